Context: an optimization exercise on an open-source flow, tuned for small area and a short achievable clock period. The choices shown serve that exercise and are no tape-out recipe.
Only simulation tests tie the RTL to the original design; equivalence was not proved.
The runs stand in the order in which they began. Some may have run side by side, so a run need not build on the results above it, and the first need not be the original design.
The series may have gaps, and a smaller design here may also do less where the tests do not look.
Power figures rest on the tool's default switching activity, not on a simulated workload.

**design/flow/design.v**
```verilog
package snoop_fifo_pkg;
    localparam int unsigned MAX_AW = 16;
    typedef struct packed {
        logic              valid;
        logic              match;
        logic [MAX_AW-1:0] age;
        logic [MAX_AW:0]   hits;
    } snoop_resp_t;
    function automatic int unsigned next_idx(input int unsigned idx, input int unsigned depth);
        next_idx = (idx == depth - 1) ? 0 : idx + 1;
    endfunction
    function automatic int unsigned age(input int unsigned idx, input int unsigned rd_idx,
                                        input int unsigned depth);
        age = (idx >= rd_idx) ? idx - rd_idx : idx + depth - rd_idx;
    endfunction
endpackage
module snoop_fifo_match #(
    parameter int unsigned DEPTH = 48,
    parameter int unsigned KEY_W = 16,
    parameter int unsigned AW    = $clog2(DEPTH)
) (
    input  logic [DEPTH-1:0][KEY_W-1:0] keys,
    input  logic [DEPTH-1:0]            occ,
    input  logic [KEY_W-1:0]            key,
    input  logic [AW-1:0]               rd_idx,
    output logic                        match,
    output logic [AW-1:0]               oldest_age,
    output logic [AW:0]                 hits
);
    logic [AW-1:0] entry_age;
    always_comb begin
        match      = 1'b0;
        oldest_age = '0;
        hits       = '0;
        entry_age  = '0;
        for (int unsigned i = 0; i < DEPTH; i++) begin
            if (occ[i] && keys[i] == key) begin
                entry_age = AW'(snoop_fifo_pkg::age(i, 32'(rd_idx), DEPTH));
                if (!match || entry_age < oldest_age)
                    oldest_age = entry_age;
                match = 1'b1;
                hits  = hits + (AW+1)'(1);
            end
        end
    end
endmodule
module snoop_fifo_param #(
    parameter int unsigned WIDTH   = 64,
    parameter int unsigned DEPTH   = 48,
    parameter int unsigned KEY_W   = 16,
    parameter int unsigned KEY_LSB = 0,
    parameter int unsigned AW      = $clog2(DEPTH)
) (
    input  logic             clk,
    input  logic             rst,
    input  logic [WIDTH-1:0] wdata,
    input  logic             wvalid,
    output logic             wready,
    output logic [WIDTH-1:0] rdata,
    output logic             rvalid,
    input  logic             rready,
    input  logic [KEY_W-1:0] sdata,
    input  logic             svalid,
    output logic             sresp_valid,
    output logic             smatch,
    output logic [AW-1:0]    sage,
    output logic [AW:0]      shits,
    output logic [AW:0]      count
);
    logic [DEPTH-1:0][WIDTH-1:0] mem;
    logic [DEPTH-1:0][KEY_W-1:0] keys;
    logic [DEPTH-1:0]            occ;
    logic [AW-1:0]               wr_idx;
    logic [AW-1:0]               rd_idx;
    logic                        push;
    logic                        pop;
    logic                        m_match;
    logic [AW-1:0]               m_age;
    logic [AW:0]                 m_hits;
    snoop_fifo_pkg::snoop_resp_t               resp_d;
    snoop_fifo_pkg::snoop_resp_t               resp_q;
    assign wready = (count != (AW+1)'(DEPTH));
    assign rvalid = (count != '0);
    assign push   = wvalid & wready;
    assign pop    = rvalid & rready;
    assign rdata  = mem[rd_idx];
    always_comb begin
        keys = '0;
        for (int unsigned i = 0; i < DEPTH; i++)
            keys[i] = mem[i][KEY_LSB +: KEY_W];
    end
    snoop_fifo_match #(
        .DEPTH (DEPTH),
        .KEY_W (KEY_W),
        .AW    (AW)
    ) u_match (
        .keys       (keys),
        .occ        (occ),
        .key        (sdata),
        .rd_idx     (rd_idx),
        .match      (m_match),
        .oldest_age (m_age),
        .hits       (m_hits)
    );
    always_comb begin
        resp_d = '0;
        if (svalid) begin
            resp_d.valid = 1'b1;
            resp_d.match = m_match;
            resp_d.age   = snoop_fifo_pkg::MAX_AW'(m_age);
            resp_d.hits  = (snoop_fifo_pkg::MAX_AW+1)'(m_hits);
        end
    end
    always_ff @(posedge clk or posedge rst) begin
        if (rst) begin
            occ    <= '0;
            wr_idx <= '0;
            rd_idx <= '0;
            count  <= '0;
            resp_q <= '0;
        end else begin
            if (push) begin
                occ[wr_idx] <= 1'b1;
                wr_idx      <= AW'(snoop_fifo_pkg::next_idx(32'(wr_idx), DEPTH));
            end
            if (pop) begin
                occ[rd_idx] <= 1'b0;
                rd_idx      <= AW'(snoop_fifo_pkg::next_idx(32'(rd_idx), DEPTH));
            end
            case ({push, pop})
                2'b10:   count <= count + (AW+1)'(1);
                2'b01:   count <= count - (AW+1)'(1);
                default: count <= count;
            endcase
            resp_q <= resp_d;
        end
    end
    always_ff @(posedge clk) begin
        if (push)
            mem[wr_idx] <= wdata;
    end
    assign sresp_valid = resp_q.valid;
    assign smatch      = resp_q.match;
    assign sage        = resp_q.age[AW-1:0];
    assign shits       = resp_q.hits[AW:0];
endmodule
```
**design/flow/run.sh**
```bash
#!/bin/bash
# synth_recipe.tcl (not shown) runs the flow's synth.tcl, then flattens the netlist and writes it again
# the make line also repeats each setting of config.mk as NAME=value (left out here)
make -C /OpenROAD-flow-scripts/flow DESIGN_CONFIG=/design/flow/config.mk WORK_HOME=/design/flow/orfs CLKGATE_MAP_FILE= SYNTH_SCRIPT=/design/flow/synth_recipe.tcl finish
```
**design/flow/config.mk**
```make
export PLATFORM = sky130hd
export DESIGN_NAME = snoop_fifo_param
export DESIGN_NICKNAME = snoop_fifo_param
export VERILOG_FILES = /design/flow/design.v
export SDC_FILE = /design/flow/constraint.sdc
export NUM_CORES = 4
export LEC_CHECK = 0
export CAP_MARGIN = 20
export CORE_MARGIN = 2
export CORE_UTILIZATION = 38
export SLEW_MARGIN = 20
```
**design/flow/constraint.sdc**
```tcl
create_clock -name core_clock -period 140.0 [get_ports {clk}]
set_input_delay 28.0000 -clock core_clock [delete_from_list [all_inputs] [get_ports {clk}]]
set_output_delay 28.0000 -clock core_clock [all_outputs]
set_load 0.01 [all_outputs]
```
==> results.toml, run 1 <==
[timing]
fin_tns_setup_ps = 0
fmax_mhz = 8.45
fin_crit_sh = 0.845
relSlewSlack = 0.129
fin_skew_ps = 86.0
report.final.slew_viol_count = 0
min_period_ps = 118340
final-setup-viol-count = 0
hold_violations = 0
worst_pin_slew_ps = 1310
rsz0062_at_grt = "false"

[yosys]
synthArstFlopShare = 0.0260
ys_seq_elements = 3154
synth.area.top_cells = "edfxtp_1 (49%), mux4_2 (12%), mux2_2 (5.8%), a22o_1 (5.7%), xnor2_1 (3.8%)"
synthCells = 14700
yosysWarnings = 2
synth_nets = 15100
syn_area_um2 = 187000
synth_edf_count = 3072
seq_area_frac_synth = 0.505
yosysMostFrequentCell = "edfxtp_1"
avgSynthCellArea_um2 = 12.7
synth_common_cells = "edfxtp_1 (3072), nand2_1 (1683), o21ai_0 (1248)"
synth.distinct_cells = 171
synth_flop_cell = "edfxtp_1"
synth.top_cell.area_share = 0.494
synth_largest_area_cell = "edfxtp_1"

[cells_and_area]
drive_gt1_frac = 0.216
fin_util = 0.422
syn2layout_area_growth_pct = 10.5
stdcell_area_um2 = 206000
final_cells = 21200
final_nets = 14700
fillCellCount = 45000

[power]
ir_drop_mv = 0.0247
intPower_mw = 2.48
swShare = 0.425
clockPowerShare = 0.214
combPwrFrac = 0.467
power_leakage_nw = 75.1
power.net_switching_mw = 1.83
p_seq_frac = 0.319
power_density_nw_per_um2 = 20.9

[placed_design]
dpl_cell_area_um2 = 195000
port_buffers = 172
hpwl_um = 469000
place.gp.congestion = 0.976
dpl.cell_count = 20500

[hold_path]
worstHoldStart = "count[6]"
min_path_type = "reg2reg"
holdPathEnd = "count[6]"
hold_path_depth = 1

[cts]
cts-root-buf = "clkbuf_16"
htree_levels = 5
cts_tree = "built"
clock_latency_ps = 1030
ctsResizeCount = 0
cts.sinks = 3154
clk_pin_slew_ps = 60
cts_made_buffers = 352
postCtsHoldBufs = 0
clockBufferDepth = 4
postCtsSetupBuffers = 0

[setup_path]
path_class = "in2reg"
slowest_delay_ps = 830
r2r_slack_ps = 47920
crit_arrival_ps = 119220
reg2reg_to = "resp_q[21]"
cpMaxStageDelayCell = "a21boi_1"
path_buf_inv = 15
reg2reg_depth = 384
cp.depth = 384
crit_family = "compound AO/OA/AOI/OAI gates"
cp_max_fo = 25
critPathLaunchType = "input port"
end_kind = "flop"
cpMostUsedCell = "ha_1"
worstPathRequired_ps = 140880
worstReg2RegStart = "rd_idx[1]"

[routing]
vias_per_cell = 6.69
dr.pass1.iters = 7
drtIter0Drc = 23700
wire_per_inst_um = 35.8
vias = 142000
drtAntennaViolNets = 0
totalWireLength_um = 757000
route.detailed.drc = 0

[die]
core_um2 = 490000
dieArea_um2 = 497000
rows = 257
pin_count = 173
die_w_um = 705
initial_core_util = 0.381
die_y_um = 705

[run_status]
status = "timing/DRC/antenna clean"

[global_routing]
track_usage = 0.293
antenna_found_initial = 96
grt_pass1_wl_um = 1050000
grt_pass1_vias = 133000
grt_overflow_total = 0
grt_start_max_net_pins = 196

[flow_run]
drv_cap = 0
layout make-up:
type / count / area (um2) / share of cell area
sequential: 3154 / 94300 / 0.457
multi-input combinational: 10100 / 87300 / 0.423
clock buffer: 442 / 9370 / 0.0454
tap: 6475 / 8100 / 0.0392
timing repair buffer: 557 / 4790 / 0.0232
clock inverter: 198 / 1610 / 0.00782
inverter: 227 / 885 / 0.00428
antenna: 45 / 113 / 0.000545
cell usage in the layout (no fill, tap or decap), types with 45 or more instances in the layout:
cell,Yosys,routed
a21oi_1,327,326
clkdlybuf4s50_1,0,154
a22o_1,1208,1208
diode_2,0,45
clkbuf_1,992,77
mux2_2,957,957
xor2_1,285,285
clkinv_1,3,95
dfrtp_1,82,76
mux2i_1,140,139
clkinv_2,0,55
mux4_2,960,960
inv_1,216,213
nor2_1,366,346
xnor2_1,821,818
nand2_1,1683,1642
a31oi_1,134,127
nand3_1,175,158
nor4_1,106,79
o22ai_1,66,65
nand2b_1,53,53
clkbuf_16,0,360
ha_1,229,228
nor3_1,87,81
nand4_1,172,172
and3_1,58,56
edfxtp_1,3072,3072
and2_1,116,108
o21ai_0,1248,1248
buf_4,16,383
flip-flops by register name, indices dropped and copies added (netlist names):
signal and count:
count 7, rd_idx 6, occ 48, wr_idx 6
mem 3072, resp_q 15
power by group through the flow:
| stage | clock network [mW] | registers (mW) | logic (mW) |
|---|---|---|---|
| after detailed placement | 0 | 1.39 | 1.94 |
| after CTS | 0.922 | 1.37 | 1.95 |
| after global routing | 0.956 | 1.39 | 2.07 |
| final | 0.920 | 1.38 | 2.01 |
| after floorplan | 0 | 1.58 | 1.17 |
| after global placement | 0 | 1.38 | 1.93 |
cell families (layout without fill, tap and decap cells):
group	count (synthesis)	in the layout	share of synthesized area
AO/OA/AOI/OAI	3536	3536	0.133
flip-flops	3154	3154	0.505
AND/OR/NAND/NOR	3108	3108	0.0775
multiplexers	2077	2077	0.182
buffers and inverters	1506	1424	0.0333
XOR/XNOR	1110	1110	0.0522
adder cells (fa/ha/maj)	248	248	0.0164
other	0	45	0
worst max-delay path by stage:
stage                     startpoint         end  slack (ps)
after floorplan               wvalid   wr_idx[0]       23440
after global placement      sdata[4]  resp_q[21]       23290
after detailed placement    sdata[4]  resp_q[21]       22400
after CTS                   sdata[4]  resp_q[21]       23110
after global routing        sdata[4]  resp_q[21]       14990
final                       sdata[4]  resp_q[21]       21660
layer usage:
metal  vias to the layer above  global-route usage  wire length [um]  share of wire
met5                         -             0.00336               539        0.00071
met4                        50               0.159             49400          0.065
met3                      2043              0.0813            102000           0.13
met2                     10800               0.433            325000           0.43
met1                     72100               0.390            280000           0.37
li1                      56800                   -                 -              -
per-stage QoR:
step / hold slack (ps) / power (mW) / worst slack, ps
5_1_grt: 531 / 4.42 / 14990
3_5_place_dp: 511 / 3.33 / 22400
4_1_cts: 519 / 4.24 / 23110
2_1_floorplan: 460 / 2.75 / 23440
3_3_place_gp: 488 / 3.32 / 23290
6_report: 511 / 4.31 / 21660
==> inputs of run 2 (changes only) <==
==> design/flow/design.v (replaced) <==
package snoop_fifo_pkg;
    localparam int unsigned MAX_AW = 16;
endpackage
module snoop_fifo_match #(
    parameter int unsigned DEPTH = 48,
    parameter int unsigned AW    = $clog2(DEPTH)
) (
    input  logic [DEPTH-1:0] m,         
    input  logic [AW-1:0]    head,      
    output logic             match,
    output logic [AW-1:0]    oldest_age,
    output logic [AW:0]      hits
);
    logic pc_1;
    logic pc_2;
    logic pc_3;
    logic pc_4;
    logic pc_5;
    logic pc_6;
    logic pc_7;
    logic pc_8;
    logic pc_9;
    logic pc_10;
    logic pc_11;
    logic pc_12;
    logic pc_13;
    logic pc_14;
    logic pc_15;
    logic pc_16;
    logic pc_17;
    logic pc_18;
    logic pc_19;
    logic pc_20;
    logic pc_21;
    logic pc_22;
    logic pc_23;
    logic pc_24;
    logic pc_25;
    logic pc_26;
    logic pc_27;
    logic pc_28;
    logic pc_29;
    logic pc_30;
    logic pc_31;
    logic pc_32;
    logic pc_33;
    logic pc_34;
    logic pc_35;
    logic pc_36;
    logic pc_37;
    logic pc_38;
    logic pc_39;
    logic pc_40;
    logic pc_41;
    logic pc_42;
    logic pc_43;
    logic pc_44;
    logic pc_45;
    logic pc_46;
    logic pc_47;
    logic pc_48;
    logic pc_49;
    logic pc_50;
    logic pc_51;
    logic pc_52;
    logic pc_53;
    logic pc_54;
    logic pc_55;
    logic pc_56;
    logic pc_57;
    logic pc_58;
    logic pc_59;
    logic pc_60;
    logic pc_61;
    logic pc_62;
    logic pc_63;
    logic pc_64;
    logic pc_65;
    logic pc_66;
    logic pc_67;
    logic pc_68;
    logic pc_69;
    logic pc_70;
    logic pc_71;
    logic pc_72;
    logic pc_73;
    logic pc_74;
    logic pc_75;
    logic pc_76;
    logic pc_77;
    logic pc_78;
    logic pc_79;
    logic pc_80;
    logic pc_81;
    logic pc_82;
    logic pc_83;
    logic pc_84;
    logic pc_85;
    logic pc_86;
    logic pc_87;
    logic pc_88;
    logic pc_89;
    logic pc_90;
    logic pc_91;
    logic pc_92;
    assign pc_1 = m[0] ^ m[1] ^ m[2];
    assign pc_2 = (m[0] & m[1]) | (m[0] & m[2]) | (m[1] & m[2]);
    assign pc_3 = m[3] ^ m[4] ^ m[5];
    assign pc_4 = (m[3] & m[4]) | (m[3] & m[5]) | (m[4] & m[5]);
    assign pc_5 = m[6] ^ m[7] ^ m[8];
    assign pc_6 = (m[6] & m[7]) | (m[6] & m[8]) | (m[7] & m[8]);
    assign pc_7 = m[9] ^ m[10] ^ m[11];
    assign pc_8 = (m[9] & m[10]) | (m[9] & m[11]) | (m[10] & m[11]);
    assign pc_9 = m[12] ^ m[13] ^ m[14];
    assign pc_10 = (m[12] & m[13]) | (m[12] & m[14]) | (m[13] & m[14]);
    assign pc_11 = m[15] ^ m[16] ^ m[17];
    assign pc_12 = (m[15] & m[16]) | (m[15] & m[17]) | (m[16] & m[17]);
    assign pc_13 = m[18] ^ m[19] ^ m[20];
    assign pc_14 = (m[18] & m[19]) | (m[18] & m[20]) | (m[19] & m[20]);
    assign pc_15 = m[21] ^ m[22] ^ m[23];
    assign pc_16 = (m[21] & m[22]) | (m[21] & m[23]) | (m[22] & m[23]);
    assign pc_17 = m[24] ^ m[25] ^ m[26];
    assign pc_18 = (m[24] & m[25]) | (m[24] & m[26]) | (m[25] & m[26]);
    assign pc_19 = m[27] ^ m[28] ^ m[29];
    assign pc_20 = (m[27] & m[28]) | (m[27] & m[29]) | (m[28] & m[29]);
    assign pc_21 = m[30] ^ m[31] ^ m[32];
    assign pc_22 = (m[30] & m[31]) | (m[30] & m[32]) | (m[31] & m[32]);
    assign pc_23 = m[33] ^ m[34] ^ m[35];
    assign pc_24 = (m[33] & m[34]) | (m[33] & m[35]) | (m[34] & m[35]);
    assign pc_25 = m[36] ^ m[37] ^ m[38];
    assign pc_26 = (m[36] & m[37]) | (m[36] & m[38]) | (m[37] & m[38]);
    assign pc_27 = m[39] ^ m[40] ^ m[41];
    assign pc_28 = (m[39] & m[40]) | (m[39] & m[41]) | (m[40] & m[41]);
    assign pc_29 = m[42] ^ m[43] ^ m[44];
    assign pc_30 = (m[42] & m[43]) | (m[42] & m[44]) | (m[43] & m[44]);
    assign pc_31 = m[45] ^ m[46] ^ m[47];
    assign pc_32 = (m[45] & m[46]) | (m[45] & m[47]) | (m[46] & m[47]);
    assign pc_33 = pc_1 ^ pc_3 ^ pc_5;
    assign pc_34 = (pc_1 & pc_3) | (pc_1 & pc_5) | (pc_3 & pc_5);
    assign pc_35 = pc_7 ^ pc_9 ^ pc_11;
    assign pc_36 = (pc_7 & pc_9) | (pc_7 & pc_11) | (pc_9 & pc_11);
    assign pc_37 = pc_13 ^ pc_15 ^ pc_17;
    assign pc_38 = (pc_13 & pc_15) | (pc_13 & pc_17) | (pc_15 & pc_17);
    assign pc_39 = pc_19 ^ pc_21 ^ pc_23;
    assign pc_40 = (pc_19 & pc_21) | (pc_19 & pc_23) | (pc_21 & pc_23);
    assign pc_41 = pc_25 ^ pc_27 ^ pc_29;
    assign pc_42 = (pc_25 & pc_27) | (pc_25 & pc_29) | (pc_27 & pc_29);
    assign pc_43 = pc_31 ^ pc_33 ^ pc_35;
    assign pc_44 = (pc_31 & pc_33) | (pc_31 & pc_35) | (pc_33 & pc_35);
    assign pc_45 = pc_37 ^ pc_39 ^ pc_41;
    assign pc_46 = (pc_37 & pc_39) | (pc_37 & pc_41) | (pc_39 & pc_41);
    assign pc_47 = pc_43 ^ pc_45;
    assign pc_48 = pc_43 & pc_45;
    assign pc_49 = pc_2 ^ pc_4 ^ pc_6;
    assign pc_50 = (pc_2 & pc_4) | (pc_2 & pc_6) | (pc_4 & pc_6);
    assign pc_51 = pc_8 ^ pc_10 ^ pc_12;
    assign pc_52 = (pc_8 & pc_10) | (pc_8 & pc_12) | (pc_10 & pc_12);
    assign pc_53 = pc_14 ^ pc_16 ^ pc_18;
    assign pc_54 = (pc_14 & pc_16) | (pc_14 & pc_18) | (pc_16 & pc_18);
    assign pc_55 = pc_20 ^ pc_22 ^ pc_24;
    assign pc_56 = (pc_20 & pc_22) | (pc_20 & pc_24) | (pc_22 & pc_24);
    assign pc_57 = pc_26 ^ pc_28 ^ pc_30;
    assign pc_58 = (pc_26 & pc_28) | (pc_26 & pc_30) | (pc_28 & pc_30);
    assign pc_59 = pc_32 ^ pc_34 ^ pc_36;
    assign pc_60 = (pc_32 & pc_34) | (pc_32 & pc_36) | (pc_34 & pc_36);
    assign pc_61 = pc_38 ^ pc_40 ^ pc_42;
    assign pc_62 = (pc_38 & pc_40) | (pc_38 & pc_42) | (pc_40 & pc_42);
    assign pc_63 = pc_49 ^ pc_51 ^ pc_53;
    assign pc_64 = (pc_49 & pc_51) | (pc_49 & pc_53) | (pc_51 & pc_53);
    assign pc_65 = pc_55 ^ pc_57 ^ pc_44;
    assign pc_66 = (pc_55 & pc_57) | (pc_55 & pc_44) | (pc_57 & pc_44);
    assign pc_67 = pc_46 ^ pc_59 ^ pc_61;
    assign pc_68 = (pc_46 & pc_59) | (pc_46 & pc_61) | (pc_59 & pc_61);
    assign pc_69 = pc_63 ^ pc_48 ^ pc_65;
    assign pc_70 = (pc_63 & pc_48) | (pc_63 & pc_65) | (pc_48 & pc_65);
    assign pc_71 = pc_67 ^ pc_69;
    assign pc_72 = pc_67 & pc_69;
    assign pc_73 = pc_50 ^ pc_52 ^ pc_54;
    assign pc_74 = (pc_50 & pc_52) | (pc_50 & pc_54) | (pc_52 & pc_54);
    assign pc_75 = pc_56 ^ pc_58 ^ pc_60;
    assign pc_76 = (pc_56 & pc_58) | (pc_56 & pc_60) | (pc_58 & pc_60);
    assign pc_77 = pc_62 ^ pc_64 ^ pc_73;
    assign pc_78 = (pc_62 & pc_64) | (pc_62 & pc_73) | (pc_64 & pc_73);
    assign pc_79 = pc_66 ^ pc_68 ^ pc_75;
    assign pc_80 = (pc_66 & pc_68) | (pc_66 & pc_75) | (pc_68 & pc_75);
    assign pc_81 = pc_77 ^ pc_70 ^ pc_79;
    assign pc_82 = (pc_77 & pc_70) | (pc_77 & pc_79) | (pc_70 & pc_79);
    assign pc_83 = pc_72 ^ pc_81;
    assign pc_84 = pc_72 & pc_81;
    assign pc_85 = pc_74 ^ pc_76 ^ pc_78;
    assign pc_86 = (pc_74 & pc_76) | (pc_74 & pc_78) | (pc_76 & pc_78);
    assign pc_87 = pc_80 ^ pc_85 ^ pc_82;
    assign pc_88 = (pc_80 & pc_85) | (pc_80 & pc_82) | (pc_85 & pc_82);
    assign pc_89 = pc_84 ^ pc_87;
    assign pc_90 = pc_84 & pc_87;
    assign pc_91 = pc_86 ^ pc_88 ^ pc_90;
    assign pc_92 = (pc_86 & pc_88) | (pc_86 & pc_90) | (pc_88 & pc_90);
    assign hits = {pc_92, pc_91, pc_89, pc_83, pc_71, pc_47};
    localparam int unsigned L = 64;
    logic [L-1:0] any0;
    assign any0 = L'(m);
    logic [31:0] any1;
    logic [31:0][0:0] idx1;
    logic [15:0] any2;
    logic [15:0][1:0] idx2;
    logic [7:0] any3;
    logic [7:0][2:0] idx3;
    logic [3:0] any4;
    logic [3:0][3:0] idx4;
    logic [1:0] any5;
    logic [1:0][4:0] idx5;
    logic [0:0] any6;
    logic [0:0][5:0] idx6;
    always_comb begin
        for (int i = 0; i < 32; i++) begin
            any1[i] = any0[2*i+1] | any0[2*i];
            idx1[i] = any0[2*i+1];
        end
        for (int i = 0; i < 16; i++) begin
            any2[i] = any1[2*i+1] | any1[2*i];
            idx2[i] = any1[2*i+1] ? {1'b1, idx1[2*i+1]} : {1'b0, idx1[2*i]};
        end
        for (int i = 0; i < 8; i++) begin
            any3[i] = any2[2*i+1] | any2[2*i];
            idx3[i] = any2[2*i+1] ? {1'b1, idx2[2*i+1]} : {1'b0, idx2[2*i]};
        end
        for (int i = 0; i < 4; i++) begin
            any4[i] = any3[2*i+1] | any3[2*i];
            idx4[i] = any3[2*i+1] ? {1'b1, idx3[2*i+1]} : {1'b0, idx3[2*i]};
        end
        for (int i = 0; i < 2; i++) begin
            any5[i] = any4[2*i+1] | any4[2*i];
            idx5[i] = any4[2*i+1] ? {1'b1, idx4[2*i+1]} : {1'b0, idx4[2*i]};
        end
        for (int i = 0; i < 1; i++) begin
            any6[i] = any5[2*i+1] | any5[2*i];
            idx6[i] = any5[2*i+1] ? {1'b1, idx5[2*i+1]} : {1'b0, idx5[2*i]};
        end
    end
    assign match      = any6[0];
    assign oldest_age = match ? AW'(head - idx6[0]) : '0;
endmodule
module snoop_fifo_param #(
    parameter int unsigned WIDTH   = 64,
    parameter int unsigned DEPTH   = 48,
    parameter int unsigned KEY_W   = 16,
    parameter int unsigned KEY_LSB = 0,
    parameter int unsigned AW      = $clog2(DEPTH)
) (
    input  logic             clk,
    input  logic             rst,
    input  logic [WIDTH-1:0] wdata,
    input  logic             wvalid,
    output logic             wready,
    output logic [WIDTH-1:0] rdata,
    output logic             rvalid,
    input  logic             rready,
    input  logic [KEY_W-1:0] sdata,
    input  logic             svalid,
    output logic             sresp_valid,
    output logic             smatch,
    output logic [AW-1:0]    sage,
    output logic [AW:0]      shits,
    output logic [AW:0]      count
);
    logic [DEPTH-1:0][WIDTH-1:0] mem;
    logic                        push;
    logic                        pop;
    logic [DEPTH-1:0]            eq;
    logic [DEPTH-1:0]            m_q;
    logic [AW-1:0]               head_q;
    logic                        v_q;
    logic                        m_match;
    logic [AW-1:0]               m_age;
    logic [AW:0]                 m_hits;
    assign wready = (count != (AW+1)'(DEPTH));
    assign rvalid = (count != '0);
    assign push   = wvalid & wready;
    assign pop    = rvalid & rready;
    always_ff @(posedge clk or posedge rst) begin
        if (rst) begin
            count <= '0;
            v_q   <= 1'b0;
        end else begin
            case ({push, pop})
                2'b10:   count <= count + (AW+1)'(1);
                2'b01:   count <= count - (AW+1)'(1);
                default: count <= count;
            endcase
            v_q <= svalid;
        end
    end
    always_ff @(posedge clk) begin
        if (push)
            mem <= {mem[DEPTH-2:0], wdata};
    end
    always_comb begin
        rdata = '0;
        for (int unsigned i = 0; i < DEPTH; i++)
            rdata = rdata | (mem[i] & {WIDTH{count == (AW+1)'(i + 1)}});
    end
    always_comb begin
        for (int unsigned i = 0; i < DEPTH; i++)
            eq[i] = (mem[i][KEY_LSB +: KEY_W] == sdata) && (count > (AW+1)'(i));
    end
    always_ff @(posedge clk) begin
        m_q    <= eq;
        head_q <= AW'(count - (AW+1)'(1));
    end
    snoop_fifo_match #(
        .DEPTH (DEPTH),
        .AW    (AW)
    ) u_match (
        .m          (m_q),
        .head       (head_q),
        .match      (m_match),
        .oldest_age (m_age),
        .hits       (m_hits)
    );
    assign sresp_valid = v_q;
    assign smatch      = v_q & m_match;
    assign sage        = v_q ? m_age : '0;
    assign shits       = v_q ? m_hits : '0;
endmodule
==> run 2 against run 1 <==
  * Combinational power down 76%
  * Global-route usage up 2.5 points
  * Register-to-register slack better by 83000 ps
  * Total power down 41%
  * Critical path depth down 375
  * Critical endpoint is now rdata[6]
==> results.toml, run 2 <==
[cts]
cts_made_buffers = 330
cts.sinks = 3134
clk_pin_slew_ps = 60
clock_latency_ps = 960
postCtsSetupBuffers = 0
ctsResizeCount = 0
cts_tree = "built"
postCtsHoldBufs = 0
cts-root-buf = "clkbuf_16"
htree_levels = 5
clockBufferDepth = 4

[timing]
final-setup-viol-count = 0
fin_crit_sh = 0.252
fmax_mhz = 28.4
relSlewSlack = 0.102
hold_violations = 0
fin_ws_ps = 104760
min_period_ps = 35240
whs_ps = 425
report.final.slew_viol_count = 0
fin_tns_setup_ps = 0
worst_pin_slew_ps = 1340
fin_skew_ps = 47.0
rsz0062_at_grt = "false"

[cells_and_area]
layout_commonest_cell = "edfxtp_1"
syn2layout_area_growth_pct = 14.6
reg.largest.list = "mem: 3072 flops, m_q: 48 flops, count: 7 flops"
layout_common_cells = "edfxtp_1 (3072), a22oi_1 (545), xor2_1 (465), a22o_1 (447), a221oi_1 (428)"
final_nets = 7500
drive_gt1_frac = 0.107
largest_reg_flops = 3072
final_cells = 11900
fillCellCount = 28100
max_flop_register = "mem"
seq_area_um2 = 93500
stdcell_area_um2 = 140000
multi_input_area_um2 = 27300
fin_util = 0.437

[power]
power_density_nw_per_um2 = 18.2
p_total_mw = 2.56
power_leakage_nw = 46.3
ir_drop_mv = 0.0150

[die]
pin_count = 173
die_w_um = 572
core_um2 = 321000
dieArea_um2 = 327000
initial_core_util = 0.382
die_y_um = 572
rows = 208

[setup_path]
critPathLaunchType = "flop"
cp_max_fo = 32
crit_arrival_ps = 7240
worstPathRequired_ps = 112000
path_class = "reg2out"
end_kind = "primary output"
r2r_slack_ps = 130910

[yosys]
synth.area.top_cells = "edfxtp_1 (75%), a22oi_1 (3.3%), xor2_1 (3.3%), a22o_1 (3.2%), a221oi_1 (3.1%)"
synth_edf_count = 3072
synth.distinct_cells = 77
synthArstFlopShare = 0.00255
yosysWarnings = 2
yosysMostFrequentCell = "edfxtp_1"
seq_area_frac_synth = 0.763
avgSynthCellArea_um2 = 17.3
synth.top_cell.area_share = 0.753
synth_nets = 7227
synth_largest_area_cell = "edfxtp_1"
synth_common_cells = "edfxtp_1 (3072), a22oi_1 (545), xor2_1 (467)"
synth_flop_cell = "edfxtp_1"
synthCells = 7076
syn_area_um2 = 123000
ys_seq_elements = 3134

[global_routing]
grt_pass1_wl_um = 695000
grt_start_max_net_pins = 200
grt_overflow_total = 0
grt_pass1_vias = 74700
track_usage = 0.318
antenna_found_initial = 62

[flow_run]
drv_cap = 0

[run_status]
status = "timing/DRC/antenna clean"

[placed_design]
dpl.cell_count = 11300
port_buffers = 171
dpl_cell_area_um2 = 130000
dp_slack_ps = 105260
place.gp.congestion = 1.07
hpwl_um = 336000

[routing]
vias_per_cell = 6.67
drtIter0Drc = 15000
totalWireLength_um = 532000
wire_per_inst_um = 44.5
vias = 79700
route.detailed.drc = 0
dr.pass1.iters = 8
drtAntennaViolNets = 0

[hold_path]
min_path_type = "reg2reg"
==> run 2: changes by cell type after synthesis, sizes merged, moves of 761 or more <==
cell    delta
nand2   -1535
o21ai   -1269
mux4     -960
mux2     -953
clkbuf   -808
a22o     -761
==> run 2: layer usage <==
metal / track usage / part of all wire / vias up
met5: 0 / 0.00059 / -
met4: 0.179 / 0.067 / 46
met3: 0.0989 / 0.14 / 1421
met2: 0.452 / 0.42 / 7295
met1: 0.430 / 0.37 / 41300
li1: - / - / 29700
==> run 2: where the power goes <==
part | switching (mW) | internal (mW) | total (mW)
combinational | 0.337 | 0.144 | 0.481
sequential | 0.0714 | 1.14 | 1.21
clock | 0.387 | 0.487 | 0.874
total | 0.796 | 1.77 | 2.56
==> run 2: cell type report <==
type                            count  area share
Sequential cell                  3134       0.666
Multi-Input combinational cell   3412       0.194
Clock buffer                      396      0.0609
Tap cell                         4305      0.0384
Timing Repair Buffer              390      0.0245
Clock inverter                    198      0.0135
Inverter                           81     0.00222
Antenna cell                       28    0.000499
==> run 2: worst max-delay path, cell delays in order (launching register included) <==
cell and delay, ps:
dfrtp_4 830, buf_4 620, or3b_2 640, nor2_4 970, buf_4 800, buf_4 740, a222oi_1 160, nand4_1 160
or4_1 530, clkdlybuf4s50_1 660
==> run 2: path summary, 6_finish.rpt <==
| kind | start | end | cells after the start |
|---|---|---|---|
| hold / removal | mem[2286] | mem[2350] | 0 |
| setup / recovery | count[4] | rdata[6] | 9 |
| max in group asynchronous | rst | count[4] | 2 |
| setup reg to reg | count[1] | mem[2280] | 14 |
| min in group asynchronous | rst | count[5] | 2 |
| hold reg to reg | mem[2286] | mem[2350] | 0 |
==> run 2: kinds of logic after synthesis <==
group           after synthesis  synth area share
mux                          20           0.00182
fa+ha+maj                    66           0.00937
xor+xnor                    782            0.0559
other cells                   1         0.0000306
compound gates             1611             0.107
simple gates                932            0.0439
flops                      3134             0.763
buf+inv                     530            0.0189
==> inputs of run 3 (changes only) <==
==> design/flow/design.v (replaced) <==
package snoop_fifo_pkg;
    localparam int unsigned MAX_AW = 16;
endpackage
module sf_aoi222 (input logic a0, b0, a1, b1, a2, b2, output logic y);
    assign y = ~((a0 & b0) | (a1 & b1) | (a2 & b2));
endmodule
module sf_nand4 (input logic a, b, c, d, output logic y);
    assign y = ~(a & b & c & d);
endmodule
module sf_nor4 (input logic a, b, c, d, output logic y);
    assign y = ~(a | b | c | d);
endmodule
module sf_or4 (input logic a, b, c, d, output logic y);
    assign y = a | b | c | d;
endmodule
module sf_and2 (input logic a, b, output logic y);
    assign y = a & b;
endmodule
module sf_xnor2 (input logic a, b, output logic y);
    assign y = ~(a ^ b);
endmodule
module snoop_fifo_match (
    input  logic [23:0] m,
    output logic [4:0]  cnt,
    output logic        any,
    output logic [4:0]  idx
);
    logic pc_1;
    logic pc_2;
    logic pc_3;
    logic pc_4;
    logic pc_5;
    logic pc_6;
    logic pc_7;
    logic pc_8;
    logic pc_9;
    logic pc_10;
    logic pc_11;
    logic pc_12;
    logic pc_13;
    logic pc_14;
    logic pc_15;
    logic pc_16;
    logic pc_17;
    logic pc_18;
    logic pc_19;
    logic pc_20;
    logic pc_21;
    logic pc_22;
    logic pc_23;
    logic pc_24;
    logic pc_25;
    logic pc_26;
    logic pc_27;
    logic pc_28;
    logic pc_29;
    logic pc_30;
    logic pc_31;
    logic pc_32;
    logic pc_33;
    logic pc_34;
    logic pc_35;
    logic pc_36;
    logic pc_37;
    logic pc_38;
    logic pc_39;
    logic pc_40;
    logic pc_41;
    logic pc_42;
    logic pc_43;
    logic pc_44;
    assign pc_1 = m[0] ^ m[1] ^ m[2];
    assign pc_2 = (m[0] & m[1]) | (m[0] & m[2]) | (m[1] & m[2]);
    assign pc_3 = m[3] ^ m[4] ^ m[5];
    assign pc_4 = (m[3] & m[4]) | (m[3] & m[5]) | (m[4] & m[5]);
    assign pc_5 = m[6] ^ m[7] ^ m[8];
    assign pc_6 = (m[6] & m[7]) | (m[6] & m[8]) | (m[7] & m[8]);
    assign pc_7 = m[9] ^ m[10] ^ m[11];
    assign pc_8 = (m[9] & m[10]) | (m[9] & m[11]) | (m[10] & m[11]);
    assign pc_9 = m[12] ^ m[13] ^ m[14];
    assign pc_10 = (m[12] & m[13]) | (m[12] & m[14]) | (m[13] & m[14]);
    assign pc_11 = m[15] ^ m[16] ^ m[17];
    assign pc_12 = (m[15] & m[16]) | (m[15] & m[17]) | (m[16] & m[17]);
    assign pc_13 = m[18] ^ m[19] ^ m[20];
    assign pc_14 = (m[18] & m[19]) | (m[18] & m[20]) | (m[19] & m[20]);
    assign pc_15 = m[21] ^ m[22] ^ m[23];
    assign pc_16 = (m[21] & m[22]) | (m[21] & m[23]) | (m[22] & m[23]);
    assign pc_17 = pc_1 ^ pc_3 ^ pc_5;
    assign pc_18 = (pc_1 & pc_3) | (pc_1 & pc_5) | (pc_3 & pc_5);
    assign pc_19 = pc_7 ^ pc_9 ^ pc_11;
    assign pc_20 = (pc_7 & pc_9) | (pc_7 & pc_11) | (pc_9 & pc_11);
    assign pc_21 = pc_13 ^ pc_15 ^ pc_17;
    assign pc_22 = (pc_13 & pc_15) | (pc_13 & pc_17) | (pc_15 & pc_17);
    assign pc_23 = pc_19 ^ pc_21;
    assign pc_24 = pc_19 & pc_21;
    assign pc_25 = pc_2 ^ pc_4 ^ pc_6;
    assign pc_26 = (pc_2 & pc_4) | (pc_2 & pc_6) | (pc_4 & pc_6);
    assign pc_27 = pc_8 ^ pc_10 ^ pc_12;
    assign pc_28 = (pc_8 & pc_10) | (pc_8 & pc_12) | (pc_10 & pc_12);
    assign pc_29 = pc_14 ^ pc_16 ^ pc_18;
    assign pc_30 = (pc_14 & pc_16) | (pc_14 & pc_18) | (pc_16 & pc_18);
    assign pc_31 = pc_20 ^ pc_25 ^ pc_27;
    assign pc_32 = (pc_20 & pc_25) | (pc_20 & pc_27) | (pc_25 & pc_27);
    assign pc_33 = pc_22 ^ pc_29 ^ pc_31;
    assign pc_34 = (pc_22 & pc_29) | (pc_22 & pc_31) | (pc_29 & pc_31);
    assign pc_35 = pc_24 ^ pc_33;
    assign pc_36 = pc_24 & pc_33;
    assign pc_37 = pc_26 ^ pc_28 ^ pc_30;
    assign pc_38 = (pc_26 & pc_28) | (pc_26 & pc_30) | (pc_28 & pc_30);
    assign pc_39 = pc_32 ^ pc_34 ^ pc_37;
    assign pc_40 = (pc_32 & pc_34) | (pc_32 & pc_37) | (pc_34 & pc_37);
    assign pc_41 = pc_36 ^ pc_39;
    assign pc_42 = pc_36 & pc_39;
    assign pc_43 = pc_38 ^ pc_40 ^ pc_42;
    assign pc_44 = (pc_38 & pc_40) | (pc_38 & pc_42) | (pc_40 & pc_42);
    assign cnt = {pc_44, pc_43, pc_41, pc_35, pc_23};
    logic [31:0] any0;
    assign any0 = 32'(m);
    logic [15:0] any1;
    logic [15:0][0:0] idx1;
    logic [7:0] any2;
    logic [7:0][1:0] idx2;
    logic [3:0] any3;
    logic [3:0][2:0] idx3;
    logic [1:0] any4;
    logic [1:0][3:0] idx4;
    logic [0:0] any5;
    logic [0:0][4:0] idx5;
    always_comb begin
        for (int i = 0; i < 16; i++) begin
            any1[i] = any0[2*i+1] | any0[2*i];
            idx1[i] = any0[2*i+1];
        end
        for (int i = 0; i < 8; i++) begin
            any2[i] = any1[2*i+1] | any1[2*i];
            idx2[i] = any1[2*i+1] ? {1'b1, idx1[2*i+1]} : {1'b0, idx1[2*i]};
        end
        for (int i = 0; i < 4; i++) begin
            any3[i] = any2[2*i+1] | any2[2*i];
            idx3[i] = any2[2*i+1] ? {1'b1, idx2[2*i+1]} : {1'b0, idx2[2*i]};
        end
        for (int i = 0; i < 2; i++) begin
            any4[i] = any3[2*i+1] | any3[2*i];
            idx4[i] = any3[2*i+1] ? {1'b1, idx3[2*i+1]} : {1'b0, idx3[2*i]};
        end
        for (int i = 0; i < 1; i++) begin
            any5[i] = any4[2*i+1] | any4[2*i];
            idx5[i] = any4[2*i+1] ? {1'b1, idx4[2*i+1]} : {1'b0, idx4[2*i]};
        end
    end
    assign any = any5[0];
    assign idx = idx5[0];
endmodule
module snoop_fifo_param #(
    parameter int unsigned WIDTH   = 64,
    parameter int unsigned DEPTH   = 48,
    parameter int unsigned KEY_W   = 16,
    parameter int unsigned KEY_LSB = 0,
    parameter int unsigned AW      = $clog2(DEPTH)
) (
    input  logic             clk,
    input  logic             rst,
    input  logic [WIDTH-1:0] wdata,
    input  logic             wvalid,
    output logic             wready,
    output logic [WIDTH-1:0] rdata,
    output logic             rvalid,
    input  logic             rready,
    input  logic [KEY_W-1:0] sdata,
    input  logic             svalid,
    output logic             sresp_valid,
    output logic             smatch,
    output logic [AW-1:0]    sage,
    output logic [AW:0]      shits,
    output logic [AW:0]      count
);
    localparam int unsigned NG = DEPTH / 3;     
    localparam int unsigned NK = KEY_W / 4;     
    localparam int unsigned HALF = DEPTH / 2;   
    localparam int unsigned HW = 5;             
    logic [DEPTH-2:0][WIDTH-1:0] mem;      
    logic                        push;
    logic                        pop;
    logic [DEPTH-1:0]            sel;
    logic [DEPTH-1:0][WIDTH-1:0] src;
    logic [WIDTH-1:0]            rd_d;
    logic [WIDTH-1:0]            rd_q;
    logic [DEPTH-1:0][KEY_W-1:0] key;
    logic [DEPTH-1:0]            occ;
    logic [DEPTH-1:0]            eq;
    logic [HW-1:0]               cnt_lo, cnt_hi, cnt_lo_q, cnt_hi_q;
    logic [HW-1:0]               idx_lo, idx_hi;
    logic                        any_lo, any_hi;
    logic [AW-1:0]               age_lo, age_hi, age_lo_q, age_hi_q;
    logic                        v_q, match_q, any_hi_q;
    assign wready = (count != (AW+1)'(DEPTH));
    assign rvalid = (count != '0);
    assign push   = wvalid & wready;
    assign pop    = rvalid & rready;
    always_ff @(posedge clk or posedge rst) begin
        if (rst) begin
            count <= '0;
        end else begin
            case ({push, pop})
                2'b10:   count <= count + (AW+1)'(1);
                2'b01:   count <= count - (AW+1)'(1);
                default: count <= count;
            endcase
        end
    end
    always_ff @(posedge clk) begin
        if (push)
            mem <= {mem[DEPTH-3:0], wdata};
    end
    always_comb begin
        sel[0] = (count < (AW+1)'(2));
        for (int unsigned i = 1; i < DEPTH; i++)
            sel[i] = (count == (AW+1)'(i + 1));
        for (int unsigned i = 0; i < DEPTH; i++)
            occ[i] = (count > (AW+1)'(i));
    end
    assign src[0] = wdata;
    for (genvar i = 1; i < DEPTH; i++) begin : g_src
        assign src[i] = mem[i-1];
    end
    for (genvar b = 0; b < WIDTH; b++) begin : g_rd
        logic [NG-1:0]   t;
        logic [NG/4-1:0] u;
        for (genvar j = 0; j < NG; j++) begin : g_t
            sf_aoi222 u_t (
                .a0(src[3*j][b]),   .b0(sel[3*j]),
                .a1(src[3*j+1][b]), .b1(sel[3*j+1]),
                .a2(src[3*j+2][b]), .b2(sel[3*j+2]),
                .y (t[j])
            );
        end
        for (genvar j = 0; j < NG/4; j++) begin : g_u
            sf_nand4 u_u (.a(t[4*j]), .b(t[4*j+1]), .c(t[4*j+2]), .d(t[4*j+3]), .y(u[j]));
        end
        sf_or4 u_o (.a(u[0]), .b(u[1]), .c(u[2]), .d(u[3]), .y(rd_d[b]));
    end
    always_ff @(posedge clk) begin
        if (pop || !rvalid)
            rd_q <= rd_d;
    end
    assign rdata = rd_q;
    always_comb begin
        for (int unsigned i = 0; i < DEPTH - 1; i++)
            key[i] = mem[i][KEY_LSB +: KEY_W];
        key[DEPTH-1] = rd_q[KEY_LSB +: KEY_W];
    end
    for (genvar i = 0; i < DEPTH; i++) begin : g_eq
        logic [KEY_W-1:0] x;
        logic [NK-1:0]    n;
        logic             e;
        for (genvar b = 0; b < KEY_W; b++) begin : g_x
            sf_xnor2 u_x (.a(key[i][b]), .b(sdata[b]), .y(x[b]));
        end
        for (genvar j = 0; j < NK; j++) begin : g_n
            sf_nand4 u_n (.a(x[4*j]), .b(x[4*j+1]), .c(x[4*j+2]), .d(x[4*j+3]), .y(n[j]));
        end
        sf_nor4 u_e (.a(n[0]), .b(n[1]), .c(n[2]), .d(n[3]), .y(e));
        sf_and2 u_m (.a(e), .b(occ[i]), .y(eq[i]));
    end
    snoop_fifo_match u_lo (.m(eq[HALF-1:0]),     .cnt(cnt_lo), .any(any_lo), .idx(idx_lo));
    snoop_fifo_match u_hi (.m(eq[DEPTH-1:HALF]), .cnt(cnt_hi), .any(any_hi), .idx(idx_hi));
    assign age_lo = AW'(count - (AW+1)'(1) - (AW+1)'(idx_lo));
    assign age_hi = AW'(count - (AW+1)'(1 + HALF) - (AW+1)'(idx_hi));
    always_ff @(posedge clk or posedge rst) begin
        if (rst) begin
            v_q      <= 1'b0;
            match_q  <= 1'b0;
            any_hi_q <= 1'b0;
            cnt_lo_q <= '0;
            cnt_hi_q <= '0;
            age_lo_q <= '0;
        end else begin
            v_q      <= svalid;
            match_q  <= svalid & (any_lo | any_hi);
            any_hi_q <= svalid & any_hi;
            cnt_lo_q <= svalid ? cnt_lo : '0;
            cnt_hi_q <= svalid ? cnt_hi : '0;
            age_lo_q <= (svalid & any_lo) ? age_lo : '0;
        end
    end
    always_ff @(posedge clk) begin
        age_hi_q <= age_hi;
    end
    assign sresp_valid = v_q;
    assign smatch      = match_q;
    assign sage        = any_hi_q ? age_hi_q : age_lo_q;
    assign shits       = (AW+1)'(cnt_lo_q) + (AW+1)'(cnt_hi_q);
endmodule
--- a/design/flow/config.mk
+++ b/design/flow/config.mk
@@ -7,5 +7,7 @@
 export LEC_CHECK = 0
 export CAP_MARGIN = 20
 export CORE_MARGIN = 2
-export CORE_UTILIZATION = 38
+export CORE_UTILIZATION = 60
+export CTS_CLUSTER_SIZE = 30
 export SLEW_MARGIN = 20
+export SYNTH_HIERARCHICAL = 1
==> run 3 against run 2 <==
  * Register-to-register slack improved by 500 ps
  * Largest power group unchanged
  * Clock-buffer cell count grew 19
  * Utilization increased by 25 points
  * Global-route usage decreased by 0.67 points
  * Critical path type is now in2reg
  * Die area fell by 39%
  * Combinational power decreased by 34%
==> results.toml, run 3 <==
[power]
power_leakage_nw = 43.6
ir_drop_mv = 0.0137
power_density_nw_per_um2 = 17.5

[setup_path]
path_class = "in2reg"
crit_arrival_ps = 34980
end_kind = "flop"
worstPathRequired_ps = 140540
cpMostUsedCell = "buf_4"
critPathLaunch = "wvalid"
path_buf_inv = 8
crit_chain = "clkdlybuf4s50_1 > nand2_1 > inv_8 > buf_4 > buf_4 > buf_4 > buf_12 > buf_4 > buf_12"
crit_family = "buffers and inverters"
slowest_delay_ps = 940
cpMaxStageDelayCell = "buf_4"
critPathLaunchType = "input port"
cp_max_fo = 198
worstReg2RegStart = "count[3]"

[global_routing]
grt_start_max_net_pins = 215
grt_pass1_vias = 65700
antenna_found_initial = 26
track_usage = 0.311
grt_overflow_total = 0
grt_pass1_wl_um = 452000

[timing]
relSlewSlack = 0.209
min_period_ps = 34440
fin_ws_ps = 105570
report.final.slew_viol_count = 0
rsz0062_at_grt = "false"
fin_crit_sh = 0.246
hold_violations = 0
fin_skew_ps = 37.5
final-setup-viol-count = 0
fin_tns_setup_ps = 0
fmax_mhz = 29.0
worst_pin_slew_ps = 1190

[cells_and_area]
multi_input_area_um2 = 24700
layout_common_cells = "edfxtp_1 (3072), a222oi_1 (1024), xnor2_1 (781), nand4_1 (448), clkbuf_16 (334)"
max_flop_register = "mem"
final_nets = 6827
syn2layout_area_growth_pct = 13.4
reg.largest.list = "mem: 3008 flops, rd_q: 64 flops, count: 7 flops"
drive_gt1_frac = 0.0967
fin_util = 0.686
fillCellCount = 12800
layout_commonest_cell = "edfxtp_1"
largest_reg_flops = 3008
seq_area_um2 = 93000

[yosys]
seq_area_frac_synth = 0.788
synth.top_cell.area_share = 0.781
synth_common_cells = "edfxtp_1 (3072), a222oi_1 (1024), xnor2_1 (781)"
yosysWarnings = 8
synth_nets = 6245
synthArstFlopShare = 0.00838
synth_edf_count = 3072
avgSynthCellArea_um2 = 19.4
synth.distinct_cells = 54
synth.area.top_cells = "edfxtp_1 (78%), a222oi_1 (8.7%), xnor2_1 (5.8%), nand4_1 (2.4%), fa_1 (0.70%)"
yosysMostFrequentCell = "edfxtp_1"
ys_seq_elements = 3104
synthCells = 6080
syn_area_um2 = 118000
synth_largest_area_cell = "edfxtp_1"
synth_flop_cell = "edfxtp_1"

[die]
core_um2 = 195000
die_w_um = 448
pin_count = 173
die_y_um = 448
initial_core_util = 0.605
dieArea_um2 = 200000
rows = 162

[routing]
wire_per_inst_um = 33.0
drtAntennaViolNets = 0
vias_per_cell = 7.12
drtIter0Drc = 13400
totalWireLength_um = 314000
vias = 67800
route.detailed.drc = 0
dr.pass1.iters = 12

[placed_design]
hpwl_um = 184000
place.gp.congestion = 0.919
dp_slack_ps = 104770
port_buffers = 171

[cts]
ctsResizeCount = 0
cts_tree = "built"
cts.sinks = 3104
postCtsHoldBufs = 0
htree_levels = 5
clk_pin_slew_ps = 60
postCtsSetupBuffers = 0
cts_made_buffers = 325
clockBufferDepth = 4
cts-root-buf = "clkbuf_16"
clock_latency_ps = 940

[run_status]
status = "timing/DRC/antenna clean"

[flow_run]
drv_cap = 0

[hold_path]
min_path_type = "reg2reg"
worstHoldStart = "mem[923]"
==> run 3: cell count changes after synthesis, moves of 52 or more <==
cell      before   now
buf_1         79     1
a22oi_1      545     0
a221oi_1     428     0
buf_2        150    10
nor4_2         0    52
nand4_1      277   448
a222oi_1      36  1024
nand2_1      154    60
clkbuf_1     193    14
xor2_1       467     7
nor4_1       136     0
xnor2_1      315   781
a22o_1       447     0
==> run 3: per-module statistics from Yosys, one instance, submodules excluded, excerpt <==
module	copies in the design	cell area, um2
sf_and2	48	6.26
sf_aoi222	1024	10.0
sf_nand4	448	6.26
sf_or4	64	7.51
sf_xnor2	768	8.76
snoop_fifo_match	2	850
==> run 3: logic make-up (layout without fill, tap and decap cells) <==
family	count (synthesis)	count (layout)	share of synthesized area
compound gates	1118	1118	0.0916
xor+xnor	788	788	0.0584
fa+ha+maj	80	80	0.0111
buf+inv	154	963	0.00599
flops	3104	3104	0.788
mux	8	8	0.000763
other cells	1	9	0.0000318
simple gates	827	827	0.0444
==> run 3: where the power goes <==
| group | leakage (nW) | switching [mW] | internal, mW | total, mW |
|---|---|---|---|---|
| registers | 30.5 | 0.0623 | 1.15 | 1.22 |
| clock network | 4.73 | 0.342 | 0.462 | 0.804 |
| logic | 8.38 | 0.209 | 0.110 | 0.319 |
| total | 43.6 | 0.613 | 1.73 | 2.34 |
==> run 3: stage by stage <==
step / std cells / area [um2] / hold WS, ps / total power, mW
after floorplan: 6080 / 118000 / 426 / 1.48
after global placement: 8956 / 124000 / 429 / 1.54
after detailed placement: 8957 / 124000 / 431 / 1.55
after CTS: 9511 / 134000 / 435 / 2.35
after global routing: 9516 / 134000 / 448 / 2.41
final: 9521 / 134000 / 430 / 2.34
==> run 3: layout make-up <==
type / instances / share of cell area
antenna: 8 / 0.000150
sequential: 3104 / 0.695
tap: 2624 / 0.0245
multi-input combinational: 2822 / 0.184
timing repair buffer: 309 / 0.0209
inverter: 100 / 0.00287
clock inverter: 139 / 0.00748
clock buffer: 415 / 0.0648
==> run 3: metal layers <==
metal  track usage  up-vias  share of wire
met5             0        -        0.00020
met4         0.125       10          0.040
met3        0.0582      612           0.11
met2         0.482     4109           0.47
met1         0.441    34900           0.38
li1              -    28200              -
==> run 3: path summary, 6_finish.rpt <==
path,to,slack [ps],cells past startpoint
max in group asynchronous,cnt_lo_q[2],112300,3
worst max-delay path,mem[1342],105570,9
min in group asynchronous,age_lo_q[2],27310,2
worst min register to register,mem[987],430,0
worst min-delay path,mem[987],430,0
worst max register to register,mem[1342],131410,11
==> inputs of run 4 (changes only) <==
==> design/flow/flow/run.sh (new file) <==
#!/bin/bash
# The standard layout (standard.sh: the ORFS flow and synthesis, unchanged steps),
# with two make settings that only change how hard the tools work:
#  - BUFFER_PORTS_ARGS: the port buffers are buf_2 cells rather than the default delay cells.
# make's full output goes to standard.log; ORFS keeps each step's own log under orfs/logs/.
set -euo pipefail
cd "$(dirname "$0")/.."
bash standard.sh SETUP_SLACK_MARGIN=109 "BUFFER_PORTS_ARGS=-buffer_cell sky130_fd_sc_hd__buf_2" finish > standard.log 2>&1
==> design/flow/standard.sh (new file) <==
#!/bin/bash
# synth_recipe.tcl (not shown) runs the flow's synth.tcl, then flattens the netlist and writes it again
# the make line also repeats each setting of config.mk as NAME=value (left out here)
make -C /OpenROAD-flow-scripts/flow DESIGN_CONFIG=/design/flow/config.mk WORK_HOME=/design/flow/orfs CLKGATE_MAP_FILE= SYNTH_SCRIPT=/design/flow/synth_recipe.tcl "${@:-finish}"
removed: design/flow/run.sh
==> run 4 against run 3 <==
  * Utilization is 1.9 points higher
  * Total power increased by 0.58%
  * Global-route usage increased by 2.1 points
  * Area after synthesis unchanged
  * Critical path type unchanged
==> results.toml, run 4 <==
[yosys]
yosysMostFrequentCell = "edfxtp_1"
synth.area.top_cells = "edfxtp_1 (78%), a222oi_1 (8.7%), xnor2_1 (5.8%), nand4_1 (2.4%), fa_1 (0.70%)"
seq_area_frac_synth = 0.788
synth_edf_count = 3072
synthArstFlopShare = 0.00838
yosysWarnings = 8
synthCells = 6080
ys_seq_elements = 3104
synth.distinct_cells = 54
synth_nets = 6245
syn_area_um2 = 118000
synth_largest_area_cell = "edfxtp_1"
synth.top_cell.area_share = 0.781
avgSynthCellArea_um2 = 19.4
synth_common_cells = "edfxtp_1 (3072), a222oi_1 (1024), xnor2_1 (781)"
synth_flop_cell = "edfxtp_1"

[setup_path]
end_kind = "flop"
critPathLaunchType = "input port"
cp_max_fo = 10
crit_arrival_ps = 32480
critPathLaunch = "sdata[9]"
worstPathRequired_ps = 140850
path_class = "in2reg"
worstReg2RegStart = "count[0]"

[placed_design]
port_buffers = 171
hpwl_um = 187000
place.gp.congestion = 0.910
dpl_cell_area_um2 = 124000

[die]
rows = 162
pin_count = 173
initial_core_util = 0.605
die_y_um = 448
dieArea_um2 = 200000
die_w_um = 448
core_um2 = 195000

[timing]
hold_violations = 0
fin_skew_ps = 62.0
report.final.slew_viol_count = 0
fin_crit_sh = 0.226
relSlewSlack = 0.141
worst_pin_slew_ps = 1290
fmax_mhz = 31.6
final-setup-viol-count = 0
fin_tns_setup_ps = 0
whs_ps = 422
min_period_ps = 31640
rsz0062_at_grt = "true"

[routing]
drtIter0Drc = 15000
totalWireLength_um = 338000
dr.pass1.iters = 15
vias_per_cell = 7.26
drtAntennaViolNets = 0
wire_per_inst_um = 35.0
route.detailed.drc = 0
vias = 70100

[cts]
htree_levels = 5
postCtsHoldBufs = 0
cts_tree = "built"
cts-root-buf = "clkbuf_16"
clockBufferDepth = 4
cts.sinks = 3104
clk_pin_slew_ps = 60
clock_latency_ps = 950
cts_made_buffers = 324

[power]
power_density_nw_per_um2 = 17.1
power_leakage_nw = 46.2
intPower_mw = 1.73
ir_drop_mv = 0.0134
power.net_switching_uw = 627
swShare = 0.266
combPwrFrac = 0.142
clockPowerShare = 0.341
p_seq_frac = 0.516

[global_routing]
grt.busiest_layer = "met2"
grt_overflow_total = 0
grtUsageMet2 = 0.494
grt_pass1_wl_um = 475000
track_usage = 0.332
use_met3 = 0.0793
use_met1 = 0.475
grt_pass1_vias = 66900
grt_start_max_net_pins = 213
antenna_found_initial = 30

[cells_and_area]
largest_reg_flops = 3008
stdcell_area_um2 = 138000
layout_commonest_cell = "edfxtp_1"
final_nets = 6954
syn2layout_area_growth_pct = 16.4
max_flop_register = "mem"
drive_gt1_frac = 0.161
reg.largest.list = "mem: 3008 flops, rd_q: 64 flops, count: 7 flops"
layout_common_cells = "edfxtp_1 (3072), a222oi_1 (1024), xnor2_1 (696), nand4_1 (448), clkbuf_16 (338)"

[hold_path]
min_path_type = "reg2reg"
worstHoldStart = "mem[1681]"

[run_status]
status = "timing/DRC/antenna clean"

[flow_run]
drv_cap = 0
[run 4: cell counts after synthesis]
Identical to the previous run, type by type.
[run 4: power by group through the flow]
| stage | registers (mW) | logic [mW] | clock network [mW] |
|---|---|---|---|
| 2_1_floorplan | 1.23 | 0.171 | 0 |
| 3_5_place_dp | 1.23 | 0.305 | 0 |
| 3_3_place_gp | 1.23 | 0.303 | 0 |
| 5_1_grt | 1.22 | 0.349 | 0.850 |
| 4_1_cts | 1.21 | 0.323 | 0.815 |
| 6_report | 1.21 | 0.335 | 0.803 |
[run 4: final timing paths]
kind,slack [ps],endpoint,depth (start not counted)
worst max register to register,134390,cnt_lo_q[3],15
max in group asynchronous,112470,count[4],2
worst max-delay path,108360,cnt_lo_q[3],17
worst min-delay path,420,mem[1745],0
worst min register to register,420,mem[1745],0
min in group asynchronous,27100,age_lo_q[3],2
[run 4: layout make-up]
| type | count | area [um2] |
|---|---|---|
| clock inverters | 154 | 1080 |
| flip-flops and latches | 3104 | 93000 |
| multi-input cells | 2822 | 26000 |
| fillers | 12400 | 57700 |
| repair inverters | 1 | 16.3 |
| inverters | 100 | 403 |
| clock buffers | 399 | 8580 |
| diodes | 12 | 30.0 |
| repair buffers | 436 | 5050 |
| well taps | 2624 | 3280 |
[run 4: what timing repair did]
action | 4_1_cts | 5_1_grt
resized for setup | 308 | 99
endpoints found under the setup margin | 1366 | 243
cloned | 55 | 6
setup buffers | 36 | 29
pin swaps | 87 | 61
[run 4: critical path, cell delays in order]
cell	delay, ps
buf_16	140
buf_16	180
buf_4	150
xnor2_2	140
nand4_1	290
nor4_4	350
and2_4	220
fa_1	170
inv_1	50
fa_1	480
fa_1	550
fa_2	420
inv_2	60
fa_1	440
ha_4	180
fa_2	500
and2_1	110
[run 4: per-layer routing]
metal  routed length, um  share of wire
met1              126000           0.37
met2              152000           0.45
met3               43600           0.13
met4               15100          0.045
met5                  54        0.00016
[run 4: modules after synthesis, one instance, submodules excluded]
module / flops+latches / copies in the design / cells inside / area (um2)
sf_and2: 0 / 48 / 1 / 6.26
sf_nor4: 0 / 48 / 1 / 12.5
sf_xnor2: 0 / 768 / 1 / 8.76
sf_nand4: 0 / 448 / 1 / 6.26
sf_or4: 0 / 64 / 1 / 7.51
sf_aoi222: 0 / 1024 / 1 / 10.0
snoop_fifo_param: 3104 / 1 / 3480 / 95200
snoop_fifo_match: 0 / 2 / 100 / 850
[run 4: cell families after synthesis]
group                    synth area share
buffers and inverters             0.00599
AND/OR/NAND/NOR                    0.0444
AO/OA/AOI/OAI                      0.0916
multiplexers                     0.000763
flip-flops                          0.788
adder cells (fa/ha/maj)            0.0111
XOR/XNOR                           0.0584
other                           0.0000318
[run 4: through the flow]
stage	power, mW	util	cells	setup WS (ps)
2_1_floorplan	1.40	-	6080	105170
3_3_place_gp	1.53	0.632	8952	103640
3_5_place_dp	1.54	0.633	8959	103260
4_1_cts	2.35	0.699	9603	108440
5_1_grt	2.42	0.704	9645	108300
6_report	2.35	0.704	9652	108360
==> inputs of run 5 (changes only) <==
--- a/design/flow/design.v
+++ b/design/flow/design.v
@@ -191,21 +191,26 @@
     logic [HW-1:0]               cnt_lo, cnt_hi, cnt_lo_q, cnt_hi_q;
     logic [HW-1:0]               idx_lo, idx_hi;
     logic                        any_lo, any_hi;
-    logic [AW-1:0]               age_lo, age_hi, age_lo_q, age_hi_q;
-    logic                        v_q, match_q, any_hi_q;
-    assign wready = (count != (AW+1)'(DEPTH));
-    assign rvalid = (count != '0);
-    assign push   = wvalid & wready;
-    assign pop    = rvalid & rready;
+    logic [AW-1:0]               age_lo, age_hi;
+    logic [AW:0]                 count_d;
+    assign push = wvalid & wready;
+    assign pop  = rvalid & rready;
+    always_comb begin
+        case ({push, pop})
+            2'b10:   count_d = count + (AW+1)'(1);
+            2'b01:   count_d = count - (AW+1)'(1);
+            default: count_d = count;
+        endcase
+    end
     always_ff @(posedge clk or posedge rst) begin
         if (rst) begin
-            count <= '0;
+            count  <= '0;
+            wready <= 1'b1;
+            rvalid <= 1'b0;
         end else begin
-            case ({push, pop})
-                2'b10:   count <= count + (AW+1)'(1);
-                2'b01:   count <= count - (AW+1)'(1);
-                default: count <= count;
-            endcase
+            count  <= count_d;
+            wready <= (count_d != (AW+1)'(DEPTH));
+            rvalid <= (count_d != '0);
         end
     end
     always_ff @(posedge clk) begin
@@ -268,26 +273,18 @@
     assign age_hi = AW'(count - (AW+1)'(1 + HALF) - (AW+1)'(idx_hi));
     always_ff @(posedge clk or posedge rst) begin
         if (rst) begin
-            v_q      <= 1'b0;
-            match_q  <= 1'b0;
-            any_hi_q <= 1'b0;
-            cnt_lo_q <= '0;
-            cnt_hi_q <= '0;
-            age_lo_q <= '0;
+            sresp_valid <= 1'b0;
+            smatch      <= 1'b0;
+            sage        <= '0;
+            cnt_lo_q    <= '0;
+            cnt_hi_q    <= '0;
         end else begin
-            v_q      <= svalid;
-            match_q  <= svalid & (any_lo | any_hi);
-            any_hi_q <= svalid & any_hi;
-            cnt_lo_q <= svalid ? cnt_lo : '0;
-            cnt_hi_q <= svalid ? cnt_hi : '0;
-            age_lo_q <= (svalid & any_lo) ? age_lo : '0;
-        end
-    end
-    always_ff @(posedge clk) begin
-        age_hi_q <= age_hi;
-    end
-    assign sresp_valid = v_q;
-    assign smatch      = match_q;
-    assign sage        = any_hi_q ? age_hi_q : age_lo_q;
-    assign shits       = (AW+1)'(cnt_lo_q) + (AW+1)'(cnt_hi_q);
-endmodule
+            sresp_valid <= svalid;
+            smatch      <= svalid & (any_lo | any_hi);
+            sage        <= !svalid ? '0 : any_hi ? age_hi : any_lo ? age_lo : '0;
+            cnt_lo_q    <= svalid ? cnt_lo : '0;
+            cnt_hi_q    <= svalid ? cnt_hi : '0;
+        end
+    end
+    assign shits = (AW+1)'(cnt_lo_q) + (AW+1)'(cnt_hi_q);
+endmodule
--- a/design/flow/config.mk
+++ b/design/flow/config.mk
@@ -8,6 +8,7 @@
 export CAP_MARGIN = 20
 export CORE_MARGIN = 2
 export CORE_UTILIZATION = 60
-export CTS_CLUSTER_SIZE = 30
+export CTS_CLUSTER_DIAMETER = 100
+export CTS_CLUSTER_SIZE = 24
 export SLEW_MARGIN = 20
 export SYNTH_HIERARCHICAL = 1
==> run 5 against run 4 <==
  * Still clean on timing, DRC and antenna
  * Utilization down 3.3 points
  * Total power down 16%
  * Routed wire length down 5.7%
  * Global-route usage down 2.0 points
  * Design area down 4.7%
  * Register-to-register slack worse by 800 ps
  * Synthesized cell count about the same
  * Largest power group unchanged
  * Highest routed layer unchanged
==> results.toml, run 5 <==
[global_routing]
antenna_found_initial = 30
grt_start_max_net_pins = 236
track_usage = 0.312
grt_pass1_vias = 64600
grt_overflow_total = 0
grt_pass1_wl_um = 452000

[yosys]
synth.area.top_cells = "edfxtp_1 (78%), a222oi_1 (8.7%), xnor2_1 (5.8%), nand4_1 (2.4%), fa_1 (0.70%)"
synth_common_cells = "edfxtp_1 (3072), a222oi_1 (1024), xnor2_1 (776)"
syn_area_um2 = 118000
synth.top_cell.area_share = 0.781
synth_largest_area_cell = "edfxtp_1"
synth_edf_count = 3072
yosysWarnings = 8
synthCells = 6083
seq_area_frac_synth = 0.787
synth.distinct_cells = 65
synth_nets = 6249
synth_flop_cell = "edfxtp_1"
ys_seq_elements = 3099
yosysMostFrequentCell = "edfxtp_1"
avgSynthCellArea_um2 = 19.4
synthArstFlopShare = 0.00871

[cts]
cts-root-buf = "clkbuf_16"
clk_pin_slew_ps = 90
cts_made_buffers = 148
cts_tree = "built"
clock_latency_ps = 840
clockBufferDepth = 3
cts.sinks = 3099
htree_levels = 4

[setup_path]
crit_arrival_ps = 32590
reg2reg_depth = 16
critPathLaunchType = "input port"
cpMaxStageDelayCell = "fa_1"
end_kind = "flop"
worstPathRequired_ps = 140780
cp_max_fo = 6
crit_family = "adder cells"
slowest_delay_ps = 570
cp.depth = 17
crit_chain = "buf_16 > buf_16 > buf_4 > xnor2_1 > nand4_1 > nor4_2 > and2_1 > fa_1 > inv_1 > fa_1 > fa_1 > fa_2 > inv_2 > fa_1 > ha_4 > fa_2 > and2_1"
path_class = "in2reg"
path_buf_inv = 5
cpMostUsedCell = "fa_1"

[timing]
final-setup-viol-count = 0
fin_crit_sh = 0.227
fmax_mhz = 31.4
rsz0062_at_grt = "true"
fin_tns_setup_ps = 0
report.final.slew_viol_count = 0
relSlewSlack = 0.224
fin_skew_ps = 30.0
min_period_ps = 31820
hold_violations = 0
worst_pin_slew_ps = 1150
fin_ws_ps = 108180

[power]
p_total_mw = 1.99
power_leakage_nw = 42.8
power_density_nw_per_um2 = 15.2
ir_drop_mv = 0.0130

[routing]
drtIter0Drc = 14500
vias_per_cell = 7.31
vias = 67600
totalWireLength_um = 318000
drtAntennaViolNets = 0
route.detailed.drc = 0
dr.pass1.iters = 14
wire_per_inst_um = 34.4

[cells_and_area]
largest_reg_flops = 3008
layout_common_cells = "edfxtp_1 (3072), a222oi_1 (1024), xnor2_1 (729), nand4_1 (451), clkbuf_16 (165)"
fillCellCount = 13100
max_flop_register = "mem"
drive_gt1_frac = 0.126
syn2layout_area_growth_pct = 11.0
layout_commonest_cell = "edfxtp_1"
final_nets = 6752
reg.largest.list = "mem: 3008 flops, rd_q: 64 flops, count: 7 flops"

[die]
core_um2 = 195000
pin_count = 173
rows = 162
die_y_um = 448
die_w_um = 448
dieArea_um2 = 200000
initial_core_util = 0.605

[placed_design]
dp_slack_ps = 104380
hpwl_um = 185000
port_buffers = 171
place.gp.congestion = 0.923

[hold_path]
min_path_type = "reg2reg"
hold_path_depth = 0

[flow_run]
drv_cap = 0

[run_status]
status = "timing/DRC/antenna clean"
==> run 5: changes by cell type in the layout (fill, tap and decap cells not counted), sizes merged, moves of 8 or more <==
cell    delta
clkbuf   -230
clkinv   -127
nor3       +9
bufinv    -14
nor2      -12
nor2b      +8
buf       -37
==> run 5: logic make-up (layout without fill, tap and decap cells) <==
group	count (synthesis)	in the layout	share of synthesized area
compound gates	1120	1120	0.0921
xor+xnor	780	780	0.0579
fa+ha+maj	81	81	0.0112
buf+inv	148	679	0.00573
flops	3099	3099	0.787
mux	6	6	0.000551
other cells	1	11	0.0000318
simple gates	848	848	0.0456
==> run 5: layer usage <==
| metal | routed length [um] | vias up | GRT usage |
|---|---|---|---|
| li1 | - | 27900 | - |
| met1 | 124000 | 35100 | 0.460 |
| met2 | 149000 | 4196 | 0.484 |
| met3 | 36400 | 416 | 0.0576 |
| met4 | 8710 | 12 | 0.0844 |
| met5 | 157 | - | 0.00317 |
==> run 5: cell type report <==
class                      count  area (um2)  share of cell area
multi-input combinational   2836       25800               0.197
tap                         2624        3280              0.0250
antenna                       10        25.0            0.000191
clock buffer                 165        3930              0.0300
sequential                  3099       92900               0.709
clock inverter                13         194             0.00148
inverter                      96         364             0.00278
timing repair buffer         405        4600              0.0351
==> run 5: power by group <==
group	internal (mW)	switching (mW)	total (mW)
Sequential	1.14	0.0625	1.21
Combinational	0.101	0.197	0.298
Clock	0.204	0.279	0.483
Total	1.45	0.539	1.99
==> run 5: worst reg2reg max path, stage by stage (launching register included) <==
cell     delay, ps
dfrtp_1        760
ha_1           720
nand3_1        530
nor2_4         230
buf_4          680
nor2b_1        130
and2_4         180
fa_1           370
inv_1           80
fa_1           460
fa_1           490
fa_2           400
inv_2           60
fa_1           440
ha_4           180
fa_2           530
and2_1         120
==> run 5: worst paths after layout <==
check / from / end / slack [ps]
max: sdata[4] / cnt_lo_q[3] / 108180
min: mem[1266] / mem[1330] / 440
max reg2reg: count[1] / cnt_hi_q[3] / 133590
min reg2reg: mem[1266] / mem[1330] / 440
max in group asynchronous: rst / wready / 112420
min in group asynchronous: rst / cnt_hi_q[1] / 27200
==> run 5: per-module statistics from Yosys, one instance, submodules excluded <==
module / flops+latches / area, um2
sf_aoi222: 0 / 10.0
sf_nand4: 0 / 6.26
sf_and2: 0 / 6.26
sf_or4: 0 / 7.51
sf_xnor2: 0 / 8.76
sf_nor4: 0 / 12.5
snoop_fifo_match: 0 / 850
snoop_fifo_param: 3099 / 95200
==> run 5: through the flow <==
stage / hold WS [ps] / util / std cells / instance area [um2]
floorplan: 426 / - / 6083 / 118000
global placement: 428 / 0.633 / 8957 / 123000
detailed placement: 431 / 0.633 / 8961 / 124000
CTS: 424 / 0.666 / 9193 / 130000
global route: 430 / 0.672 / 9244 / 131000
finish: 436 / 0.672 / 9248 / 131000
==> run 5: timing repair <==
item,4_1_cts,5_1_grt
setup buffers,14,33
pin swaps,76,77
setup endpoints to repair,2003,712
hold buffers,0,0
resized for setup,201,122
gates cloned,40,10
==> inputs of run 6 (changes only) <==
==> design/flow/run.sh (new file) <==
#!/bin/bash
# synth_recipe.tcl (not shown) runs the flow's synth.tcl, then flattens the netlist and writes it again
# the make line also repeats each setting of config.mk as NAME=value (left out here)
make -C /OpenROAD-flow-scripts/flow DESIGN_CONFIG=/design/flow/config.mk WORK_HOME=/design/flow/orfs CLKGATE_MAP_FILE= SYNTH_SCRIPT=/design/flow/synth_recipe.tcl finish
removed: design/flow/flow/run.sh
removed: design/flow/standard.sh
==> run 6 against run 5 <==
  * Worst hold slack improved by 5.1 ps
  * Still clean
  * Critical path depth fell by 8
  * Register-to-register slack got worse by 80 ps
  * Utilization is 1.5 points lower
  * Critical path type unchanged
  * Area after synthesis stayed put
  * Largest cell class unchanged
  * Routed wire length is 2.4% lower
  * Design area down 2.2%
==> results.toml, run 6 <==
[cts]
clk_pin_slew_ps = 90
ctsResizeCount = 0
cts-root-buf = "clkbuf_16"
cts.sinks = 3099
postCtsHoldBufs = 0
cts_made_buffers = 148
postCtsSetupBuffers = 0
cts_tree = "built"
clock_latency_ps = 840
htree_levels = 4
clockBufferDepth = 3

[cells_and_area]
max_flop_register = "mem"
largest_reg_flops = 3008
layout_commonest_cell = "edfxtp_1"
syn2layout_area_growth_pct = 8.61
fillCellCount = 13400
drive_gt1_frac = 0.0680
stdcell_area_um2 = 128000
reg.largest.list = "mem: 3008 flops, rd_q: 64 flops, count: 7 flops"
layout_common_cells = "edfxtp_1 (3072), a222oi_1 (1024), xnor2_1 (776), nand4_1 (451), clkdlybuf4s50_1 (155)"
final_nets = 6660

[die]
rows = 162
dieArea_um2 = 200000
pin_count = 173
core_um2 = 195000
die_y_um = 448
die_w_um = 448
initial_core_util = 0.605

[yosys]
syn_area_um2 = 118000
synth_nets = 6249
yosysMostFrequentCell = "edfxtp_1"
synth_largest_area_cell = "edfxtp_1"
synthArstFlopShare = 0.00871
synth.area.top_cells = "edfxtp_1 (78%), a222oi_1 (8.7%), xnor2_1 (5.8%), nand4_1 (2.4%), fa_1 (0.70%)"
synth.top_cell.area_share = 0.781
yosysWarnings = 8
synth.distinct_cells = 65
synth_edf_count = 3072
synth_flop_cell = "edfxtp_1"
synthCells = 6083
ys_seq_elements = 3099
synth_common_cells = "edfxtp_1 (3072), a222oi_1 (1024), xnor2_1 (776)"
avgSynthCellArea_um2 = 19.4
seq_area_frac_synth = 0.787

[setup_path]
worstPathRequired_ps = 140470
cp_max_fo = 127
path_class = "in2reg"
crit_arrival_ps = 34070
end_kind = "flop"
r2r_slack_ps = 133510
critPathLaunchType = "input port"

[routing]
vias = 66400
drtAntennaViolNets = 0
vias_per_cell = 7.26
wire_per_inst_um = 34.0
route.detailed.drc = 0
drtIter0Drc = 14000
dr.pass1.iters = 13
totalWireLength_um = 311000

[power]
p_total_mw = 1.98
ir_drop_mv = 0.0129
power_leakage_nw = 40.9
power_density_nw_per_um2 = 15.4

[timing]
fin_crit_sh = 0.240
final-setup-viol-count = 0
fin_skew_ps = 34.5
fmax_mhz = 29.8
worst_pin_slew_ps = 1200
report.final.slew_viol_count = 0
fin_ws_ps = 106400
hold_violations = 0
min_period_ps = 33600
rsz0062_at_grt = "false"
fin_tns_setup_ps = 0
relSlewSlack = 0.198

[run_status]
status = "timing/DRC/antenna clean"

[global_routing]
grt_pass1_wl_um = 445000
grt_start_max_net_pins = 238
antenna_found_initial = 28
grt_overflow_total = 0
grt_pass1_vias = 64300
track_usage = 0.307

[placed_design]
place.gp.congestion = 0.937
dp_slack_ps = 105330
hpwl_um = 186000
dpl_cell_area_um2 = 124000
port_buffers = 171

[flow_run]
drv_cap = 0

[hold_path]
min_path_type = "reg2reg"
-- run 6: cells by family (layout without fill, tap and decap cells) --
logic type	count (synthesis)	count (layout)	share of synthesized area
mux	6	6	0.000551
flops	3099	3099	0.787
buf+inv	148	579	0.00573
xor+xnor	780	780	0.0579
fa+ha+maj	81	81	0.0112
other cells	1	10	0.0000318
simple gates	848	848	0.0456
compound gates	1120	1120	0.0921
-- run 6: layer usage --
layer / track usage / wire (um) / part of all wire / vias up
li1: - / - / - / 27600
met1: 0.431 / 119000 / 0.38 / 34500
met2: 0.486 / 147000 / 0.47 / 3846
met3: 0.0642 / 33700 / 0.11 / 464
met4: 0.0952 / 10700 / 0.034 / 14
met5: 0.00733 / 243 / 0.00078 / -
-- run 6: final cells by class --
| cell class | instances | area [um2] | area share |
|---|---|---|---|
| sequential | 3099 | 92900 | 0.725 |
| multi-input combinational | 2836 | 24800 | 0.193 |
| clock buffer | 154 | 3790 | 0.0296 |
| tap | 2624 | 3280 | 0.0256 |
| timing repair buffer | 313 | 2830 | 0.0220 |
| inverter | 96 | 368 | 0.00287 |
| clock inverter | 16 | 234 | 0.00182 |
| antenna | 9 | 22.5 | 0.000176 |
-- run 6: worst paths after layout --
check                      startpoint         to  cells past startpoint
min reg2reg                   mem[24]    mem[88]                      0
max in group asynchronous         rst     wready                      2
min                           mem[24]    mem[88]                      0
max reg2reg                    wready  mem[2209]                      8
min in group asynchronous         rst    sage[3]                      2
max                            wvalid  mem[2209]                      9
-- run 6: modules after synthesis (local to each module, per instance) --
| module | cells inside | area, um2 | flops+latches | copies in the design |
|---|---|---|---|---|
| sf_aoi222 | 1 | 10.0 | 0 | 1024 |
| sf_and2 | 1 | 6.26 | 0 | 48 |
| sf_or4 | 1 | 7.51 | 0 | 64 |
| snoop_fifo_param | 3483 | 95200 | 3099 | 1 |
| sf_xnor2 | 1 | 8.76 | 0 | 768 |
| sf_nand4 | 1 | 6.26 | 0 | 448 |
| snoop_fifo_match | 100 | 850 | 0 | 2 |
| sf_nor4 | 1 | 12.5 | 0 | 48 |
-- run 6: metrics by stage --
stage	utilization	hold WS, ps	instances
final	0.657	441	9147
after floorplan	-	426	6083
after global placement	0.636	429	8965
after global routing	0.657	451	9141
after CTS	0.657	434	9137
after detailed placement	0.636	433	8967
-- run 6: power breakdown --
part | internal [mW] | switching, mW
clock network | 0.200 | 0.277
registers | 1.14 | 0.0617
logic | 0.101 | 0.192
total | 1.44 | 0.531
-- run 6: worst max-delay path, cell delays in order --
cell and delay (ps):
clkdlybuf4s50_1 470, nand2_1 150, inv_8 510, buf_4 880
buf_4 980, buf_4 860, buf_6 660, buf_12 490
buf_16 510
==> inputs of run 7 (changes only) <==
==> design/flow/design.v (replaced) <==
package snoop_fifo_pkg;
    localparam int unsigned MAX_AW = 16;
endpackage
module sf_aoi222 (input logic a0, b0, a1, b1, a2, b2, output logic y);
    assign y = ~((a0 & b0) | (a1 & b1) | (a2 & b2));
endmodule
module sf_nand4 (input logic a, b, c, d, output logic y);
    assign y = ~(a & b & c & d);
endmodule
module sf_nor4 (input logic a, b, c, d, output logic y);
    assign y = ~(a | b | c | d);
endmodule
module sf_or4 (input logic a, b, c, d, output logic y);
    assign y = a | b | c | d;
endmodule
module sf_and2 (input logic a, b, output logic y);
    assign y = a & b;
endmodule
module sf_xnor2 (input logic a, b, output logic y);
    assign y = ~(a ^ b);
endmodule
module snoop_fifo_match (
    input  logic [15:0] m,
    output logic [4:0]  cnt,
    output logic        any,
    output logic [3:0]  idx
);
    logic pc_1;
    logic pc_2;
    logic pc_3;
    logic pc_4;
    logic pc_5;
    logic pc_6;
    logic pc_7;
    logic pc_8;
    logic pc_9;
    logic pc_10;
    logic pc_11;
    logic pc_12;
    logic pc_13;
    logic pc_14;
    logic pc_15;
    logic pc_16;
    logic pc_17;
    logic pc_18;
    logic pc_19;
    logic pc_20;
    logic pc_21;
    logic pc_22;
    logic pc_23;
    logic pc_24;
    logic pc_25;
    logic pc_26;
    logic pc_27;
    logic pc_28;
    logic pc_29;
    logic pc_30;
    assign pc_1 = m[0] ^ m[1] ^ m[2];
    assign pc_2 = (m[0] & m[1]) | (m[0] & m[2]) | (m[1] & m[2]);
    assign pc_3 = m[3] ^ m[4] ^ m[5];
    assign pc_4 = (m[3] & m[4]) | (m[3] & m[5]) | (m[4] & m[5]);
    assign pc_5 = m[6] ^ m[7] ^ m[8];
    assign pc_6 = (m[6] & m[7]) | (m[6] & m[8]) | (m[7] & m[8]);
    assign pc_7 = m[9] ^ m[10] ^ m[11];
    assign pc_8 = (m[9] & m[10]) | (m[9] & m[11]) | (m[10] & m[11]);
    assign pc_9 = m[12] ^ m[13] ^ m[14];
    assign pc_10 = (m[12] & m[13]) | (m[12] & m[14]) | (m[13] & m[14]);
    assign pc_11 = m[15] ^ pc_1 ^ pc_3;
    assign pc_12 = (m[15] & pc_1) | (m[15] & pc_3) | (pc_1 & pc_3);
    assign pc_13 = pc_5 ^ pc_7 ^ pc_9;
    assign pc_14 = (pc_5 & pc_7) | (pc_5 & pc_9) | (pc_7 & pc_9);
    assign pc_15 = pc_11 ^ pc_13;
    assign pc_16 = pc_11 & pc_13;
    assign pc_17 = pc_2 ^ pc_4 ^ pc_6;
    assign pc_18 = (pc_2 & pc_4) | (pc_2 & pc_6) | (pc_4 & pc_6);
    assign pc_19 = pc_8 ^ pc_10 ^ pc_12;
    assign pc_20 = (pc_8 & pc_10) | (pc_8 & pc_12) | (pc_10 & pc_12);
    assign pc_21 = pc_14 ^ pc_17 ^ pc_16;
    assign pc_22 = (pc_14 & pc_17) | (pc_14 & pc_16) | (pc_17 & pc_16);
    assign pc_23 = pc_19 ^ pc_21;
    assign pc_24 = pc_19 & pc_21;
    assign pc_25 = pc_18 ^ pc_20 ^ pc_22;
    assign pc_26 = (pc_18 & pc_20) | (pc_18 & pc_22) | (pc_20 & pc_22);
    assign pc_27 = pc_24 ^ pc_25;
    assign pc_28 = pc_24 & pc_25;
    assign pc_29 = pc_26 ^ pc_28;
    assign pc_30 = pc_26 & pc_28;
    assign cnt = {pc_30, pc_29, pc_27, pc_23, pc_15};
    logic [15:0] any0;
    assign any0 = 16'(m);
    logic [7:0] any1;
    logic [7:0][0:0] idx1;
    logic [3:0] any2;
    logic [3:0][1:0] idx2;
    logic [1:0] any3;
    logic [1:0][2:0] idx3;
    logic [0:0] any4;
    logic [0:0][3:0] idx4;
    always_comb begin
        for (int i = 0; i < 8; i++) begin
            any1[i] = any0[2*i+1] | any0[2*i];
            idx1[i] = any0[2*i+1];
        end
        for (int i = 0; i < 4; i++) begin
            any2[i] = any1[2*i+1] | any1[2*i];
            idx2[i] = any1[2*i+1] ? {1'b1, idx1[2*i+1]} : {1'b0, idx1[2*i]};
        end
        for (int i = 0; i < 2; i++) begin
            any3[i] = any2[2*i+1] | any2[2*i];
            idx3[i] = any2[2*i+1] ? {1'b1, idx2[2*i+1]} : {1'b0, idx2[2*i]};
        end
        for (int i = 0; i < 1; i++) begin
            any4[i] = any3[2*i+1] | any3[2*i];
            idx4[i] = any3[2*i+1] ? {1'b1, idx3[2*i+1]} : {1'b0, idx3[2*i]};
        end
    end
    assign any = any4[0];
    assign idx = idx4[0];
endmodule
module snoop_fifo_param #(
    parameter int unsigned WIDTH   = 64,
    parameter int unsigned DEPTH   = 48,
    parameter int unsigned KEY_W   = 16,
    parameter int unsigned KEY_LSB = 0,
    parameter int unsigned AW      = $clog2(DEPTH)
) (
    input  logic             clk,
    input  logic             rst,
    input  logic [WIDTH-1:0] wdata,
    input  logic             wvalid,
    output logic             wready,
    output logic [WIDTH-1:0] rdata,
    output logic             rvalid,
    input  logic             rready,
    input  logic [KEY_W-1:0] sdata,
    input  logic             svalid,
    output logic             sresp_valid,
    output logic             smatch,
    output logic [AW-1:0]    sage,
    output logic [AW:0]      shits,
    output logic [AW:0]      count
);
    localparam int unsigned NG = DEPTH / 3;     
    localparam int unsigned NK = KEY_W / 4;     
    localparam int unsigned GS = 16;            
    localparam int unsigned NGR = DEPTH / GS;   
    localparam int unsigned CW = 5;             
    localparam int unsigned IW = 4;             
    logic [DEPTH-2:0][WIDTH-1:0] mem;      
    logic                        push;
    logic                        pop;
    logic [DEPTH-1:0]            sel;
    logic [DEPTH-1:0][WIDTH-1:0] src;
    logic [WIDTH-1:0]            rd_d;
    logic [WIDTH-1:0]            rd_q;
    logic [DEPTH-1:0][KEY_W-1:0] key;
    logic [DEPTH-1:0]            occ;
    logic [DEPTH-1:0]            eq;
    logic [NGR-1:0][CW-1:0]      grp_cnt, cnt_q;
    logic [NGR-1:0][IW-1:0]      grp_idx;
    logic [NGR-1:0]              grp_any;
    logic [NGR-1:0][AW-1:0]      grp_age;
    logic [AW-1:0]               age_d;
    logic [AW:0]                 count_d;
    assign push = wvalid & wready;
    assign pop  = rvalid & rready;
    always_comb begin
        case ({push, pop})
            2'b10:   count_d = count + (AW+1)'(1);
            2'b01:   count_d = count - (AW+1)'(1);
            default: count_d = count;
        endcase
    end
    always_ff @(posedge clk or posedge rst) begin
        if (rst) begin
            count  <= '0;
            wready <= 1'b1;
            rvalid <= 1'b0;
        end else begin
            count  <= count_d;
            wready <= (count_d != (AW+1)'(DEPTH));
            rvalid <= (count_d != '0);
        end
    end
    for (genvar i = 0; i < DEPTH - 1; i++) begin : g_mem
        logic shift;
        sf_and2 u_en (.a(wvalid), .b(wready), .y(shift));
        always_ff @(posedge clk) begin
            if (shift)
                mem[i] <= (i == 0) ? wdata : mem[i-1];
        end
    end
    always_comb begin
        sel[0] = (count < (AW+1)'(2));
        for (int unsigned i = 1; i < DEPTH; i++)
            sel[i] = (count == (AW+1)'(i + 1));
        for (int unsigned i = 0; i < DEPTH; i++)
            occ[i] = (count > (AW+1)'(i));
    end
    assign src[0] = wdata;
    for (genvar i = 1; i < DEPTH; i++) begin : g_src
        assign src[i] = mem[i-1];
    end
    for (genvar b = 0; b < WIDTH; b++) begin : g_rd
        logic [NG-1:0]   t;
        logic [NG/4-1:0] u;
        for (genvar j = 0; j < NG; j++) begin : g_t
            sf_aoi222 u_t (
                .a0(src[3*j][b]),   .b0(sel[3*j]),
                .a1(src[3*j+1][b]), .b1(sel[3*j+1]),
                .a2(src[3*j+2][b]), .b2(sel[3*j+2]),
                .y (t[j])
            );
        end
        for (genvar j = 0; j < NG/4; j++) begin : g_u
            sf_nand4 u_u (.a(t[4*j]), .b(t[4*j+1]), .c(t[4*j+2]), .d(t[4*j+3]), .y(u[j]));
        end
        sf_or4 u_o (.a(u[0]), .b(u[1]), .c(u[2]), .d(u[3]), .y(rd_d[b]));
    end
    always_ff @(posedge clk) begin
        if (pop || !rvalid)
            rd_q <= rd_d;
    end
    assign rdata = rd_q;
    always_comb begin
        for (int unsigned i = 0; i < DEPTH - 1; i++)
            key[i] = mem[i][KEY_LSB +: KEY_W];
        key[DEPTH-1] = rd_q[KEY_LSB +: KEY_W];
    end
    for (genvar i = 0; i < DEPTH; i++) begin : g_eq
        logic [KEY_W-1:0] x;
        logic [NK-1:0]    n;
        logic             e;
        for (genvar b = 0; b < KEY_W; b++) begin : g_x
            sf_xnor2 u_x (.a(key[i][b]), .b(sdata[b]), .y(x[b]));
        end
        for (genvar j = 0; j < NK; j++) begin : g_n
            sf_nand4 u_n (.a(x[4*j]), .b(x[4*j+1]), .c(x[4*j+2]), .d(x[4*j+3]), .y(n[j]));
        end
        sf_nor4 u_e (.a(n[0]), .b(n[1]), .c(n[2]), .d(n[3]), .y(e));
        sf_and2 u_m (.a(e), .b(occ[i]), .y(eq[i]));
    end
    for (genvar g = 0; g < NGR; g++) begin : g_red
        snoop_fifo_match u_red (
            .m  (eq[g*GS +: GS]),
            .cnt(grp_cnt[g]),
            .any(grp_any[g]),
            .idx(grp_idx[g])
        );
        assign grp_age[g] = AW'(count - (AW+1)'(1 + g*GS) - (AW+1)'(grp_idx[g]));
    end
    always_comb begin
        age_d = '0;
        for (int g = 0; g < NGR; g++)
            if (grp_any[g])
                age_d = grp_age[g];
    end
    always_ff @(posedge clk or posedge rst) begin
        if (rst) begin
            sresp_valid <= 1'b0;
            smatch      <= 1'b0;
            sage        <= '0;
            cnt_q       <= '0;
        end else begin
            sresp_valid <= svalid;
            smatch      <= svalid & (|grp_any);
            sage        <= svalid ? age_d : '0;
            for (int g = 0; g < NGR; g++)
                cnt_q[g] <= svalid ? grp_cnt[g] : '0;
        end
    end
    assign shits = (AW+1)'(cnt_q[0]) + (AW+1)'(cnt_q[1]) + (AW+1)'(cnt_q[2]);
endmodule
==> design/flow/flow/run.sh (new file) <==
#!/bin/bash
# The standard layout (standard.sh: the ORFS flow and synthesis, unchanged steps),
# with two make settings that only change how hard the tools work:
#  - BUFFER_PORTS_ARGS: the port buffers are buf_2 cells rather than the default delay cells.
# make's full output goes to standard.log; ORFS keeps each step's own log under orfs/logs/.
set -euo pipefail
cd "$(dirname "$0")/.."
bash standard.sh SETUP_SLACK_MARGIN=109 "BUFFER_PORTS_ARGS=-buffer_cell sky130_fd_sc_hd__buf_2" finish > standard.log 2>&1
==> design/flow/standard.sh (new file) <==
#!/bin/bash
# synth_recipe.tcl (not shown) runs the flow's synth.tcl, then flattens the netlist and writes it again
# the make line also repeats each setting of config.mk as NAME=value (left out here)
make -C /OpenROAD-flow-scripts/flow DESIGN_CONFIG=/design/flow/config.mk WORK_HOME=/design/flow/orfs CLKGATE_MAP_FILE= SYNTH_SCRIPT=/design/flow/synth_recipe.tcl "${@:-finish}"
removed: design/flow/run.sh
==> run 7 against run 6 <==
  * Sequential share of layout area decreased by 1.9 points
  * Setup slack gained 2300 ps
  * Routed wire length rose by 7.1%
  * Global-route usage increased by 1.5 points
  * Flip-flop and latch count rose by 5
  * Cell count grew 2.4%
  * Sequential power hardly changed
  * Design area rose by 2.9%
  * Critical path depth is 9 higher
  * Clock-buffer cell count increased by 11
  * Register-to-register slack better by 670 ps
  * Non-clock buffer count rose by 96
  * Critical endpoint is now cnt_q[3]
==> results.toml, run 7 <==
[cells_and_area]
seq_area_um2 = 93100
fillCellCount = 13100
largest_reg_flops = 3008
final_cells = 9367
stdcell_area_um2 = 132000
layout_common_cells = "edfxtp_1 (3072), a222oi_1 (1024), xnor2_1 (690), nand4_1 (455), buf_4 (161)"
max_flop_register = "mem"
final_nets = 6870
multi_input_area_um2 = 26700
layout_commonest_cell = "edfxtp_1"
syn2layout_area_growth_pct = 10.9
drive_gt1_frac = 0.139
reg.largest.list = "mem: 3008 flops, rd_q: 64 flops, cnt_q: 15 flops"

[power]
combPwrFrac = 0.171
power_leakage_nw = 43.2
intPower_mw = 1.46
power_density_nw_per_um2 = 15.5
p_total_mw = 2.05
power.net_switching_uw = 590
clockPowerShare = 0.236
swShare = 0.288
ir_drop_mv = 0.0142
p_seq_frac = 0.593

[die]
rows = 163
initial_core_util = 0.603
core_um2 = 197000
dieArea_um2 = 202000
die_y_um = 449
pin_count = 173
die_w_um = 449

[yosys]
synth.area.top_cells = "edfxtp_1 (78%), a222oi_1 (8.6%), xnor2_1 (5.7%), nand4_1 (2.4%), fa_1 (0.71%)"
yosysMostFrequentCell = "edfxtp_1"
synth_flop_cell = "edfxtp_1"
yosysWarnings = 8
synthCells = 6180
synth_nets = 6364
avgSynthCellArea_um2 = 19.2
synth_largest_area_cell = "edfxtp_1"
synth.top_cell.area_share = 0.776
seq_area_frac_synth = 0.782
synth.distinct_cells = 61
ys_seq_elements = 3104
synth_edf_count = 3072
synthArstFlopShare = 0.0103
syn_area_um2 = 119000
synth_common_cells = "edfxtp_1 (3072), a222oi_1 (1024), xnor2_1 (774)"

[setup_path]
cpMaxStageDelayCell = "fa_1"
path_buf_inv = 6
end_kind = "flop"
reg2reg_to = "cnt_q[8]"
cpMostUsedCell = "fa_1"
critPathLaunchType = "input port"
worstReg2RegStart = "count[1]"
cp_max_fo = 6
path_class = "in2reg"
crit_family = "adder cells"
crit_chain = "buf_16 > buf_16 > buf_12 > buf_12 > xnor2_1 > nand4_1 > nor4_4 > and2_1 > inv_2 > fa_1 > inv_2 > fa_1 > ha_2 > fa_2 > fa_1 > ha_4 > ha_4 > and2_1"
worstPathRequired_ps = 140740
crit_arrival_ps = 32080
slowest_delay_ps = 550
r2r_slack_ps = 134180
reg2reg_depth = 18

[cts]
clk_pin_slew_ps = 100
cts.sinks = 3104
cts-root-buf = "clkbuf_16"
cts_tree = "built"
htree_levels = 4
clock_latency_ps = 850
clockBufferDepth = 3
cts_made_buffers = 149
postCtsHoldBufs = 0

[placed_design]
place.gp.congestion = 0.945
hpwl_um = 206000
dpl_cell_area_um2 = 125000
port_buffers = 172
dpl.cell_count = 9058

[routing]
vias = 69400
dr.pass1.iters = 14
totalWireLength_um = 333000
drtAntennaViolNets = 0
vias_per_cell = 7.40
drtIter0Drc = 16500
route.detailed.drc = 0
wire_per_inst_um = 35.5

[global_routing]
grt_start_max_net_pins = 67
grt_overflow_total = 0
track_usage = 0.322
grt_pass1_vias = 64500
antenna_found_initial = 32
grt_pass1_wl_um = 472000

[timing]
fmax_mhz = 31.9
hold_violations = 0
fin_tns_setup_ps = 0
final-setup-viol-count = 0
report.final.slew_viol_count = 0
relSlewSlack = 0.177
rsz0062_at_grt = "true"
fin_crit_sh = 0.224
fin_skew_ps = 42.2
worst_pin_slew_ps = 1230
min_period_ps = 31330
whs_ps = 445

[hold_path]
holdPathEnd = "mem[1389]"
min_path_type = "reg2reg"
worstHoldStart = "mem[1325]"
hold_path_depth = 0

[flow_run]
drv_cap = 0

[run_status]
status = "timing/DRC/antenna clean"
[run 7: per-module statistics from Yosys (local to each module, per instance), excerpt]
module            flip-flops and latches  copies in the design
sf_and2                                0                    95
snoop_fifo_match                       0                     3
sf_xnor2                               0                   768
sf_aoi222                              0                  1024
sf_nand4                               0                   448
sf_nor4                                0                    48
[run 7: timing repair]
item | in CTS | in global routing
cloned | 35 | 3
pin swaps | 50 | 44
setup endpoints to repair | 19 | 15
resized for setup | 207 | 79
setup buffers | 54 | 23
[run 7: routing by layer]
layer | global-route usage | share of wire
met1 | 0.510 | 0.40
met2 | 0.446 | 0.42
met3 | 0.0973 | 0.16
met4 | 0.0626 | 0.019
met5 | 0 | 0.00012
[run 7: final cells by class]
type	instances	share of cell area
clock buffer	165	0.0295
antenna	8	0.000152
clock inverter	19	0.00182
tap	2640	0.0250
sequential	3104	0.705
multi-input combinational	2903	0.202
timing repair buffer	409	0.0326
inverter	119	0.00342
[run 7: cell families (layout without fill, tap and decap cells)]
| family | Yosys count | count (layout) | synth area share |
|---|---|---|---|
| buf+inv | 173 | 712 | 0.00660 |
| mux | 12 | 12 | 0.00103 |
| other cells | 0 | 8 | 0 |
| xor+xnor | 779 | 779 | 0.0574 |
| fa+ha+maj | 99 | 99 | 0.0131 |
| compound gates | 1127 | 1127 | 0.0918 |
| simple gates | 886 | 886 | 0.0477 |
| flops | 3104 | 3104 | 0.782 |
[run 7: per-stage QoR]
stage / setup WS (ps) / utilization
after detailed placement: 107190 / 0.632
after CTS: 108770 / 0.665
after global routing: 108610 / 0.669
after global placement: 107210 / 0.632
after floorplan: 108520 / -
final: 108670 / 0.669
[run 7: how the worst max path moves through the flow]
| stage | startpoint | to | slack [ps] | cells past startpoint |
|---|---|---|---|---|
| global route | sdata[6] | cnt_q[3] | 108610 | 17 |
| global placement | sdata[7] | cnt_q[13] | 107210 | 16 |
| detailed placement | sdata[0] | cnt_q[3] | 107190 | 16 |
| CTS | sdata[5] | cnt_q[3] | 108770 | 16 |
| finish | sdata[6] | cnt_q[3] | 108670 | 18 |
| floorplan | sdata[9] | cnt_q[8] | 108520 | 15 |
[run 7: power groups by stage]
stage | sequential, mW | clock, mW | combinational [mW]
floorplan | 1.21 | 0 | 0.165
global placement | 1.23 | 0 | 0.319
detailed placement | 1.24 | 0 | 0.321
CTS | 1.22 | 0.492 | 0.334
global route | 1.23 | 0.522 | 0.365
finish | 1.22 | 0.484 | 0.350
==> inputs of run 8 (changes only) <==
--- a/design/flow/design.v
+++ b/design/flow/design.v
@@ -7,14 +7,14 @@
 module sf_nand4 (input logic a, b, c, d, output logic y);
     assign y = ~(a & b & c & d);
 endmodule
-module sf_nor4 (input logic a, b, c, d, output logic y);
-    assign y = ~(a | b | c | d);
-endmodule
 module sf_or4 (input logic a, b, c, d, output logic y);
     assign y = a | b | c | d;
 endmodule
 module sf_and2 (input logic a, b, output logic y);
     assign y = a & b;
+endmodule
+module sf_nor2 (input logic a, b, output logic y);
+    assign y = ~(a | b);
 endmodule
 module sf_xnor2 (input logic a, b, output logic y);
     assign y = ~(a ^ b);
@@ -154,7 +154,7 @@
     logic [WIDTH-1:0]            rd_d;
     logic [WIDTH-1:0]            rd_q;
     logic [DEPTH-1:0][KEY_W-1:0] key;
-    logic [DEPTH-1:0]            occ;
+    logic [DEPTH-1:0]            vac;     
     logic [DEPTH-1:0]            eq;
     logic [NGR-1:0][CW-1:0]      grp_cnt, cnt_q;
     logic [NGR-1:0][IW-1:0]      grp_idx;
@@ -195,7 +195,7 @@
         for (int unsigned i = 1; i < DEPTH; i++)
             sel[i] = (count == (AW+1)'(i + 1));
         for (int unsigned i = 0; i < DEPTH; i++)
-            occ[i] = (count > (AW+1)'(i));
+            vac[i] = (count <= (AW+1)'(i));
     end
     assign src[0] = wdata;
     for (genvar i = 1; i < DEPTH; i++) begin : g_src
@@ -237,8 +237,8 @@
         for (genvar j = 0; j < NK; j++) begin : g_n
             sf_nand4 u_n (.a(x[4*j]), .b(x[4*j+1]), .c(x[4*j+2]), .d(x[4*j+3]), .y(n[j]));
         end
-        sf_nor4 u_e (.a(n[0]), .b(n[1]), .c(n[2]), .d(n[3]), .y(e));
-        sf_and2 u_m (.a(e), .b(occ[i]), .y(eq[i]));
+        sf_or4  u_e (.a(n[0]), .b(n[1]), .c(n[2]), .d(n[3]), .y(e));
+        sf_nor2 u_m (.a(e), .b(vac[i]), .y(eq[i]));
     end
     for (genvar g = 0; g < NGR; g++) begin : g_red
         snoop_fifo_match u_red (
==> design/flow/run.sh (new file) <==
#!/bin/bash
# synth_recipe.tcl (not shown) runs the flow's synth.tcl, then flattens the netlist and writes it again
# the make line also repeats each setting of config.mk as NAME=value (left out here)
make -C /OpenROAD-flow-scripts/flow DESIGN_CONFIG=/design/flow/config.mk WORK_HOME=/design/flow/orfs CLKGATE_MAP_FILE= SYNTH_SCRIPT=/design/flow/synth_recipe.tcl finish
--- a/design/flow/config.mk
+++ b/design/flow/config.mk
@@ -7,7 +7,7 @@
 export LEC_CHECK = 0
 export CAP_MARGIN = 20
 export CORE_MARGIN = 2
-export CORE_UTILIZATION = 60
+export CORE_UTILIZATION = 68
 export CTS_CLUSTER_DIAMETER = 100
 export CTS_CLUSTER_SIZE = 24
 export SLEW_MARGIN = 20
removed: design/flow/flow/run.sh
removed: design/flow/standard.sh
==> run 8 against run 7 <==
  * Synthesized cell count is 0.13% lower
  * Non-clock buffer count shrank 118
  * Total power is 1.2% higher
  * Sequential power about the same
  * Critical path type unchanged
==> results.toml, run 8 <==
[setup_path]
slowest_delay_ps = 640
path_buf_inv = 4
cpMaxStageDelayCell = "buf_4"
crit_arrival_ps = 33040
cpMostUsedCell = "fa_1"
path_class = "in2reg"
worstPathRequired_ps = 140730
crit_family = "adder cells"
end_kind = "flop"
crit_chain = "buf_2 > buf_4 > xnor2_1 > nand4_1 > or4_1 > nor2_1 > inv_1 > fa_1 > inv_1 > fa_1 > ha_1 > fa_1 > fa_1 > ha_1 > ha_1 > and2_1"
critPathLaunchType = "input port"
cp_max_fo = 38

[cts]
ctsResizeCount = 0
clock_latency_ps = 840
cts_tree = "built"
htree_levels = 4
cts.sinks = 3104
clockBufferDepth = 3
clk_pin_slew_ps = 100
postCtsHoldBufs = 0
cts_made_buffers = 148
cts-root-buf = "clkbuf_16"
postCtsSetupBuffers = 0

[routing]
drtAntennaViolNets = 0
vias_per_cell = 7.66
dr.pass1.iters = 19
drtIter0Drc = 17500
wire_per_inst_um = 33.8
vias = 68300
route.detailed.drc = 0
totalWireLength_um = 301000

[global_routing]
track_usage = 0.333
grt_start_max_net_pins = 66
grt.busiest_layer = "met1"
grt_pass1_wl_um = 437000
use_met1 = 0.526
use_met3 = 0.0836
grtUsageMet2 = 0.480
grt_overflow_total = 0
antenna_found_initial = 32
grt_pass1_vias = 63500

[cells_and_area]
reg.largest.list = "mem: 3008 flops, rd_q: 64 flops, cnt_q: 15 flops"
layout_common_cells = "edfxtp_1 (3072), a222oi_1 (1024), xnor2_1 (775), nand4_1 (454), clkdlybuf4s50_1 (156)"
final_nets = 6739
fin_util = 0.739
syn2layout_area_growth_pct = 8.16
layout_commonest_cell = "edfxtp_1"
final_cells = 8916
drive_gt1_frac = 0.0647
largest_reg_flops = 3008
max_flop_register = "mem"

[timing]
fin_skew_ps = 30.6
fmax_mhz = 31.0
report.final.slew_viol_count = 0
min_period_ps = 32310
whs_ps = 441
fin_crit_sh = 0.231
rsz0062_at_grt = "false"
final-setup-viol-count = 0
fin_tns_setup_ps = 0
hold_violations = 0
worst_pin_slew_ps = 1160
relSlewSlack = 0.228

[yosys]
synth_fa_ha_area_frac = 0.0131
synth_edf_count = 3072
synth-xor-area-share = 0.0577
synth.top_cell.area_share = 0.778
synth_flop_cell = "edfxtp_1"
synth-simple-area-share = 0.0447
synth.distinct_cells = 64
syn_area_um2 = 119000
synthArstFlopShare = 0.0103
muxShareOfSynthArea = 0.000696
synthCells = 6172
synth_common_cells = "edfxtp_1 (3072), a222oi_1 (1024), xnor2_1 (775)"
yosysMostFrequentCell = "edfxtp_1"
synth_largest_area_cell = "edfxtp_1"
ys_seq_elements = 3104
synth-compound-area-share = 0.0922
avgSynthCellArea_um2 = 19.2
synth.area.top_cells = "edfxtp_1 (78%), a222oi_1 (8.6%), xnor2_1 (5.7%), nand4_1 (2.4%), fa_1 (0.71%)"
yosysWarnings = 8
seq_area_frac_synth = 0.785
synth_comb_area_leader = "compound AO/OA/AOI/OAI gates"
synth_nets = 6356

[die]
die_y_um = 422
die_w_um = 422
initial_core_util = 0.683
pin_count = 173
rows = 153
core_um2 = 174000
dieArea_um2 = 178000

[flow_run]
drv_cap = 0

[placed_design]
hpwl_um = 203000
port_buffers = 172
place.gp.congestion = 0.989
dpl.cell_count = 8727

[power]
ir_drop_mv = 0.0215
power_density_nw_per_um2 = 16.2
power_leakage_nw = 41.1

[hold_path]
min_path_type = "reg2reg"

[run_status]
status = "timing/DRC/antenna clean"
-- run 8: cell count changes after synthesis, moves of 13 or more --
| cell | before | now |
|---|---|---|
| a21oi_1 | 39 | 21 |
| and2_1 | 112 | 63 |
| nand2_1 | 47 | 28 |
| nor2_1 | 75 | 132 |
| nor4_2 | 48 | 0 |
| o22ai_1 | 0 | 13 |
| or4_1 | 65 | 112 |
-- run 8: per-stage QoR --
| stage | setup slack (ps) | total power, mW | instance area, um2 |
|---|---|---|---|
| 2_1_floorplan | 108120 | 1.41 | 119000 |
| 3_3_place_gp | 106950 | 1.60 | 124000 |
| 3_5_place_dp | 106880 | 1.61 | 124000 |
| 4_1_cts | 107800 | 2.07 | 128000 |
| 5_1_grt | 107520 | 2.13 | 128000 |
| 6_report | 107690 | 2.08 | 128000 |
-- run 8: cell families (layout without fill, tap and decap cells) --
family	count (synthesis)	count (layout)
buffers and inverters	178	594
adders and majority gates	99	99
xor gates and xnor gates	781	781
and+or+nand+nor	876	876
muxes	8	8
DFF	3104	3104
other	0	3
AOI/OAI and AO/OA	1126	1126
-- run 8: layout make-up --
| cell class | count | area [um2] |
|---|---|---|
| Inverter | 120 | 450 |
| Tap cell | 2325 | 2910 |
| Clock buffer | 167 | 3900 |
| Timing Repair Buffer | 291 | 2590 |
| Clock inverter | 16 | 193 |
| Fill cell | 10300 | 45400 |
| Sequential cell | 3104 | 93100 |
| Antenna cell | 3 | 7.51 |
| Multi-Input combinational cell | 2890 | 25100 |
-- run 8: where the power goes --
group / internal (mW) / leakage (nW) / switching [mW]
combinational: 0.116 / 8.55 / 0.254
clock: 0.202 / 1.99 / 0.271
sequential: 1.16 / 30.5 / 0.0748
-- run 8: worst reg2reg max path, cell delays in order (launching register included) --
cell	delay, ps
dfrtp_1	900
clkinv_1	600
ha_1	360
nand2b_1	580
buf_4	360
nor2_4	40
buf_4	310
or2_1	310
nor2_1	190
inv_1	120
fa_1	510
inv_1	50
fa_1	470
ha_1	210
fa_1	380
fa_1	440
ha_1	210
ha_1	280
and2_1	150
-- run 8: modules after synthesis, one instance, submodules excluded --
module | flops+latches | cell area (um2)
sf_and2 | 0 | 6.26
sf_aoi222 | 0 | 10.0
sf_nand4 | 0 | 6.26
sf_nor2 | 0 | 3.75
sf_or4 | 0 | 7.51
sf_xnor2 | 0 | 8.76
snoop_fifo_match | 0 | 584
snoop_fifo_param | 3104 | 95700
-- run 8: path summary, 6_finish.rpt --
| path | startpoint | depth (start not counted) | to | slack (ps) |
|---|---|---|---|---|
| max in group asynchronous | rst | 3 | wready | 112070 |
| min in group asynchronous | rst | 3 | cnt_q[3] | 27570 |
| worst max-delay path | sdata[12] | 16 | cnt_q[8] | 107690 |
| worst min register to register | mem[2128] | 0 | mem[2192] | 440 |
| worst min-delay path | mem[2128] | 0 | mem[2192] | 440 |
| worst max register to register | count[5] | 18 | cnt_q[8] | 133420 |
-- run 8: metal layers --
layer,wire length [um],share of wire,vias to the layer above
met1,118000,0.39,34600
met5,13,0.000043,-
met4,6170,0.020,2
met2,132000,0.44,5452
met3,44800,0.15,320
li1,-,-,27900
==> inputs of run 9 (changes only) <==
--- a/design/flow/design.v
+++ b/design/flow/design.v
@@ -7,14 +7,25 @@
 module sf_nand4 (input logic a, b, c, d, output logic y);
     assign y = ~(a & b & c & d);
 endmodule
+module sf_nor2 (input logic a, b, output logic y);
+    assign y = ~(a | b);
+endmodule
+module sf_and3 (input logic a, b, c, output logic y);
+    assign y = a & b & c;
+endmodule
+module sf_fa (input logic a, b, c, output logic s, co);
+    assign s  = a ^ b ^ c;
+    assign co = (a & b) | (a & c) | (b & c);
+endmodule
+module sf_ha (input logic a, b, output logic s, co);
+    assign s  = a ^ b;
+    assign co = a & b;
+endmodule
 module sf_or4 (input logic a, b, c, d, output logic y);
     assign y = a | b | c | d;
 endmodule
 module sf_and2 (input logic a, b, output logic y);
     assign y = a & b;
-endmodule
-module sf_nor2 (input logic a, b, output logic y);
-    assign y = ~(a | b);
 endmodule
 module sf_xnor2 (input logic a, b, output logic y);
     assign y = ~(a ^ b);
@@ -55,36 +66,21 @@
     logic pc_28;
     logic pc_29;
     logic pc_30;
-    assign pc_1 = m[0] ^ m[1] ^ m[2];
-    assign pc_2 = (m[0] & m[1]) | (m[0] & m[2]) | (m[1] & m[2]);
-    assign pc_3 = m[3] ^ m[4] ^ m[5];
-    assign pc_4 = (m[3] & m[4]) | (m[3] & m[5]) | (m[4] & m[5]);
-    assign pc_5 = m[6] ^ m[7] ^ m[8];
-    assign pc_6 = (m[6] & m[7]) | (m[6] & m[8]) | (m[7] & m[8]);
-    assign pc_7 = m[9] ^ m[10] ^ m[11];
-    assign pc_8 = (m[9] & m[10]) | (m[9] & m[11]) | (m[10] & m[11]);
-    assign pc_9 = m[12] ^ m[13] ^ m[14];
-    assign pc_10 = (m[12] & m[13]) | (m[12] & m[14]) | (m[13] & m[14]);
-    assign pc_11 = m[15] ^ pc_1 ^ pc_3;
-    assign pc_12 = (m[15] & pc_1) | (m[15] & pc_3) | (pc_1 & pc_3);
-    assign pc_13 = pc_5 ^ pc_7 ^ pc_9;
-    assign pc_14 = (pc_5 & pc_7) | (pc_5 & pc_9) | (pc_7 & pc_9);
-    assign pc_15 = pc_11 ^ pc_13;
-    assign pc_16 = pc_11 & pc_13;
-    assign pc_17 = pc_2 ^ pc_4 ^ pc_6;
-    assign pc_18 = (pc_2 & pc_4) | (pc_2 & pc_6) | (pc_4 & pc_6);
-    assign pc_19 = pc_8 ^ pc_10 ^ pc_12;
-    assign pc_20 = (pc_8 & pc_10) | (pc_8 & pc_12) | (pc_10 & pc_12);
-    assign pc_21 = pc_14 ^ pc_17 ^ pc_16;
-    assign pc_22 = (pc_14 & pc_17) | (pc_14 & pc_16) | (pc_17 & pc_16);
-    assign pc_23 = pc_19 ^ pc_21;
-    assign pc_24 = pc_19 & pc_21;
-    assign pc_25 = pc_18 ^ pc_20 ^ pc_22;
-    assign pc_26 = (pc_18 & pc_20) | (pc_18 & pc_22) | (pc_20 & pc_22);
-    assign pc_27 = pc_24 ^ pc_25;
-    assign pc_28 = pc_24 & pc_25;
-    assign pc_29 = pc_26 ^ pc_28;
-    assign pc_30 = pc_26 & pc_28;
+    sf_fa u_pc_1 (.a(m[0]), .b(m[1]), .c(m[2]), .s(pc_1), .co(pc_2));
+    sf_fa u_pc_3 (.a(m[3]), .b(m[4]), .c(m[5]), .s(pc_3), .co(pc_4));
+    sf_fa u_pc_5 (.a(m[6]), .b(m[7]), .c(m[8]), .s(pc_5), .co(pc_6));
+    sf_fa u_pc_7 (.a(m[9]), .b(m[10]), .c(m[11]), .s(pc_7), .co(pc_8));
+    sf_fa u_pc_9 (.a(m[12]), .b(m[13]), .c(m[14]), .s(pc_9), .co(pc_10));
+    sf_fa u_pc_11 (.a(m[15]), .b(pc_1), .c(pc_3), .s(pc_11), .co(pc_12));
+    sf_fa u_pc_13 (.a(pc_5), .b(pc_7), .c(pc_9), .s(pc_13), .co(pc_14));
+    sf_ha u_pc_15 (.a(pc_11), .b(pc_13), .s(pc_15), .co(pc_16));
+    sf_fa u_pc_17 (.a(pc_2), .b(pc_4), .c(pc_6), .s(pc_17), .co(pc_18));
+    sf_fa u_pc_19 (.a(pc_8), .b(pc_10), .c(pc_12), .s(pc_19), .co(pc_20));
+    sf_fa u_pc_21 (.a(pc_14), .b(pc_17), .c(pc_16), .s(pc_21), .co(pc_22));
+    sf_ha u_pc_23 (.a(pc_19), .b(pc_21), .s(pc_23), .co(pc_24));
+    sf_fa u_pc_25 (.a(pc_18), .b(pc_20), .c(pc_22), .s(pc_25), .co(pc_26));
+    sf_ha u_pc_27 (.a(pc_24), .b(pc_25), .s(pc_27), .co(pc_28));
+    sf_ha u_pc_29 (.a(pc_26), .b(pc_28), .s(pc_29), .co(pc_30));
     assign cnt = {pc_30, pc_29, pc_27, pc_23, pc_15};
     logic [15:0] any0;
     assign any0 = 16'(m);
@@ -154,7 +150,7 @@
     logic [WIDTH-1:0]            rd_d;
     logic [WIDTH-1:0]            rd_q;
     logic [DEPTH-1:0][KEY_W-1:0] key;
-    logic [DEPTH-1:0]            vac;     
+    logic [DEPTH-1:0]            occ;
     logic [DEPTH-1:0]            eq;
     logic [NGR-1:0][CW-1:0]      grp_cnt, cnt_q;
     logic [NGR-1:0][IW-1:0]      grp_idx;
@@ -195,7 +191,7 @@
         for (int unsigned i = 1; i < DEPTH; i++)
             sel[i] = (count == (AW+1)'(i + 1));
         for (int unsigned i = 0; i < DEPTH; i++)
-            vac[i] = (count <= (AW+1)'(i));
+            occ[i] = (count > (AW+1)'(i));
     end
     assign src[0] = wdata;
     for (genvar i = 1; i < DEPTH; i++) begin : g_src
@@ -230,15 +226,16 @@
     for (genvar i = 0; i < DEPTH; i++) begin : g_eq
         logic [KEY_W-1:0] x;
         logic [NK-1:0]    n;
-        logic             e;
+        logic             p, q;
         for (genvar b = 0; b < KEY_W; b++) begin : g_x
             sf_xnor2 u_x (.a(key[i][b]), .b(sdata[b]), .y(x[b]));
         end
         for (genvar j = 0; j < NK; j++) begin : g_n
             sf_nand4 u_n (.a(x[4*j]), .b(x[4*j+1]), .c(x[4*j+2]), .d(x[4*j+3]), .y(n[j]));
         end
-        sf_or4  u_e (.a(n[0]), .b(n[1]), .c(n[2]), .d(n[3]), .y(e));
-        sf_nor2 u_m (.a(e), .b(vac[i]), .y(eq[i]));
+        sf_nor2 u_p (.a(n[0]), .b(n[1]), .y(p));
+        sf_nor2 u_q (.a(n[2]), .b(n[3]), .y(q));
+        sf_and3 u_m (.a(p), .b(q), .c(occ[i]), .y(eq[i]));
     end
     for (genvar g = 0; g < NGR; g++) begin : g_red
         snoop_fifo_match u_red (
==> design/flow/flow/run.sh (new file) <==
#!/bin/bash
# The standard layout (standard.sh: the ORFS flow and synthesis, unchanged steps),
# with two make settings that only change how hard the tools work:
#  - SETUP_SLACK_MARGIN: repair_timing keeps improving the worst paths until their slack under
#    the design's own constraints is at least this much (the SDC and clock period are
#    unchanged); TNS_END_PERCENT in config.mk keeps it to the worst few endpoints;
#  - BUFFER_PORTS_ARGS: the port buffers are buf_2 cells rather than the default delay cells.
# make's full output goes to standard.log; ORFS keeps each step's own log under orfs/logs/.
set -euo pipefail
cd "$(dirname "$0")/.."
bash standard.sh SETUP_SLACK_MARGIN=110 "BUFFER_PORTS_ARGS=-buffer_cell sky130_fd_sc_hd__buf_2" finish > standard.log 2>&1
==> design/flow/standard.sh (new file) <==
#!/bin/bash
# synth_recipe.tcl (not shown) runs the flow's synth.tcl, then flattens the netlist and writes it again
# the make line also repeats each setting of config.mk as NAME=value (left out here)
make -C /OpenROAD-flow-scripts/flow DESIGN_CONFIG=/design/flow/config.mk WORK_HOME=/design/flow/orfs CLKGATE_MAP_FILE= SYNTH_SCRIPT=/design/flow/synth_recipe.tcl "${@:-finish}"
--- a/design/flow/config.mk
+++ b/design/flow/config.mk
@@ -7,8 +7,9 @@
 export LEC_CHECK = 0
 export CAP_MARGIN = 20
 export CORE_MARGIN = 2
-export CORE_UTILIZATION = 68
+export CORE_UTILIZATION = 60
 export CTS_CLUSTER_DIAMETER = 100
 export CTS_CLUSTER_SIZE = 24
 export SLEW_MARGIN = 20
 export SYNTH_HIERARCHICAL = 1
+export TNS_END_PERCENT = 5
removed: design/flow/run.sh
==> run 9 against run 8 <==
  * Maximum frequency is 3.7% higher
  * Global-route usage is 1.6 points lower
  * Combinational power is 6.7% higher
  * Die area is 13% higher
  * Area after synthesis is 0.17% lower
  * Cell count up 4.8%
  * Critical path depth stayed put
  * Utilization shrank 7.4 points
  * Routed wire length up 8.2%
==> results.toml, run 9 <==
[run_status]
status = "timing/DRC/antenna clean"

[timing]
worst_pin_slew_ps = 1170
fin_skew_ps = 30.1
final-setup-viol-count = 0
relSlewSlack = 0.215
report.final.slew_viol_count = 0
fmax_mhz = 32.1
fin_ws_ps = 108860
min_period_ps = 31140
fin_tns_setup_ps = 0
hold_violations = 0
fin_crit_sh = 0.222
whs_ps = 434
rsz0062_at_grt = "true"

[global_routing]
grt_pass1_vias = 64100
antenna_found_initial = 32
grt_overflow_total = 0
track_usage = 0.317
grt_start_max_net_pins = 66
grt_pass1_wl_um = 459000

[yosys]
seq_area_frac_synth = 0.786
synthCells = 6158
yosysWarnings = 8
synth.top_cell.area_share = 0.779
ys_seq_elements = 3104
synth_nets = 6333
synth_flop_cell = "edfxtp_1"
syn_area_um2 = 118000
synth_common_cells = "edfxtp_1 (3072), a222oi_1 (1024), xnor2_1 (774)"
synth_edf_count = 3072
synth_largest_area_cell = "edfxtp_1"
synth.distinct_cells = 62
synth.area.top_cells = "edfxtp_1 (78%), a222oi_1 (8.7%), xnor2_1 (5.7%), nand4_1 (2.4%), fa_1 (0.71%)"
yosysMostFrequentCell = "edfxtp_1"
avgSynthCellArea_um2 = 19.2
synthArstFlopShare = 0.0103

[routing]
dr.pass1.iters = 17
drtIter0Drc = 16000
totalWireLength_um = 326000
route.detailed.drc = 0
drtAntennaViolNets = 0
vias = 68800
wire_per_inst_um = 34.9
vias_per_cell = 7.37

[placed_design]
port_buffers = 172
hpwl_um = 206000
place.gp.congestion = 0.970
dp_slack_ps = 107030
dpl_cell_area_um2 = 124000

[cts]
clockBufferDepth = 3
postCtsHoldBufs = 0
cts_tree = "built"
cts.sinks = 3104
clock_latency_ps = 850
cts_made_buffers = 149
cts-root-buf = "clkbuf_16"
htree_levels = 4
clk_pin_slew_ps = 100

[cells_and_area]
drive_gt1_frac = 0.128
final_nets = 6841
fillCellCount = 13300
syn2layout_area_growth_pct = 10.4
seq_area_um2 = 93100
stdcell_area_um2 = 131000
largest_reg_flops = 3008
multi_input_area_um2 = 26000
max_flop_register = "mem"
reg.largest.list = "mem: 3008 flops, rd_q: 64 flops, cnt_q: 15 flops"
layout_commonest_cell = "edfxtp_1"
layout_common_cells = "edfxtp_1 (3072), a222oi_1 (1024), xnor2_1 (722), nand4_1 (454), buf_4 (181)"

[power]
p_total_mw = 2.08
swShare = 0.300
clockPowerShare = 0.230
ir_drop_mv = 0.0132
intPower_mw = 1.46
combPwrFrac = 0.190
p_seq_frac = 0.580
power_density_nw_per_um2 = 15.9
power_leakage_nw = 42.5
power.net_switching_uw = 623

[die]
die_w_um = 448
core_um2 = 197000
die_y_um = 448
rows = 163
dieArea_um2 = 201000
initial_core_util = 0.602
pin_count = 173

[setup_path]
critPathLaunch = "sdata[11]"
crit_arrival_ps = 31880
worstReg2RegStart = "count[1]"
end_kind = "flop"
cpMaxStageDelayCell = "fa_1"
cpMostUsedCell = "fa_1"
slowest_delay_ps = 550
crit_chain = "buf_16 > buf_16 > buf_12 > buf_8 > xnor2_2 > nand4_1 > nor2_2 > and3_4 > fa_1 > fa_1 > ha_2 > fa_2 > fa_1 > ha_2 > ha_4 > and2_4"
path_class = "in2reg"
cp_max_fo = 8
crit_family = "adder cells"
path_buf_inv = 4
critPathLaunchType = "input port"
worstPathRequired_ps = 140740

[flow_run]
drv_cap = 0

[hold_path]
worstHoldStart = "mem[233]"
min_path_type = "reg2reg"
## run 9: logic make-up (layout without fill, tap and decap cells)
logic type / after synthesis / in the layout / synth area share
AOI/OAI and AO/OA: 1142 / 1142 / 0.0929
xor gates and xnor gates: 778 / 778 / 0.0576
adders and majority gates: 90 / 90 / 0.0122
buffers and inverters: 110 / 644 / 0.00465
DFF: 3104 / 3104 / 0.786
muxes: 9 / 9 / 0.000772
other: 0 / 9 / 0
and+or+nand+nor: 925 / 925 / 0.0458
## run 9: per-module statistics from Yosys, one instance, submodules excluded
module | copies in the design | flip-flops and latches | cells inside
snoop_fifo_param | 1 | 3104 | 3528
snoop_fifo_match | 3 | 0 | 30
sf_fa | 33 | 0 | 1
sf_ha | 12 | 0 | 1
sf_aoi222 | 1024 | 0 | 1
sf_xnor2 | 768 | 0 | 1
sf_or4 | 64 | 0 | 1
sf_and2 | 47 | 0 | 1
sf_and3 | 48 | 0 | 1
sf_nand4 | 448 | 0 | 1
sf_nor2 | 96 | 0 | 1
## run 9: power by group through the flow
stage	clock [mW]	sequential [mW]	combinational, mW
2_1_floorplan	0	1.20	0.184
3_3_place_gp	0	1.22	0.364
3_5_place_dp	0	1.23	0.366
4_1_cts	0.488	1.21	0.377
5_1_grt	0.518	1.21	0.415
6_report	0.478	1.21	0.396
## run 9: worst register-to-register path, stage by stage, from the launching register on
cell and delay (ps):
dfrtp_1 730, inv_1 550, ha_1 500, nand3_1 490, nor2_4 210, buf_4 600, a21oi_1 140, and3_4 260
fa_1 560, fa_1 420, ha_2 190, fa_2 340, fa_1 560, ha_4 180, ha_4 200, and2_1 150
## run 9: repair_timing
action                                  4_1_cts  5_1_grt
endpoints found under the setup margin       29       30
setup buffers                                44       41
pin swaps                                    52       43
cloned                                       25        4
gates resized for setup                     201       34
## run 9: metrics by stage
stage,cells,util
after floorplan,6158,-
after global routing,9333,0.664
after detailed placement,9040,0.631
after global placement,9040,0.631
after CTS,9286,0.661
final,9341,0.664
## run 9: path summary, 6_finish.rpt
path,end,slack (ps),depth (start not counted)
worst min register to register,mem[297],430,0
worst max-delay path,cnt_q[13],108860,16
max in group asynchronous,wready,112410,3
min in group asynchronous,cnt_q[8],27240,3
worst max register to register,cnt_q[3],133830,15
worst min-delay path,mem[297],430,0
## run 9: layer usage
metal | track usage | wire (um) | part of all wire
met1 | 0.492 | 132000 | 0.41
met2 | 0.435 | 138000 | 0.42
met3 | 0.112 | 49500 | 0.15
met4 | 0.0637 | 6440 | 0.020
met5 | 0 | 148 | 0.00045
## run 9: cell type report
| type | instances | area share |
|---|---|---|
| clock buffer | 155 | 0.0287 |
| sequential | 3104 | 0.712 |
| clock inverter | 22 | 0.00259 |
| multi-input combinational | 2944 | 0.199 |
| inverter | 55 | 0.00158 |
| tap | 2640 | 0.0253 |
| antenna | 9 | 0.000172 |
| timing repair buffer | 412 | 0.0300 |
==> inputs of run 10 (changes only) <==
==> design/flow/run.sh (new file) <==
#!/bin/bash
# synth_recipe.tcl (not shown) runs the flow's synth.tcl, then flattens the netlist and writes it again
# the make line also repeats each setting of config.mk as NAME=value (left out here)
make -C /OpenROAD-flow-scripts/flow DESIGN_CONFIG=/design/flow/config.mk WORK_HOME=/design/flow/orfs CLKGATE_MAP_FILE= SYNTH_SCRIPT=/design/flow/synth_recipe.tcl finish
--- a/design/flow/config.mk
+++ b/design/flow/config.mk
@@ -7,9 +7,8 @@
 export LEC_CHECK = 0
 export CAP_MARGIN = 20
 export CORE_MARGIN = 2
-export CORE_UTILIZATION = 60
+export CORE_UTILIZATION = 68
 export CTS_CLUSTER_DIAMETER = 100
 export CTS_CLUSTER_SIZE = 24
 export SLEW_MARGIN = 20
 export SYNTH_HIERARCHICAL = 1
-export TNS_END_PERCENT = 5
removed: design/flow/flow/run.sh
removed: design/flow/standard.sh
==> run 10 against run 9 <==
  * Register-to-register slack got worse by 320 ps
  * Clock power down 1%
  * Global-route usage increased by 1.7 points
  * Setup slack got worse by 1000 ps
  * Clock skew fell by 3.6 ps
  * Total power shrank 1.1%
  * Design area is 2.1% lower
  * Worst hold slack better by 3.8 ps
  * Critical endpoint is now sage[5]
  * Largest power group unchanged
  * Highest routed layer unchanged
==> results.toml, run 10 <==
[run_status]
status = "timing/DRC/antenna clean"

[cts]
cts_made_buffers = 147
cts_tree = "built"
cts.sinks = 3104
ctsResizeCount = 0
clock_latency_ps = 830
htree_levels = 4
cts-root-buf = "clkbuf_16"
clk_pin_slew_ps = 100
postCtsSetupBuffers = 0
postCtsHoldBufs = 0
clockBufferDepth = 3

[global_routing]
antenna_found_initial = 22
track_usage = 0.333
grt_pass1_wl_um = 439000
grt_pass1_vias = 63800
grt_start_max_net_pins = 66
grt_overflow_total = 0

[cells_and_area]
drive_gt1_frac = 0.0631
syn2layout_area_growth_pct = 8.04
final_nets = 6721
fillCellCount = 10300
reg.largest.list = "mem: 3008 flops, rd_q: 64 flops, cnt_q: 15 flops"
stdcell_area_um2 = 128000
layout_commonest_cell = "edfxtp_1"
layout_common_cells = "edfxtp_1 (3072), a222oi_1 (1024), xnor2_1 (774), nand4_1 (454), clkdlybuf4s50_1 (156)"
multi_input_area_um2 = 25100
largest_reg_flops = 3008
seq_area_um2 = 93100
max_flop_register = "mem"
antenna_cells = 0
final_cells = 8906

[placed_design]
dpl.cell_count = 8722
dpl_cell_area_um2 = 124000
place.gp.congestion = 1.02
port_buffers = 172
hpwl_um = 198000

[setup_path]
path_class = "in2reg"
crit_chain = "buf_2 > buf_4 > xnor2_1 > nand4_1 > nor2_1 > and3_1 > or4_4 > nor4b_4 > o31ai_1 > o311ai_0 > inv_1 > ha_1 > ha_1 > inv_1 > fa_1 > nor2b_1 > o21ai_0 > and4_1 > o31ai_1 > o311ai_1"
worstPathRequired_ps = 140680
cp_max_fo = 38
slowest_delay_ps = 600
worstReg2RegStart = "count[0]"
end_kind = "flop"
crit_arrival_ps = 32860
critPathLaunch = "sdata[15]"
cpMaxStageDelayCell = "buf_4"
critPathLaunchType = "input port"

[yosys]
ys_seq_elements = 3104
synth.top_cell.area_share = 0.779
synth_largest_area_cell = "edfxtp_1"
synthArstFlopShare = 0.0103
yosysWarnings = 8
synth.area.top_cells = "edfxtp_1 (78%), a222oi_1 (8.7%), xnor2_1 (5.7%), nand4_1 (2.4%), fa_1 (0.71%)"
seq_area_frac_synth = 0.786
synthCells = 6158
synth_flop_cell = "edfxtp_1"
avgSynthCellArea_um2 = 19.2
synth.distinct_cells = 62
synth_common_cells = "edfxtp_1 (3072), a222oi_1 (1024), xnor2_1 (774)"
syn_area_um2 = 118000
synth_nets = 6333
yosysMostFrequentCell = "edfxtp_1"
synth_edf_count = 3072

[timing]
relSlewSlack = 0.227
hold_violations = 0
fin_crit_sh = 0.230
final-setup-viol-count = 0
fin_skew_ps = 26.5
fin_tns_setup_ps = 0
report.final.slew_viol_count = 0
min_period_ps = 32170
rsz0062_at_grt = "false"
worst_pin_slew_ps = 1160
fmax_mhz = 31.1

[routing]
vias_per_cell = 7.65
totalWireLength_um = 301000
dr.pass1.iters = 17
vias = 68200
drtIter0Drc = 17200
wire_per_inst_um = 33.8
route.detailed.drc = 0
drtAntennaViolNets = 0

[die]
die_w_um = 421
pin_count = 173
core_um2 = 173000
rows = 153
initial_core_util = 0.682
dieArea_um2 = 177000
die_y_um = 421

[power]
power_density_nw_per_um2 = 16.1
ir_drop_mv = 0.0148
power_leakage_nw = 41.2

[flow_run]
drv_cap = 0

[hold_path]
min_path_type = "reg2reg"
worstHoldStart = "mem[2323]"
run 10: logic make-up after synthesis:
family / after synthesis / share of synthesized area
compound gates: 1142 / 0.0929
xor+xnor: 778 / 0.0576
fa+ha+maj: 90 / 0.0122
buf+inv: 110 / 0.00465
flops: 3104 / 0.786
mux: 9 / 0.000772
simple gates: 925 / 0.0458
run 10: critical path, delay by kind of cell:
family                     cells  cell delay [ps]
AOI/OAI and AO/OA              5              760
xor gates and xnor gates       1              150
adders and majority gates      3              870
buffers and inverters          4             1180
and+or+nand+nor                7             1780
run 10: power breakdown:
part,switching [mW],internal (mW),leakage (nW)
sequential,0.0650,1.14,30.5
combinational,0.261,0.119,8.69
clock,0.271,0.200,1.98
total,0.597,1.46,41.2
run 10: final cells by class:
cell class,count,share of cell area
flip-flops and latches,3104,0.728
clock buffers,170,0.0303
clock inverters,14,0.00135
well taps,2325,0.0227
multi-input cells,2944,0.196
repair buffers,294,0.0200
inverters,55,0.00161
run 10: final timing paths:
| check | endpoint | slack, ps | cells past startpoint |
|---|---|---|---|
| min | mem[2387] | 440 | 0 |
| max in group asynchronous | wready | 112100 | 3 |
| min in group asynchronous | count[4] | 27560 | 3 |
| max | sage[5] | 107830 | 20 |
| min reg2reg | mem[2387] | 440 | 0 |
| max reg2reg | sage[5] | 133510 | 19 |
run 10: modules after synthesis (local to each module, per instance), a selection:
module | area [um2] | copies in the design | cells inside | flip-flops and latches
sf_and3 | 6.26 | 48 | 1 | 0
sf_fa | 20.0 | 33 | 1 | 0
sf_ha | 12.5 | 12 | 1 | 0
sf_nor2 | 3.75 | 96 | 1 | 0
snoop_fifo_match | 191 | 3 | 30 | 0
snoop_fifo_param | 95800 | 1 | 3528 | 3104
run 10: routing by layer:
layer / vias up / routed length (um) / track usage
met3: 309 / 45900 / 0.0855
met2: 5532 / 131000 / 0.475
met4: 4 / 5540 / 0.0608
li1: 27900 / - / -
met5: - / 27 / 0
met1: 34400 / 118000 / 0.534
run 10: stage by stage:
stage                util  worst slack (ps)  hold slack (ps)  power [mW]
floorplan               -            108660              426        1.38
detailed placement  0.714            107150              431        1.59
CTS                 0.737            108000              441        2.05
global placement    0.714            107260              427        1.58
finish              0.737            107830              438        2.06
global route        0.737            107630              452        2.12
==> inputs of run 11 (changes only) <==
==> design/flow/flow/run.sh (new file) <==
#!/bin/bash
# The standard layout (standard.sh: the ORFS flow and synthesis, unchanged steps), except
# that the port buffers are buf_2 cells rather than the default delay cells (BUFFER_PORTS_ARGS).
# make's full output goes to standard.log; ORFS keeps each step's own log under orfs/logs/.
set -euo pipefail
cd "$(dirname "$0")/.."
bash standard.sh "BUFFER_PORTS_ARGS=-buffer_cell sky130_fd_sc_hd__buf_2" finish > standard.log 2>&1
==> design/flow/standard.sh (new file) <==
#!/bin/bash
# synth_recipe.tcl (not shown) runs the flow's synth.tcl, then flattens the netlist and writes it again
# the make line also repeats each setting of config.mk as NAME=value (left out here)
make -C /OpenROAD-flow-scripts/flow DESIGN_CONFIG=/design/flow/config.mk WORK_HOME=/design/flow/orfs CLKGATE_MAP_FILE= SYNTH_SCRIPT=/design/flow/synth_recipe.tcl "${@:-finish}"
removed: design/flow/run.sh
==> run 11 against run 10 <==
  * Synthesized cell count is the same
  * Worst hold slack gained 4.6 ps
  * Sequential power is essentially flat
  * Setup slack lost 69 ps
  * Via count grew 0.36%
  * Clock power is essentially flat
  * Area after synthesis is the same
  * Cell count is essentially flat
  * Routed wire length shrank 0.58%
  * Flip-flop and latch count is the same
  * Register-to-register slack lost 200 ps
  * Largest power group unchanged
==> results.toml, run 11 <==
[run_status]
status = "timing/DRC/antenna clean"

[setup_path]
cp_max_fo = 45
path_class = "in2reg"
crit_chain = "buf_2 > buf_4 > xnor2_1 > nand4_1 > nor2_1 > and3_1 > or4_4 > nor4b_4 > o31ai_1 > o311ai_0 > inv_1 > ha_1 > ha_1 > inv_1 > fa_1 > nor2b_1 > o21ai_0 > and4_1 > o31ai_1 > o311ai_1"
cpMaxStageDelayCell = "buf_4"
critPathLaunchType = "input port"
crit_family = "simple AND/OR/NAND/NOR gates"
slowest_delay_ps = 620
worstPathRequired_ps = 140690
path_buf_inv = 4
crit_arrival_ps = 32930
end_kind = "flop"

[routing]
wire_per_inst_um = 33.6
drtAntennaViolNets = 0
totalWireLength_um = 299000
vias_per_cell = 7.68
drtIter0Drc = 16900
route.detailed.drc = 0
dr.pass1.iters = 17
vias = 68400

[cts]
cts-root-buf = "clkbuf_16"
clock_latency_ps = 840
ctsResizeCount = 0
postCtsSetupBuffers = 0
cts.sinks = 3104
htree_levels = 4
postCtsHoldBufs = 0
cts_tree = "built"
clk_pin_slew_ps = 100
clockBufferDepth = 3
cts_made_buffers = 147

[die]
dieArea_um2 = 177000
die_y_um = 421
pin_count = 173
initial_core_util = 0.682
rows = 153
die_w_um = 421
core_um2 = 173000

[timing]
rsz0062_at_grt = "false"
min_period_ps = 32240
worst_pin_slew_ps = 1140
fin_ws_ps = 107760
final-setup-viol-count = 0
fmax_mhz = 31.0
fin_crit_sh = 0.230
relSlewSlack = 0.241
whs_ps = 442
fin_skew_ps = 32.8
fin_tns_setup_ps = 0
hold_violations = 0
report.final.slew_viol_count = 0

[placed_design]
dpl.cell_count = 8720
place.gp.congestion = 1.03
hpwl_um = 196000
port_buffers = 172
dpl_cell_area_um2 = 123000
dp_slack_ps = 107100

[yosys]
yosysWarnings = 8
avgSynthCellArea_um2 = 19.2
synthCells = 6158
ys_seq_elements = 3104
synthArstFlopShare = 0.0103
seq_area_frac_synth = 0.786
synth.area.top_cells = "edfxtp_1 (78%), a222oi_1 (8.7%), xnor2_1 (5.7%), nand4_1 (2.4%), fa_1 (0.71%)"
synth_largest_area_cell = "edfxtp_1"
synth_common_cells = "edfxtp_1 (3072), a222oi_1 (1024), xnor2_1 (774)"
synth.top_cell.area_share = 0.779
syn_area_um2 = 118000
synth_edf_count = 3072
synth.distinct_cells = 62
synth_nets = 6333
synth_flop_cell = "edfxtp_1"
yosysMostFrequentCell = "edfxtp_1"

[power]
p_total_mw = 2.04
ir_drop_mv = 0.0134
power_leakage_nw = 41.2
power_density_nw_per_um2 = 16.1

[global_routing]
grt_start_max_net_pins = 66
grt_pass1_vias = 63800
grt_overflow_total = 0
track_usage = 0.330
antenna_found_initial = 36
grt_pass1_wl_um = 436000

[cells_and_area]
reg.largest.list = "mem: 3008 flops, rd_q: 64 flops, cnt_q: 15 flops"
layout_common_cells = "edfxtp_1 (3072), a222oi_1 (1024), xnor2_1 (774), nand4_1 (454), buf_2 (172)"
layout_commonest_cell = "edfxtp_1"
seq_area_um2 = 93100
largest_reg_flops = 3008
final_nets = 6720
fillCellCount = 10500
stdcell_area_um2 = 127000
syn2layout_area_growth_pct = 7.37
fin_util = 0.733
multi_input_area_um2 = 25100
final_cells = 8907
max_flop_register = "mem"
drive_gt1_frac = 0.0865

[hold_path]
min_path_type = "reg2reg"

[flow_run]
drv_cap = 0
## run 11: cell counts after synthesis
No cell type changed its count.
## run 11: cells by family (layout without fill, tap and decap cells)
group | Yosys count | after routing | share of synthesized area
flip-flops | 3104 | 3104 | 0.786
other | 0 | 4 | 0
buffers and inverters | 110 | 530 | 0.00465
XOR/XNOR | 778 | 778 | 0.0576
multiplexers | 9 | 9 | 0.000772
AO/OA/AOI/OAI | 1142 | 1142 | 0.0929
adder cells (fa/ha/maj) | 90 | 90 | 0.0122
AND/OR/NAND/NOR | 925 | 925 | 0.0458
## run 11: power breakdown
part           switching [mW]  leakage, nW  internal [mW]
Sequential             0.0651         30.5           1.14
Clock                   0.272         1.96          0.198
Combinational           0.260         8.74          0.107
## run 11: final timing paths
| kind | from | to | slack (ps) | cells past startpoint |
|---|---|---|---|---|
| max in group asynchronous | rst | wready | 112410 | 3 |
| setup reg to reg | count[1] | sage[5] | 133310 | 20 |
| min in group asynchronous | rst | sage[3] | 27250 | 3 |
| setup / recovery | sdata[11] | sage[5] | 107760 | 20 |
| hold / removal | mem[2077] | mem[2141] | 440 | 0 |
| hold reg to reg | mem[2077] | mem[2141] | 440 | 0 |
## run 11: area by class of cell
class / instances / share of cell area
clock buffers: 169 / 0.0304
well taps: 2325 / 0.0229
inverters: 55 / 0.00162
multi-input cells: 2944 / 0.198
flip-flops and latches: 3104 / 0.732
clock inverters: 13 / 0.00116
repair buffers: 293 / 0.0140
diodes: 4 / 0.0000788
## run 11: modules after synthesis, one instance, submodules excluded
module            area [um2]  copies in the design  cells inside
sf_and2                 6.26                    47             1
sf_and3                 6.26                    48             1
sf_aoi222               10.0                  1024             1
sf_fa                   20.0                    33             1
sf_ha                   12.5                    12             1
sf_nand4                6.26                   448             1
sf_nor2                 3.75                    96             1
sf_or4                  7.51                    64             1
sf_xnor2                8.76                   768             1
snoop_fifo_match         191                     3            30
snoop_fifo_param       95800                     1          3528
## run 11: metal layers
metal,part of all wire,global-route usage,vias up
li1,-,-,27900
met1,0.40,0.531,34500
met2,0.43,0.470,5609
met3,0.15,0.0786,363
met4,0.020,0.0672,10
met5,0.00023,0,-
==> inputs of run 12 (changes only) <==
==> design/flow/flow/run.sh (replaced) <==
#!/bin/bash
# The standard layout (standard.sh: the ORFS flow and synthesis, unchanged steps),
# with two make settings that only change how hard the tools work:
#  - SETUP_SLACK_MARGIN: repair_timing keeps improving the worst paths until their slack under
#    the design's own constraints is at least this much (the SDC and clock period are
#    unchanged); TNS_END_PERCENT in config.mk keeps it to the worst few endpoints;
#  - BUFFER_PORTS_ARGS: the port buffers are buf_2 cells rather than the default delay cells.
# make's full output goes to standard.log; ORFS keeps each step's own log under orfs/logs/.
set -euo pipefail
cd "$(dirname "$0")/.."
bash standard.sh SETUP_SLACK_MARGIN=110 "BUFFER_PORTS_ARGS=-buffer_cell sky130_fd_sc_hd__buf_2" finish > standard.log 2>&1
--- a/design/flow/config.mk
+++ b/design/flow/config.mk
@@ -12,3 +12,4 @@
 export CTS_CLUSTER_SIZE = 24
 export SLEW_MARGIN = 20
 export SYNTH_HIERARCHICAL = 1
+export TNS_END_PERCENT = 2
==> run 12 against run 11 <==
  * Combinational power increased by 6.5%
  * Clock power hardly changed
  * Global-route usage rose by 2.1 points
  * Sequential power about the same
  * Flip-flop and latch count is the same
  * Design area increased by 2.1%
  * Utilization is 1.5 points higher
  * Highest routed layer unchanged
  * Still clean
  * Clock-buffer cell count shrank 5
==> results.toml, run 12 <==
[run_status]
status = "timing/DRC/antenna clean"

[placed_design]
hpwl_um = 201000
dpl.cell_count = 8725
dpl_cell_area_um2 = 123000
dp_slack_ps = 106950
port_buffers = 172
place.gp.congestion = 1.04

[routing]
vias_per_cell = 7.75
drtAntennaViolNets = 0
route.detailed.drc = 0
wire_per_inst_um = 35.2
vias = 69900
dr.pass1.iters = 17
totalWireLength_um = 318000
drtIter0Drc = 17400

[power]
power_leakage_nw = 42.3
intPower_mw = 1.46
swShare = 0.295
power_density_nw_per_um2 = 16.0
ir_drop_mv = 0.0188
power.net_switching_uw = 610
clockPowerShare = 0.228
p_seq_frac = 0.583
combPwrFrac = 0.189

[cells_and_area]
fillCellCount = 10100
final_cells = 9028
stdcell_area_um2 = 130000
syn2layout_area_growth_pct = 9.59
reg.largest.list = "mem: 3008 flops, rd_q: 64 flops, cnt_q: 15 flops"
largest_reg_flops = 3008
layout_commonest_cell = "edfxtp_1"
final_nets = 6821
max_flop_register = "mem"
drive_gt1_frac = 0.119
layout_common_cells = "edfxtp_1 (3072), a222oi_1 (1024), xnor2_1 (749), nand4_1 (454), buf_4 (168)"

[timing]
fin_skew_ps = 33.3
whs_ps = 440
fmax_mhz = 32.0
fin_ws_ps = 108770
relSlewSlack = 0.130
min_period_ps = 31230
hold_violations = 0
fin_crit_sh = 0.223
report.final.slew_viol_count = 0
rsz0062_at_grt = "true"
worst_pin_slew_ps = 1300
final-setup-viol-count = 0
fin_tns_setup_ps = 0

[setup_path]
end_kind = "flop"
cp_max_fo = 5
reg2reg_depth = 21
crit_chain = "buf_16 > buf_12 > buf_16 > buf_4 > xnor2_2 > nand4_1 > nor2_2 > and3_4 > fa_1 > fa_1 > ha_2 > fa_2 > fa_1 > ha_2 > ha_4 > and2_1"
crit_arrival_ps = 31940
cpMaxStageDelayCell = "fa_1"
r2r_slack_ps = 133870
critPathLaunch = "sdata[10]"
critPathLaunchType = "input port"
slowest_delay_ps = 540
cpMostUsedCell = "fa_1"
reg2reg_to = "sage[5]"
worstPathRequired_ps = 140710
path_class = "in2reg"
worstReg2RegStart = "count[1]"
crit_end = "cnt_q[13]"

[global_routing]
antenna_found_initial = 30
grt_pass1_wl_um = 457000
track_usage = 0.352
grt_start_max_net_pins = 66
grt_pass1_vias = 65500
grt_overflow_total = 0

[die]
die_w_um = 421
dieArea_um2 = 177000
initial_core_util = 0.682
die_y_um = 421
rows = 153
pin_count = 173
core_um2 = 173000

[cts]
clockBufferDepth = 3
clock_latency_ps = 830
cts-root-buf = "clkbuf_16"
cts.sinks = 3104
cts_tree = "built"
htree_levels = 4
postCtsHoldBufs = 0
clk_pin_slew_ps = 90
cts_made_buffers = 148

[yosys]
synth.top_cell.area_share = 0.779
synth_flop_cell = "edfxtp_1"
yosysWarnings = 8
syn_area_um2 = 118000
synth_edf_count = 3072
synth_nets = 6333
ys_seq_elements = 3104
seq_area_frac_synth = 0.786
synth.area.top_cells = "edfxtp_1 (78%), a222oi_1 (8.7%), xnor2_1 (5.7%), nand4_1 (2.4%), fa_1 (0.71%)"
synth_largest_area_cell = "edfxtp_1"
synthCells = 6158
yosysMostFrequentCell = "edfxtp_1"
synthArstFlopShare = 0.0103
synth_common_cells = "edfxtp_1 (3072), a222oi_1 (1024), xnor2_1 (774)"
avgSynthCellArea_um2 = 19.2
synth.distinct_cells = 62

[hold_path]
min_path_type = "reg2reg"

[flow_run]
drv_cap = 0
run 12: cell counts after synthesis:
No cell type changed its count.
run 12: modules after synthesis (local to each module, per instance), a selection:
module            cells  times used
snoop_fifo_param   3528           1
sf_aoi222             1        1024
sf_or4                1          64
sf_and2               1          47
sf_nand4              1         448
sf_nor2               1          96
run 12: logic make-up (layout without fill, tap and decap cells):
family,after synthesis,count (layout),synth area share
buffers and inverters,110,624,0.00465
AOI/OAI and AO/OA,1142,1142,0.0929
adders and majority gates,90,90,0.0122
xor gates and xnor gates,778,778,0.0576
muxes,9,9,0.000772
DFF,3104,3104,0.786
other,0,31,0
and+or+nand+nor,925,925,0.0458
run 12: final cells by class:
cell class	instances	area [um2]	share of cell area
multi-input cells	2944	25700	0.198
inverters	55	206	0.00159
diodes	31	77.6	0.000598
clock inverters	12	163	0.00125
clock buffers	164	3910	0.0302
flip-flops and latches	3104	93100	0.717
well taps	2325	2910	0.0224
repair buffers	393	3690	0.0284
run 12: power groups by stage:
stage	Sequential, mW	Clock [mW]	Combinational (mW)
4_1_cts	1.20	0.478	0.370
3_5_place_dp	1.22	0	0.358
2_1_floorplan	1.20	0	0.184
3_3_place_gp	1.22	0	0.353
6_report	1.21	0.472	0.391
5_1_grt	1.21	0.506	0.403
run 12: per-layer routing:
layer  part of all wire  global-route usage  wire (um)  up-vias
li1                   -                   -          -    28100
met3               0.17               0.108      53500      369
met2               0.43               0.489     136000     6066
met5             0.0012              0.0242        386        -
met4              0.022              0.0798       6970        4
met1               0.38               0.551     122000    35400
run 12: worst min-delay path by stage:
stage	from	endpoint	slack [ps]	depth (start not counted)
finish	mem[2136]	mem[2200]	440	0
global placement	mem[1192]	mem[1256]	430	0
detailed placement	mem[339]	mem[403]	430	0
global route	mem[311]	mem[375]	460	0
floorplan	mem[936]	mem[1000]	430	0
CTS	mem[1075]	mem[1139]	440	0
run 12: worst max-delay path: cells and delay by family:
family	cells	cell delay [ps]
adders and majority gates	7	2450
and+or+nand+nor	4	770
xor gates and xnor gates	1	140
buffers and inverters	4	580
run 12: what timing repair did:
action,CTS,global route
resized for setup,213,19
endpoints found under the setup margin,29,30
pin swaps,50,21
cloned,23,1
setup buffers,59,13
run 12: through the flow:
stage | power [mW] | util
finish | 2.07 | 0.748
floorplan | 1.39 | -
global route | 2.12 | 0.748
detailed placement | 1.58 | 0.711
global placement | 1.57 | 0.711
CTS | 2.05 | 0.746
==> inputs of run 13 (changes only) <==
--- a/design/flow/design.v
+++ b/design/flow/design.v
@@ -156,7 +156,7 @@
     logic [NGR-1:0][IW-1:0]      grp_idx;
     logic [NGR-1:0]              grp_any;
     logic [NGR-1:0][AW-1:0]      grp_age;
-    logic [AW-1:0]               age_d;
+    logic [AW-1:0]               age_d, age_q;
     logic [AW:0]                 count_d;
     assign push = wvalid & wready;
     assign pop  = rvalid & rready;
@@ -256,15 +256,16 @@
         if (rst) begin
             sresp_valid <= 1'b0;
             smatch      <= 1'b0;
-            sage        <= '0;
-            cnt_q       <= '0;
         end else begin
             sresp_valid <= svalid;
             smatch      <= svalid & (|grp_any);
-            sage        <= svalid ? age_d : '0;
-            for (int g = 0; g < NGR; g++)
-                cnt_q[g] <= svalid ? grp_cnt[g] : '0;
-        end
-    end
-    assign shits = (AW+1)'(cnt_q[0]) + (AW+1)'(cnt_q[1]) + (AW+1)'(cnt_q[2]);
-endmodule
+        end
+    end
+    always_ff @(posedge clk) begin
+        age_q <= age_d;
+        cnt_q <= grp_cnt;
+    end
+    assign sage  = sresp_valid ? age_q : '0;
+    assign shits = sresp_valid ? (AW+1)'((AW+1)'(cnt_q[0]) + (AW+1)'(cnt_q[1]) + (AW+1)'(cnt_q[2]))
+                               : '0;
+endmodule
--- a/design/flow/config.mk
+++ b/design/flow/config.mk
@@ -7,9 +7,9 @@
 export LEC_CHECK = 0
 export CAP_MARGIN = 20
 export CORE_MARGIN = 2
-export CORE_UTILIZATION = 68
+export CORE_UTILIZATION = 60
 export CTS_CLUSTER_DIAMETER = 100
 export CTS_CLUSTER_SIZE = 24
 export SLEW_MARGIN = 20
 export SYNTH_HIERARCHICAL = 1
-export TNS_END_PERCENT = 2
+export TNS_END_PERCENT = 5
==> run 13 against run 12 <==
  * Critical path depth shrank 3
  * Largest power group unchanged
  * Critical path type unchanged
  * Highest routed layer unchanged
  * First-iteration DRC count shrank 5.1%
  * Die area grew 13%
==> results.toml, run 13 <==
[routing]
route.detailed.drc = 0
totalWireLength_um = 328000
drtIter0Drc = 16500
wire_per_inst_um = 35.5
vias_per_cell = 7.49
vias = 69200
drtAntennaViolNets = 0
dr.pass1.iters = 15

[setup_path]
worstPathRequired_ps = 140710
cpMostUsedCell = "fa_1"
crit_family = "adder cells"
crit_arrival_ps = 31710
end_kind = "flop"
critPathLaunchType = "input port"
cp_max_fo = 6
crit_chain = "buf_8 > bufbuf_16 > xnor2_1 > nand4_1 > nor2_4 > and3_4 > fa_1 > fa_1 > ha_2 > fa_2 > fa_1 > ha_1 > ha_1"
slowest_delay_ps = 490
path_buf_inv = 2
path_class = "in2reg"
cpMaxStageDelayCell = "fa_1"

[global_routing]
grt_start_max_net_pins = 66
grt_pass1_wl_um = 458000
grt_pass1_vias = 63700
grt_overflow_total = 0
antenna_found_initial = 27
track_usage = 0.315

[yosys]
synth_largest_area_cell = "edfxtp_1"
yosysMostFrequentCell = "edfxtp_1"
synth.distinct_cells = 54
seq_area_frac_synth = 0.787
synth.area.top_cells = "edfxtp_1 (78%), a222oi_1 (8.7%), xnor2_1 (5.8%), nand4_1 (2.4%), fa_1 (0.71%)"
synth.top_cell.area_share = 0.782
avgSynthCellArea_um2 = 19.3
synth_common_cells = "edfxtp_1 (3072), a222oi_1 (1024), xnor2_1 (775)"
synth_edf_count = 3072
yosysWarnings = 8
ys_seq_elements = 3104
synthArstFlopShare = 0.00354
synth_nets = 6305
syn_area_um2 = 118000
synthCells = 6130
synth_flop_cell = "edfxtp_1"

[cells_and_area]
drive_gt1_frac = 0.105
layout_common_cells = "edfxtp_1 (3072), a222oi_1 (1024), xnor2_1 (772), nand4_1 (454), clkbuf_16 (161)"
stdcell_area_um2 = 129000
reg.largest.list = "mem: 3008 flops, rd_q: 64 flops, cnt_q: 15 flops"
max_flop_register = "mem"
final_nets = 6749
layout_commonest_cell = "edfxtp_1"
syn2layout_area_growth_pct = 9.33
largest_reg_flops = 3008

[placed_design]
hpwl_um = 203000
dpl_cell_area_um2 = 123000
place.gp.congestion = 0.981
dp_slack_ps = 107480
port_buffers = 172

[die]
core_um2 = 195000
initial_core_util = 0.605
die_y_um = 448
die_w_um = 448
rows = 162
pin_count = 173
dieArea_um2 = 200000

[timing]
fin_crit_sh = 0.221
final-setup-viol-count = 0
report.final.slew_viol_count = 0
worst_pin_slew_ps = 1190
fin_skew_ps = 33.0
relSlewSlack = 0.198
fmax_mhz = 32.3
min_period_ps = 31000
fin_ws_ps = 109000
rsz0062_at_grt = "true"
whs_ps = 441
fin_tns_setup_ps = 0
hold_violations = 0

[power]
ir_drop_mv = 0.0139
power_density_nw_per_um2 = 15.7
power_leakage_nw = 41.7
p_total_mw = 2.03

[cts]
cts_tree = "built"
clockBufferDepth = 3
postCtsHoldBufs = 0
clk_pin_slew_ps = 90
cts.sinks = 3104
cts-root-buf = "clkbuf_16"
clock_latency_ps = 830
htree_levels = 4
cts_made_buffers = 148

[run_status]
status = "timing/DRC/antenna clean"

[flow_run]
drv_cap = 0

[hold_path]
min_path_type = "reg2reg"
-- run 13: path summary, 6_finish.rpt --
kind,startpoint,endpoint,slack [ps],cells past startpoint
setup / recovery,sdata[9],cnt_q[3],109000,13
hold / removal,mem[2329],mem[2393],440,0
setup reg to reg,count[4],age_q[5],134230,20
hold reg to reg,mem[2329],mem[2393],440,0
max in group asynchronous,rst,count[2],112440,2
min in group asynchronous,rst,smatch,27190,2
-- run 13: layout make-up --
type                       count  area (um2)
antenna                        7        17.5
clock buffer                 166        3870
tap                         2624        3280
multi-input combinational   2929       25300
clock inverter                13         193
sequential                  3104       93000
inverter                      48         180
timing repair buffer         343        3250
fill                       13100       66100
-- run 13: cells by family (layout without fill, tap and decap cells) --
group                      count (synthesis)  after routing  share of synthesized area
DFF                                     3104           3104                      0.787
AOI/OAI and AO/OA                       1135           1135                     0.0926
and+or+nand+nor                          921            921                     0.0455
xor gates and xnor gates                 779            779                     0.0578
buffers and inverters                     97            570                    0.00417
adders and majority gates                 90             90                     0.0122
muxes                                      4              4                   0.000382
other                                      0              7                          0
-- run 13: timing repair --
item                       4_1_cts  5_1_grt
gates resized for setup        133       48
pin swaps                        4       18
gates cloned                    24       13
setup endpoints to repair       29       27
setup buffers                    5        5
-- run 13: routing by layer --
layer / track usage / share of wire / vias to the layer above
li1: - / - / 27900
met1: 0.511 / 0.42 / 35700
met2: 0.435 / 0.42 / 5188
met3: 0.0816 / 0.15 / 307
met4: 0.0576 / 0.017 / 6
met5: 0 / 0.00045 / -
-- run 13: metrics by stage --
step	std cells	util
after floorplan	6130	-
after CTS	9209	0.659
final	9234	0.661
after global placement	9001	0.632
after detailed placement	9001	0.632
after global routing	9230	0.661
-- run 13: per-module statistics from Yosys, one instance, submodules excluded --
| module | cells | area [um2] | flip-flops and latches |
|---|---|---|---|
| sf_and3 | 1 | 6.26 | 0 |
| sf_aoi222 | 1 | 10.0 | 0 |
| sf_xnor2 | 1 | 8.76 | 0 |
| sf_or4 | 1 | 7.51 | 0 |
| sf_nor2 | 1 | 3.75 | 0 |
| sf_and2 | 1 | 6.26 | 0 |
| snoop_fifo_match | 30 | 191 | 0 |
| sf_ha | 1 | 12.5 | 0 |
| snoop_fifo_param | 3500 | 95400 | 3104 |
| sf_fa | 1 | 20.0 | 0 |
| sf_nand4 | 1 | 6.26 | 0 |
-- run 13: power breakdown --
group          leakage [nW]  internal, mW  total [mW]  switching [mW]
sequential             30.4          1.13        1.20          0.0612
combinational          9.28         0.104       0.358           0.254
clock                  1.98         0.201       0.477           0.276
total                  41.7          1.44        2.03           0.592
-- run 13: worst reg2reg max path, cell delays in order (launching register included) --
cell,delay (ps)
dfrtp_1,390
buf_4,240
inv_1,390
ha_1,220
nand2_1,520
nor2_4,800
nor3_1,150
and3_4,250
or4_4,560
nor4b_4,280
o31ai_2,120
o311ai_2,130
inv_2,130
ha_1,300
ha_2,200
fa_2,350
a21o_1,190
a21oi_2,160
xnor2_1,150
nand2_1,80
o211ai_1,120
==> inputs of run 14 (changes only) <==
--- a/design/flow/config.mk
+++ b/design/flow/config.mk
@@ -7,9 +7,9 @@
 export LEC_CHECK = 0
 export CAP_MARGIN = 20
 export CORE_MARGIN = 2
-export CORE_UTILIZATION = 60
+export CORE_UTILIZATION = 68
 export CTS_CLUSTER_DIAMETER = 100
 export CTS_CLUSTER_SIZE = 24
 export SLEW_MARGIN = 20
 export SYNTH_HIERARCHICAL = 1
-export TNS_END_PERCENT = 5
+export TNS_END_PERCENT = 2
==> run 14 against run 13 <==
  * Still clean on timing, DRC and antenna
  * Clock skew is 4.6 ps higher
  * Combinational power is 2% lower
  * Via count is 0.14% higher
  * Total power is 0.91% lower
  * Critical path type unchanged
==> results.toml, run 14 <==
[global_routing]
grt_start_max_net_pins = 67
grtUsageMet2 = 0.485
grt.busiest_layer = "met1"
antenna_found_initial = 40
track_usage = 0.348
grt_overflow_total = 0
use_met1 = 0.545
use_met3 = 0.113
grt_pass1_vias = 64100
grt_pass1_wl_um = 447000

[setup_path]
cp_max_fo = 12
crit_chain = "buf_8 > buf_12 > xnor2_1 > nand4_1 > nor2_1 > and3_1 > or4_4 > nor4b_4 > o31ai_1 > o311ai_1 > inv_1 > ha_1 > ha_1 > fa_2 > a21o_1 > a21oi_2 > xnor2_1 > nand2_1 > o211ai_1"
worstPathRequired_ps = 140770
critPathLaunchType = "input port"
r2r_slack_ps = 134070
crit_arrival_ps = 31790
reg2reg_depth = 15
reg2reg_to = "cnt_q[13]"
slowest_delay_ps = 560
cpMaxStageDelayCell = "or4_4"
worstReg2RegStart = "count[4]"
end_kind = "flop"
path_class = "in2reg"

[die]
rows = 152
initial_core_util = 0.686
die_w_um = 421
pin_count = 173
core_um2 = 172000
die_y_um = 421
dieArea_um2 = 177000

[placed_design]
hpwl_um = 197000
port_buffers = 172
place.gp.congestion = 0.996

[power]
intPower_mw = 1.43
p_total_mw = 2.01
power_leakage_nw = 41.7
p_seq_frac = 0.594
combPwrFrac = 0.175
power.net_switching_uw = 580
swShare = 0.288
ir_drop_mv = 0.0146
power_density_nw_per_um2 = 15.6
clockPowerShare = 0.230

[routing]
wire_per_inst_um = 35.0
vias = 69300
route.detailed.drc = 0
vias_per_cell = 7.75
dr.pass1.iters = 17
totalWireLength_um = 313000
drtIter0Drc = 17800
drtAntennaViolNets = 0

[timing]
fin_tns_setup_ps = 0
fin_skew_ps = 37.6
final-setup-viol-count = 0
hold_violations = 0
relSlewSlack = 0.139
worst_pin_slew_ps = 1290
fin_crit_sh = 0.222
min_period_ps = 31020
fmax_mhz = 32.2
report.final.slew_viol_count = 0
whs_ps = 425
rsz0062_at_grt = "true"

[cts]
postCtsHoldBufs = 0
cts_made_buffers = 147
clk_pin_slew_ps = 110
cts.sinks = 3104
htree_levels = 4
clockBufferDepth = 3
cts_tree = "built"
clock_latency_ps = 850
cts-root-buf = "clkbuf_16"

[yosys]
seq_area_frac_synth = 0.787
synth_nets = 6305
synth_edf_count = 3072
syn_area_um2 = 118000
synth_fa_ha_area_frac = 0.0122
ys_seq_elements = 3104
synth.top_cell.area_share = 0.782
synthCells = 6130
synth-simple-area-share = 0.0455
synth.distinct_cells = 54
synth_flop_cell = "edfxtp_1"
synth-compound-area-share = 0.0926
synthArstFlopShare = 0.00354
yosysWarnings = 8
synth.area.top_cells = "edfxtp_1 (78%), a222oi_1 (8.7%), xnor2_1 (5.8%), nand4_1 (2.4%), fa_1 (0.71%)"
avgSynthCellArea_um2 = 19.3
synth_largest_area_cell = "edfxtp_1"
synth_common_cells = "edfxtp_1 (3072), a222oi_1 (1024), xnor2_1 (775)"
yosysMostFrequentCell = "edfxtp_1"
muxShareOfSynthArea = 0.000382
synth-xor-area-share = 0.0578
synth_comb_area_leader = "compound AO/OA/AOI/OAI gates"

[hold_path]
worstHoldStart = "mem[2144]"
hold_path_depth = 0
min_path_type = "reg2reg"
holdPathEnd = "mem[2208]"

[cells_and_area]
max_flop_register = "mem"
largest_reg_flops = 3008
layout_common_cells = "edfxtp_1 (3072), a222oi_1 (1024), xnor2_1 (775), nand4_1 (454), buf_2 (156)"
reg.largest.list = "mem: 3008 flops, rd_q: 64 flops, cnt_q: 15 flops"
layout_commonest_cell = "edfxtp_1"
drive_gt1_frac = 0.108
syn2layout_area_growth_pct = 9.00
final_nets = 6763

[flow_run]
drv_cap = 0

[run_status]
status = "timing/DRC/antenna clean"
## run 14: kinds of logic (layout without fill, tap and decap cells)
family,after synthesis,after routing
compound gates,1135,1135
xor+xnor,779,779
flops,3104,3104
fa+ha+maj,90,90
mux,4,4
simple gates,921,921
buf+inv,97,584
other cells,0,6
## run 14: area by class of cell
| type | instances | area [um2] |
|---|---|---|
| Inverter | 48 | 180 |
| Clock inverter | 14 | 163 |
| Antenna cell | 6 | 15.0 |
| Tap cell | 2310 | 2890 |
| Clock buffer | 164 | 3760 |
| Multi-Input combinational cell | 2929 | 25300 |
| Fill cell | 9935 | 43400 |
| Timing Repair Buffer | 358 | 3420 |
| Sequential cell | 3104 | 93000 |
## run 14: power groups by stage
stage / Combinational [mW] / Clock, mW / Sequential, mW
global route: 0.366 / 0.498 / 1.20
global placement: 0.323 / 0 / 1.21
finish: 0.352 / 0.464 / 1.20
detailed placement: 0.327 / 0 / 1.21
floorplan: 0.169 / 0 / 1.19
CTS: 0.336 / 0.470 / 1.19
## run 14: worst max path at each step
stage | from | end | cells after the start
floorplan | sdata[14] | cnt_q[13] | 12
global placement | sdata[7] | age_q[5] | 20
detailed placement | sdata[7] | age_q[3] | 19
CTS | cnt_q[6] | shits[5] | 8
global route | sdata[11] | age_q[5] | 22
finish | sdata[15] | age_q[5] | 19
## run 14: per-stage QoR
stage               instances  setup slack (ps)  area [um2]   util
detailed placement       8687            107280      123000  0.714
floorplan                6130            108910      118000      -
finish                   8933            108980      129000  0.748
global route             8927            108950      129000  0.747
global placement         8687            107450      123000  0.714
CTS                      8905            109060      128000  0.746
## run 14: worst max-delay path: cells and delay by family
kind / cells / cell delay [ps]
XOR/XNOR: 2 / 220
adder cells (fa/ha/maj): 3 / 890
AO/OA/AOI/OAI: 5 / 740
buffers and inverters: 3 / 570
AND/OR/NAND/NOR: 6 / 1310
## run 14: per-layer routing
| layer | vias up | routed length, um |
|---|---|---|
| met1 | 35000 | 120000 |
| met4 | 18 | 6640 |
| li1 | 28000 | - |
| met3 | 395 | 52700 |
| met2 | 5855 | 133000 |
| met5 | - | 184 |
## run 14: modules after synthesis, one instance, submodules excluded, a selection
module	copies in the design	cells inside	flip-flops and latches
snoop_fifo_param	1	3500	3104
sf_ha	12	1	0
sf_nand4	448	1	0
sf_nor2	96	1	0
sf_aoi222	1024	1	0
sf_and2	47	1	0
## run 14: what timing repair did
action / in CTS / in global routing
pin swaps: 10 / 10
endpoints found under the setup margin: 29 / 26
resized for setup: 146 / 32
setup buffers: 8 / 21
cloned: 32 / 1
==> inputs of run 15 (changes only) <==
--- a/design/flow/design.v
+++ b/design/flow/design.v
@@ -27,8 +27,11 @@
 module sf_and2 (input logic a, b, output logic y);
     assign y = a & b;
 endmodule
-module sf_xnor2 (input logic a, b, output logic y);
-    assign y = ~(a ^ b);
+module sf_xor2 (input logic a, b, output logic y);
+    assign y = a ^ b;
+endmodule
+module sf_inv (input logic a, output logic y);
+    assign y = ~a;
 endmodule
 module snoop_fifo_match (
     input  logic [15:0] m,
@@ -138,6 +141,7 @@
 );
     localparam int unsigned NG = DEPTH / 3;     
     localparam int unsigned NK = KEY_W / 4;     
+    localparam int unsigned KB = 8;             
     localparam int unsigned GS = 16;            
     localparam int unsigned NGR = DEPTH / GS;   
     localparam int unsigned CW = 5;             
@@ -150,6 +154,7 @@
     logic [WIDTH-1:0]            rd_d;
     logic [WIDTH-1:0]            rd_q;
     logic [DEPTH-1:0][KEY_W-1:0] key;
+    logic [DEPTH/KB-1:0][KEY_W-1:0] sdata_n;
     logic [DEPTH-1:0]            occ;
     logic [DEPTH-1:0]            eq;
     logic [NGR-1:0][CW-1:0]      grp_cnt, cnt_q;
@@ -223,12 +228,17 @@
             key[i] = mem[i][KEY_LSB +: KEY_W];
         key[DEPTH-1] = rd_q[KEY_LSB +: KEY_W];
     end
+    for (genvar j = 0; j < DEPTH / KB; j++) begin : g_key
+        for (genvar b = 0; b < KEY_W; b++) begin : g_b
+            sf_inv u_n (.a(sdata[b]), .y(sdata_n[j][b]));
+        end
+    end
     for (genvar i = 0; i < DEPTH; i++) begin : g_eq
         logic [KEY_W-1:0] x;
         logic [NK-1:0]    n;
         logic             p, q;
         for (genvar b = 0; b < KEY_W; b++) begin : g_x
-            sf_xnor2 u_x (.a(key[i][b]), .b(sdata[b]), .y(x[b]));
+            sf_xor2 u_x (.a(key[i][b]), .b(sdata_n[i/KB][b]), .y(x[b]));
         end
         for (genvar j = 0; j < NK; j++) begin : g_n
             sf_nand4 u_n (.a(x[4*j]), .b(x[4*j+1]), .c(x[4*j+2]), .d(x[4*j+3]), .y(n[j]));
==> run 15 against run 14 <==
  * Still clean on timing, DRC and antenna
  * Clock skew hardly changed
  * Cell count is 1.4% higher
  * Worst hold slack better by 23 ps
  * Area after synthesis is 0.31% higher
  * Non-clock buffer count is 7 higher
  * Critical path depth is 5 lower
  * Clock-buffer cell count is 6 higher
  * Register-to-register slack better by 40 ps
  * Flip-flop and latch count stayed put
  * Maximum frequency is 0.17% lower
  * Critical path type unchanged
  * Critical endpoint is now cnt_q[13]
==> results.toml, run 15 <==
[run_status]
status = "timing/DRC/antenna clean"

[die]
dieArea_um2 = 177000
die_w_um = 421
rows = 153
pin_count = 173
initial_core_util = 0.683
die_y_um = 421
core_um2 = 173000

[setup_path]
crit_arrival_ps = 31810
end_kind = "flop"
cp_max_fo = 8
critPathLaunchType = "input port"
reg2reg_depth = 14
r2r_slack_ps = 134110
path_class = "in2reg"
worstPathRequired_ps = 140740

[yosys]
synth.distinct_cells = 54
synth_nets = 6401
yosysMostFrequentCell = "edfxtp_1"
yosysWarnings = 8
synth.area.top_cells = "edfxtp_1 (78%), a222oi_1 (8.7%), xor2_1 (5.7%), nand4_1 (2.4%), fa_1 (0.71%)"
synth_common_cells = "edfxtp_1 (3072), a222oi_1 (1024), xor2_1 (772)"
synth.top_cell.area_share = 0.779
synth_flop_cell = "edfxtp_1"
synth_edf_count = 3072
synth_largest_area_cell = "edfxtp_1"
syn_area_um2 = 118000
synthArstFlopShare = 0.00354
ys_seq_elements = 3104
avgSynthCellArea_um2 = 19.0
seq_area_frac_synth = 0.785
synthCells = 6226

[routing]
wire_per_inst_um = 34.4
totalWireLength_um = 312000
dr.pass1.iters = 19
vias_per_cell = 7.66
route.detailed.drc = 0
drtIter0Drc = 17800
drtAntennaViolNets = 0
vias = 69400

[cells_and_area]
fillCellCount = 10100
drive_gt1_frac = 0.121
final_cells = 9055
multi_input_area_um2 = 25300
final_nets = 6868
fin_util = 0.743
stdcell_area_um2 = 129000
reg.largest.list = "mem: 3008 flops, rd_q: 64 flops, cnt_q: 15 flops"
layout_commonest_cell = "edfxtp_1"
seq_area_um2 = 93000
syn2layout_area_growth_pct = 8.82
largest_reg_flops = 3008
max_flop_register = "mem"
layout_common_cells = "edfxtp_1 (3072), a222oi_1 (1024), xor2_1 (769), nand4_1 (454), buf_4 (181)"

[cts]
clk_pin_slew_ps = 100
cts.sinks = 3104
cts_tree = "built"
clock_latency_ps = 860
htree_levels = 4
cts-root-buf = "clkbuf_16"
cts_made_buffers = 149
clockBufferDepth = 3

[global_routing]
grt_start_max_net_pins = 66
track_usage = 0.344
antenna_found_initial = 21
grt_pass1_wl_um = 449000
grt_pass1_vias = 65200
grt_overflow_total = 0

[timing]
report.final.slew_viol_count = 0
relSlewSlack = 0.245
rsz0062_at_grt = "true"
final-setup-viol-count = 0
worst_pin_slew_ps = 1130
fin_tns_setup_ps = 0
min_period_ps = 31070
hold_violations = 0
fin_crit_sh = 0.222
fin_skew_ps = 37.9
fmax_mhz = 32.2

[power]
p_total_mw = 2.02
power_density_nw_per_um2 = 15.7
power_leakage_nw = 43.2
ir_drop_mv = 0.0138

[placed_design]
dpl.cell_count = 8777
port_buffers = 172
dpl_cell_area_um2 = 124000
place.gp.congestion = 0.936
hpwl_um = 206000

[flow_run]
drv_cap = 0

[hold_path]
hold_path_depth = 0
min_path_type = "reg2reg"
==> run 15: final timing paths <==
kind | startpoint | end
setup / recovery | sdata[15] | cnt_q[13]
min in group asynchronous | rst | count[0]
setup reg to reg | count[4] | cnt_q[13]
hold reg to reg | mem[1595] | mem[1659]
hold / removal | mem[1595] | mem[1659]
max in group asynchronous | rst | wready
==> run 15: what timing repair did <==
action / in CTS / in global routing
gates resized for setup: 64 / 51
setup buffers: 81 / 8
pin swaps: 9 / 21
endpoints found under the hold margin: 0 / 0
setup endpoints to repair: 29 / 27
hold buffers: 0 / 0
==> run 15: power breakdown <==
part	total (mW)	internal [mW]	leakage [nW]	switching (mW)
Sequential	1.20	1.13	30.4	0.0628
Combinational	0.347	0.0963	10.8	0.251
Clock	0.474	0.202	2.01	0.272
==> run 15: cell families (layout without fill, tap and decap cells) <==
| family | Yosys count | count (layout) | share of synthesized area |
|---|---|---|---|
| xor+xnor | 779 | 779 | 0.0576 |
| buf+inv | 193 | 695 | 0.00720 |
| simple gates | 921 | 921 | 0.0453 |
| fa+ha+maj | 90 | 90 | 0.0122 |
| mux | 4 | 4 | 0.000380 |
| compound gates | 1135 | 1135 | 0.0923 |
| other cells | 0 | 2 | 0 |
| flops | 3104 | 3104 | 0.785 |
==> run 15: modules after synthesis, one instance, submodules excluded <==
module | copies in the design | area, um2 | flip-flops and latches
sf_and2 | 47 | 6.26 | 0
sf_and3 | 48 | 6.26 | 0
sf_aoi222 | 1024 | 10.0 | 0
sf_fa | 33 | 20.0 | 0
sf_ha | 12 | 12.5 | 0
sf_inv | 96 | 3.75 | 0
sf_nand4 | 448 | 6.26 | 0
sf_nor2 | 96 | 3.75 | 0
sf_or4 | 64 | 7.51 | 0
sf_xor2 | 768 | 8.76 | 0
snoop_fifo_match | 3 | 191 | 0
snoop_fifo_param | 1 | 95400 | 3104
==> run 15: layer usage <==
metal	routed length, um	share of wire	vias up	global-route usage
li1	-	-	28200	-
met1	118000	0.38	35000	0.532
met2	135000	0.43	5861	0.490
met3	50100	0.16	360	0.0995
met4	7980	0.026	6	0.0821
met5	34	0.00011	-	0
==> run 15: per-stage QoR <==
step | hold WS [ps] | setup slack (ps)
2_1_floorplan | 426 | 108730
3_3_place_gp | 428 | 107530
3_5_place_dp | 431 | 107450
4_1_cts | 441 | 109020
5_1_grt | 452 | 108850
6_report | 447 | 108930
==> run 15: area by class of cell <==
class	count	share of cell area
sequential	3104	0.721
multi-input combinational	2929	0.196
clock buffer	170	0.0302
tap	2325	0.0226
timing repair buffer	365	0.0208
inverter	144	0.00699
clock inverter	16	0.00172
antenna	2	0.0000388
==> run 15: worst max-delay path: stages <==
cell        delay, ps
buf_16            140
buf_4             150
clkinvlp_4        210
xor2_1            230
nand4_1           150
nor2_1            260
and3_4            280
fa_1              420
fa_1              490
ha_2              200
fa_2              330
fa_1              450
ha_1              200
ha_1              270
==> inputs of run 16 (changes only) <==
==> design/flow/run.sh (new file) <==
#!/bin/bash
# synth_recipe.tcl (not shown) runs the flow's synth.tcl, then flattens the netlist and writes it again
# the make line also repeats each setting of config.mk as NAME=value (left out here)
make -C /OpenROAD-flow-scripts/flow DESIGN_CONFIG=/design/flow/config.mk WORK_HOME=/design/flow/orfs CLKGATE_MAP_FILE= SYNTH_SCRIPT=/design/flow/synth_recipe.tcl finish
--- a/design/flow/config.mk
+++ b/design/flow/config.mk
@@ -12,4 +12,3 @@
 export CTS_CLUSTER_SIZE = 24
 export SLEW_MARGIN = 20
 export SYNTH_HIERARCHICAL = 1
-export TNS_END_PERCENT = 2
removed: design/flow/flow/run.sh
removed: design/flow/standard.sh
==> run 16 against run 15 <==
  * Flip-flop and latch count unchanged
  * Die area unchanged
  * Via count decreased by 0.84%
  * Highest routed layer unchanged
  * Worst hold slack better by 0.82 ps
  * Sequential share of layout area is 0.49 points higher
  * Maximum frequency down 4.6%
  * Utilization shrank 0.51 points
  * Still clean on timing, DRC and antenna
  * Largest power group unchanged
  * Global-route usage fell by 1.2 points
  * Clock skew is 6.0 ps lower
==> results.toml, run 16 <==
[cells_and_area]
syn2layout_area_growth_pct = 8.07
stdcell_area_um2 = 128000
max_flop_register = "mem"
final_nets = 6779
fillCellCount = 10300
largest_reg_flops = 3008
drive_gt1_frac = 0.0574
layout_commonest_cell = "edfxtp_1"
layout_common_cells = "edfxtp_1 (3072), a222oi_1 (1024), xor2_1 (772), nand4_1 (454), clkdlybuf4s50_1 (172)"
reg.largest.list = "mem: 3008 flops, rd_q: 64 flops, cnt_q: 15 flops"

[timing]
relSlewSlack = 0.199
fin_skew_ps = 31.9
final-setup-viol-count = 0
worst_pin_slew_ps = 1190
report.final.slew_viol_count = 0
rsz0062_at_grt = "false"
fmax_mhz = 30.7
hold_violations = 0
fin_tns_setup_ps = 0
fin_crit_sh = 0.233
min_period_ps = 32580

[power]
p_total_mw = 2.01
combPwrFrac = 0.174
p_seq_frac = 0.594
swShare = 0.288
power.net_switching_uw = 580
power_leakage_nw = 43.1
intPower_mw = 1.43
ir_drop_mv = 0.0190
power_density_nw_per_um2 = 15.7
clockPowerShare = 0.232

[run_status]
status = "timing/DRC/antenna clean"

[global_routing]
grt_pass1_wl_um = 436000
grt_pass1_vias = 64000
antenna_found_initial = 37
use_met3 = 0.0834
grt.busiest_layer = "met1"
use_met1 = 0.531
grtUsageMet2 = 0.474
track_usage = 0.332
grt_overflow_total = 0
grt_start_max_net_pins = 66

[routing]
route.detailed.drc = 0
vias = 68800
totalWireLength_um = 302000
dr.pass1.iters = 15
wire_per_inst_um = 33.7
drtIter0Drc = 18100
vias_per_cell = 7.67
drtAntennaViolNets = 0

[yosys]
ys_seq_elements = 3104
yosysMostFrequentCell = "edfxtp_1"
synth.distinct_cells = 54
synth_common_cells = "edfxtp_1 (3072), a222oi_1 (1024), xor2_1 (772)"
syn_area_um2 = 118000
avgSynthCellArea_um2 = 19.0
synthCells = 6226
synth_flop_cell = "edfxtp_1"
synth.area.top_cells = "edfxtp_1 (78%), a222oi_1 (8.7%), xor2_1 (5.7%), nand4_1 (2.4%), fa_1 (0.71%)"
synthArstFlopShare = 0.00354
seq_area_frac_synth = 0.785
synth_nets = 6401
synth_largest_area_cell = "edfxtp_1"
synth_edf_count = 3072
yosysWarnings = 8
synth.top_cell.area_share = 0.779

[setup_path]
critPathLaunch = "sdata[7]"
cp_max_fo = 8
worstReg2RegStart = "count[5]"
crit_arrival_ps = 33270
path_class = "in2reg"
worstPathRequired_ps = 140690
critPathLaunchType = "input port"
end_kind = "flop"

[die]
die_y_um = 421
die_w_um = 421
pin_count = 173
core_um2 = 173000
dieArea_um2 = 177000
initial_core_util = 0.683
rows = 153

[placed_design]
port_buffers = 172
dpl_cell_area_um2 = 124000
hpwl_um = 204000
place.gp.congestion = 0.946

[cts]
postCtsSetupBuffers = 0
cts_tree = "built"
clk_pin_slew_ps = 90
clockBufferDepth = 3
ctsResizeCount = 0
cts_made_buffers = 147
cts-root-buf = "clkbuf_16"
htree_levels = 4
postCtsHoldBufs = 0
cts.sinks = 3104
clock_latency_ps = 840

[flow_run]
drv_cap = 0

[hold_path]
worstHoldStart = "mem[26]"
min_path_type = "reg2reg"
run 16: logic make-up after synthesis:
| group | synth area share |
|---|---|
| XOR/XNOR | 0.0576 |
| flip-flops | 0.785 |
| multiplexers | 0.000380 |
| buffers and inverters | 0.00720 |
| adder cells (fa/ha/maj) | 0.0122 |
| AND/OR/NAND/NOR | 0.0453 |
| AO/OA/AOI/OAI | 0.0923 |
run 16: Yosys stat by module, one instance, submodules excluded:
module | area (um2) | flops+latches | copies in the design
sf_aoi222 | 10.0 | 0 | 1024
sf_and3 | 6.26 | 0 | 48
sf_and2 | 6.26 | 0 | 47
sf_nor2 | 3.75 | 0 | 96
sf_fa | 20.0 | 0 | 33
sf_or4 | 7.51 | 0 | 64
sf_xor2 | 8.76 | 0 | 768
snoop_fifo_match | 191 | 0 | 3
sf_nand4 | 6.26 | 0 | 448
snoop_fifo_param | 95400 | 3104 | 1
sf_inv | 3.75 | 0 | 96
sf_ha | 12.5 | 0 | 12
run 16: final timing paths:
path / endpoint / slack [ps] / depth (start not counted)
min in group asynchronous: count[3] / 27470 / 2
max in group asynchronous: wready / 112160 / 2
min reg2reg: mem[90] / 450 / 0
min: mem[90] / 450 / 0
max: age_q[3] / 107420 / 19
max reg2reg: age_q[5] / 133670 / 19
run 16: per-layer routing:
metal	up-vias	wire length, um
met5	-	53
met4	8	5270
met3	280	46300
met2	5617	132000
met1	34900	119000
li1	28000	-
run 16: layout make-up:
type / instances / area, um2 / share of cell area
Tap cell: 2325 / 2910 / 0.0227
Multi-Input combinational cell: 2929 / 25000 / 0.195
Inverter: 144 / 541 / 0.00422
Antenna cell: 3 / 7.51 / 0.0000587
Timing Repair Buffer: 278 / 2530 / 0.0198
Sequential cell: 3104 / 92900 / 0.726
Clock buffer: 166 / 3770 / 0.0295
Clock inverter: 16 / 253 / 0.00198
run 16: through the flow:
| step | cells | hold slack (ps) | worst slack [ps] | util |
|---|---|---|---|---|
| 6_report | 8965 | 448 | 107420 | 0.738 |
| 5_1_grt | 8962 | 436 | 107310 | 0.738 |
| 4_1_cts | 8961 | 440 | 107650 | 0.738 |
| 3_5_place_dp | 8779 | 431 | 106760 | 0.714 |
| 3_3_place_gp | 8779 | 427 | 106760 | 0.714 |
| 2_1_floorplan | 6226 | 426 | 108570 | - |
run 16: power groups by stage:
stage	Clock (mW)	Combinational, mW	Sequential, mW
floorplan	0	0.165	1.19
global placement	0	0.331	1.21
detailed placement	0	0.336	1.22
CTS	0.474	0.337	1.19
global route	0.501	0.364	1.20
finish	0.468	0.350	1.20
run 16: worst max-delay path: stages:
cell,delay (ps)
clkdlybuf4s50_1,1050
inv_1,450
xor2_1,280
nand4_1,160
nor2_1,90
and3_1,220
or4_4,570
nor4b_4,370
o31ai_1,150
o311ai_0,170
inv_1,160
ha_1,320
ha_1,180
inv_1,60
fa_1,380
nor2b_1,180
nor3_1,60
a311oi_1,330
a21oi_1,70
==> inputs of run 17 (changes only) <==
--- a/design/flow/design.v
+++ b/design/flow/design.v
@@ -27,11 +27,17 @@
 module sf_and2 (input logic a, b, output logic y);
     assign y = a & b;
 endmodule
+module sf_xnor2 (input logic a, b, output logic y);
+    assign y = ~(a ^ b);
+endmodule
 module sf_xor2 (input logic a, b, output logic y);
     assign y = a ^ b;
 endmodule
-module sf_inv (input logic a, output logic y);
-    assign y = ~a;
+module sf_a21o (input logic a1, a2, b1, output logic y);
+    assign y = (a1 & a2) | b1;
+endmodule
+module sf_a221o (input logic a1, a2, b1, b2, c1, output logic y);
+    assign y = (a1 & a2) | (b1 & b2) | c1;
 endmodule
 module snoop_fifo_match (
     input  logic [15:0] m,
@@ -141,7 +147,6 @@
 );
     localparam int unsigned NG = DEPTH / 3;     
     localparam int unsigned NK = KEY_W / 4;     
-    localparam int unsigned KB = 8;             
     localparam int unsigned GS = 16;            
     localparam int unsigned NGR = DEPTH / GS;   
     localparam int unsigned CW = 5;             
@@ -154,7 +159,6 @@
     logic [WIDTH-1:0]            rd_d;
     logic [WIDTH-1:0]            rd_q;
     logic [DEPTH-1:0][KEY_W-1:0] key;
-    logic [DEPTH/KB-1:0][KEY_W-1:0] sdata_n;
     logic [DEPTH-1:0]            occ;
     logic [DEPTH-1:0]            eq;
     logic [NGR-1:0][CW-1:0]      grp_cnt, cnt_q;
@@ -228,17 +232,12 @@
             key[i] = mem[i][KEY_LSB +: KEY_W];
         key[DEPTH-1] = rd_q[KEY_LSB +: KEY_W];
     end
-    for (genvar j = 0; j < DEPTH / KB; j++) begin : g_key
-        for (genvar b = 0; b < KEY_W; b++) begin : g_b
-            sf_inv u_n (.a(sdata[b]), .y(sdata_n[j][b]));
-        end
-    end
     for (genvar i = 0; i < DEPTH; i++) begin : g_eq
         logic [KEY_W-1:0] x;
         logic [NK-1:0]    n;
         logic             p, q;
         for (genvar b = 0; b < KEY_W; b++) begin : g_x
-            sf_xor2 u_x (.a(key[i][b]), .b(sdata_n[i/KB][b]), .y(x[b]));
+            sf_xnor2 u_x (.a(key[i][b]), .b(sdata[b]), .y(x[b]));
         end
         for (genvar j = 0; j < NK; j++) begin : g_n
             sf_nand4 u_n (.a(x[4*j]), .b(x[4*j+1]), .c(x[4*j+2]), .d(x[4*j+3]), .y(n[j]));
@@ -276,6 +275,26 @@
         cnt_q <= grp_cnt;
     end
     assign sage  = sresp_valid ? age_q : '0;
-    assign shits = sresp_valid ? (AW+1)'((AW+1)'(cnt_q[0]) + (AW+1)'(cnt_q[1]) + (AW+1)'(cnt_q[2]))
-                               : '0;
-endmodule
+    logic [CW-1:0] cs_s;            
+    logic [CW:1]   cs_k;            
+    logic [CW-1:1] cp_p, cp_g;      
+    logic          c3, c4, c5, p43;
+    logic [AW-1:0] sum;
+    for (genvar b = 0; b < CW; b++) begin : g_csa
+        sf_fa u_fa (.a(cnt_q[0][b]), .b(cnt_q[1][b]), .c(cnt_q[2][b]), .s(cs_s[b]), .co(cs_k[b+1]));
+    end
+    for (genvar b = 1; b < CW; b++) begin : g_pg
+        sf_ha u_pg (.a(cs_s[b]), .b(cs_k[b]), .s(cp_p[b]), .co(cp_g[b]));
+    end
+    sf_a21o  u_c3  (.a1(cp_p[2]), .a2(cp_g[1]), .b1(cp_g[2]), .y(c3));
+    sf_a21o  u_c4  (.a1(cp_p[3]), .a2(c3), .b1(cp_g[3]), .y(c4));
+    sf_and2  u_p43 (.a(cp_p[4]), .b(cp_p[3]), .y(p43));
+    sf_a221o u_c5  (.a1(cp_p[4]), .a2(cp_g[3]), .b1(p43), .b2(c3), .c1(cp_g[4]), .y(c5));
+    assign sum[0] = cs_s[0];
+    assign sum[1] = cp_p[1];
+    sf_xor2 u_s2 (.a(cp_p[2]), .b(cp_g[1]), .y(sum[2]));
+    sf_xor2 u_s3 (.a(cp_p[3]), .b(c3), .y(sum[3]));
+    sf_xor2 u_s4 (.a(cp_p[4]), .b(c4), .y(sum[4]));
+    sf_xor2 u_s5 (.a(cs_k[5]), .b(c5), .y(sum[5]));
+    assign shits = sresp_valid ? (AW+1)'(sum) : '0;
+endmodule
==> design/flow/flow/run.sh (new file) <==
#!/bin/bash
# The standard layout (standard.sh: the ORFS flow and synthesis, unchanged steps),
# with two make settings that only change how hard the tools work:
#  - SETUP_SLACK_MARGIN: repair_timing keeps improving the worst paths until their slack under
#    the design's own constraints is at least this much (the SDC and clock period are
#    unchanged); TNS_END_PERCENT in config.mk keeps it to the worst few endpoints;
#  - BUFFER_PORTS_ARGS: the port buffers are buf_2 cells rather than the default delay cells.
# make's full output goes to standard.log; ORFS keeps each step's own log under orfs/logs/.
set -euo pipefail
cd "$(dirname "$0")/.."
bash standard.sh SETUP_SLACK_MARGIN=110 "BUFFER_PORTS_ARGS=-buffer_cell sky130_fd_sc_hd__buf_2" finish > standard.log 2>&1
==> design/flow/standard.sh (new file) <==
#!/bin/bash
# synth_recipe.tcl (not shown) runs the flow's synth.tcl, then flattens the netlist and writes it again
# the make line also repeats each setting of config.mk as NAME=value (left out here)
make -C /OpenROAD-flow-scripts/flow DESIGN_CONFIG=/design/flow/config.mk WORK_HOME=/design/flow/orfs CLKGATE_MAP_FILE= SYNTH_SCRIPT=/design/flow/synth_recipe.tcl "${@:-finish}"
--- a/design/flow/config.mk
+++ b/design/flow/config.mk
@@ -7,8 +7,9 @@
 export LEC_CHECK = 0
 export CAP_MARGIN = 20
 export CORE_MARGIN = 2
-export CORE_UTILIZATION = 68
+export CORE_UTILIZATION = 60
 export CTS_CLUSTER_DIAMETER = 100
 export CTS_CLUSTER_SIZE = 24
 export SLEW_MARGIN = 20
 export SYNTH_HIERARCHICAL = 1
+export TNS_END_PERCENT = 5
removed: design/flow/run.sh
==> run 17 against run 16 <==
  * Largest cell class unchanged
  * Critical path type unchanged
  * Register-to-register slack improved by 200 ps
  * Combinational power down 4%
  * Total power increased by 1.3%
  * Highest routed layer unchanged
==> results.toml, run 17 <==
[run_status]
status = "timing/DRC/antenna clean"

[global_routing]
antenna_found_initial = 27
grt_start_max_net_pins = 66
grt_overflow_total = 0
track_usage = 0.308
grt_pass1_vias = 63000
grt_pass1_wl_um = 448000

[cells_and_area]
reg.largest.list = "mem: 3008 flops, rd_q: 64 flops, cnt_q: 15 flops"
drive_gt1_frac = 0.116
seq_area_um2 = 93000
fillCellCount = 13100
final_cells = 9309
largest_reg_flops = 3008
max_flop_register = "mem"
syn2layout_area_growth_pct = 9.91
final_nets = 6816
multi_input_area_um2 = 25400
layout_commonest_cell = "edfxtp_1"
layout_common_cells = "edfxtp_1 (3072), a222oi_1 (1024), xnor2_1 (774), nand4_1 (452), buf_4 (188)"

[setup_path]
r2r_slack_ps = 133870
crit_chain = "buf_16 > buf_16 > buf_12 > buf_6 > xnor2_2 > nand4_1 > nor2_2 > and3_4 > fa_1 > fa_1 > ha_2 > fa_2 > fa_1 > ha_2 > ha_1"
worstPathRequired_ps = 140720
end_kind = "flop"
crit_arrival_ps = 31820
reg2reg_depth = 12
cpMostUsedCell = "fa_1"
reg2reg_to = "cnt_q[13]"
slowest_delay_ps = 500
worstReg2RegStart = "count[5]"
path_class = "in2reg"
cp_max_fo = 15
critPathLaunchType = "input port"
cpMaxStageDelayCell = "fa_1"

[die]
die_w_um = 448
die_y_um = 448
initial_core_util = 0.605
pin_count = 173
core_um2 = 195000
rows = 162
dieArea_um2 = 200000

[yosys]
syn_area_um2 = 118000
yosysMostFrequentCell = "edfxtp_1"
synth.top_cell.area_share = 0.781
synthArstFlopShare = 0.00354
synthCells = 6137
ys_seq_elements = 3104
yosysWarnings = 8
synth_largest_area_cell = "edfxtp_1"
synth_nets = 6310
synth_flop_cell = "edfxtp_1"
seq_area_frac_synth = 0.787
synth_edf_count = 3072
synth.distinct_cells = 57
synth.area.top_cells = "edfxtp_1 (78%), a222oi_1 (8.7%), xnor2_1 (5.8%), nand4_1 (2.4%), fa_1 (0.70%)"
avgSynthCellArea_um2 = 19.2
synth_common_cells = "edfxtp_1 (3072), a222oi_1 (1024), xnor2_1 (777)"

[power]
power_leakage_nw = 42.1
combPwrFrac = 0.164
power.net_switching_uw = 580
ir_drop_mv = 0.0199
intPower_mw = 1.46
p_total_mw = 2.04
p_seq_frac = 0.600
swShare = 0.284
clockPowerShare = 0.236
power_density_nw_per_um2 = 15.7

[routing]
wire_per_inst_um = 34.3
dr.pass1.iters = 15
vias_per_cell = 7.36
totalWireLength_um = 319000
drtAntennaViolNets = 0
drtIter0Drc = 15600
vias = 68500
route.detailed.drc = 0

[timing]
report.final.slew_viol_count = 0
fin_skew_ps = 25.7
rsz0062_at_grt = "true"
relSlewSlack = 0.248
fin_crit_sh = 0.222
worst_pin_slew_ps = 1120
hold_violations = 0
fin_tns_setup_ps = 0
fmax_mhz = 32.2
final-setup-viol-count = 0
min_period_ps = 31100

[placed_design]
place.gp.congestion = 0.964
dpl.cell_count = 9004
port_buffers = 171
hpwl_um = 200000

[cts]
cts_made_buffers = 148
cts-root-buf = "clkbuf_16"
clock_latency_ps = 840
postCtsHoldBufs = 0
cts_tree = "built"
clk_pin_slew_ps = 100
htree_levels = 4
clockBufferDepth = 3
cts.sinks = 3104

[hold_path]
worstHoldStart = "mem[215]"
hold_path_depth = 0
holdPathEnd = "mem[279]"
min_path_type = "reg2reg"

[flow_run]
drv_cap = 0
[run 17: changes by cell type in the layout (fill, tap and decap cells not counted), moves of 83 or more]
cell / before / now
xnor2_1: 7 / 774
xor2_1: 772 / 6
clkdlybuf4s50_1: 172 / 0
buf_2: 0 / 155
inv_1: 144 / 40
buf_4: 105 / 188
[run 17: per-stage QoR]
stage / cell area, um2 / setup WS, ps / hold WS (ps) / utilization
floorplan: 118000 / 108910 / 426 / -
global placement: 123000 / 107410 / 428 / 0.632
detailed placement: 123000 / 107380 / 432 / 0.632
CTS: 129000 / 109010 / 439 / 0.659
global route: 130000 / 108930 / 438 / 0.665
finish: 130000 / 108900 / 435 / 0.665
[run 17: power by group through the flow]
stage	logic, mW	registers, mW	clock network, mW
2_1_floorplan	0.162	1.22	0
3_3_place_gp	0.310	1.24	0
3_5_place_dp	0.312	1.24	0
4_1_cts	0.319	1.22	0.491
5_1_grt	0.350	1.23	0.520
6_report	0.335	1.22	0.481
[run 17: timing repair]
item                                    CTS  global route
pin swaps                                 9            35
setup buffers                            17            66
endpoints found under the setup margin   29            28
cloned                                   20            10
gates resized for setup                 114            96
[run 17: area by class of cell]
class	instances	share of cell area
sequential	3104	0.716
multi-input combinational	2932	0.196
inverter	44	0.00127
timing repair buffer	413	0.0297
tap	2624	0.0253
clock buffer	166	0.0300
clock inverter	16	0.00167
antenna	10	0.000193
[run 17: layer usage]
layer  up-vias  track usage  share of wire
li1      28100            -              -
met1     35100        0.494           0.41
met4         8       0.0559          0.019
met2      5006        0.429           0.42
met3       331       0.0797           0.14
met5         -            0        0.00063
[run 17: worst max-delay path by stage]
stage	startpoint	end	slack, ps	depth (start not counted)
after floorplan	sdata[14]	cnt_q[13]	108910	12
after global placement	sdata[11]	age_q[5]	107410	19
after detailed placement	sdata[11]	age_q[5]	107380	19
after CTS	cnt_q[4]	shits[5]	109010	7
after global routing	sdata[5]	age_q[5]	108930	20
final	sdata[8]	cnt_q[13]	108900	15
[run 17: cells by family after synthesis]
family,count (synthesis),synth area share
multiplexers,7,0.000615
flip-flops,3104,0.787
adder cells (fa/ha/maj),88,0.0119
AND/OR/NAND/NOR,919,0.0454
XOR/XNOR,783,0.0581
buffers and inverters,101,0.00434
AO/OA/AOI/OAI,1134,0.0925
other,1,0.0000318
[run 17: modules after synthesis, one instance, submodules excluded]
module	times used	flops+latches	cells
snoop_fifo_param	1	3104	3490
snoop_fifo_match	3	0	30
sf_fa	38	0	1
sf_ha	16	0	1
sf_a221o	1	0	1
sf_aoi222	1024	0	1
sf_xnor2	768	0	1
sf_xor2	4	0	1
sf_a21o	2	0	1
sf_or4	64	0	1
sf_and2	48	0	1
sf_and3	48	0	1
sf_nand4	448	0	1
sf_nor2	96	0	1
[run 17: critical path, delay by kind of cell]
kind | cells | cell delay (ps)
AND/OR/NAND/NOR | 3 | 610
adder cells (fa/ha/maj) | 7 | 2400
buffers and inverters | 4 | 620
XOR/XNOR | 1 | 140
==> inputs of run 18 (changes only) <==
--- a/design/flow/design.v
+++ b/design/flow/design.v
@@ -29,15 +29,6 @@
 endmodule
 module sf_xnor2 (input logic a, b, output logic y);
     assign y = ~(a ^ b);
-endmodule
-module sf_xor2 (input logic a, b, output logic y);
-    assign y = a ^ b;
-endmodule
-module sf_a21o (input logic a1, a2, b1, output logic y);
-    assign y = (a1 & a2) | b1;
-endmodule
-module sf_a221o (input logic a1, a2, b1, b2, c1, output logic y);
-    assign y = (a1 & a2) | (b1 & b2) | c1;
 endmodule
 module snoop_fifo_match (
     input  logic [15:0] m,
@@ -275,26 +266,6 @@
         cnt_q <= grp_cnt;
     end
     assign sage  = sresp_valid ? age_q : '0;
-    logic [CW-1:0] cs_s;            
-    logic [CW:1]   cs_k;            
-    logic [CW-1:1] cp_p, cp_g;      
-    logic          c3, c4, c5, p43;
-    logic [AW-1:0] sum;
-    for (genvar b = 0; b < CW; b++) begin : g_csa
-        sf_fa u_fa (.a(cnt_q[0][b]), .b(cnt_q[1][b]), .c(cnt_q[2][b]), .s(cs_s[b]), .co(cs_k[b+1]));
-    end
-    for (genvar b = 1; b < CW; b++) begin : g_pg
-        sf_ha u_pg (.a(cs_s[b]), .b(cs_k[b]), .s(cp_p[b]), .co(cp_g[b]));
-    end
-    sf_a21o  u_c3  (.a1(cp_p[2]), .a2(cp_g[1]), .b1(cp_g[2]), .y(c3));
-    sf_a21o  u_c4  (.a1(cp_p[3]), .a2(c3), .b1(cp_g[3]), .y(c4));
-    sf_and2  u_p43 (.a(cp_p[4]), .b(cp_p[3]), .y(p43));
-    sf_a221o u_c5  (.a1(cp_p[4]), .a2(cp_g[3]), .b1(p43), .b2(c3), .c1(cp_g[4]), .y(c5));
-    assign sum[0] = cs_s[0];
-    assign sum[1] = cp_p[1];
-    sf_xor2 u_s2 (.a(cp_p[2]), .b(cp_g[1]), .y(sum[2]));
-    sf_xor2 u_s3 (.a(cp_p[3]), .b(c3), .y(sum[3]));
-    sf_xor2 u_s4 (.a(cp_p[4]), .b(c4), .y(sum[4]));
-    sf_xor2 u_s5 (.a(cs_k[5]), .b(c5), .y(sum[5]));
-    assign shits = sresp_valid ? (AW+1)'(sum) : '0;
-endmodule
+    assign shits = sresp_valid ? (AW+1)'((AW+1)'(cnt_q[0]) + (AW+1)'(cnt_q[1]) + (AW+1)'(cnt_q[2]))
+                               : '0;
+endmodule
==> design/flow/run.sh (new file) <==
#!/bin/bash
# synth_recipe.tcl (not shown) runs the flow's synth.tcl, then flattens the netlist and writes it again
# the make line also repeats each setting of config.mk as NAME=value (left out here)
make -C /OpenROAD-flow-scripts/flow DESIGN_CONFIG=/design/flow/config.mk WORK_HOME=/design/flow/orfs CLKGATE_MAP_FILE= SYNTH_SCRIPT=/design/flow/synth_recipe.tcl finish
--- a/design/flow/config.mk
+++ b/design/flow/config.mk
@@ -7,9 +7,8 @@
 export LEC_CHECK = 0
 export CAP_MARGIN = 20
 export CORE_MARGIN = 2
-export CORE_UTILIZATION = 60
+export CORE_UTILIZATION = 68
 export CTS_CLUSTER_DIAMETER = 100
 export CTS_CLUSTER_SIZE = 24
 export SLEW_MARGIN = 20
 export SYNTH_HIERARCHICAL = 1
-export TNS_END_PERCENT = 5
removed: design/flow/flow/run.sh
removed: design/flow/standard.sh
==> run 18 against run 17 <==
  * Critical endpoint is now age_q[5]
  * First-iteration DRC count grew 3.3%
  * Clock power shrank 3%
  * Still clean
  * Design area shrank 1.7%
  * Maximum frequency shrank 2.6%
  * Total power shrank 1.2%
  * Flip-flop and latch count is the same
  * Via count shrank 0.85%
  * Cell count shrank 4.6%
  * Utilization grew 7.7 points
  * Non-clock buffer count shrank 118
==> results.toml, run 18 <==
[die]
core_um2 = 172000
pin_count = 173
die_y_um = 421
die_w_um = 421
rows = 152
dieArea_um2 = 177000
initial_core_util = 0.686

[cts]
ctsResizeCount = 0
clock_latency_ps = 820
htree_levels = 4
cts_tree = "built"
postCtsSetupBuffers = 0
cts.sinks = 3104
cts-root-buf = "clkbuf_16"
cts_made_buffers = 147
clockBufferDepth = 3
clk_pin_slew_ps = 110
postCtsHoldBufs = 0

[timing]
hold_violations = 0
report.final.slew_viol_count = 0
relSlewSlack = 0.222
fin_crit_sh = 0.228
fin_skew_ps = 34.4
rsz0062_at_grt = "false"
fmax_mhz = 31.3
fin_tns_setup_ps = 0
min_period_ps = 31940
final-setup-viol-count = 0
worst_pin_slew_ps = 1170

[routing]
drtAntennaViolNets = 0
dr.pass1.iters = 17
route.detailed.drc = 0
vias_per_cell = 7.65
vias = 67900
drtIter0Drc = 16100
totalWireLength_um = 299000
wire_per_inst_um = 33.6

[setup_path]
r2r_slack_ps = 133840
worstReg2RegStart = "count[4]"
reg2reg_depth = 14
worstPathRequired_ps = 140750
critPathLaunchType = "input port"
crit_arrival_ps = 32690
cp_max_fo = 40
path_class = "in2reg"
reg2reg_to = "cnt_q[13]"
end_kind = "flop"
critPathLaunch = "sdata[15]"

[hold_path]
min_path_type = "reg2reg"
hold_path_depth = 0
worstHoldStart = "mem[2579]"
holdPathEnd = "mem[2643]"

[global_routing]
grt_pass1_wl_um = 432000
grt_pass1_vias = 63300
grt_start_max_net_pins = 66
track_usage = 0.334
grt_overflow_total = 0
antenna_found_initial = 35

[cells_and_area]
layout_common_cells = "edfxtp_1 (3072), a222oi_1 (1024), xnor2_1 (775), nand4_1 (454), clkdlybuf4s50_1 (156)"
largest_reg_flops = 3008
reg.largest.list = "mem: 3008 flops, rd_q: 64 flops, cnt_q: 15 flops"
fillCellCount = 10200
syn2layout_area_growth_pct = 8.13
max_flop_register = "mem"
drive_gt1_frac = 0.0632
stdcell_area_um2 = 128000
final_nets = 6700
layout_commonest_cell = "edfxtp_1"

[placed_design]
dpl_cell_area_um2 = 124000
place.gp.congestion = 1.03
hpwl_um = 197000
port_buffers = 172

[yosys]
syn_area_um2 = 118000
ys_seq_elements = 3104
synth.area.top_cells = "edfxtp_1 (78%), a222oi_1 (8.7%), xnor2_1 (5.8%), nand4_1 (2.4%), fa_1 (0.71%)"
synth_edf_count = 3072
synth_flop_cell = "edfxtp_1"
seq_area_frac_synth = 0.787
yosysWarnings = 8
synth.top_cell.area_share = 0.782
avgSynthCellArea_um2 = 19.3
synthArstFlopShare = 0.00354
synth_largest_area_cell = "edfxtp_1"
synth_common_cells = "edfxtp_1 (3072), a222oi_1 (1024), xnor2_1 (775)"
synth.distinct_cells = 54
synth_nets = 6305
yosysMostFrequentCell = "edfxtp_1"
synthCells = 6130

[flow_run]
drv_cap = 0

[power]
power_leakage_nw = 41.0
ir_drop_mv = 0.0191
power_density_nw_per_um2 = 15.8

[run_status]
status = "timing/DRC/antenna clean"
run 18: area by class of cell:
type,count,area (um2),area share
Antenna cell,20,50.0,0.000392
Clock buffer,165,3830,0.0300
Clock inverter,13,144,0.00113
Inverter,48,180,0.00141
Multi-Input combinational cell,2929,25000,0.196
Sequential cell,3104,92900,0.728
Tap cell,2310,2890,0.0226
Timing Repair Buffer,295,2580,0.0202
run 18: worst max-delay path by stage:
stage / endpoint / slack (ps) / depth (start not counted)
after floorplan: cnt_q[13] / 108840 / 12
after global placement: age_q[5] / 107430 / 19
after detailed placement: age_q[5] / 107340 / 19
after CTS: age_q[5] / 108150 / 19
after global routing: age_q[5] / 107880 / 19
final: age_q[5] / 108060 / 19
run 18: where the power goes:
group / internal, mW / switching (mW)
sequential: 1.13 / 0.0628
clock: 0.197 / 0.271
combinational: 0.111 / 0.241
run 18: logic make-up (layout without fill, tap and decap cells):
logic type,after synthesis,after routing,synth area share
flops,3104,3104,0.787
simple gates,921,921,0.0455
xor+xnor,779,779,0.0578
other cells,0,20,0
buf+inv,97,521,0.00417
fa+ha+maj,90,90,0.0122
mux,4,4,0.000382
compound gates,1135,1135,0.0926
run 18: critical path, cell delays in order:
cell and delay [ps]:
buf_2 240, buf_4 630, xnor2_1 190, nand4_1 160, nor2_1 90, and3_1 200
or4_4 570, nor4b_4 370, o31ai_1 140, o311ai_0 130, inv_1 180, ha_1 310
ha_1 220, fa_1 410, a21o_1 190, a21oi_1 230, xnor2_1 160, nand2_1 70
o211ai_1 110
run 18: per-module statistics from Yosys (local to each module, per instance), a selection:
| module | copies in the design | cells inside | area, um2 |
|---|---|---|---|
| sf_nand4 | 448 | 1 | 6.26 |
| sf_and2 | 47 | 1 | 6.26 |
| sf_fa | 33 | 1 | 20.0 |
| sf_xnor2 | 768 | 1 | 8.76 |
| sf_ha | 12 | 1 | 12.5 |
| sf_aoi222 | 1024 | 1 | 10.0 |
| sf_and3 | 48 | 1 | 6.26 |
run 18: routing by layer:
metal | GRT usage | up-vias | share of wire
met3 | 0.126 | 347 | 0.17
met4 | 0.0646 | 22 | 0.019
met2 | 0.475 | 5369 | 0.43
li1 | - | 27900 | -
met5 | 0.00972 | - | 0.0013
met1 | 0.500 | 34300 | 0.38
run 18: stage by stage:
| step | total power [mW] | util | hold slack [ps] | setup WS (ps) | instances |
|---|---|---|---|---|---|
| after floorplan | 1.36 | - | 426 | 108840 | 6130 |
| after global placement | 1.54 | 0.718 | 428 | 107430 | 8684 |
| after detailed placement | 1.55 | 0.718 | 431 | 107340 | 8685 |
| after CTS | 2.01 | 0.741 | 432 | 108150 | 8863 |
| after global routing | 2.07 | 0.741 | 447 | 107880 | 8875 |
| final | 2.02 | 0.742 | 444 | 108060 | 8884 |
==> inputs of run 19 (changes only) <==
==> design/flow/flow/run.sh (new file) <==
#!/bin/bash
# The standard layout (standard.sh: the ORFS flow and synthesis, unchanged steps),
# with two make settings that only change how hard the tools work:
#  - SETUP_SLACK_MARGIN: repair_timing keeps improving the worst paths until their slack under
#    the design's own constraints is at least this much (the SDC and clock period are
#    unchanged); TNS_END_PERCENT in config.mk keeps it to the worst few endpoints;
#  - BUFFER_PORTS_ARGS: the port buffers are buf_2 cells rather than the default delay cells.
# make's full output goes to standard.log; ORFS keeps each step's own log under orfs/logs/.
set -euo pipefail
cd "$(dirname "$0")/.."
bash standard.sh SETUP_SLACK_MARGIN=110 "BUFFER_PORTS_ARGS=-buffer_cell sky130_fd_sc_hd__buf_2" finish > standard.log 2>&1
==> design/flow/standard.sh (new file) <==
#!/bin/bash
# synth_recipe.tcl (not shown) runs the flow's synth.tcl, then flattens the netlist and writes it again
# the make line also repeats each setting of config.mk as NAME=value (left out here)
make -C /OpenROAD-flow-scripts/flow DESIGN_CONFIG=/design/flow/config.mk WORK_HOME=/design/flow/orfs CLKGATE_MAP_FILE= SYNTH_SCRIPT=/design/flow/synth_recipe.tcl "${@:-finish}"
--- a/design/flow/config.mk
+++ b/design/flow/config.mk
@@ -7,8 +7,9 @@
 export LEC_CHECK = 0
 export CAP_MARGIN = 20
 export CORE_MARGIN = 2
-export CORE_UTILIZATION = 68
+export CORE_UTILIZATION = 60
 export CTS_CLUSTER_DIAMETER = 100
-export CTS_CLUSTER_SIZE = 24
+export CTS_CLUSTER_SIZE = 26
 export SLEW_MARGIN = 20
 export SYNTH_HIERARCHICAL = 1
+export TNS_END_PERCENT = 5
removed: design/flow/run.sh
==> run 19 against run 18 <==
  * Still clean on timing, DRC and antenna
  * Sequential share of layout area fell by 0.84 points
  * Non-clock buffer count up 75
  * Die area increased by 13%
  * Clock skew down 8.9 ps
  * Setup slack improved by 950 ps
  * Critical path type unchanged
==> results.toml, run 19 <==
[run_status]
status = "timing/DRC/antenna clean"

[yosys]
synth_nets = 6305
synth_flop_cell = "edfxtp_1"
synth.distinct_cells = 54
synthCells = 6130
synthArstFlopShare = 0.00354
synth.area.top_cells = "edfxtp_1 (78%), a222oi_1 (8.7%), xnor2_1 (5.8%), nand4_1 (2.4%), fa_1 (0.71%)"
yosysMostFrequentCell = "edfxtp_1"
avgSynthCellArea_um2 = 19.3
syn_area_um2 = 118000
synth_edf_count = 3072
synth_largest_area_cell = "edfxtp_1"
ys_seq_elements = 3104
synth_common_cells = "edfxtp_1 (3072), a222oi_1 (1024), xnor2_1 (775)"
synth.top_cell.area_share = 0.782
seq_area_frac_synth = 0.787
yosysWarnings = 8

[die]
die_y_um = 448
initial_core_util = 0.605
rows = 162
die_w_um = 448
pin_count = 173
dieArea_um2 = 200000
core_um2 = 195000

[flow_run]
drv_cap = 0

[cells_and_area]
final_cells = 9247
drive_gt1_frac = 0.107
fin_util = 0.662
largest_reg_flops = 3008
final_nets = 6766
reg.largest.list = "mem: 3008 flops, rd_q: 64 flops, cnt_q: 15 flops"
max_flop_register = "mem"
layout_common_cells = "edfxtp_1 (3072), a222oi_1 (1024), xnor2_1 (775), nand4_1 (454), clkbuf_16 (160)"
syn2layout_area_growth_pct = 9.40
layout_commonest_cell = "edfxtp_1"
stdcell_area_um2 = 129000

[timing]
whs_ps = 447
fin_skew_ps = 25.6
relSlewSlack = 0.225
min_period_ps = 30990
fin_ws_ps = 109010
fin_crit_sh = 0.221
final-setup-viol-count = 0
rsz0062_at_grt = "true"
report.final.slew_viol_count = 0
fin_tns_setup_ps = 0
fmax_mhz = 32.3
hold_violations = 0
worst_pin_slew_ps = 1160

[routing]
vias = 69300
route.detailed.drc = 0
totalWireLength_um = 329000
wl_met3_um = 50600
wire_per_inst_um = 35.6
met2_length_um = 137000
drtAntennaViolNets = 0
vias_per_cell = 7.50
drtIter0Drc = 16900
topRoutingLayerUsed = "met5"
met1_length_um = 136000
dr.pass1.iters = 17

[cts]
clock_latency_ps = 830
postCtsHoldBufs = 0
cts_tree = "built"
cts-root-buf = "clkbuf_16"
clk_pin_slew_ps = 110
htree_levels = 4
clockBufferDepth = 3
cts.sinks = 3104
cts_made_buffers = 138

[power]
ir_drop_mv = 0.0132
power_leakage_nw = 41.7
p_total_mw = 2.02
power_density_nw_per_um2 = 15.6

[global_routing]
antenna_found_initial = 27
track_usage = 0.315
grt_overflow_total = 0
grt_start_max_net_pins = 66
grt_pass1_vias = 63500
grt_pass1_wl_um = 457000

[setup_path]
cp_max_fo = 6
worstPathRequired_ps = 140750
end_kind = "flop"
path_class = "in2reg"
critPathLaunchType = "input port"
crit_arrival_ps = 31740

[placed_design]
dp_slack_ps = 107480
hpwl_um = 203000
place.gp.congestion = 0.981
dpl.cell_count = 9001
dpl_cell_area_um2 = 123000
port_buffers = 172

[hold_path]
min_path_type = "reg2reg"
==> run 19: cell counts after synthesis <==
No cell type changed its count.
==> run 19: worst max-delay path, cell delays in order <==
cell,delay (ps)
buf_6,200
buf_12,200
xnor2_1,90
nand4_1,100
nor2_1,90
and3_4,180
or4_4,570
nor4b_4,290
o31ai_1,130
o311ai_2,130
inv_2,120
ha_1,300
ha_2,200
fa_2,350
a21o_1,200
a21oi_2,190
xnor2_1,150
nand2_1,90
o211ai_1,120
==> run 19: cells by family after synthesis <==
kind of cell	count (synthesis)	share of synthesized area
AO/OA/AOI/OAI	1135	0.0926
XOR/XNOR	779	0.0578
adder cells (fa/ha/maj)	90	0.0122
buffers and inverters	97	0.00417
flip-flops	3104	0.787
multiplexers	4	0.000382
AND/OR/NAND/NOR	921	0.0455
==> run 19: modules after synthesis, one instance, submodules excluded, excerpt <==
module,cells inside,flip-flops and latches
sf_and3,1,0
sf_fa,1,0
sf_nand4,1,0
sf_nor2,1,0
sf_xnor2,1,0
snoop_fifo_match,30,0
snoop_fifo_param,3500,3104
==> run 19: power by group <==
group	total, mW	internal, mW	switching (mW)
clock network	0.461	0.188	0.273
registers	1.20	1.13	0.0611
logic	0.360	0.105	0.254
==> run 19: area by class of cell <==
type	instances	area (um2)
Sequential cell	3104	93000
Fill cell	13100	66100
Multi-Input combinational cell	2929	25200
Timing Repair Buffer	370	3690
Clock buffer	151	3600
Tap cell	2624	3280
Inverter	48	180
Clock inverter	14	171
Antenna cell	7	17.5
==> run 19: per-layer routing <==
layer	track usage	vias to the layer above
met4	0.0553	6
li1	-	28000
met5	0	-
met2	0.436	5183
met1	0.511	35800
met3	0.0799	296
==> run 19: path summary, 6_finish.rpt <==
check | start | to | slack, ps | depth (start not counted)
setup / recovery | sdata[9] | age_q[5] | 109010 | 19
hold / removal | mem[1312] | mem[1376] | 450 | 0
setup reg to reg | count[4] | age_q[5] | 134200 | 20
hold reg to reg | mem[1312] | mem[1376] | 450 | 0
max in group asynchronous | rst | wready | 112450 | 2
min in group asynchronous | rst | smatch | 27190 | 2
==> run 19: what timing repair did <==
item,CTS,global route
setup buffers,2,29
cloned,24,19
setup endpoints to repair,29,29
resized for setup,122,52
pin swaps,3,5
endpoints found under the hold margin,0,0

## what the ideal ports hide
Ports are ideal in the flow. The routed layouts listed here were re-timed in OpenROAD. Step 1 sets driving cells, clkbuf_16 on the clock port and buf_2 on the other inputs (assumed; they add their load-dependent delay and slew). Step 2, shift: input delay + t, output delay - t, t = (earliest + latest rising clock arrival at the registers) / 2. This alone moves slack from input paths to output paths. Three values: ideal, step 1, step 2; two values: the first two.
run	shift t [ns]	setup WS [ns]	worst register clock-pin slew, ns
run 1	1.111	21.662 / 21.710 / 20.599	0.07 / 0.07
run 2	1.028	104.762 / 104.667 / 105.102	0.07 / 0.07
run 3	1.008	105.565 / 105.626 / 104.618	0.07 / 0.07
run 4	1.008	108.363 / 108.381 / 107.372	0.07 / 0.07
run 5	0.916	108.184 / 108.209 / 107.293	0.10 / 0.10
run 6	0.915	106.404 / 106.462 / 105.548	0.10 / 0.10
run 7	0.918	108.667 / 108.697 / 107.779	0.11 / 0.11
run 8	0.925	107.692 / 107.769 / 106.844	0.10 / 0.10
run 9	0.922	108.859 / 108.818 / 107.896	0.11 / 0.11
run 10	0.903	107.825 / 107.888 / 106.985	0.10 / 0.10
run 11	0.915	107.756 / 107.820 / 106.906	0.10 / 0.10
run 12	0.919	108.770 / 108.771 / 107.851	0.10 / 0.10
run 13	0.912	109.003 / 108.996 / 108.145	0.10 / 0.10
run 14	0.919	108.983 / 109.017 / 108.098	0.11 / 0.11
run 15	0.924	108.930 / 108.935 / 108.010	0.10 / 0.10
run 16	0.924	107.420 / 107.478 / 106.554	0.10 / 0.10
run 17	0.911	108.898 / 108.919 / 108.007	0.10 / 0.10
run 18	0.895	108.060 / 108.128 / 107.233	0.11 / 0.11
run 19	0.906	109.010 / 108.999 / 108.155	0.11 / 0.11
After both steps setup and hold are still met in every run listed. The setup slack of run 1, which loses most, moves by +0.048 ns with the drivers and by -1.063 ns with both steps.
